Background: an optimization exercise with open tools, aiming at small area, a short achievable clock period and few clock cycles. Do not read the settings as production practice. Where RTL was checked, it was by simulation tests only, not by an equivalence proof against the original. Runs are listed by start time; runs that overlapped did not see each other's results, and the first one shown may already differ from the original design. Some runs may be left out. An edit can pass the tests and still lose a function that they never use. No functional check of the RTL was part of runs 3 and 5. Power and IR drop assume default switching activity.

==> design/flow/design.v <==
package ebv_pkg;
   localparam int unsigned ModBits     = 32;
   localparam int unsigned DigestBytes = 32;
   localparam int unsigned CountBits   = 6;
   localparam int unsigned MulCntBits  = $clog2(ModBits + 1);
   localparam logic [CountBits-1:0] CountMax = 6'd63;
   localparam logic [ModBits-1:0] ModulusReset   = 32'd30803;
   localparam logic [ModBits-1:0] GeneratorReset = 32'd2;
   localparam logic [ModBits-1:0] PublicReset    = 32'd1;
   localparam logic [1:0] RegModulus   = 2'd0;
   localparam logic [1:0] RegGenerator = 2'd1;
   localparam logic [1:0] RegPublic    = 2'd2;
   typedef struct packed {
      logic [7:0]         digest_byte;
      logic [ModBits-1:0] sig_r;
      logic [ModBits-1:0] sig_s;
      logic               last_pair;
   } req_payload_type;
   typedef struct packed {
      logic pair_ok;
      logic all_ok;
      logic final_res;
   } rsp_payload_type;
   typedef enum logic [1:0] {
      MUL_IDLE,
      MUL_RUN,
      MUL_DONE
   } mul_state_type;
   typedef enum logic [3:0] {
      SEQ_IDLE,
      SEQ_START,
      SEQ_G_RED,
      SEQ_LHS_MUL,
      SEQ_LHS_SQR,
      SEQ_Y_RED,
      SEQ_Y_MUL,
      SEQ_Y_SQR,
      SEQ_R_MUL,
      SEQ_R_SQR,
      SEQ_FINAL,
      SEQ_OUT
   } seq_state_type;
   typedef struct packed {
      logic               start;
      logic [ModBits-1:0] a;
      logic [ModBits-1:0] b;
   } mul_req_type;
   typedef struct packed {
      logic               done;
      logic [ModBits-1:0] product;
   } mul_rsp_type;
endpackage
module ebv_modmul (
   input  logic                                clock,
   input  logic                                reset,
   input  logic [ebv_pkg::ModBits-1:0]         modulus,
   input  ebv_pkg::mul_req_type                mul_req,
   output ebv_pkg::mul_rsp_type                mul_rsp
);
   ebv_pkg::mul_state_type state_ff, state_in;
   logic [ebv_pkg::ModBits-1:0] acc_ff, acc_in;
   logic [ebv_pkg::ModBits-1:0] mcand_ff, mcand_in;
   logic [ebv_pkg::ModBits-1:0] mplier_ff, mplier_in;
   logic [ebv_pkg::MulCntBits-1:0] cnt_ff, cnt_in;
   logic [ebv_pkg::ModBits:0]   dbl, dbl_red, add_sum;
   logic [ebv_pkg::ModBits-1:0] acc_step;
   always_comb begin
      dbl      = {acc_ff, 1'b0};
      dbl_red  = (dbl >= {1'b0, modulus}) ? dbl - {1'b0, modulus} : dbl;
      add_sum  = dbl_red + {1'b0, mcand_ff};
      if (mplier_ff[ebv_pkg::ModBits-1]) begin
         acc_step = (add_sum >= {1'b0, modulus}) ?
                    ebv_pkg::ModBits'(add_sum - {1'b0, modulus}) :
                    ebv_pkg::ModBits'(add_sum);
      end else begin
         acc_step = ebv_pkg::ModBits'(dbl_red);
      end
   end
   always_comb begin
      state_in = state_ff;
      unique case (state_ff)
         ebv_pkg::MUL_IDLE: if (mul_req.start) state_in = ebv_pkg::MUL_RUN;
         ebv_pkg::MUL_RUN:  if (cnt_ff == ebv_pkg::MulCntBits'(1)) state_in = ebv_pkg::MUL_DONE;
         ebv_pkg::MUL_DONE: state_in = ebv_pkg::MUL_IDLE;
         default:           state_in = ebv_pkg::MUL_IDLE;
      endcase
   end
   always_comb begin
      acc_in    = acc_ff;
      mcand_in  = mcand_ff;
      mplier_in = mplier_ff;
      cnt_in    = cnt_ff;
      unique case (state_ff)
         ebv_pkg::MUL_IDLE: begin
            acc_in    = '0;
            mcand_in  = mul_req.a;
            mplier_in = mul_req.b;
            cnt_in    = ebv_pkg::MulCntBits'(ebv_pkg::ModBits);
         end
         ebv_pkg::MUL_RUN: begin
            acc_in    = acc_step;
            mplier_in = {mplier_ff[ebv_pkg::ModBits-2:0], 1'b0};
            cnt_in    = cnt_ff - ebv_pkg::MulCntBits'(1);
         end
         default: ;
      endcase
   end
   always_comb begin
      mul_rsp.done    = (state_ff == ebv_pkg::MUL_DONE);
      mul_rsp.product = acc_ff;
   end
   always_ff @(posedge clock) begin
      if (reset) begin
         state_ff <= ebv_pkg::MUL_IDLE;
         cnt_ff   <= '0;
      end else begin
         state_ff <= state_in;
         cnt_ff   <= cnt_in;
      end
      acc_ff    <= acc_in;
      mcand_ff  <= mcand_in;
      mplier_ff <= mplier_in;
   end
endmodule
module ebv_seq (
   input  logic                              clock,
   input  logic                              reset,
   input  logic [ebv_pkg::ModBits-1:0]       modulus,
   input  logic [ebv_pkg::ModBits-1:0]       generator,
   input  logic [ebv_pkg::ModBits-1:0]       public_value,
   input  logic                              req_valid,
   output logic                              req_ready,
   input  ebv_pkg::req_payload_type          req_data,
   output logic                              rsp_valid,
   input  logic                              rsp_ready,
   output ebv_pkg::rsp_payload_type          rsp_data
);
   ebv_pkg::seq_state_type state_ff, state_in;
   ebv_pkg::req_payload_type item_ff, item_in;
   logic [ebv_pkg::ModBits-1:0] base_ff, base_in, acc_ff, acc_in, exp_ff, exp_in;
   logic [ebv_pkg::ModBits-1:0] lhs_ff, lhs_in, yr_ff, yr_in;
   logic         ok_ff, ok_in;
   logic [ebv_pkg::CountBits-1:0] count_ff, count_in;
   logic         run_ff, run_in;
   logic         rv_ff, rv_in;
   ebv_pkg::rsp_payload_type out_ff, out_in;
   ebv_pkg::mul_req_type mreq;
   ebv_pkg::mul_rsp_type mrsp;
   logic         in_range, mul_phase, sqr_phase, red_phase, exp_last, fin_ok, all_v;
   logic [ebv_pkg::CountBits-1:0] count_inc;
   ebv_modmul u_mul (
      .clock   (clock),
      .reset   (reset),
      .modulus (modulus),
      .mul_req (mreq),
      .mul_rsp (mrsp)
   );
   assign in_range = (modulus >= ebv_pkg::ModBits'(3)) && (item_ff.sig_r != '0) &&
                     (item_ff.sig_r < modulus) && (item_ff.sig_s != '0) &&
                     (item_ff.sig_s < modulus - ebv_pkg::ModBits'(1));
   assign mul_phase = (state_ff == ebv_pkg::SEQ_LHS_MUL) || (state_ff == ebv_pkg::SEQ_Y_MUL) ||
                      (state_ff == ebv_pkg::SEQ_R_MUL) || (state_ff == ebv_pkg::SEQ_FINAL);
   assign sqr_phase = (state_ff == ebv_pkg::SEQ_LHS_SQR) || (state_ff == ebv_pkg::SEQ_Y_SQR) ||
                      (state_ff == ebv_pkg::SEQ_R_SQR);
   assign red_phase = (state_ff == ebv_pkg::SEQ_G_RED) || (state_ff == ebv_pkg::SEQ_Y_RED);
   assign exp_last  = (exp_ff[ebv_pkg::ModBits-1:1] == '0);
   assign fin_ok    = (mrsp.product == lhs_ff);
   assign count_inc = (count_ff < ebv_pkg::CountMax) ? count_ff + 1'b1 : count_ff;
   always_comb begin
      mreq.a     = sqr_phase ? base_ff : acc_ff;
      mreq.b     = base_ff;
      mreq.start = 1'b0;
      if (state_ff == ebv_pkg::SEQ_G_RED) mreq.b = generator;
      if (state_ff == ebv_pkg::SEQ_Y_RED) mreq.b = public_value;
      if (state_ff == ebv_pkg::SEQ_FINAL) begin
         mreq.a = yr_ff;
         mreq.b = acc_ff;
      end
      if ((mul_phase || sqr_phase || red_phase) && !mrsp.done) mreq.start = 1'b1;
   end
   always_comb begin
      state_in = state_ff;
      unique case (state_ff)
         ebv_pkg::SEQ_IDLE: if (req_valid) state_in = ebv_pkg::SEQ_START;
         ebv_pkg::SEQ_START: state_in = in_range ? ebv_pkg::SEQ_G_RED : ebv_pkg::SEQ_OUT;
         ebv_pkg::SEQ_G_RED: if (mrsp.done) state_in = ebv_pkg::SEQ_LHS_MUL;
         ebv_pkg::SEQ_LHS_MUL: if (mrsp.done) state_in = ebv_pkg::SEQ_LHS_SQR;
         ebv_pkg::SEQ_LHS_SQR: if (mrsp.done) state_in = exp_last ? ebv_pkg::SEQ_Y_RED
                                                                   : ebv_pkg::SEQ_LHS_MUL;
         ebv_pkg::SEQ_Y_RED: if (mrsp.done) state_in = ebv_pkg::SEQ_Y_MUL;
         ebv_pkg::SEQ_Y_MUL: if (mrsp.done) state_in = ebv_pkg::SEQ_Y_SQR;
         ebv_pkg::SEQ_Y_SQR: if (mrsp.done) state_in = exp_last ? ebv_pkg::SEQ_R_MUL
                                                                 : ebv_pkg::SEQ_Y_MUL;
         ebv_pkg::SEQ_R_MUL: if (mrsp.done) state_in = ebv_pkg::SEQ_R_SQR;
         ebv_pkg::SEQ_R_SQR: if (mrsp.done) state_in = exp_last ? ebv_pkg::SEQ_FINAL
                                                                 : ebv_pkg::SEQ_R_MUL;
         ebv_pkg::SEQ_FINAL: if (mrsp.done) state_in = ebv_pkg::SEQ_OUT;
         ebv_pkg::SEQ_OUT: if (!rv_ff || rsp_ready) state_in = ebv_pkg::SEQ_IDLE;
         default: state_in = ebv_pkg::SEQ_IDLE;
      endcase
   end
   always_comb begin
      item_in  = item_ff;
      base_in  = base_ff;
      acc_in   = acc_ff;
      exp_in   = exp_ff;
      lhs_in   = lhs_ff;
      yr_in    = yr_ff;
      ok_in    = ok_ff;
      count_in = count_ff;
      run_in   = run_ff;
      rv_in    = rv_ff;
      out_in   = out_ff;
      all_v    = run_ff && ok_ff;
      if (rv_ff && rsp_ready) rv_in = 1'b0;
      unique case (state_ff)
         ebv_pkg::SEQ_IDLE: begin
            if (req_valid) item_in = req_data;
         end
         ebv_pkg::SEQ_START: begin
            ok_in   = 1'b0;
            acc_in  = ebv_pkg::ModBits'(1);
            exp_in  = ebv_pkg::ModBits'(item_ff.digest_byte);
         end
         ebv_pkg::SEQ_G_RED, ebv_pkg::SEQ_Y_RED: begin
            if (mrsp.done) base_in = mrsp.product;
         end
         ebv_pkg::SEQ_LHS_MUL, ebv_pkg::SEQ_Y_MUL, ebv_pkg::SEQ_R_MUL: begin
            if (mrsp.done && exp_ff[0]) acc_in = mrsp.product;
         end
         ebv_pkg::SEQ_LHS_SQR, ebv_pkg::SEQ_Y_SQR, ebv_pkg::SEQ_R_SQR: begin
            if (mrsp.done) begin
               base_in = mrsp.product;
               exp_in  = exp_ff >> 1;
               if (exp_last) begin
                  acc_in = ebv_pkg::ModBits'(1);
                  unique case (state_ff)
                     ebv_pkg::SEQ_LHS_SQR: begin
                        lhs_in  = acc_ff;
                        exp_in  = item_ff.sig_r;
                     end
                     ebv_pkg::SEQ_Y_SQR: begin
                        yr_in   = acc_ff;
                        base_in = item_ff.sig_r;
                        exp_in  = item_ff.sig_s;
                     end
                     default: acc_in = acc_ff;
                  endcase
               end
            end
         end
         ebv_pkg::SEQ_FINAL: begin
            if (mrsp.done) ok_in = fin_ok;
         end
         ebv_pkg::SEQ_OUT: begin
            if (!rv_ff || rsp_ready) begin
               rv_in = 1'b1;
               out_in.pair_ok   = ok_ff;
               out_in.final_res = item_ff.last_pair;
               if (item_ff.last_pair) begin
                  out_in.all_ok = all_v &&
                     (count_inc == ebv_pkg::CountBits'(ebv_pkg::DigestBytes));
                  count_in = '0;
                  run_in   = 1'b1;
               end else begin
                  out_in.all_ok = all_v;
                  count_in = count_inc;
                  run_in   = all_v;
               end
            end
         end
         default: ;
      endcase
   end
   assign req_ready = (state_ff == ebv_pkg::SEQ_IDLE);
   assign rsp_valid = rv_ff;
   assign rsp_data  = out_ff;
   always_ff @(posedge clock) begin
      if (reset) begin
         state_ff <= ebv_pkg::SEQ_IDLE;
         count_ff <= '0;
         run_ff   <= 1'b1;
         rv_ff    <= 1'b0;
      end else begin
         state_ff <= state_in;
         count_ff <= count_in;
         run_ff   <= run_in;
         rv_ff    <= rv_in;
      end
      item_ff <= item_in;
      base_ff <= base_in;
      acc_ff  <= acc_in;
      exp_ff  <= exp_in;
      lhs_ff  <= lhs_in;
      yr_ff   <= yr_in;
      ok_ff   <= ok_in;
      out_ff  <= out_in;
   end
endmodule
module elgamal_byte_verifier_top (
   input  logic                              clock,
   input  logic                              reset,
   input  logic                              req_valid,
   output logic                              req_ready,
   input  logic [72:0]                       req_data,
   output logic                              rsp_valid,
   input  logic                              rsp_ready,
   output logic [2:0]                        rsp_data,
   input  logic                              psel,
   input  logic                              penable,
   input  logic                              pwrite,
   input  logic [3:0]                        paddr,
   input  logic [31:0]                       pwdata,
   output logic [31:0]                       prdata,
   output logic                              pready
);
   logic [ebv_pkg::ModBits-1:0] mod_ff, gen_ff, pub_ff;
   logic                        wr_en;
   ebv_pkg::req_payload_type    req_pl;
   ebv_pkg::rsp_payload_type    rsp_pl;
   assign req_pl   = ebv_pkg::req_payload_type'(req_data);
   assign rsp_data = rsp_pl;
   assign pready = 1'b1;
   assign wr_en  = psel && penable && pwrite;
   always_ff @(posedge clock) begin
      if (reset) begin
         mod_ff <= ebv_pkg::ModulusReset;
         gen_ff <= ebv_pkg::GeneratorReset;
         pub_ff <= ebv_pkg::PublicReset;
      end else if (wr_en && paddr[1:0] == 2'b00) begin
         if (paddr[3:2] == ebv_pkg::RegModulus)   mod_ff <= pwdata;
         if (paddr[3:2] == ebv_pkg::RegGenerator) gen_ff <= pwdata;
         if (paddr[3:2] == ebv_pkg::RegPublic)    pub_ff <= pwdata;
      end
   end
   always_comb begin
      unique case (paddr[3:2])
         ebv_pkg::RegModulus:   prdata = mod_ff;
         ebv_pkg::RegGenerator: prdata = gen_ff;
         ebv_pkg::RegPublic:    prdata = pub_ff;
         default:               prdata = '0;
      endcase
   end
   ebv_seq u_seq (
      .clock        (clock),
      .reset        (reset),
      .modulus      (mod_ff),
      .generator    (gen_ff),
      .public_value (pub_ff),
      .req_valid    (req_valid),
      .req_ready    (req_ready),
      .req_data     (req_pl),
      .rsp_valid    (rsp_valid),
      .rsp_ready    (rsp_ready),
      .rsp_data     (rsp_pl)
   );
endmodule
==> design/flow/run.sh <==
#!/bin/bash
# synth_recipe.tcl (not shown) runs the flow's synth.tcl, then flattens the netlist and writes it again
# the make line also repeats each setting of config.mk as NAME=value (left out here)
make -C /OpenROAD-flow-scripts/flow DESIGN_CONFIG=/design/flow/config.mk WORK_HOME=/design/flow/orfs CLKGATE_MAP_FILE= SYNTH_SCRIPT=/design/flow/synth_recipe.tcl finish
==> design/flow/config.mk <==
export PLATFORM = sky130hd
export DESIGN_NAME = elgamal_byte_verifier_top
export DESIGN_NICKNAME = elgamal_byte_verifier_top
export VERILOG_FILES = /design/flow/design.v
export SDC_FILE = /design/flow/constraint.sdc
export NUM_CORES = 4
export LEC_CHECK = 0
export CAP_MARGIN = 20
export CORE_MARGIN = 2
export CORE_UTILIZATION = 40
export SLEW_MARGIN = 20
==> design/flow/constraint.sdc <==
create_clock -name core_clock -period 8.0 [get_ports {clock}]
set_input_delay 1.6000 -clock core_clock [delete_from_list [all_inputs] [get_ports {clock}]]
set_output_delay 1.6000 -clock core_clock [all_outputs]
set_load 0.01 [all_outputs]
==> impl_metrics.json, run 1 <==
{
  "regToRegSetupSlack_ns": 0.33,
  "fin_ws_ns": 0.330,
  "ant_nets": 0,
  "avgSynthCellArea_um2": 9.64,
  "htree_num_levels": 2,
  "rows": 95,
  "critical_path_peak_fanout": 10,
  "max_freq_ghz": 0.130,
  "ys_ff_latch": 449,
  "ys.flop_type": "edfxtp_1",
  "relSlewSlack_pct": 22.1,
  "cts-hold-fix-buffers": 0,
  "io-pin-count": 154,
  "syn-num-nets": 3081,
  "cts_tree": "done",
  "drv_slew": 0,
  "diodes": 0,
  "reg2reg_from": "mod_ff[3]",
  "grt_pass1_wl_um": 138000,
  "vias": 23053,
  "yosys.area.top_type_share_pct": 37.1,
  "post-route-min-period_ns": 7.67,
  "die_h_um": 264,
  "ys_top_cells_by_area": "edfxtp_1 37%, dfxtp_1 8.6%, ha_1 7.6%",
  "regToRegEndpoint": "u_seq.u_mul.acc_ff[30]",
  "final_nets": 3233,
  "io_buffers": 152,
  "clk-insertion-delay-late_ns": 0.60,
  "dieArea_mm2": 0.0695,
  "max_stage_delay_ns": 0.46,
  "clk_pin_slew_ns": 0.06,
  "via_per_inst": 5.96,
  "first_iter_violations": 2292,
  "critPathRequiredTime_ns": 8.34,
  "die_w_um": 264,
  "synth_edf_count": 333,
  "grt_pass1_vias": 22054,
  "outcome": "timing/DRC/antenna clean",
  "core_area_mm2": 0.0669,
  "routed_wl_um": 93000,
  "hp-class": "reg2reg",
  "grt.total_usage_pct": 26.0,
  "tightestPinTransition_ns": 1.16,
  "endpoint_kind": "register",
  "drc_errors": 0,
  "yosysSeqAreaShare_pct": 45.7,
  "placed_area_mm2": 0.0298,
  "syn2layout_area_growth_pct": 17.2,
  "clockBufferDepth": 3,
  "crit_start": "mod_ff[3]",
  "critPathArrivalTime_ns": 8.01,
  "final_cell_area_mm2": 0.0316,
  "clockRootBuffer": "clkbuf_16",
  "drtPass1Iterations": 6,
  "endpoint": "u_seq.u_mul.acc_ff[30]",
  "wl_per_cell_um": 24.1,
  "synth_common_cells": "422 x nand2_1, 333 x edfxtp_1, 259 x a21oi_1",
  "post-place-ws_ns": 0.0798,
  "start_util_pct": 40.3,
  "fin_crit_sh_pct": 95.9,
  "grt_overflow_total": 0,
  "syn-instance-count": 2799,
  "cts_buffers": 49,
  "clock_sinks": 449,
  "finalHoldViolCount": 0,
  "yosys_warnings": 3,
  "synth_cell_types": 79,
  "gp_congestion": 0.952,
  "dpl.hpwl_um": 69200,
  "critical_path_class": "reg2reg",
  "synth.most_common_cell": "nand2_1",
  "antenna_found_initial": 1,
  "synth_top_cell_by_area": "edfxtp_1",
  "async_flop_share_pct": 0,
  "maxCapViolCount": 0,
  "setup_viol": 0,
  "cp-start-kind": "register",
  "worstHoldPathCells": 2,
  "syn-cell-area_mm2": 0.0270,
  "crit_slowest_cell": "dfxtp_1",
  "drive_gt1_share_pct": 8.89,
  "grt_max_degree": 84,
  "fin_worst_skew_ns": 0.0259,
  "r2r_cells": 32
}
[layout by cell type, fill, tap and decap left out, drive strengths merged, types with 53 or more instances in the layout]
cell type and n:
edfxtp 333, a21o 78, clkdlybuf4s50 150, inv 77
a211oi 53, o21ai 194, nand2 422, mux2i 102
buf 92, a21oi 262, xnor2 110, dfxtp 116
clkbuf 62, ha 163, nor2 152
[per-layer routing]
layer	global-route usage (%)	routed length, µm	vias up
li1	-	-	10656
met4	8.97	3310	0
met5	0	0	-
met1	37.0	40900	11123
met3	3.82	7740	178
met2	40.3	41100	1096
[flip-flops by register name (all words and copies together), names as in the netlist, 4 cells and up]
register / cells
pub_ff: 32
u_seq.u_mul.mcand_ff: 32
u_seq.acc_ff: 32
u_seq.u_mul.acc_ff: 32
u_seq.lhs_ff: 32
gen_ff: 32
u_seq.u_mul.mplier_ff: 32
mod_ff: 32
u_seq.exp_ff: 32
u_seq.state_ff: 4
u_seq.item_ff: 73
u_seq.yr_ff: 32
u_seq.base_ff: 32
u_seq.count_ff: 6
u_seq.u_mul.cnt_ff: 6
[worst min-delay path by stage]
stage	from	endpoint	slack, ns
2_1_floorplan	u_seq.item_ff[0]	u_seq.out_ff[0]	0.42
3_3_place_gp	u_seq.run_ff	u_seq.run_ff	0.45
3_5_place_dp	pub_ff[11]	pub_ff[11]	0.46
4_1_cts	pub_ff[11]	pub_ff[11]	0.47
5_1_grt	gen_ff[11]	gen_ff[11]	0.49
6_report	gen_ff[0]	gen_ff[0]	0.47
[layout make-up]
type / count / area (µm²)
Fill cell: 6246 / 35300
Multi-Input combinational cell: 2136 / 14000
Sequential cell: 449 / 12300
Timing Repair Buffer: 242 / 2210
Clock buffer: 62 / 1370
Tap cell: 873 / 1090
Clock inverter: 30 / 353
Inverter: 73 / 274
[what timing repair did]
item | in CTS | in global routing
gates resized for setup | 0 | 20
setup endpoints to repair | 0 | 32
endpoints found under the hold margin | 0 | 0
setup buffers | 0 | 4
[critical path, delay by kind of cell, from the launching register on]
kind | cells | cell delay, ns
flops | 1 | 0.46
simple gates | 9 | 1.52
fa+ha+maj | 3 | 1.25
compound gates | 16 | 3.48
buf+inv | 4 | 0.68
[metrics by stage]
stage / cells / util (%) / TNS [ns] / hold WS, ns
finish: 3865 / 47.2 / 0 / 0.471
CTS: 3859 / 47.1 / 0 / 0.471
global route: 3865 / 47.2 / -0.0947 / 0.487
detailed placement: 3767 / 44.5 / 0 / 0.462
floorplan: 2799 / - / 0 / 0.424
global placement: 3767 / 44.5 / 0 / 0.452
[cells by family (layout without fill, tap and decap cells)]
group | count (synthesis) | after routing | share of synthesized area (%)
flip-flops | 449 | 449 | 45.7
multiplexers | 139 | 139 | 5.33
other | 1 | 1 | 0.0139
XOR/XNOR | 146 | 146 | 4.80
AND/OR/NAND/NOR | 896 | 896 | 15.2
buffers and inverters | 216 | 407 | 3.09
adder cells (fa/ha/maj) | 166 | 166 | 7.78
AO/OA/AOI/OAI | 786 | 788 | 18.1
Testbench counts, summed over its fixed seeds: cycles 2,430,200.
Power of run 1 is not shown: the default activity estimate is doubtful for this run.
==> run 2, diff against run 1 <==
==> design/flow/design.v (replaced) <==
package ebv_pkg;
   localparam int unsigned ModBits     = 32;
   localparam int unsigned DigestBytes = 32;
   localparam int unsigned CountBits   = 6;
   localparam logic [CountBits-1:0] CountMax = 6'd63;
   localparam logic [ModBits-1:0] ModulusReset   = 32'd30803;
   localparam logic [ModBits-1:0] GeneratorReset = 32'd2;
   localparam logic [ModBits-1:0] PublicReset    = 32'd1;
   localparam logic [1:0] RegModulus   = 2'd0;
   localparam logic [1:0] RegGenerator = 2'd1;
   localparam logic [1:0] RegPublic    = 2'd2;
   localparam int unsigned MontSteps = 34;
   localparam int unsigned MulK      = 4;
   localparam int unsigned MulCycles = (MontSteps + MulK - 1) / MulK;
   localparam int unsigned MulLastSteps = MontSteps - MulK * (MulCycles - 1);
   localparam logic [ModBits-1:0] R2Reset = 32'd13269;
endpackage
module ebv_modmul (
   input  logic                        clock,
   input  logic                        run,     
   input  logic                        last,    
   input  logic [ebv_pkg::MulK-1:0]    a_dig,   
   input  logic [32:0]                 b,
   input  logic [31:0]                 modulus,
   output logic [32:0]                 res
);
   localparam int K = ebv_pkg::MulK;
   localparam int J = ebv_pkg::MulLastSteps;
   logic [33:0] ss_ff, sc_ff;
   logic [33:0] s_v [0:K];
   logic [33:0] c_v [0:K];
   logic [34:0] ts, tc, qp, us, uc;
   logic [33:0] pp;
   logic [33:0] sum_last;
   always_comb begin
      s_v[0] = ss_ff;
      c_v[0] = sc_ff;
      for (int j = 0; j < K; j++) begin
         pp = a_dig[j] ? {1'b0, b} : 34'd0;
         ts = {1'b0, s_v[j] ^ c_v[j] ^ pp};
         tc = {(s_v[j] & c_v[j]) | (s_v[j] & pp) | (c_v[j] & pp), 1'b0};
         qp = ts[0] ? {3'b000, modulus} : 35'd0;
         us = ts ^ tc ^ qp;
         uc = {(ts[33:0] & tc[33:0]) | (ts[33:0] & qp[33:0]) | (tc[33:0] & qp[33:0]), 1'b0};
         s_v[j+1] = us[34:1];
         c_v[j+1] = uc[34:1];
      end
      sum_last = s_v[J] + c_v[J];
      res      = sum_last[32:0];
   end
   always_ff @(posedge clock) begin
      if (run && !last) begin
         ss_ff <= s_v[K];
         sc_ff <= c_v[K];
      end else begin
         ss_ff <= '0;
         sc_ff <= '0;
      end
   end
endmodule
module ebv_seq (
   input  logic                              clock,
   input  logic                              reset,
   input  logic [31:0]                       modulus,
   input  logic [31:0]                       generator,
   input  logic [31:0]                       public_value,
   input  logic                              mod_write,
   input  logic                              req_valid,
   output logic                              req_ready,
   input  logic [72:0]                       req_data,
   output logic                              rsp_valid,
   input  logic                              rsp_ready,
   output logic [2:0]                        rsp_data
);
   localparam int K = ebv_pkg::MulK;
   localparam int C = ebv_pkg::MulCycles;
   localparam logic [4:0] S_IDLE = 5'd0,  S_R2C  = 5'd1,  S_CHK  = 5'd2,  S_LDR2 = 5'd3,
                          S_CVY  = 5'd4,  S_CVR  = 5'd5,  S_CVG  = 5'd6,  S_GSQ  = 5'd7,
                          S_GMUL = 5'd8,  S_GRED = 5'd9,  S_LDY  = 5'd10, S_CVYR = 5'd11,
                          S_YTOP = 5'd12, S_YLD  = 5'd13, S_YSQ  = 5'd14, S_YMUL = 5'd15,
                          S_YRED = 5'd16, S_DONE = 5'd17;
   logic [4:0]  state_ff, state_in;
   logic [6:0]  cnt_ff, cnt_in;
   logic [32:0] acc_ff, acc_in;
   logic [32:0] by_ff, br_ff, byr_ff, bg_ff;
   logic [31:0] r2_ff;
   logic        dirty_ff;
   logic [4:0]  ei_ff, ei_in;
   logic [2:0]  hi_ff, hi_in;
   logic [1:0]  tsel_ff;
   logic        hb_ff, hz_ff, rng_ff, ok_ff;
   logic [ebv_pkg::CountBits-1:0] count_ff;
   logic        run_ff, rv_ff;
   logic [2:0]  out_ff;
   logic [7:0]  h_in;
   logic [31:0] r_in, s_in;
   logic        last_in, in_range, rs_bit, accept;
   logic        mm, mm_last, a_one, all_v;
   logic [32:0] bmux, a_src, mres;
   logic [K*C-1:0] a_ext;
   logic [K-1:0] a_dig;
   logic [33:0] red_x;
   logic [34:0] red_d;
   logic [32:0] red;
   logic [ebv_pkg::CountBits-1:0] count_inc;
   logic        by_we, br_we, byr_we, bg_we, bg_red;
   assign h_in    = req_data[72:65];
   assign r_in    = req_data[64:33];
   assign s_in    = req_data[32:1];
   assign last_in = req_data[0];
   assign in_range = (modulus >= 32'd3) && (r_in != 32'd0) && (r_in < modulus) &&
                     (s_in != 32'd0) && (s_in < modulus - 32'd1);
   assign rs_bit   = r_in[ei_ff] | s_in[ei_ff];
   assign mm = (state_ff == S_CVY) || (state_ff == S_CVR) || (state_ff == S_CVG) ||
               (state_ff == S_GSQ) || (state_ff == S_GMUL) || (state_ff == S_CVYR) ||
               (state_ff == S_YSQ) || (state_ff == S_YMUL);
   assign mm_last = (cnt_ff == 7'(C - 1));
   always_comb begin
      unique case (state_ff)
         S_CVY:                 bmux = {1'b0, public_value};
         S_CVR, S_CVYR:         bmux = br_ff;
         S_CVG:                 bmux = hz_ff ? acc_ff : {1'b0, generator};
         S_GSQ, S_YSQ:          bmux = acc_ff;
         S_GMUL:                bmux = bg_ff;
         S_LDR2:                bmux = {1'b0, r2_ff};
         S_LDY:                 bmux = by_ff;
         default: begin
            unique case (tsel_ff)
               2'b10:   bmux = by_ff;
               2'b01:   bmux = br_ff;
               default: bmux = byr_ff;
            endcase
         end
      endcase
   end
   assign a_one = (state_ff == S_CVG) && hz_ff;
   assign a_src = a_one ? 33'd1 : acc_ff;
   assign a_ext = (K*C)'(a_src);
   assign a_dig = a_ext[K*cnt_ff[5:0] +: K];
   ebv_modmul u_mul (
      .clock   (clock),
      .run     (mm),
      .last    (mm_last),
      .a_dig   (a_dig),
      .b       (bmux),
      .modulus (modulus),
      .res     (mres)
   );
   assign red_x = (state_ff == S_R2C) ? {acc_ff, 1'b0} : {1'b0, acc_ff};
   assign red_d = {1'b0, red_x} - {3'b000, modulus};
   assign red   = red_d[34] ? red_x[32:0] : red_d[32:0];
   assign count_inc = (count_ff < ebv_pkg::CountMax) ? count_ff + 1'b1 : count_ff;
   assign all_v     = run_ff && ok_ff;
   assign req_ready = (state_ff == S_DONE) && !rv_ff;
   assign accept    = req_valid && req_ready;
   assign rsp_valid = rv_ff;
   assign rsp_data  = out_ff;
   always_comb begin
      state_in = state_ff;
      cnt_in   = mm ? (mm_last ? 7'd0 : cnt_ff + 7'd1) : 7'd0;
      acc_in   = acc_ff;
      ei_in    = ei_ff;
      hi_in    = hi_ff;
      by_we = 1'b0; br_we = 1'b0; byr_we = 1'b0; bg_we = 1'b0; bg_red = 1'b0;
      if ((state_ff == S_CHK) || (state_ff == S_LDR2) || (state_ff == S_CVY) ||
          (state_ff == S_CVR)) begin
         if (!h_in[hi_ff] && hi_ff != 3'd0) hi_in = hi_ff - 3'd1;
      end
      if ((state_ff >= S_CHK) && (state_ff <= S_YTOP) && (state_ff != S_GSQ) &&
          (state_ff != S_GMUL)) begin
         if (!rs_bit && ei_ff != 5'd0) ei_in = ei_ff - 5'd1;
      end
      unique case (state_ff)
         S_IDLE: begin
            ei_in = 5'd31;
            hi_in = 3'd7;
            if (dirty_ff) begin
               acc_in   = 33'd1;
               state_in = S_R2C;
            end else if (req_valid) begin
               state_in = S_CHK;
            end
         end
         S_R2C: begin
            acc_in = red;
            cnt_in = cnt_ff + 7'd1;
            if (cnt_ff == 7'(2 * ebv_pkg::MontSteps - 1)) state_in = S_IDLE;
            if (mod_write) state_in = S_IDLE;
         end
         S_CHK: state_in = rng_ff ? S_LDR2 : S_DONE;
         S_LDR2: begin
            acc_in   = bmux;
            br_we    = 1'b1;
            state_in = S_CVY;
         end
         S_CVY: if (mm_last) begin
            by_we    = 1'b1;
            state_in = S_CVR;
         end
         S_CVR: if (mm_last) begin
            br_we    = 1'b1;
            state_in = S_CVG;
         end
         S_CVG: if (mm_last) begin
            acc_in = mres;
            bg_we  = 1'b1;
            if (hz_ff || hi_ff == 3'd0) state_in = S_GRED;
            else begin
               hi_in    = hi_ff - 3'd1;
               state_in = S_GSQ;
            end
         end
         S_GSQ: if (mm_last) begin
            acc_in = mres;
            if (hb_ff) state_in = S_GMUL;
            else if (hi_ff == 3'd0) state_in = S_GRED;
            else hi_in = hi_ff - 3'd1;
         end
         S_GMUL: if (mm_last) begin
            acc_in = mres;
            if (hi_ff == 3'd0) state_in = S_GRED;
            else begin
               hi_in    = hi_ff - 3'd1;
               state_in = S_GSQ;
            end
         end
         S_GRED: begin
            bg_red   = 1'b1;
            state_in = S_LDY;
         end
         S_LDY: begin
            acc_in   = bmux;
            state_in = S_CVYR;
         end
         S_CVYR: if (mm_last) begin
            byr_we   = 1'b1;
            state_in = S_YTOP;
         end
         S_YTOP: if (rs_bit) state_in = S_YLD;
         S_YLD: begin
            acc_in = bmux;
            if (ei_ff == 5'd0) state_in = S_YRED;
            else begin
               ei_in    = ei_ff - 5'd1;
               state_in = S_YSQ;
            end
         end
         S_YSQ: if (mm_last) begin
            acc_in = mres;
            if (tsel_ff != 2'b00) state_in = S_YMUL;
            else if (ei_ff == 5'd0) state_in = S_YRED;
            else ei_in = ei_ff - 5'd1;
         end
         S_YMUL: if (mm_last) begin
            acc_in = mres;
            if (ei_ff == 5'd0) state_in = S_YRED;
            else begin
               ei_in    = ei_ff - 5'd1;
               state_in = S_YSQ;
            end
         end
         S_YRED: state_in = S_DONE;
         S_DONE: if (accept) state_in = S_IDLE;
         default: state_in = S_IDLE;
      endcase
   end
   always_ff @(posedge clock) begin
      if (reset) begin
         state_ff <= S_IDLE;
         dirty_ff <= 1'b0;
         r2_ff    <= ebv_pkg::R2Reset;
         count_ff <= '0;
         run_ff   <= 1'b1;
         rv_ff    <= 1'b0;
      end else begin
         state_ff <= state_in;
         if (mod_write) dirty_ff <= 1'b1;
         else if (state_ff == S_R2C && state_in == S_IDLE) dirty_ff <= 1'b0;
         if (state_ff == S_R2C && cnt_ff == 7'(2 * ebv_pkg::MontSteps - 1)) r2_ff <= red[31:0];
         if (rv_ff && rsp_ready) rv_ff <= 1'b0;
         if (accept) begin
            rv_ff <= 1'b1;
            if (last_in) begin
               count_ff <= '0;
               run_ff   <= 1'b1;
            end else begin
               count_ff <= count_inc;
               run_ff   <= all_v;
            end
         end
      end
      cnt_ff  <= cnt_in;
      acc_ff  <= acc_in;
      ei_ff   <= ei_in;
      hi_ff   <= hi_in;
      tsel_ff <= {r_in[ei_ff], s_in[ei_ff]};
      hb_ff   <= h_in[hi_ff];
      hz_ff   <= (hi_ff == 3'd0) && !h_in[0];
      rng_ff  <= in_range;
      if (br_we) br_ff <= (state_ff == S_LDR2) ? {1'b0, r_in} : mres;
      if (by_we) by_ff <= mres;
      if (byr_we) byr_ff <= mres;
      if (bg_we) bg_ff <= mres;
      else if (bg_red) bg_ff <= red;
      if (state_ff == S_CHK && !rng_ff) ok_ff <= 1'b0;
      if (state_ff == S_YRED) ok_ff <= (red == bg_ff);
      if (accept) begin
         out_ff[2] <= ok_ff;
         out_ff[0] <= last_in;
         out_ff[1] <= last_in ? (all_v && (count_inc == ebv_pkg::CountBits'(ebv_pkg::DigestBytes)))
                              : all_v;
      end
   end
endmodule
module elgamal_byte_verifier_top (
   input  logic                              clock,
   input  logic                              reset,
   input  logic                              req_valid,
   output logic                              req_ready,
   input  logic [72:0]                       req_data,
   output logic                              rsp_valid,
   input  logic                              rsp_ready,
   output logic [2:0]                        rsp_data,
   input  logic                              psel,
   input  logic                              penable,
   input  logic                              pwrite,
   input  logic [3:0]                        paddr,
   input  logic [31:0]                       pwdata,
   output logic [31:0]                       prdata,
   output logic                              pready
);
   logic [ebv_pkg::ModBits-1:0] mod_ff, gen_ff, pub_ff;
   logic                        wr_en;
   assign pready = 1'b1;
   assign wr_en  = psel && penable && pwrite && (paddr[1:0] == 2'b00);
   always_ff @(posedge clock) begin
      if (reset) begin
         mod_ff <= ebv_pkg::ModulusReset;
         gen_ff <= ebv_pkg::GeneratorReset;
         pub_ff <= ebv_pkg::PublicReset;
      end else if (wr_en) begin
         if (paddr[3:2] == ebv_pkg::RegModulus)   mod_ff <= pwdata;
         if (paddr[3:2] == ebv_pkg::RegGenerator) gen_ff <= pwdata;
         if (paddr[3:2] == ebv_pkg::RegPublic)    pub_ff <= pwdata;
      end
   end
   always_comb begin
      unique case (paddr[3:2])
         ebv_pkg::RegModulus:   prdata = mod_ff;
         ebv_pkg::RegGenerator: prdata = gen_ff;
         ebv_pkg::RegPublic:    prdata = pub_ff;
         default:               prdata = '0;
      endcase
   end
   ebv_seq u_seq (
      .clock        (clock),
      .reset        (reset),
      .modulus      (mod_ff),
      .generator    (gen_ff),
      .public_value (pub_ff),
      .mod_write    (wr_en && !reset && (paddr[3:2] == ebv_pkg::RegModulus)),
      .req_valid    (req_valid),
      .req_ready    (req_ready),
      .req_data     (req_data),
      .rsp_valid    (rsp_valid),
      .rsp_ready    (rsp_ready),
      .rsp_data     (rsp_data)
   );
endmodule
==> impl_metrics.json, run 2 <==
{
  "outcome": "timing/DRC/antenna clean",
  "yosys_warnings": 5,
  "regToRegSetupSlack_ns": 0.40,
  "endpoint": "u_seq.acc_ff[30]",
  "fillers": 7853,
  "post-route-min-period_ns": 7.60,
  "core_area_mm2": 0.0821,
  "fin_crit_sh_pct": 95.0,
  "synth_common_cells": "566 x nand2_1, 320 x inv_1, 316 x nor2_1",
  "yosys.area.top_type_share_pct": 15.7,
  "critPathRequiredTime_ns": 8.32,
  "die_w_um": 292,
  "syn2layout_area_growth_pct": 15.4,
  "grt_pass1_wl_um": 200000,
  "ys.flop_type": "dfxtp_1",
  "setup_viol": 0,
  "grt_pass1_vias": 29107,
  "routed_wl_um": 138000,
  "critPathArrivalTime_ns": 7.92,
  "io_buffers": 152,
  "ys_ff_latch": 399,
  "post_cts_buffers": 0,
  "die_h_um": 292,
  "cts_buffers": 49,
  "syn-instance-count": 3768,
  "grt.total_usage_pct": 32.0,
  "syn-num-nets": 4295,
  "gp_congestion": 1.05,
  "final_cell_mix": "564 x nand2_1, 320 x inv_1, 306 x nor2_1, 260 x fa_1, 256 x a21oi_1",
  "clk-insertion-delay-late_ns": 0.63,
  "wl_per_cell_um": 27.5,
  "max_freq_ghz": 0.132,
  "critical_path_class": "reg2reg",
  "endpoint_kind": "register",
  "r2r_cells": 30,
  "crit_start": "u_seq.state_ff[3]",
  "vias": 30277,
  "cts-hold-fix-buffers": 0,
  "drv_slew": 0,
  "fin_worst_skew_ns": 0.0327,
  "synth_edf_count": 169,
  "critical_path_peak_fanout": 21,
  "max_stage_delay_ns": 0.49,
  "synth.most_common_cell": "nand2_1",
  "grt_max_degree": 61,
  "ys_top_cells_by_area": "fa_1 16%, edfxtp_1 15%, dfxtp_1 14%",
  "reg2reg_from": "u_seq.state_ff[3]",
  "drc_errors": 0,
  "cp-start-kind": "register",
  "grt_overflow_total": 0,
  "top_regs": "u_seq.u_mul.sc_ff (34), u_seq.u_mul.ss_ff (34)",
  "start_util_pct": 40.4,
  "finalHoldViolCount": 0,
  "dpl.hpwl_um": 104000,
  "yosysSeqAreaShare_pct": 29.1,
  "final_nets": 4428,
  "clockBufferDepth": 3,
  "ant_nets": 0,
  "regToRegEndpoint": "u_seq.acc_ff[30]",
  "syn-cell-area_mm2": 0.0332,
  "relSlewSlack_pct": 15.4,
  "first_iter_violations": 3862,
  "async_flop_share_pct": 0,
  "clk_pin_slew_ns": 0.06,
  "drtPass1Iterations": 6,
  "via_per_inst": 6.04,
  "clock_sinks": 399,
  "clockRootBuffer": "clkbuf_16",
  "drive_gt1_share_pct": 9.44,
  "synth_top_cell_by_area": "fa_1",
  "avgSynthCellArea_um2": 8.81,
  "hp-class": "reg2reg",
  "synth_cell_types": 106,
  "rows": 105,
  "maxCapViolCount": 0,
  "dieArea_mm2": 0.0854,
  "antenna_found_initial": 4,
  "layout_commonest_cell": "nand2_1",
  "htree_num_levels": 2,
  "cts_tree": "done",
  "holdWs_ns": 0.453,
  "tightestPinTransition_ns": 1.26,
  "diodes": 0,
  "io-pin-count": 154,
  "crit_slowest_cell": "fa_1"
}
run 2: cell count changes in the layout (fill, tap and decap cells not counted), moves of 33 or more:
cell / previous run / this run
buf_4: 88 / 150
a22oi_1: 14 / 94
nand2b_1: 23 / 137
inv_1: 68 / 320
dfxtp_1: 116 / 229
nand2_1: 421 / 564
fa_1: 3 / 260
edfxtp_1: 333 / 169
nor2_1: 147 / 306
a21o_1: 78 / 45
run 2: area by class of cell:
type	count	area (µm²)	area share, %
Clock buffer	61	1400	3.64
Inverter	321	1200	3.14
Timing Repair Buffer	310	2780	7.26
Clock inverter	31	310	0.810
Tap cell	1070	1340	3.49
Sequential cell	399	9680	25.3
Multi-Input combinational cell	2820	21600	56.4
run 2: logic make-up after synthesis:
family                   Yosys count  synth area share, %
multiplexers                     108                 4.38
AO/OA/AOI/OAI                    871                 17.5
adder cells (fa/ha/maj)          411                 21.4
XOR/XNOR                         109                 2.87
other                              1               0.0113
AND/OR/NAND/NOR                 1320                 18.2
buffers and inverters            549                 6.48
flip-flops                       399                 29.1
run 2: worst min-delay path by stage:
stage / from / to / slack (ns) / cells past startpoint
6_report: u_seq.r2_ff[1] / u_seq.r2_ff[1] / 0.45 / 2
5_1_grt: u_seq.r2_ff[30] / u_seq.r2_ff[30] / 0.47 / 2
4_1_cts: u_seq.r2_ff[30] / u_seq.r2_ff[30] / 0.46 / 2
3_5_place_dp: u_seq.r2_ff[30] / u_seq.r2_ff[30] / 0.45 / 2
3_3_place_gp: u_seq.r2_ff[23] / u_seq.r2_ff[23] / 0.44 / 2
2_1_floorplan: u_seq.r2_ff[15] / u_seq.r2_ff[15] / 0.44 / 2
run 2: routing by layer:
metal	part of all wire [%]	track usage (%)
met1	41	44.4
met2	44	48.9
met3	11	6.17
met4	4.8	13.2
met5	0.0087	0
run 2: per-stage QoR:
step	std cells	instance area (µm²)	worst slack, ns	utilization [%]	TNS, ns
2_1_floorplan	3768	33200	0.102	-	0
3_3_place_gp	4919	36500	0.136	44.4	0
3_5_place_dp	4919	36500	-0.0243	44.4	-0.0243
4_1_cts	5011	38200	0.0351	46.5	0
5_1_grt	5012	38300	-0.00603	46.7	-0.00992
6_report	5012	38300	0.401	46.7	0
run 2: timing repair:
item / 4_1_cts / 5_1_grt
hold endpoints to repair: 0 / 0
gates resized for setup: 2 / 22
pin swaps: 0 / 1
setup endpoints to repair: 1 / 52
run 2: worst max-delay path: cells and delay by family, from the launching register on:
family / cells / cell delay, ns
buf+inv: 6 / 0.99
fa+ha+maj: 5 / 2.26
flops: 1 / 0.41
xor+xnor: 1 / 0.24
simple gates: 3 / 0.51
compound gates: 15 / 2.84
Testbench counts for the RTL of run 2, summed over its fixed seeds: cycles 309,708.
Power of run 2 is not shown: default switching activity piles up to over one toggle a cycle in this logic, so the estimate is an artifact.
==> run 3, diff against run 2 <==
--- a/design/flow/design.v
+++ b/design/flow/design.v
@@ -10,50 +10,72 @@
    localparam logic [1:0] RegGenerator = 2'd1;
    localparam logic [1:0] RegPublic    = 2'd2;
-   localparam int unsigned MontSteps = 34;
    localparam int unsigned MulK      = 4;
-   localparam int unsigned MulCycles = (MontSteps + MulK - 1) / MulK;
-   localparam int unsigned MulLastSteps = MontSteps - MulK * (MulCycles - 1);
-   localparam logic [ModBits-1:0] R2Reset = 32'd13269;
+   localparam int unsigned MulCycles = 9;
+   localparam int unsigned MontSteps = MulK * MulCycles;
+   localparam logic [ModBits-1:0] R2Reset = 32'd27486;
 endpackage
 module ebv_modmul (
-   input  logic                        clock,
-   input  logic                        run,     
-   input  logic                        last,    
-   input  logic [ebv_pkg::MulK-1:0]    a_dig,   
-   input  logic [32:0]                 b,
-   input  logic [31:0]                 modulus,
-   output logic [32:0]                 res
+   input  logic        clock,
+   input  logic        run,       
+   input  logic [3:0]  a_dig,     
+   input  logic [32:0] b,
+   input  logic [31:0] modulus,
+   input  logic [3:0]  pinv,      
+   input  logic [3:0]  ab_low,    
+   output logic [32:0] res
 );
-   localparam int K = ebv_pkg::MulK;
-   localparam int J = ebv_pkg::MulLastSteps;
+   localparam int W = 40;
    logic [33:0] ss_ff, sc_ff;
-   logic [33:0] s_v [0:K];
-   logic [33:0] c_v [0:K];
-   logic [34:0] ts, tc, qp, us, uc;
-   logic [33:0] pp;
-   logic [33:0] sum_last;
+   logic [7:0]  lo_ff;            
+   logic        ci;
+   logic [W-1:0] r_s, r_c, a0, a1, a2, a3, q0, q1, q2, q3;
+   logic [W-1:0] e1s, e1c, e2s, e2c, e3s, e3c, es, ec;
+   logic [W-1:0] f1s, f1c, f2s, f2c, f3s, f3c, os, oc;
+   logic [3:0]  tlow, q;
+   logic [7:0]  qfull;
+   logic [33:0] sum;
+   function automatic logic [2*W-1:0] csa(input logic [W-1:0] x, input logic [W-1:0] y,
+                                          input logic [W-1:0] z);
+      logic [W-1:0] s, c;
+      s = x ^ y ^ z;
+      c = {((x & y) | (x & z) | (y & z)), 1'b0};
+      csa = {s, c};
+   endfunction
    always_comb begin
-      s_v[0] = ss_ff;
-      c_v[0] = sc_ff;
-      for (int j = 0; j < K; j++) begin
-         pp = a_dig[j] ? {1'b0, b} : 34'd0;
-         ts = {1'b0, s_v[j] ^ c_v[j] ^ pp};
-         tc = {(s_v[j] & c_v[j]) | (s_v[j] & pp) | (c_v[j] & pp), 1'b0};
-         qp = ts[0] ? {3'b000, modulus} : 35'd0;
-         us = ts ^ tc ^ qp;
-         uc = {(ts[33:0] & tc[33:0]) | (ts[33:0] & qp[33:0]) | (tc[33:0] & qp[33:0]), 1'b0};
-         s_v[j+1] = us[34:1];
-         c_v[j+1] = uc[34:1];
-      end
-      sum_last = s_v[J] + c_v[J];
-      res      = sum_last[32:0];
+      ci  = |lo_ff;
+      r_s = W'(ss_ff);
+      r_c = W'(sc_ff);
+      a0  = a_dig[0] ? W'(b)      : '0;
+      a1  = a_dig[1] ? W'(b) << 1 : '0;
+      a2  = a_dig[2] ? W'(b) << 2 : '0;
+      a3  = a_dig[3] ? W'(b) << 3 : '0;
+      a1[0] = ci;
+      tlow  = ss_ff[3:0] + sc_ff[3:0] + {3'b000, ci} + ab_low;
+      qfull = tlow * pinv;
+      q     = qfull[3:0];
+      q0  = q[0] ? W'(modulus)      : '0;
+      q1  = q[1] ? W'(modulus) << 1 : '0;
+      q2  = q[2] ? W'(modulus) << 2 : '0;
+      q3  = q[3] ? W'(modulus) << 3 : '0;
+      {e1s, e1c} = csa(r_s, r_c, a0);
+      {e2s, e2c} = csa(a1, a2, a3);
+      {e3s, e3c} = csa(e1s, e1c, e2s);
+      {es, ec}   = csa(e3s, e3c, e2c);
+      {f1s, f1c} = csa(es, ec, q0);
+      {f2s, f2c} = csa(q1, q2, q3);
+      {f3s, f3c} = csa(f1s, f1c, f2s);
+      {os, oc}   = csa(f3s, f3c, f2c);
+      sum = ss_ff + sc_ff + {33'd0, ci};
+      res = sum[32:0];
    end
    always_ff @(posedge clock) begin
-      if (run && !last) begin
-         ss_ff <= s_v[K];
-         sc_ff <= c_v[K];
+      if (run) begin
+         ss_ff <= os[37:4];
+         sc_ff <= oc[37:4];
+         lo_ff <= {os[3:0], oc[3:0]};
       end else begin
          ss_ff <= '0;
          sc_ff <= '0;
+         lo_ff <= '0;
       end
    end
@@ -73,5 +95,4 @@
    output logic [2:0]                        rsp_data
 );
-   localparam int K = ebv_pkg::MulK;
    localparam int C = ebv_pkg::MulCycles;
    localparam logic [4:0] S_IDLE = 5'd0,  S_R2C  = 5'd1,  S_CHK  = 5'd2,  S_LDR2 = 5'd3,
@@ -79,5 +100,7 @@
                           S_GMUL = 5'd8,  S_GRED = 5'd9,  S_LDY  = 5'd10, S_CVYR = 5'd11,
                           S_YTOP = 5'd12, S_YLD  = 5'd13, S_YSQ  = 5'd14, S_YMUL = 5'd15,
-                          S_YRED = 5'd16, S_DONE = 5'd17;
+                          S_YRED = 5'd16, S_DONE = 5'd17, S_CMP = 5'd18;
+   localparam logic [2:0] A_ACC = 3'd0, A_Y = 3'd1, A_R = 3'd2, A_G = 3'd3, A_ONE = 3'd4,
+                          A_BG = 3'd5, A_BY = 3'd6, A_TAB = 3'd7;
    logic [4:0]  state_ff, state_in;
    logic [6:0]  cnt_ff, cnt_in;
@@ -85,4 +108,5 @@
    logic [32:0] by_ff, br_ff, byr_ff, bg_ff;
    logic [31:0] r2_ff;
+   logic [3:0]  pinv_ff, a_dig_ff, a_dig_in, ab_low_ff;
    logic        dirty_ff;
    logic [4:0]  ei_ff, ei_in;
@@ -96,8 +120,9 @@
    logic [31:0] r_in, s_in;
    logic        last_in, in_range, rs_bit, accept;
-   logic        mm, mm_last, a_one, all_v;
-   logic [32:0] bmux, a_src, mres;
-   logic [K*C-1:0] a_ext;
-   logic [K-1:0] a_dig;
+   logic        mm, mm_last, all_v;
+   logic [2:0]  asel_in, asel_cur;
+   logic [3:0]  a_mid, a_first;
+   logic [32:0] tab, mres, a_src;
+   logic [35:0] a_ext;
    logic [33:0] red_x;
    logic [34:0] red_d;
@@ -105,4 +130,5 @@
    logic [ebv_pkg::CountBits-1:0] count_inc;
    logic        by_we, br_we, byr_we, bg_we, bg_red;
+   logic [7:0]  inv8;
    assign h_in    = req_data[72:65];
    assign r_in    = req_data[64:33];
@@ -110,41 +136,29 @@
    assign last_in = req_data[0];
    assign in_range = (modulus >= 32'd3) && (r_in != 32'd0) && (r_in < modulus) &&
-                     (s_in != 32'd0) && (s_in < modulus - 32'd1);
+                     (s_in != 32'd0) && (s_in < modulus) &&
+                     (s_in != {modulus[31:1], 1'b0});
    assign rs_bit   = r_in[ei_ff] | s_in[ei_ff];
    assign mm = (state_ff == S_CVY) || (state_ff == S_CVR) || (state_ff == S_CVG) ||
                (state_ff == S_GSQ) || (state_ff == S_GMUL) || (state_ff == S_CVYR) ||
                (state_ff == S_YSQ) || (state_ff == S_YMUL);
-   assign mm_last = (cnt_ff == 7'(C - 1));
+   assign mm_last = (cnt_ff == 7'(C));
    always_comb begin
-      unique case (state_ff)
-         S_CVY:                 bmux = {1'b0, public_value};
-         S_CVR, S_CVYR:         bmux = br_ff;
-         S_CVG:                 bmux = hz_ff ? acc_ff : {1'b0, generator};
-         S_GSQ, S_YSQ:          bmux = acc_ff;
-         S_GMUL:                bmux = bg_ff;
-         S_LDR2:                bmux = {1'b0, r2_ff};
-         S_LDY:                 bmux = by_ff;
-         default: begin
-            unique case (tsel_ff)
-               2'b10:   bmux = by_ff;
-               2'b01:   bmux = br_ff;
-               default: bmux = byr_ff;
-            endcase
-         end
+      unique case ((state_ff == S_GRED) ? 2'b01 : tsel_ff)
+         2'b10:   tab = by_ff;
+         2'b01:   tab = br_ff;
+         default: tab = byr_ff;
       endcase
    end
-   assign a_one = (state_ff == S_CVG) && hz_ff;
-   assign a_src = a_one ? 33'd1 : acc_ff;
-   assign a_ext = (K*C)'(a_src);
-   assign a_dig = a_ext[K*cnt_ff[5:0] +: K];
    ebv_modmul u_mul (
       .clock   (clock),
-      .run     (mm),
-      .last    (mm_last),
-      .a_dig   (a_dig),
-      .b       (bmux),
+      .run     (mm && !mm_last),
+      .a_dig   (a_dig_ff),
+      .b       (acc_ff),
       .modulus (modulus),
+      .pinv    (pinv_ff),
+      .ab_low  (ab_low_ff),
       .res     (mres)
    );
+   assign inv8 = modulus[7:0] * (8'd2 - modulus[7:0] * modulus[7:0]);
    assign red_x = (state_ff == S_R2C) ? {acc_ff, 1'b0} : {1'b0, acc_ff};
    assign red_d = {1'b0, red_x} - {3'b000, modulus};
@@ -190,6 +204,5 @@
          S_CHK: state_in = rng_ff ? S_LDR2 : S_DONE;
          S_LDR2: begin
-            acc_in   = bmux;
-            br_we    = 1'b1;
+            acc_in   = {1'b0, r2_ff};
             state_in = S_CVY;
          end
@@ -227,8 +240,5 @@
          S_GRED: begin
             bg_red   = 1'b1;
-            state_in = S_LDY;
-         end
-         S_LDY: begin
-            acc_in   = bmux;
+            acc_in   = tab;
             state_in = S_CVYR;
          end
@@ -237,7 +247,7 @@
             state_in = S_YTOP;
          end
-         S_YTOP: if (rs_bit) state_in = S_YLD;
+         S_YTOP: if (tsel_ff != 2'b00) state_in = S_YLD;
          S_YLD: begin
-            acc_in = bmux;
+            acc_in = tab;
             if (ei_ff == 5'd0) state_in = S_YRED;
             else begin
@@ -260,9 +270,51 @@
             end
          end
-         S_YRED: state_in = S_DONE;
+         S_YRED: begin
+            acc_in   = red;
+            state_in = S_CMP;
+         end
+         S_CMP: state_in = S_DONE;
          S_DONE: if (accept) state_in = S_IDLE;
          default: state_in = S_IDLE;
       endcase
    end
+   function automatic logic [2:0] asel_of(input logic [4:0] st, input logic hz);
+      unique case (st)
+         S_CVY:   asel_of = A_Y;
+         S_CVR:   asel_of = A_R;
+         S_CVG:   asel_of = hz ? A_ONE : A_G;
+         S_GMUL:  asel_of = A_BG;
+         S_CVYR:  asel_of = A_BY;
+         S_YMUL:  asel_of = A_TAB;
+         default: asel_of = A_ACC;
+      endcase
+   endfunction
+   always_comb begin
+      asel_cur = asel_of(state_ff, hz_ff);
+      asel_in  = asel_of(state_in, hz_ff);
+      unique case (asel_cur)
+         A_Y:     a_src = {1'b0, public_value};
+         A_R:     a_src = {1'b0, r_in};
+         A_G:     a_src = {1'b0, generator};
+         A_ONE:   a_src = 33'd1;
+         A_BG:    a_src = bg_ff;
+         A_BY:    a_src = by_ff;
+         A_TAB:   a_src = tab;
+         default: a_src = acc_ff;
+      endcase
+      a_ext   = 36'(a_src) >> 4;
+      a_mid   = a_ext[4*cnt_ff[3:0] +: 4];
+      unique case (asel_in)
+         A_Y:     a_first = public_value[3:0];
+         A_R:     a_first = r_in[3:0];
+         A_G:     a_first = generator[3:0];
+         A_ONE:   a_first = 4'd1;
+         A_BG:    a_first = bg_ff[3:0];
+         A_BY:    a_first = by_ff[3:0];
+         A_TAB:   a_first = tab[3:0];
+         default: a_first = acc_in[3:0];
+      endcase
+      a_dig_in = (cnt_in == 7'd0) ? a_first : a_mid;
+   end
    always_ff @(posedge clock) begin
       if (reset) begin
@@ -290,13 +342,16 @@
          end
       end
-      cnt_ff  <= cnt_in;
-      acc_ff  <= acc_in;
-      ei_ff   <= ei_in;
-      hi_ff   <= hi_in;
-      tsel_ff <= {r_in[ei_ff], s_in[ei_ff]};
-      hb_ff   <= h_in[hi_ff];
-      hz_ff   <= (hi_ff == 3'd0) && !h_in[0];
-      rng_ff  <= in_range;
-      if (br_we) br_ff <= (state_ff == S_LDR2) ? {1'b0, r_in} : mres;
+      cnt_ff   <= cnt_in;
+      acc_ff   <= acc_in;
+      a_dig_ff <= a_dig_in;
+      ab_low_ff <= a_dig_in * acc_in[3:0];
+      pinv_ff  <= 4'd0 - inv8[3:0];
+      ei_ff    <= ei_in;
+      hi_ff    <= hi_in;
+      tsel_ff  <= {r_in[ei_ff], s_in[ei_ff]};
+      hb_ff    <= h_in[hi_ff];
+      hz_ff    <= (hi_ff == 3'd0) && !h_in[0];
+      rng_ff   <= in_range;
+      if (br_we) br_ff <= mres;
       if (by_we) by_ff <= mres;
       if (byr_we) byr_ff <= mres;
@@ -304,5 +359,5 @@
       else if (bg_red) bg_ff <= red;
       if (state_ff == S_CHK && !rng_ff) ok_ff <= 1'b0;
-      if (state_ff == S_YRED) ok_ff <= (red == bg_ff);
+      if (state_ff == S_CMP) ok_ff <= (acc_ff == bg_ff);
       if (accept) begin
          out_ff[2] <= ok_ff;
==> impl_metrics.json, run 3 <==
{
  "cp_common_cell": "ha_1",
  "tightestPinTransition_ns": 1.18,
  "synth_edf_count": 165,
  "reg2reg_from": "u_seq.state_ff[4]",
  "first_iter_violations": 4173,
  "cts_buffers": 51,
  "cts_tree": "done",
  "synth_top_cell_by_area": "fa_1",
  "max_stage_delay_ns": 0.46,
  "grt_pass1_vias": 28892,
  "syn-num-nets": 4208,
  "drive_gt1_share_pct": 8.16,
  "io-pin-count": 154,
  "critPathRequiredTime_ns": 8.52,
  "avgSynthCellArea_um2": 9.21,
  "layout_commonest_cell": "nand2_1",
  "synth_cell_types": 113,
  "cp-start-kind": "register",
  "grt_overflow_total": 0,
  "regToRegEndpoint": "u_seq.ab_low_ff[3]",
  "hp-class": "reg2reg",
  "drv_slew": 0,
  "critPathArrivalTime_ns": 7.13,
  "synth-simple-area-share_pct": 17.9,
  "critical_path_class": "reg2reg",
  "routed_wl_um": 138000,
  "synth_fa_ha_area_share_pct": 21.8,
  "io_buffers": 152,
  "ys_ff_latch": 416,
  "vias": 30343,
  "yosys_warnings": 3,
  "final_cell_mix": "452 x nand2_1, 347 x inv_1, 263 x fa_1, 256 x and2_1, 248 x dfxtp_1",
  "grt_max_degree": 74,
  "final_nets": 4300,
  "fin_util_pct": 45.9,
  "endpoint_kind": "register",
  "core_area_mm2": 0.0836,
  "gp_congestion": 1.03,
  "max_freq_ghz": 0.151,
  "synth_comb_area_leader": "adder cells",
  "drc_errors": 0,
  "wl_per_cell_um": 28.2,
  "clockRootBuffer": "clkbuf_16",
  "regToRegSetupSlack_ns": 1.39,
  "start_util_pct": 40.4,
  "rows": 106,
  "worstHoldPathCells": 2,
  "drtPass1Iterations": 10,
  "crit_slowest_cell": "nand2_2",
  "grt_pass1_wl_um": 199000,
  "via_per_inst": 6.21,
  "synth_compound_area_share_pct": 17.1,
  "yosysSeqAreaShare_pct": 29.6,
  "synth.most_common_cell": "nand2_1",
  "dpl.hpwl_um": 103000,
  "die_w_um": 294,
  "syn2layout_area_growth_pct": 13.7,
  "ys_top_cells_by_area": "fa_1 16%, dfxtp_1 15%, edfxtp_1 15%",
  "clockBufferDepth": 3,
  "yosys-mux-area-fraction_pct": 4.67,
  "finalHoldViolCount": 0,
  "syn-cell-area_mm2": 0.0337,
  "syn-instance-count": 3663,
  "critical_path_peak_fanout": 32,
  "yosys.area.top_type_share_pct": 15.6,
  "post_cts_buffers": 0,
  "hold_end": "u_seq.count_ff[1]",
  "fin_crit_sh_pct": 82.7,
  "relSlewSlack_pct": 20.9,
  "synth_common_cells": "452 x nand2_1, 347 x inv_1, 263 x fa_1",
  "post_cts_resized": 0,
  "grt_setup_unrepaired": "no",
  "ant_nets": 0,
  "clk-insertion-delay-late_ns": 0.63,
  "grt.total_usage_pct": 31.5,
  "htree_num_levels": 2,
  "post-route-min-period_ns": 6.61,
  "async_flop_share_pct": 0,
  "dieArea_mm2": 0.0866,
  "maxCapViolCount": 0,
  "antenna_found_initial": 11,
  "clock_sinks": 416,
  "synthXorXnorAreaFrac_pct": 2.56,
  "r2r_cells": 26,
  "fin_worst_skew_ns": 0.0384,
  "cts-hold-fix-buffers": 0,
  "top_regs": "u_seq.u_mul.sc_ff (34), u_seq.u_mul.ss_ff (34)",
  "setup_viol": 0,
  "hp-start": "u_seq.count_ff[1]",
  "setup_tns_ns": 0,
  "ys.flop_type": "dfxtp_1",
  "outcome": "timing/DRC/antenna clean",
  "die_h_um": 294,
  "clk_pin_slew_ns": 0.06
}
## run 3: cell types whose count changed after synthesis, sizes merged, moves of 21 or more
cell and delta:
dfxtp +21, clkbuf -54, nor2b -21, and2 +237, o211ai +24, nor2 -123
a21oi -35, a222oi +31, nand2 -114, a22oi -34, nand2b -111, inv +29
mux2 +31
## run 3: area by class of cell
class	count	area, µm²
sequential	416	9980
clock buffer	73	1510
timing repair buffer	231	2130
clock inverter	23	303
fill	8093	45200
multi-input combinational	2704	21700
inverter	351	1320
tap	1080	1350
antenna	7	17.5
## run 3: metrics by stage
stage / hold slack, ns / setup slack (ns) / std cells / instance area (µm²)
5_1_grt: 0.511 / 1.07 / 4880 / 38300
6_report: 0.474 / 1.39 / 4885 / 38400
2_1_floorplan: 0.377 / 2.00 / 3663 / 33700
4_1_cts: 0.478 / 1.52 / 4877 / 38300
3_5_place_dp: 0.469 / 1.57 / 4781 / 36500
3_3_place_gp: 0.464 / 1.57 / 4779 / 36500
## run 3: worst max-delay path, delay by kind of cell, from the launching register on
kind	cells	cell delay (ns)
compound gates	5	1.41
simple gates	7	1.47
mux	1	0.30
fa+ha+maj	4	1.14
xor+xnor	4	0.80
flops	1	0.31
buf+inv	5	1.02
## run 3: kinds of logic after synthesis
group                    Yosys count
AO/OA/AOI/OAI                    843
flip-flops                       416
AND/OR/NAND/NOR                 1213
other                              1
XOR/XNOR                          97
multiplexers                     121
buffers and inverters            543
adder cells (fa/ha/maj)          429
## run 3: how the worst max path moves through the flow
| stage | startpoint | endpoint | slack [ns] | cells after the start |
|---|---|---|---|---|
| 4_1_cts | u_seq.state_ff[4] | u_seq.ab_low_ff[3] | 1.52 | 26 |
| 2_1_floorplan | u_seq.state_ff[2] | u_seq.ab_low_ff[3] | 2.00 | 27 |
| 6_report | u_seq.state_ff[4] | u_seq.ab_low_ff[3] | 1.39 | 26 |
| 3_5_place_dp | u_seq.state_ff[4] | u_seq.ab_low_ff[3] | 1.57 | 26 |
| 5_1_grt | u_seq.state_ff[4] | u_seq.ab_low_ff[3] | 1.07 | 26 |
| 3_3_place_gp | u_seq.state_ff[4] | u_seq.ab_low_ff[3] | 1.57 | 26 |
## run 3: layer usage
metal,wire length [µm],global-route usage (%),vias to the layer above
met3,16500,9.26,442
li1,-,-,12992
met5,101,0.567,-
met4,7460,15.3,8
met1,55000,41.9,14930
met2,58500,46.8,1971
Power of run 3 is not shown: the default activity estimate is doubtful for this run.
==> run 4, diff against run 3 <==
--- a/design/flow/design.v
+++ b/design/flow/design.v
@@ -21,4 +21,5 @@
    input  logic [32:0] b,
    input  logic [31:0] modulus,
+   input  logic [33:0] tp,        
    input  logic [3:0]  pinv,      
    input  logic [3:0]  ab_low,    
@@ -29,9 +30,8 @@
    logic [7:0]  lo_ff;            
    logic        ci;
-   logic [W-1:0] r_s, r_c, a0, a1, a2, a3, q0, q1, q2, q3;
+   logic [W-1:0] r_s, r_c, a0, a1, a2, a3, ql, qh;
    logic [W-1:0] e1s, e1c, e2s, e2c, e3s, e3c, es, ec;
-   logic [W-1:0] f1s, f1c, f2s, f2c, f3s, f3c, os, oc;
-   logic [3:0]  tlow, q;
-   logic [7:0]  qfull;
+   logic [W-1:0] f1s, f1c, os, oc;
+   logic [3:0]  u, v, g, pr, t, q;
    logic [33:0] sum;
    function automatic logic [2*W-1:0] csa(input logic [W-1:0] x, input logic [W-1:0] y,
@@ -51,19 +51,158 @@
       a3  = a_dig[3] ? W'(b) << 3 : '0;
       a1[0] = ci;
-      tlow  = ss_ff[3:0] + sc_ff[3:0] + {3'b000, ci} + ab_low;
-      qfull = tlow * pinv;
-      q     = qfull[3:0];
-      q0  = q[0] ? W'(modulus)      : '0;
-      q1  = q[1] ? W'(modulus) << 1 : '0;
-      q2  = q[2] ? W'(modulus) << 2 : '0;
-      q3  = q[3] ? W'(modulus) << 3 : '0;
+      u  = ss_ff[3:0] ^ sc_ff[3:0] ^ ab_low;
+      v  = {(ss_ff[2:0] & sc_ff[2:0]) | (ss_ff[2:0] & ab_low[2:0]) | (sc_ff[2:0] & ab_low[2:0]), ci};
+      g  = u & v;
+      pr = u ^ v;
+      t  = pr ^ {g[2] | (pr[2] & g[1]) | (pr[2] & pr[1] & g[0]), g[1] | (pr[1] & g[0]), g[0], 1'b0};
+      unique case ({pinv[3:1], t})
+         7'd0: q = 4'd0;
+         7'd1: q = 4'd1;
+         7'd2: q = 4'd2;
+         7'd3: q = 4'd3;
+         7'd4: q = 4'd4;
+         7'd5: q = 4'd5;
+         7'd6: q = 4'd6;
+         7'd7: q = 4'd7;
+         7'd8: q = 4'd8;
+         7'd9: q = 4'd9;
+         7'd10: q = 4'd10;
+         7'd11: q = 4'd11;
+         7'd12: q = 4'd12;
+         7'd13: q = 4'd13;
+         7'd14: q = 4'd14;
+         7'd15: q = 4'd15;
+         7'd16: q = 4'd0;
+         7'd17: q = 4'd3;
+         7'd18: q = 4'd6;
+         7'd19: q = 4'd9;
+         7'd20: q = 4'd12;
+         7'd21: q = 4'd15;
+         7'd22: q = 4'd2;
+         7'd23: q = 4'd5;
+         7'd24: q = 4'd8;
+         7'd25: q = 4'd11;
+         7'd26: q = 4'd14;
+         7'd27: q = 4'd1;
+         7'd28: q = 4'd4;
+         7'd29: q = 4'd7;
+         7'd30: q = 4'd10;
+         7'd31: q = 4'd13;
+         7'd32: q = 4'd0;
+         7'd33: q = 4'd5;
+         7'd34: q = 4'd10;
+         7'd35: q = 4'd15;
+         7'd36: q = 4'd4;
+         7'd37: q = 4'd9;
+         7'd38: q = 4'd14;
+         7'd39: q = 4'd3;
+         7'd40: q = 4'd8;
+         7'd41: q = 4'd13;
+         7'd42: q = 4'd2;
+         7'd43: q = 4'd7;
+         7'd44: q = 4'd12;
+         7'd45: q = 4'd1;
+         7'd46: q = 4'd6;
+         7'd47: q = 4'd11;
+         7'd48: q = 4'd0;
+         7'd49: q = 4'd7;
+         7'd50: q = 4'd14;
+         7'd51: q = 4'd5;
+         7'd52: q = 4'd12;
+         7'd53: q = 4'd3;
+         7'd54: q = 4'd10;
+         7'd55: q = 4'd1;
+         7'd56: q = 4'd8;
+         7'd57: q = 4'd15;
+         7'd58: q = 4'd6;
+         7'd59: q = 4'd13;
+         7'd60: q = 4'd4;
+         7'd61: q = 4'd11;
+         7'd62: q = 4'd2;
+         7'd63: q = 4'd9;
+         7'd64: q = 4'd0;
+         7'd65: q = 4'd9;
+         7'd66: q = 4'd2;
+         7'd67: q = 4'd11;
+         7'd68: q = 4'd4;
+         7'd69: q = 4'd13;
+         7'd70: q = 4'd6;
+         7'd71: q = 4'd15;
+         7'd72: q = 4'd8;
+         7'd73: q = 4'd1;
+         7'd74: q = 4'd10;
+         7'd75: q = 4'd3;
+         7'd76: q = 4'd12;
+         7'd77: q = 4'd5;
+         7'd78: q = 4'd14;
+         7'd79: q = 4'd7;
+         7'd80: q = 4'd0;
+         7'd81: q = 4'd11;
+         7'd82: q = 4'd6;
+         7'd83: q = 4'd1;
+         7'd84: q = 4'd12;
+         7'd85: q = 4'd7;
+         7'd86: q = 4'd2;
+         7'd87: q = 4'd13;
+         7'd88: q = 4'd8;
+         7'd89: q = 4'd3;
+         7'd90: q = 4'd14;
+         7'd91: q = 4'd9;
+         7'd92: q = 4'd4;
+         7'd93: q = 4'd15;
+         7'd94: q = 4'd10;
+         7'd95: q = 4'd5;
+         7'd96: q = 4'd0;
+         7'd97: q = 4'd13;
+         7'd98: q = 4'd10;
+         7'd99: q = 4'd7;
+         7'd100: q = 4'd4;
+         7'd101: q = 4'd1;
+         7'd102: q = 4'd14;
+         7'd103: q = 4'd11;
+         7'd104: q = 4'd8;
+         7'd105: q = 4'd5;
+         7'd106: q = 4'd2;
+         7'd107: q = 4'd15;
+         7'd108: q = 4'd12;
+         7'd109: q = 4'd9;
+         7'd110: q = 4'd6;
+         7'd111: q = 4'd3;
+         7'd112: q = 4'd0;
+         7'd113: q = 4'd15;
+         7'd114: q = 4'd14;
+         7'd115: q = 4'd13;
+         7'd116: q = 4'd12;
+         7'd117: q = 4'd11;
+         7'd118: q = 4'd10;
+         7'd119: q = 4'd9;
+         7'd120: q = 4'd8;
+         7'd121: q = 4'd7;
+         7'd122: q = 4'd6;
+         7'd123: q = 4'd5;
+         7'd124: q = 4'd4;
+         7'd125: q = 4'd3;
+         7'd126: q = 4'd2;
+         7'd127: q = 4'd1;
+         default: q = 4'd0;
+      endcase
+      unique case (q[1:0])
+         2'd0:    ql = '0;
+         2'd1:    ql = W'(modulus);
+         2'd2:    ql = W'(modulus) << 1;
+         default: ql = W'(tp);
+      endcase
+      unique case (q[3:2])
+         2'd0:    qh = '0;
+         2'd1:    qh = W'(modulus) << 2;
+         2'd2:    qh = W'(modulus) << 3;
+         default: qh = W'(tp) << 2;
+      endcase
       {e1s, e1c} = csa(r_s, r_c, a0);
       {e2s, e2c} = csa(a1, a2, a3);
       {e3s, e3c} = csa(e1s, e1c, e2s);
       {es, ec}   = csa(e3s, e3c, e2c);
-      {f1s, f1c} = csa(es, ec, q0);
-      {f2s, f2c} = csa(q1, q2, q3);
-      {f3s, f3c} = csa(f1s, f1c, f2s);
-      {os, oc}   = csa(f3s, f3c, f2c);
+      {f1s, f1c} = csa(es, ec, ql);
+      {os, oc}   = csa(f1s, f1c, qh);
       sum = ss_ff + sc_ff + {33'd0, ci};
       res = sum[32:0];
@@ -98,20 +237,21 @@
    localparam logic [4:0] S_IDLE = 5'd0,  S_R2C  = 5'd1,  S_CHK  = 5'd2,  S_LDR2 = 5'd3,
                           S_CVY  = 5'd4,  S_CVR  = 5'd5,  S_CVG  = 5'd6,  S_GSQ  = 5'd7,
-                          S_GMUL = 5'd8,  S_GRED = 5'd9,  S_LDY  = 5'd10, S_CVYR = 5'd11,
+                          S_GMUL = 5'd8,  S_GRED = 5'd9,  S_CVYR = 5'd11,
                           S_YTOP = 5'd12, S_YLD  = 5'd13, S_YSQ  = 5'd14, S_YMUL = 5'd15,
-                          S_YRED = 5'd16, S_DONE = 5'd17, S_CMP = 5'd18;
+                          S_YRED = 5'd16, S_DONE = 5'd17, S_CMP  = 5'd18, S_CHKS = 5'd19;
    localparam logic [2:0] A_ACC = 3'd0, A_Y = 3'd1, A_R = 3'd2, A_G = 3'd3, A_ONE = 3'd4,
                           A_BG = 3'd5, A_BY = 3'd6, A_TAB = 3'd7;
-   logic [4:0]  state_ff, state_in;
-   logic [6:0]  cnt_ff, cnt_in;
+   logic [4:0]  state_ff, state_in, follow_ff, follow;
+   logic [3:0]  cnt_ff, cnt_in;
    logic [32:0] acc_ff, acc_in;
    logic [32:0] by_ff, br_ff, byr_ff, bg_ff;
    logic [31:0] r2_ff;
-   logic [3:0]  pinv_ff, a_dig_ff, a_dig_in, ab_low_ff;
+   logic [33:0] tp_ff;
+   logic [3:0]  pinv, a_dig_ff, a_dig_in, ab_low_ff;
    logic        dirty_ff;
    logic [4:0]  ei_ff, ei_in;
    logic [2:0]  hi_ff, hi_in;
    logic [1:0]  tsel_ff;
-   logic        hb_ff, hz_ff, rng_ff, ok_ff;
+   logic        hb_ff, hz_ff, nz_ff, rlt_ff, ok_ff;
    logic [ebv_pkg::CountBits-1:0] count_ff;
    logic        run_ff, rv_ff;
@@ -119,8 +259,8 @@
    logic [7:0]  h_in;
    logic [31:0] r_in, s_in;
-   logic        last_in, in_range, rs_bit, accept;
-   logic        mm, mm_last, all_v;
+   logic        last_in, rs_bit, accept, s_ok;
+   logic        mm, mm_last, all_v, acc_mm;
    logic [2:0]  asel_in, asel_cur;
-   logic [3:0]  a_mid, a_first;
+   logic [3:0]  a_mid, a_first, acc_low_in;
    logic [32:0] tab, mres, a_src;
    logic [35:0] a_ext;
@@ -129,18 +269,16 @@
    logic [32:0] red;
    logic [ebv_pkg::CountBits-1:0] count_inc;
-   logic        by_we, br_we, byr_we, bg_we, bg_red;
-   logic [7:0]  inv8;
    assign h_in    = req_data[72:65];
    assign r_in    = req_data[64:33];
    assign s_in    = req_data[32:1];
    assign last_in = req_data[0];
-   assign in_range = (modulus >= 32'd3) && (r_in != 32'd0) && (r_in < modulus) &&
-                     (s_in != 32'd0) && (s_in < modulus) &&
-                     (s_in != {modulus[31:1], 1'b0});
+   assign s_ok = red_d[34] && !(&red_d);
    assign rs_bit   = r_in[ei_ff] | s_in[ei_ff];
    assign mm = (state_ff == S_CVY) || (state_ff == S_CVR) || (state_ff == S_CVG) ||
                (state_ff == S_GSQ) || (state_ff == S_GMUL) || (state_ff == S_CVYR) ||
                (state_ff == S_YSQ) || (state_ff == S_YMUL);
-   assign mm_last = (cnt_ff == 7'(C));
+   assign acc_mm = (state_ff == S_CVG) || (state_ff == S_GSQ) || (state_ff == S_GMUL) ||
+                   (state_ff == S_YSQ) || (state_ff == S_YMUL);
+   assign mm_last = (cnt_ff == 4'(C));
    always_comb begin
       unique case ((state_ff == S_GRED) ? 2'b01 : tsel_ff)
@@ -156,9 +294,21 @@
       .b       (acc_ff),
       .modulus (modulus),
-      .pinv    (pinv_ff),
+      .tp      (tp_ff),
+      .pinv    (pinv),
       .ab_low  (ab_low_ff),
       .res     (mres)
    );
-   assign inv8 = modulus[7:0] * (8'd2 - modulus[7:0] * modulus[7:0]);
+   always_comb begin
+      unique case (modulus[3:1])
+         3'd0: pinv = 4'd15;
+         3'd1: pinv = 4'd5;
+         3'd2: pinv = 4'd3;
+         3'd3: pinv = 4'd9;
+         3'd4: pinv = 4'd7;
+         3'd5: pinv = 4'd13;
+         3'd6: pinv = 4'd11;
+         default: pinv = 4'd1;
+      endcase
+   end
    assign red_x = (state_ff == S_R2C) ? {acc_ff, 1'b0} : {1'b0, acc_ff};
    assign red_d = {1'b0, red_x} - {3'b000, modulus};
@@ -171,80 +321,71 @@
    assign rsp_data  = out_ff;
    always_comb begin
+      unique case (state_ff)
+         S_CVY:   follow = S_CVR;
+         S_CVR:   follow = S_CVG;
+         S_CVG:   follow = (hz_ff || hi_ff == 3'd0) ? S_GRED : S_GSQ;
+         S_GSQ:   follow = hb_ff ? S_GMUL : ((hi_ff == 3'd0) ? S_GRED : S_GSQ);
+         S_GMUL:  follow = (hi_ff == 3'd0) ? S_GRED : S_GSQ;
+         S_CVYR:  follow = S_YTOP;
+         S_YSQ:   follow = (tsel_ff != 2'b00) ? S_YMUL : ((ei_ff == 5'd0) ? S_YRED : S_YSQ);
+         S_YMUL:  follow = (ei_ff == 5'd0) ? S_YRED : S_YSQ;
+         default: follow = S_IDLE;
+      endcase
+   end
+   always_comb begin
       state_in = state_ff;
-      cnt_in   = mm ? (mm_last ? 7'd0 : cnt_ff + 7'd1) : 7'd0;
+      cnt_in   = (mm && !mm_last) ? cnt_ff + 4'd1 : 4'd0;
       acc_in   = acc_ff;
       ei_in    = ei_ff;
       hi_in    = hi_ff;
-      by_we = 1'b0; br_we = 1'b0; byr_we = 1'b0; bg_we = 1'b0; bg_red = 1'b0;
-      if ((state_ff == S_CHK) || (state_ff == S_LDR2) || (state_ff == S_CVY) ||
-          (state_ff == S_CVR)) begin
+      if ((state_ff == S_CHK) || (state_ff == S_CHKS) || (state_ff == S_LDR2) ||
+          (state_ff == S_CVY) || (state_ff == S_CVR)) begin
          if (!h_in[hi_ff] && hi_ff != 3'd0) hi_in = hi_ff - 3'd1;
       end
-      if ((state_ff >= S_CHK) && (state_ff <= S_YTOP) && (state_ff != S_GSQ) &&
-          (state_ff != S_GMUL)) begin
+      if ((state_ff == S_CHK) || (state_ff == S_CHKS) || (state_ff == S_LDR2) ||
+          (state_ff == S_CVY) || (state_ff == S_CVR) || (state_ff == S_CVG) ||
+          (state_ff == S_GRED) || (state_ff == S_CVYR) || (state_ff == S_YTOP)) begin
          if (!rs_bit && ei_ff != 5'd0) ei_in = ei_ff - 5'd1;
       end
+      if (mm && mm_last) begin
+         state_in = follow_ff;
+         if (acc_mm) acc_in = mres;
+         if (follow_ff == S_GSQ) hi_in = hi_ff - 3'd1;
+         if (follow_ff == S_YSQ) ei_in = ei_ff - 5'd1;
+      end
       unique case (state_ff)
          S_IDLE: begin
-            ei_in = 5'd31;
-            hi_in = 3'd7;
             if (dirty_ff) begin
+               {hi_in, ei_in} = 8'd0;
                acc_in   = 33'd1;
                state_in = S_R2C;
-            end else if (req_valid) begin
-               state_in = S_CHK;
+            end else begin
+               ei_in = 5'd31;
+               hi_in = 3'd7;
+               if (req_valid) begin
+                  acc_in   = {1'b0, r_in};
+                  state_in = S_CHK;
+               end
             end
          end
          S_R2C: begin
             acc_in = red;
-            cnt_in = cnt_ff + 7'd1;
-            if (cnt_ff == 7'(2 * ebv_pkg::MontSteps - 1)) state_in = S_IDLE;
+            {hi_in, ei_in} = {hi_ff, ei_ff} + 8'd1;
+            if ({hi_ff, ei_ff} == 8'(2 * ebv_pkg::MontSteps - 1)) state_in = S_IDLE;
             if (mod_write) state_in = S_IDLE;
          end
-         S_CHK: state_in = rng_ff ? S_LDR2 : S_DONE;
+         S_CHK: begin
+            acc_in   = {1'b0, s_in};
+            state_in = S_CHKS;
+         end
+         S_CHKS: state_in = (nz_ff && rlt_ff && s_ok) ? S_LDR2 : S_DONE;
          S_LDR2: begin
             acc_in   = {1'b0, r2_ff};
             state_in = S_CVY;
          end
-         S_CVY: if (mm_last) begin
-            by_we    = 1'b1;
-            state_in = S_CVR;
-         end
-         S_CVR: if (mm_last) begin
-            br_we    = 1'b1;
-            state_in = S_CVG;
-         end
-         S_CVG: if (mm_last) begin
-            acc_in = mres;
-            bg_we  = 1'b1;
-            if (hz_ff || hi_ff == 3'd0) state_in = S_GRED;
-            else begin
-               hi_in    = hi_ff - 3'd1;
-               state_in = S_GSQ;
-            end
-         end
-         S_GSQ: if (mm_last) begin
-            acc_in = mres;
-            if (hb_ff) state_in = S_GMUL;
-            else if (hi_ff == 3'd0) state_in = S_GRED;
-            else hi_in = hi_ff - 3'd1;
-         end
-         S_GMUL: if (mm_last) begin
-            acc_in = mres;
-            if (hi_ff == 3'd0) state_in = S_GRED;
-            else begin
-               hi_in    = hi_ff - 3'd1;
-               state_in = S_GSQ;
-            end
-         end
          S_GRED: begin
-            bg_red   = 1'b1;
             acc_in   = tab;
             state_in = S_CVYR;
          end
-         S_CVYR: if (mm_last) begin
-            byr_we   = 1'b1;
-            state_in = S_YTOP;
-         end
          S_YTOP: if (tsel_ff != 2'b00) state_in = S_YLD;
          S_YLD: begin
@@ -256,18 +397,4 @@
             end
          end
-         S_YSQ: if (mm_last) begin
-            acc_in = mres;
-            if (tsel_ff != 2'b00) state_in = S_YMUL;
-            else if (ei_ff == 5'd0) state_in = S_YRED;
-            else ei_in = ei_ff - 5'd1;
-         end
-         S_YMUL: if (mm_last) begin
-            acc_in = mres;
-            if (ei_ff == 5'd0) state_in = S_YRED;
-            else begin
-               ei_in    = ei_ff - 5'd1;
-               state_in = S_YSQ;
-            end
-         end
          S_YRED: begin
             acc_in   = red;
@@ -276,5 +403,14 @@
          S_CMP: state_in = S_DONE;
          S_DONE: if (accept) state_in = S_IDLE;
-         default: state_in = S_IDLE;
+         default: ;
+      endcase
+   end
+   always_comb begin
+      acc_low_in = acc_ff[3:0];
+      if (mm && mm_last && acc_mm) acc_low_in = mres[3:0];
+      unique case (state_ff)
+         S_LDR2:         acc_low_in = r2_ff[3:0];
+         S_GRED, S_YLD:  acc_low_in = tab[3:0];
+         default: ;
       endcase
    end
@@ -292,5 +428,9 @@
    always_comb begin
       asel_cur = asel_of(state_ff, hz_ff);
-      asel_in  = asel_of(state_in, hz_ff);
+      unique case (state_ff)
+         S_LDR2:  asel_in = A_Y;
+         S_GRED:  asel_in = A_BY;
+         default: asel_in = (mm && mm_last) ? asel_of(follow_ff, hz_ff) : A_ACC;
+      endcase
       unique case (asel_cur)
          A_Y:     a_src = {1'b0, public_value};
@@ -304,5 +444,5 @@
       endcase
       a_ext   = 36'(a_src) >> 4;
-      a_mid   = a_ext[4*cnt_ff[3:0] +: 4];
+      a_mid   = a_ext[4*cnt_ff +: 4];
       unique case (asel_in)
          A_Y:     a_first = public_value[3:0];
@@ -313,7 +453,7 @@
          A_BY:    a_first = by_ff[3:0];
          A_TAB:   a_first = tab[3:0];
-         default: a_first = acc_in[3:0];
+         default: a_first = acc_low_in;
       endcase
-      a_dig_in = (cnt_in == 7'd0) ? a_first : a_mid;
+      a_dig_in = (mm && !mm_last) ? a_mid : a_first;
    end
    always_ff @(posedge clock) begin
@@ -329,5 +469,6 @@
          if (mod_write) dirty_ff <= 1'b1;
          else if (state_ff == S_R2C && state_in == S_IDLE) dirty_ff <= 1'b0;
-         if (state_ff == S_R2C && cnt_ff == 7'(2 * ebv_pkg::MontSteps - 1)) r2_ff <= red[31:0];
+         if (state_ff == S_R2C && {hi_ff, ei_ff} == 8'(2 * ebv_pkg::MontSteps - 1))
+            r2_ff <= red[31:0];
          if (rv_ff && rsp_ready) rv_ff <= 1'b0;
          if (accept) begin
@@ -342,21 +483,23 @@
          end
       end
-      cnt_ff   <= cnt_in;
-      acc_ff   <= acc_in;
-      a_dig_ff <= a_dig_in;
-      ab_low_ff <= a_dig_in * acc_in[3:0];
-      pinv_ff  <= 4'd0 - inv8[3:0];
-      ei_ff    <= ei_in;
-      hi_ff    <= hi_in;
-      tsel_ff  <= {r_in[ei_ff], s_in[ei_ff]};
-      hb_ff    <= h_in[hi_ff];
-      hz_ff    <= (hi_ff == 3'd0) && !h_in[0];
-      rng_ff   <= in_range;
-      if (br_we) br_ff <= mres;
-      if (by_we) by_ff <= mres;
-      if (byr_we) byr_ff <= mres;
-      if (bg_we) bg_ff <= mres;
-      else if (bg_red) bg_ff <= red;
-      if (state_ff == S_CHK && !rng_ff) ok_ff <= 1'b0;
+      cnt_ff    <= cnt_in;
+      follow_ff <= follow;
+      acc_ff    <= acc_in;
+      a_dig_ff  <= a_dig_in;
+      ab_low_ff <= a_dig_in * acc_low_in;
+      ei_ff     <= ei_in;
+      hi_ff     <= hi_in;
+      tsel_ff   <= {r_in[ei_ff], s_in[ei_ff]};
+      hb_ff     <= h_in[hi_ff];
+      hz_ff     <= (hi_ff == 3'd0) && !h_in[0];
+      tp_ff     <= {2'b00, modulus} + {1'b0, modulus, 1'b0};
+      nz_ff     <= (modulus >= 32'd3) && (r_in != 32'd0) && (s_in != 32'd0);
+      rlt_ff    <= red_d[34];
+      if (mm && mm_last && state_ff == S_CVR) br_ff <= mres;
+      if (mm && mm_last && state_ff == S_CVY) by_ff <= mres;
+      if (mm && mm_last && state_ff == S_CVYR) byr_ff <= mres;
+      if (mm && mm_last && state_ff == S_CVG) bg_ff <= mres;
+      else if (state_ff == S_GRED) bg_ff <= red;
+      if (state_ff == S_CHKS) ok_ff <= 1'b0;
       if (state_ff == S_CMP) ok_ff <= (acc_ff == bg_ff);
       if (accept) begin
--- a/design/flow/config.mk
+++ b/design/flow/config.mk
@@ -6,6 +6,7 @@
 export NUM_CORES = 4
 export LEC_CHECK = 0
-export CAP_MARGIN = 20
+export CAP_MARGIN = 30
 export CORE_MARGIN = 2
 export CORE_UTILIZATION = 40
-export SLEW_MARGIN = 20
+export SETUP_SLACK_MARGIN = 3.5
+export SLEW_MARGIN = 30
==> impl_metrics.json, run 4 <==
{
  "vdd_drop_max_mv": 0.355,
  "critPathRequiredTime_ns": 8.55,
  "rows": 108,
  "io-pin-count": 154,
  "wl_per_cell_um": 27.6,
  "hp-class": "reg2reg",
  "grt.total_usage_pct": 32.6,
  "critical_path_class": "reg2reg",
  "ys_top_cells_by_area": "dfxtp_1 18%, fa_1 12%, edfxtp_1 12%",
  "dpl.hpwl_um": 109000,
  "grt_pass1_wl_um": 216000,
  "async_flop_share_pct": 0,
  "synth.most_common_cell": "nand2_1",
  "htree_num_levels": 2,
  "top_regs": "u_seq.tp_ff (34), u_seq.u_mul.sc_ff (34)",
  "maxCapViolCount": 0,
  "drtPass1Iterations": 9,
  "tightestPinTransition_ns": 1.12,
  "die_w_um": 299,
  "critPathBufInv": 10,
  "clockBufferDepth": 3,
  "syn-instance-count": 4083,
  "gp_congestion": 1.02,
  "fin_util_pct": 50.1,
  "synth_edf_count": 136,
  "syn-num-nets": 4562,
  "vias": 33422,
  "cts_tree": "done",
  "pwr_density_cell_mw_per_mm2": 447,
  "finalHoldViolCount": 0,
  "avgSynthCellArea_um2": 8.50,
  "io_buffers": 152,
  "cts-hold-fix-buffers": 0,
  "final_cell_area_mm2": 0.0432,
  "max_stage_delay_ns": 0.41,
  "start_util_pct": 40.2,
  "via_per_inst": 6.12,
  "p_total_uw": 19300,
  "antenna_found_initial": 5,
  "cp_common_cell": "buf_4",
  "path_cells": "or3b_4, buf_4, buf_6, buf_4, nor2_4, buf_12, buf_8, buf_6, mux2i_1, inv_1, ha_4, and3_4, buf_4, nand4_1, o21bai_4, a211oi_2, buf_4, buf_4, o2111ai_4, a31oi_4, o211ai_1, a2111oi_4, nand4_1, a311oi_2",
  "setup_viol": 0,
  "relSlewSlack_pct": 24.8,
  "critPathArrivalTime_ns": 5.67,
  "max_freq_ghz": 0.195,
  "fin_crit_sh_pct": 64.0,
  "synth_common_cells": "536 x nand2_1, 346 x a21oi_1, 327 x nor2_1",
  "syn-cell-area_mm2": 0.0347,
  "synth_top_cell_by_area": "dfxtp_1",
  "grt_max_degree": 70,
  "core_area_mm2": 0.0863,
  "cts_buffers": 53,
  "final_nets": 4742,
  "fin_worst_skew_ns": 0.0368,
  "ys.flop_type": "dfxtp_1",
  "die_h_um": 299,
  "cp-start-kind": "register",
  "dieArea_mm2": 0.0892,
  "cpLargestDelayFamily": "compound AO/OA/AOI/OAI gates",
  "endpoint_kind": "register",
  "ant_nets": 0,
  "clk-insertion-delay-late_ns": 0.66,
  "routed_wl_um": 151000,
  "drv_slew": 0,
  "grt_setup_unrepaired": "yes",
  "drive_gt1_share_pct": 16.5,
  "post-route-min-period_ns": 5.12,
  "yosys.area.top_type_share_pct": 18.0,
  "grt_pass1_vias": 31879,
  "clock_sinks": 449,
  "ys_ff_latch": 449,
  "yosysSeqAreaShare_pct": 29.8,
  "outcome": "timing/DRC/antenna clean",
  "holdWs_ns": 0.474,
  "layout_commonest_cell": "nand2_1",
  "final_cell_mix": "524 x nand2_1, 321 x a21oi_1, 310 x inv_1, 305 x dfxtp_1, 287 x nor2_1",
  "grt_overflow_total": 0,
  "syn2layout_area_growth_pct": 24.6,
  "yosys_warnings": 3,
  "clockRootBuffer": "clkbuf_16",
  "synth_cell_types": 90,
  "placed_area_mm2": 0.0375,
  "regToRegSetupSlack_ns": 2.88,
  "p_leak_uw": 0.0167,
  "drc_errors": 0,
  "diodes": 0,
  "clk_pin_slew_ns": 0.07,
  "setup_tns_ns": 0,
  "critical_path_peak_fanout": 4,
  "crit_slowest_cell": "or3b_4",
  "first_iter_violations": 3990
}
-- run 4: cell count changes in the layout (fill, tap and decap cells not counted), moves of 29 or more --
| cell | delta |
|---|---|
| edfxtp_1 | -29 |
| buf_4 | +89 |
| nand2_1 | +72 |
| clkdlybuf4s50_1 | -29 |
| and2_1 | -71 |
| nor2_1 | +96 |
| inv_1 | -37 |
| a21oi_1 | +98 |
| fa_1 | -61 |
| dfxtp_1 | +57 |
-- run 4: metal layers --
layer / up-vias / routed length, µm / track usage, %
li1: 14620 / - / -
met1: 16308 / 60200 / 43.7
met2: 2049 / 63600 / 48.4
met3: 437 / 17200 / 8.21
met4: 8 / 9400 / 16.6
met5: - / 179 / 1.11
-- run 4: where the power goes --
part	switching (µW)	internal (µW)	leakage [µW]
logic	7730	5650	0.0120
registers	510	2640	0.00381
clock network	1110	1670	0.000942
total	9350	9970	0.0167
-- run 4: cell families after synthesis --
logic type | after synthesis | share of synthesized area (%)
AO/OA/AOI/OAI | 1052 | 19.8
adder cells (fa/ha/maj) | 363 | 17.5
XOR/XNOR | 121 | 3.10
multiplexers | 139 | 5.02
other | 1 | 0.0108
AND/OR/NAND/NOR | 1374 | 18.4
buffers and inverters | 584 | 6.42
flip-flops | 449 | 29.8
-- run 4: through the flow --
| stage | setup WS [ns] | instances |
|---|---|---|
| 3_3_place_gp | 1.70 | 5217 |
| 6_report | 2.88 | 5463 |
| 4_1_cts | 3.06 | 5403 |
| 2_1_floorplan | 3.39 | 4083 |
| 3_5_place_dp | 1.48 | 5217 |
| 5_1_grt | 2.80 | 5463 |
-- run 4: final timing paths --
check,start,end,cells past startpoint
worst min register to register,u_seq.r2_ff[28],u_seq.r2_ff[28],2
worst max-delay path,u_seq.state_ff[0],u_seq.state_ff[4],24
worst max register to register,u_seq.state_ff[0],u_seq.state_ff[4],24
worst min-delay path,u_seq.r2_ff[28],u_seq.r2_ff[28],2
-- run 4: repair_timing --
item                       CTS  global route
gates cloned                 9             4
setup buffers               77            56
setup endpoints to repair  210           192
resized for setup          247           303
pin swaps                   33           143
-- run 4: worst reg2reg max path: cells and delay by family (launching register included) --
family / cells / cell delay (ns)
AO/OA/AOI/OAI: 7 / 1.72
adder cells (fa/ha/maj): 1 / 0.29
buffers and inverters: 10 / 1.28
flip-flops: 1 / 0.40
multiplexers: 1 / 0.23
AND/OR/NAND/NOR: 5 / 1.12
-- run 4: cell type report --
class | count | area [µm²]
clock inverters | 39 | 591
well taps | 1155 | 1450
inverters | 325 | 1230
fillers | 7842 | 43100
clock buffers | 61 | 1390
flip-flops and latches | 449 | 10400
repair buffers | 382 | 3840
multi-input cells | 3052 | 24400
Testbench counts for the RTL of run 4, summed over its fixed seeds: cycles 344,056.
==> run 5, diff against run 4 <==
--- a/design/flow/design.v
+++ b/design/flow/design.v
@@ -227,4 +227,5 @@
    input  logic [31:0]                       public_value,
    input  logic                              mod_write,
+   input  logic                              pub_write,
    input  logic                              req_valid,
    output logic                              req_ready,
@@ -250,4 +251,5 @@
    logic [3:0]  pinv, a_dig_ff, a_dig_in, ab_low_ff;
    logic        dirty_ff;
+   logic        yok_ff;           
    logic [4:0]  ei_ff, ei_in;
    logic [2:0]  hi_ff, hi_in;
@@ -382,5 +384,5 @@
          S_LDR2: begin
             acc_in   = {1'b0, r2_ff};
-            state_in = S_CVY;
+            state_in = yok_ff ? S_CVR : S_CVY;
          end
          S_GRED: begin
@@ -429,5 +431,5 @@
       asel_cur = asel_of(state_ff, hz_ff);
       unique case (state_ff)
-         S_LDR2:  asel_in = A_Y;
+         S_LDR2:  asel_in = yok_ff ? A_R : A_Y;
          S_GRED:  asel_in = A_BY;
          default: asel_in = (mm && mm_last) ? asel_of(follow_ff, hz_ff) : A_ACC;
@@ -461,4 +463,5 @@
          state_ff <= S_IDLE;
          dirty_ff <= 1'b0;
+         yok_ff   <= 1'b0;
          r2_ff    <= ebv_pkg::R2Reset;
          count_ff <= '0;
@@ -467,4 +470,6 @@
       end else begin
          state_ff <= state_in;
+         if (mod_write || pub_write) yok_ff <= 1'b0;
+         else if (mm && mm_last && state_ff == S_CVY) yok_ff <= 1'b1;
          if (mod_write) dirty_ff <= 1'b1;
          else if (state_ff == S_R2C && state_in == S_IDLE) dirty_ff <= 1'b0;
@@ -558,4 +563,5 @@
       .public_value (pub_ff),
       .mod_write    (wr_en && !reset && (paddr[3:2] == ebv_pkg::RegModulus)),
+      .pub_write    (wr_en && !reset && (paddr[3:2] == ebv_pkg::RegPublic)),
       .req_valid    (req_valid),
       .req_ready    (req_ready),
--- a/design/flow/config.mk
+++ b/design/flow/config.mk
@@ -8,5 +8,5 @@
 export CAP_MARGIN = 30
 export CORE_MARGIN = 2
-export CORE_UTILIZATION = 40
+export CORE_UTILIZATION = 50
 export SETUP_SLACK_MARGIN = 3.5
 export SLEW_MARGIN = 30
==> impl_metrics.json, run 5 <==
{
  "outcome": "timing/DRC/antenna clean",
  "antenna_found_initial": 11,
  "critical_path_peak_fanout": 6,
  "cp_common_cell": "nor4_4",
  "cpLargestDelayFamily": "simple AND/OR/NAND/NOR gates",
  "ys.flop_type": "dfxtp_1",
  "maxCapViolCount": 0,
  "synth_comb_area_leader": "compound AO/OA/AOI/OAI gates",
  "yosys.area.top_type_share_pct": 18.1,
  "max_stage_delay_ns": 0.52,
  "setup_viol": 0,
  "dpl.hpwl_um": 112000,
  "dieArea_mm2": 0.0716,
  "drv_slew": 0,
  "post-route-min-period_ns": 4.89,
  "top_regs": "u_seq.tp_ff (34), u_seq.u_mul.sc_ff (34)",
  "avgSynthCellArea_um2": 8.46,
  "drc_errors": 0,
  "grt_setup_unrepaired": "yes",
  "routed_wl_um": 154000,
  "final_cell_mix": "578 x nand2_1, 340 x a21oi_1, 306 x dfxtp_1, 297 x inv_1, 290 x nor2_1",
  "die_w_um": 268,
  "syn2layout_area_growth_pct": 19.3,
  "wl_per_cell_um": 29.5,
  "gp_congestion": 1.08,
  "async_flop_share_pct": 0,
  "grt_pass1_vias": 31176,
  "final_nets": 4725,
  "p_total_uw": 16800,
  "relSlewSlack_pct": 22.5,
  "cts-hold-fix-buffers": 0,
  "fin_crit_sh_pct": 61.1,
  "hp-class": "reg2reg",
  "start_util_pct": 50.6,
  "grt.total_usage_pct": 42.3,
  "synth_cell_types": 92,
  "holdWs_ns": 0.458,
  "vias": 33447,
  "drtPass1Iterations": 7,
  "synth_compound_area_share_pct": 19.2,
  "crit_slowest_cell": "or4b_4",
  "clockRootBuffer": "clkbuf_16",
  "setup_tns_ns": 0,
  "endpoint_kind": "register",
  "synthXorXnorAreaFrac_pct": 3.33,
  "synth_top_cell_by_area": "dfxtp_1",
  "syn-instance-count": 4108,
  "syn-num-nets": 4588,
  "clockBufferDepth": 3,
  "fin_worst_skew_ns": 0.0610,
  "drive_gt1_share_pct": 13.9,
  "critPathBufInv": 4,
  "core_area_mm2": 0.0687,
  "r2r_cells": 19,
  "synth.most_common_cell": "nand2_1",
  "ys_ff_latch": 450,
  "io_buffers": 152,
  "yosys_warnings": 3,
  "first_iter_violations": 5037,
  "clock_sinks": 450,
  "yosys-mux-area-fraction_pct": 5.06,
  "vdd_drop_max_mv": 0.670,
  "layout_commonest_cell": "nand2_1",
  "htree_num_levels": 2,
  "critPathRequiredTime_ns": 8.58,
  "clk-insertion-delay-late_ns": 0.66,
  "critPathArrivalTime_ns": 5.47,
  "die_h_um": 268,
  "via_per_inst": 6.40,
  "cts_buffers": 54,
  "grt_max_degree": 143,
  "synth-simple-area-share_pct": 18.9,
  "synth_fa_ha_area_share_pct": 17.5,
  "rows": 96,
  "p_leak_uw": 0.0161,
  "path_cells": "nor4_4, buf_4, buf_6, and2_4, mux2i_4, inv_2, ha_4, nor2b_1, o31a_1, a21o_1, or4_4, nor4_4, nand4bb_1, nor4b_2, or4b_4, nor4_4, buf_4, o21bai_1, a211oi_2",
  "cts_tree": "done",
  "io-pin-count": 154,
  "ant_nets": 0,
  "syn-cell-area_mm2": 0.0348,
  "pwr_density_cell_mw_per_mm2": 405,
  "crit_cells": 19,
  "critical_path_class": "reg2reg",
  "max_freq_ghz": 0.204,
  "worstHoldPathCells": 2,
  "synth_edf_count": 136,
  "yosysSeqAreaShare_pct": 29.8,
  "ys_top_cells_by_area": "dfxtp_1 18%, fa_1 12%, edfxtp_1 12%",
  "grt_overflow_total": 0,
  "tightestPinTransition_ns": 1.16,
  "clk_pin_slew_ns": 0.06,
  "finalHoldViolCount": 0,
  "cp-start-kind": "register",
  "synth_common_cells": "587 x nand2_1, 370 x a21oi_1, 314 x dfxtp_1",
  "grt_pass1_wl_um": 219000
}
## run 5: cell types whose count changed in the layout (fill, tap and decap cells not counted), moves of 19 or more
cell	previous run	this run
o211ai_1	47	26
o2bb2ai_2	20	1
nor2_2	29	9
buf_4	167	141
buf_2	2	25
mux2i_4	23	4
a21oi_1	321	340
nand2_1	524	578
mux2i_1	53	100
## run 5: timing repair
action                                  4_1_cts  5_1_grt
pin swaps                                    22       44
cloned                                        6        3
gates resized for setup                     305      185
setup buffers                                51       33
endpoints found under the setup margin      206      192
## run 5: power by group
group          switching, µW  total [µW]  internal (µW)
logic                   6720       11100           4340
clock network           1120        2550           1430
registers                537        3180           2640
## run 5: final timing paths
check                           slack (ns)              start           endpoint
worst max-delay path                  3.11  u_seq.state_ff[2]  u_seq.state_ff[4]
worst min-delay path                  0.46    u_seq.r2_ff[30]    u_seq.r2_ff[30]
worst min register to register        0.46    u_seq.r2_ff[30]    u_seq.r2_ff[30]
worst max register to register        3.11  u_seq.state_ff[2]  u_seq.state_ff[4]
## run 5: worst min-delay path, stage by stage, from the launching register on
cell	delay, ns
dfxtp_1	0.31
nand2_1	0.05
a21oi_1	0.05
## run 5: final cells by class
class                   count  area [µm²]
multi-input cells        3095       23700
clock inverters            41         383
diodes                      3        7.51
repair buffers            338        3300
inverters                 306        1160
well taps                 931        1160
fillers                  6193       27200
flip-flops and latches    450       10400
clock buffers              60        1400
## run 5: logic make-up (layout without fill, tap and decap cells)
logic type      count (synthesis)  after routing
simple gates                 1408           1409
compound gates               1046           1046
buf+inv                       564            745
flops                         450            450
fa+ha+maj                     364            364
mux                           143            143
xor+xnor                      132            132
other cells                     1              4
## run 5: routing by layer
layer	up-vias	part of all wire (%)	track usage (%)
met4	10	7.7	26.0
met2	2145	42	61.5
met5	-	0.044	0
met3	493	12	11.0
li1	14565	-	-
met1	16234	39	56.3
## run 5: per-stage QoR
step	util, %	instances	worst slack [ns]	instance area [µm²]
global placement	54.3	5023	1.88	37300
floorplan	-	4108	3.50	34900
CTS	58.7	5185	3.23	40300
finish	60.4	5224	3.11	41500
detailed placement	54.4	5027	1.77	37400
global route	60.3	5221	3.02	41500
==> run 6, diff against run 5 <==
--- a/design/flow/design.v
+++ b/design/flow/design.v
@@ -33,5 +33,6 @@
    logic [W-1:0] e1s, e1c, e2s, e2c, e3s, e3c, es, ec;
    logic [W-1:0] f1s, f1c, os, oc;
-   logic [3:0]  u, v, g, pr, t, q;
+   logic [3:0]  t, q;
+   logic [1:0]  cy2;
    logic [33:0] sum;
    function automatic logic [2*W-1:0] csa(input logic [W-1:0] x, input logic [W-1:0] y,
@@ -51,9 +52,394 @@
       a3  = a_dig[3] ? W'(b) << 3 : '0;
       a1[0] = ci;
-      u  = ss_ff[3:0] ^ sc_ff[3:0] ^ ab_low;
-      v  = {(ss_ff[2:0] & sc_ff[2:0]) | (ss_ff[2:0] & ab_low[2:0]) | (sc_ff[2:0] & ab_low[2:0]), ci};
-      g  = u & v;
-      pr = u ^ v;
-      t  = pr ^ {g[2] | (pr[2] & g[1]) | (pr[2] & pr[1] & g[0]), g[1] | (pr[1] & g[0]), g[0], 1'b0};
+      unique case ({ss_ff[1:0], sc_ff[1:0], ab_low[1:0], ci})
+         7'd0: {cy2, t[1:0]} = 4'd0;
+         7'd1: {cy2, t[1:0]} = 4'd1;
+         7'd2: {cy2, t[1:0]} = 4'd1;
+         7'd3: {cy2, t[1:0]} = 4'd2;
+         7'd4: {cy2, t[1:0]} = 4'd2;
+         7'd5: {cy2, t[1:0]} = 4'd3;
+         7'd6: {cy2, t[1:0]} = 4'd3;
+         7'd7: {cy2, t[1:0]} = 4'd4;
+         7'd8: {cy2, t[1:0]} = 4'd1;
+         7'd9: {cy2, t[1:0]} = 4'd2;
+         7'd10: {cy2, t[1:0]} = 4'd2;
+         7'd11: {cy2, t[1:0]} = 4'd3;
+         7'd12: {cy2, t[1:0]} = 4'd3;
+         7'd13: {cy2, t[1:0]} = 4'd4;
+         7'd14: {cy2, t[1:0]} = 4'd4;
+         7'd15: {cy2, t[1:0]} = 4'd5;
+         7'd16: {cy2, t[1:0]} = 4'd2;
+         7'd17: {cy2, t[1:0]} = 4'd3;
+         7'd18: {cy2, t[1:0]} = 4'd3;
+         7'd19: {cy2, t[1:0]} = 4'd4;
+         7'd20: {cy2, t[1:0]} = 4'd4;
+         7'd21: {cy2, t[1:0]} = 4'd5;
+         7'd22: {cy2, t[1:0]} = 4'd5;
+         7'd23: {cy2, t[1:0]} = 4'd6;
+         7'd24: {cy2, t[1:0]} = 4'd3;
+         7'd25: {cy2, t[1:0]} = 4'd4;
+         7'd26: {cy2, t[1:0]} = 4'd4;
+         7'd27: {cy2, t[1:0]} = 4'd5;
+         7'd28: {cy2, t[1:0]} = 4'd5;
+         7'd29: {cy2, t[1:0]} = 4'd6;
+         7'd30: {cy2, t[1:0]} = 4'd6;
+         7'd31: {cy2, t[1:0]} = 4'd7;
+         7'd32: {cy2, t[1:0]} = 4'd1;
+         7'd33: {cy2, t[1:0]} = 4'd2;
+         7'd34: {cy2, t[1:0]} = 4'd2;
+         7'd35: {cy2, t[1:0]} = 4'd3;
+         7'd36: {cy2, t[1:0]} = 4'd3;
+         7'd37: {cy2, t[1:0]} = 4'd4;
+         7'd38: {cy2, t[1:0]} = 4'd4;
+         7'd39: {cy2, t[1:0]} = 4'd5;
+         7'd40: {cy2, t[1:0]} = 4'd2;
+         7'd41: {cy2, t[1:0]} = 4'd3;
+         7'd42: {cy2, t[1:0]} = 4'd3;
+         7'd43: {cy2, t[1:0]} = 4'd4;
+         7'd44: {cy2, t[1:0]} = 4'd4;
+         7'd45: {cy2, t[1:0]} = 4'd5;
+         7'd46: {cy2, t[1:0]} = 4'd5;
+         7'd47: {cy2, t[1:0]} = 4'd6;
+         7'd48: {cy2, t[1:0]} = 4'd3;
+         7'd49: {cy2, t[1:0]} = 4'd4;
+         7'd50: {cy2, t[1:0]} = 4'd4;
+         7'd51: {cy2, t[1:0]} = 4'd5;
+         7'd52: {cy2, t[1:0]} = 4'd5;
+         7'd53: {cy2, t[1:0]} = 4'd6;
+         7'd54: {cy2, t[1:0]} = 4'd6;
+         7'd55: {cy2, t[1:0]} = 4'd7;
+         7'd56: {cy2, t[1:0]} = 4'd4;
+         7'd57: {cy2, t[1:0]} = 4'd5;
+         7'd58: {cy2, t[1:0]} = 4'd5;
+         7'd59: {cy2, t[1:0]} = 4'd6;
+         7'd60: {cy2, t[1:0]} = 4'd6;
+         7'd61: {cy2, t[1:0]} = 4'd7;
+         7'd62: {cy2, t[1:0]} = 4'd7;
+         7'd63: {cy2, t[1:0]} = 4'd8;
+         7'd64: {cy2, t[1:0]} = 4'd2;
+         7'd65: {cy2, t[1:0]} = 4'd3;
+         7'd66: {cy2, t[1:0]} = 4'd3;
+         7'd67: {cy2, t[1:0]} = 4'd4;
+         7'd68: {cy2, t[1:0]} = 4'd4;
+         7'd69: {cy2, t[1:0]} = 4'd5;
+         7'd70: {cy2, t[1:0]} = 4'd5;
+         7'd71: {cy2, t[1:0]} = 4'd6;
+         7'd72: {cy2, t[1:0]} = 4'd3;
+         7'd73: {cy2, t[1:0]} = 4'd4;
+         7'd74: {cy2, t[1:0]} = 4'd4;
+         7'd75: {cy2, t[1:0]} = 4'd5;
+         7'd76: {cy2, t[1:0]} = 4'd5;
+         7'd77: {cy2, t[1:0]} = 4'd6;
+         7'd78: {cy2, t[1:0]} = 4'd6;
+         7'd79: {cy2, t[1:0]} = 4'd7;
+         7'd80: {cy2, t[1:0]} = 4'd4;
+         7'd81: {cy2, t[1:0]} = 4'd5;
+         7'd82: {cy2, t[1:0]} = 4'd5;
+         7'd83: {cy2, t[1:0]} = 4'd6;
+         7'd84: {cy2, t[1:0]} = 4'd6;
+         7'd85: {cy2, t[1:0]} = 4'd7;
+         7'd86: {cy2, t[1:0]} = 4'd7;
+         7'd87: {cy2, t[1:0]} = 4'd8;
+         7'd88: {cy2, t[1:0]} = 4'd5;
+         7'd89: {cy2, t[1:0]} = 4'd6;
+         7'd90: {cy2, t[1:0]} = 4'd6;
+         7'd91: {cy2, t[1:0]} = 4'd7;
+         7'd92: {cy2, t[1:0]} = 4'd7;
+         7'd93: {cy2, t[1:0]} = 4'd8;
+         7'd94: {cy2, t[1:0]} = 4'd8;
+         7'd95: {cy2, t[1:0]} = 4'd9;
+         7'd96: {cy2, t[1:0]} = 4'd3;
+         7'd97: {cy2, t[1:0]} = 4'd4;
+         7'd98: {cy2, t[1:0]} = 4'd4;
+         7'd99: {cy2, t[1:0]} = 4'd5;
+         7'd100: {cy2, t[1:0]} = 4'd5;
+         7'd101: {cy2, t[1:0]} = 4'd6;
+         7'd102: {cy2, t[1:0]} = 4'd6;
+         7'd103: {cy2, t[1:0]} = 4'd7;
+         7'd104: {cy2, t[1:0]} = 4'd4;
+         7'd105: {cy2, t[1:0]} = 4'd5;
+         7'd106: {cy2, t[1:0]} = 4'd5;
+         7'd107: {cy2, t[1:0]} = 4'd6;
+         7'd108: {cy2, t[1:0]} = 4'd6;
+         7'd109: {cy2, t[1:0]} = 4'd7;
+         7'd110: {cy2, t[1:0]} = 4'd7;
+         7'd111: {cy2, t[1:0]} = 4'd8;
+         7'd112: {cy2, t[1:0]} = 4'd5;
+         7'd113: {cy2, t[1:0]} = 4'd6;
+         7'd114: {cy2, t[1:0]} = 4'd6;
+         7'd115: {cy2, t[1:0]} = 4'd7;
+         7'd116: {cy2, t[1:0]} = 4'd7;
+         7'd117: {cy2, t[1:0]} = 4'd8;
+         7'd118: {cy2, t[1:0]} = 4'd8;
+         7'd119: {cy2, t[1:0]} = 4'd9;
+         7'd120: {cy2, t[1:0]} = 4'd6;
+         7'd121: {cy2, t[1:0]} = 4'd7;
+         7'd122: {cy2, t[1:0]} = 4'd7;
+         7'd123: {cy2, t[1:0]} = 4'd8;
+         7'd124: {cy2, t[1:0]} = 4'd8;
+         7'd125: {cy2, t[1:0]} = 4'd9;
+         7'd126: {cy2, t[1:0]} = 4'd9;
+         7'd127: {cy2, t[1:0]} = 4'd10;
+         default: {cy2, t[1:0]} = 4'd0;
+      endcase
+      unique case ({ss_ff[3:2], sc_ff[3:2], ab_low[3:2], cy2})
+         8'd0: t[3:2] = 2'd0;
+         8'd1: t[3:2] = 2'd1;
+         8'd2: t[3:2] = 2'd2;
+         8'd3: t[3:2] = 2'd3;
+         8'd4: t[3:2] = 2'd1;
+         8'd5: t[3:2] = 2'd2;
+         8'd6: t[3:2] = 2'd3;
+         8'd7: t[3:2] = 2'd0;
+         8'd8: t[3:2] = 2'd2;
+         8'd9: t[3:2] = 2'd3;
+         8'd10: t[3:2] = 2'd0;
+         8'd11: t[3:2] = 2'd1;
+         8'd12: t[3:2] = 2'd3;
+         8'd13: t[3:2] = 2'd0;
+         8'd14: t[3:2] = 2'd1;
+         8'd15: t[3:2] = 2'd2;
+         8'd16: t[3:2] = 2'd1;
+         8'd17: t[3:2] = 2'd2;
+         8'd18: t[3:2] = 2'd3;
+         8'd19: t[3:2] = 2'd0;
+         8'd20: t[3:2] = 2'd2;
+         8'd21: t[3:2] = 2'd3;
+         8'd22: t[3:2] = 2'd0;
+         8'd23: t[3:2] = 2'd1;
+         8'd24: t[3:2] = 2'd3;
+         8'd25: t[3:2] = 2'd0;
+         8'd26: t[3:2] = 2'd1;
+         8'd27: t[3:2] = 2'd2;
+         8'd28: t[3:2] = 2'd0;
+         8'd29: t[3:2] = 2'd1;
+         8'd30: t[3:2] = 2'd2;
+         8'd31: t[3:2] = 2'd3;
+         8'd32: t[3:2] = 2'd2;
+         8'd33: t[3:2] = 2'd3;
+         8'd34: t[3:2] = 2'd0;
+         8'd35: t[3:2] = 2'd1;
+         8'd36: t[3:2] = 2'd3;
+         8'd37: t[3:2] = 2'd0;
+         8'd38: t[3:2] = 2'd1;
+         8'd39: t[3:2] = 2'd2;
+         8'd40: t[3:2] = 2'd0;
+         8'd41: t[3:2] = 2'd1;
+         8'd42: t[3:2] = 2'd2;
+         8'd43: t[3:2] = 2'd3;
+         8'd44: t[3:2] = 2'd1;
+         8'd45: t[3:2] = 2'd2;
+         8'd46: t[3:2] = 2'd3;
+         8'd47: t[3:2] = 2'd0;
+         8'd48: t[3:2] = 2'd3;
+         8'd49: t[3:2] = 2'd0;
+         8'd50: t[3:2] = 2'd1;
+         8'd51: t[3:2] = 2'd2;
+         8'd52: t[3:2] = 2'd0;
+         8'd53: t[3:2] = 2'd1;
+         8'd54: t[3:2] = 2'd2;
+         8'd55: t[3:2] = 2'd3;
+         8'd56: t[3:2] = 2'd1;
+         8'd57: t[3:2] = 2'd2;
+         8'd58: t[3:2] = 2'd3;
+         8'd59: t[3:2] = 2'd0;
+         8'd60: t[3:2] = 2'd2;
+         8'd61: t[3:2] = 2'd3;
+         8'd62: t[3:2] = 2'd0;
+         8'd63: t[3:2] = 2'd1;
+         8'd64: t[3:2] = 2'd1;
+         8'd65: t[3:2] = 2'd2;
+         8'd66: t[3:2] = 2'd3;
+         8'd67: t[3:2] = 2'd0;
+         8'd68: t[3:2] = 2'd2;
+         8'd69: t[3:2] = 2'd3;
+         8'd70: t[3:2] = 2'd0;
+         8'd71: t[3:2] = 2'd1;
+         8'd72: t[3:2] = 2'd3;
+         8'd73: t[3:2] = 2'd0;
+         8'd74: t[3:2] = 2'd1;
+         8'd75: t[3:2] = 2'd2;
+         8'd76: t[3:2] = 2'd0;
+         8'd77: t[3:2] = 2'd1;
+         8'd78: t[3:2] = 2'd2;
+         8'd79: t[3:2] = 2'd3;
+         8'd80: t[3:2] = 2'd2;
+         8'd81: t[3:2] = 2'd3;
+         8'd82: t[3:2] = 2'd0;
+         8'd83: t[3:2] = 2'd1;
+         8'd84: t[3:2] = 2'd3;
+         8'd85: t[3:2] = 2'd0;
+         8'd86: t[3:2] = 2'd1;
+         8'd87: t[3:2] = 2'd2;
+         8'd88: t[3:2] = 2'd0;
+         8'd89: t[3:2] = 2'd1;
+         8'd90: t[3:2] = 2'd2;
+         8'd91: t[3:2] = 2'd3;
+         8'd92: t[3:2] = 2'd1;
+         8'd93: t[3:2] = 2'd2;
+         8'd94: t[3:2] = 2'd3;
+         8'd95: t[3:2] = 2'd0;
+         8'd96: t[3:2] = 2'd3;
+         8'd97: t[3:2] = 2'd0;
+         8'd98: t[3:2] = 2'd1;
+         8'd99: t[3:2] = 2'd2;
+         8'd100: t[3:2] = 2'd0;
+         8'd101: t[3:2] = 2'd1;
+         8'd102: t[3:2] = 2'd2;
+         8'd103: t[3:2] = 2'd3;
+         8'd104: t[3:2] = 2'd1;
+         8'd105: t[3:2] = 2'd2;
+         8'd106: t[3:2] = 2'd3;
+         8'd107: t[3:2] = 2'd0;
+         8'd108: t[3:2] = 2'd2;
+         8'd109: t[3:2] = 2'd3;
+         8'd110: t[3:2] = 2'd0;
+         8'd111: t[3:2] = 2'd1;
+         8'd112: t[3:2] = 2'd0;
+         8'd113: t[3:2] = 2'd1;
+         8'd114: t[3:2] = 2'd2;
+         8'd115: t[3:2] = 2'd3;
+         8'd116: t[3:2] = 2'd1;
+         8'd117: t[3:2] = 2'd2;
+         8'd118: t[3:2] = 2'd3;
+         8'd119: t[3:2] = 2'd0;
+         8'd120: t[3:2] = 2'd2;
+         8'd121: t[3:2] = 2'd3;
+         8'd122: t[3:2] = 2'd0;
+         8'd123: t[3:2] = 2'd1;
+         8'd124: t[3:2] = 2'd3;
+         8'd125: t[3:2] = 2'd0;
+         8'd126: t[3:2] = 2'd1;
+         8'd127: t[3:2] = 2'd2;
+         8'd128: t[3:2] = 2'd2;
+         8'd129: t[3:2] = 2'd3;
+         8'd130: t[3:2] = 2'd0;
+         8'd131: t[3:2] = 2'd1;
+         8'd132: t[3:2] = 2'd3;
+         8'd133: t[3:2] = 2'd0;
+         8'd134: t[3:2] = 2'd1;
+         8'd135: t[3:2] = 2'd2;
+         8'd136: t[3:2] = 2'd0;
+         8'd137: t[3:2] = 2'd1;
+         8'd138: t[3:2] = 2'd2;
+         8'd139: t[3:2] = 2'd3;
+         8'd140: t[3:2] = 2'd1;
+         8'd141: t[3:2] = 2'd2;
+         8'd142: t[3:2] = 2'd3;
+         8'd143: t[3:2] = 2'd0;
+         8'd144: t[3:2] = 2'd3;
+         8'd145: t[3:2] = 2'd0;
+         8'd146: t[3:2] = 2'd1;
+         8'd147: t[3:2] = 2'd2;
+         8'd148: t[3:2] = 2'd0;
+         8'd149: t[3:2] = 2'd1;
+         8'd150: t[3:2] = 2'd2;
+         8'd151: t[3:2] = 2'd3;
+         8'd152: t[3:2] = 2'd1;
+         8'd153: t[3:2] = 2'd2;
+         8'd154: t[3:2] = 2'd3;
+         8'd155: t[3:2] = 2'd0;
+         8'd156: t[3:2] = 2'd2;
+         8'd157: t[3:2] = 2'd3;
+         8'd158: t[3:2] = 2'd0;
+         8'd159: t[3:2] = 2'd1;
+         8'd160: t[3:2] = 2'd0;
+         8'd161: t[3:2] = 2'd1;
+         8'd162: t[3:2] = 2'd2;
+         8'd163: t[3:2] = 2'd3;
+         8'd164: t[3:2] = 2'd1;
+         8'd165: t[3:2] = 2'd2;
+         8'd166: t[3:2] = 2'd3;
+         8'd167: t[3:2] = 2'd0;
+         8'd168: t[3:2] = 2'd2;
+         8'd169: t[3:2] = 2'd3;
+         8'd170: t[3:2] = 2'd0;
+         8'd171: t[3:2] = 2'd1;
+         8'd172: t[3:2] = 2'd3;
+         8'd173: t[3:2] = 2'd0;
+         8'd174: t[3:2] = 2'd1;
+         8'd175: t[3:2] = 2'd2;
+         8'd176: t[3:2] = 2'd1;
+         8'd177: t[3:2] = 2'd2;
+         8'd178: t[3:2] = 2'd3;
+         8'd179: t[3:2] = 2'd0;
+         8'd180: t[3:2] = 2'd2;
+         8'd181: t[3:2] = 2'd3;
+         8'd182: t[3:2] = 2'd0;
+         8'd183: t[3:2] = 2'd1;
+         8'd184: t[3:2] = 2'd3;
+         8'd185: t[3:2] = 2'd0;
+         8'd186: t[3:2] = 2'd1;
+         8'd187: t[3:2] = 2'd2;
+         8'd188: t[3:2] = 2'd0;
+         8'd189: t[3:2] = 2'd1;
+         8'd190: t[3:2] = 2'd2;
+         8'd191: t[3:2] = 2'd3;
+         8'd192: t[3:2] = 2'd3;
+         8'd193: t[3:2] = 2'd0;
+         8'd194: t[3:2] = 2'd1;
+         8'd195: t[3:2] = 2'd2;
+         8'd196: t[3:2] = 2'd0;
+         8'd197: t[3:2] = 2'd1;
+         8'd198: t[3:2] = 2'd2;
+         8'd199: t[3:2] = 2'd3;
+         8'd200: t[3:2] = 2'd1;
+         8'd201: t[3:2] = 2'd2;
+         8'd202: t[3:2] = 2'd3;
+         8'd203: t[3:2] = 2'd0;
+         8'd204: t[3:2] = 2'd2;
+         8'd205: t[3:2] = 2'd3;
+         8'd206: t[3:2] = 2'd0;
+         8'd207: t[3:2] = 2'd1;
+         8'd208: t[3:2] = 2'd0;
+         8'd209: t[3:2] = 2'd1;
+         8'd210: t[3:2] = 2'd2;
+         8'd211: t[3:2] = 2'd3;
+         8'd212: t[3:2] = 2'd1;
+         8'd213: t[3:2] = 2'd2;
+         8'd214: t[3:2] = 2'd3;
+         8'd215: t[3:2] = 2'd0;
+         8'd216: t[3:2] = 2'd2;
+         8'd217: t[3:2] = 2'd3;
+         8'd218: t[3:2] = 2'd0;
+         8'd219: t[3:2] = 2'd1;
+         8'd220: t[3:2] = 2'd3;
+         8'd221: t[3:2] = 2'd0;
+         8'd222: t[3:2] = 2'd1;
+         8'd223: t[3:2] = 2'd2;
+         8'd224: t[3:2] = 2'd1;
+         8'd225: t[3:2] = 2'd2;
+         8'd226: t[3:2] = 2'd3;
+         8'd227: t[3:2] = 2'd0;
+         8'd228: t[3:2] = 2'd2;
+         8'd229: t[3:2] = 2'd3;
+         8'd230: t[3:2] = 2'd0;
+         8'd231: t[3:2] = 2'd1;
+         8'd232: t[3:2] = 2'd3;
+         8'd233: t[3:2] = 2'd0;
+         8'd234: t[3:2] = 2'd1;
+         8'd235: t[3:2] = 2'd2;
+         8'd236: t[3:2] = 2'd0;
+         8'd237: t[3:2] = 2'd1;
+         8'd238: t[3:2] = 2'd2;
+         8'd239: t[3:2] = 2'd3;
+         8'd240: t[3:2] = 2'd2;
+         8'd241: t[3:2] = 2'd3;
+         8'd242: t[3:2] = 2'd0;
+         8'd243: t[3:2] = 2'd1;
+         8'd244: t[3:2] = 2'd3;
+         8'd245: t[3:2] = 2'd0;
+         8'd246: t[3:2] = 2'd1;
+         8'd247: t[3:2] = 2'd2;
+         8'd248: t[3:2] = 2'd0;
+         8'd249: t[3:2] = 2'd1;
+         8'd250: t[3:2] = 2'd2;
+         8'd251: t[3:2] = 2'd3;
+         8'd252: t[3:2] = 2'd1;
+         8'd253: t[3:2] = 2'd2;
+         8'd254: t[3:2] = 2'd3;
+         8'd255: t[3:2] = 2'd0;
+         default: t[3:2] = 2'd0;
+      endcase
       unique case ({pinv[3:1], t})
          7'd0: q = 4'd0;
@@ -240,5 +626,6 @@
                           S_GMUL = 5'd8,  S_GRED = 5'd9,  S_CVYR = 5'd11,
                           S_YTOP = 5'd12, S_YLD  = 5'd13, S_YSQ  = 5'd14, S_YMUL = 5'd15,
-                          S_YRED = 5'd16, S_DONE = 5'd17, S_CMP  = 5'd18, S_CHKS = 5'd19;
+                          S_YRED = 5'd16, S_DONE = 5'd17, S_CMP  = 5'd18, S_CHKS = 5'd19,
+                          S_CHKD = 5'd20;
    localparam logic [2:0] A_ACC = 3'd0, A_Y = 3'd1, A_R = 3'd2, A_G = 3'd3, A_ONE = 3'd4,
                           A_BG = 3'd5, A_BY = 3'd6, A_TAB = 3'd7;
@@ -255,5 +642,5 @@
    logic [2:0]  hi_ff, hi_in;
    logic [1:0]  tsel_ff;
-   logic        hb_ff, hz_ff, nz_ff, rlt_ff, ok_ff;
+   logic        hb_ff, hz_ff, nz_ff, rlt_ff, slt_ff, sm1_ff, ok_ff;
    logic [ebv_pkg::CountBits-1:0] count_ff;
    logic        run_ff, rv_ff;
@@ -261,5 +648,5 @@
    logic [7:0]  h_in;
    logic [31:0] r_in, s_in;
-   logic        last_in, rs_bit, accept, s_ok;
+   logic        last_in, rs_bit, accept;
    logic        mm, mm_last, all_v, acc_mm;
    logic [2:0]  asel_in, asel_cur;
@@ -267,5 +654,4 @@
    logic [32:0] tab, mres, a_src;
    logic [35:0] a_ext;
-   logic [33:0] red_x;
    logic [34:0] red_d;
    logic [32:0] red;
@@ -275,5 +661,4 @@
    assign s_in    = req_data[32:1];
    assign last_in = req_data[0];
-   assign s_ok = red_d[34] && !(&red_d);
    assign rs_bit   = r_in[ei_ff] | s_in[ei_ff];
    assign mm = (state_ff == S_CVY) || (state_ff == S_CVR) || (state_ff == S_CVG) ||
@@ -313,7 +698,6 @@
       endcase
    end
-   assign red_x = (state_ff == S_R2C) ? {acc_ff, 1'b0} : {1'b0, acc_ff};
-   assign red_d = {1'b0, red_x} - {3'b000, modulus};
-   assign red   = red_d[34] ? red_x[32:0] : red_d[32:0];
+   assign red_d = {2'b00, acc_ff} - {3'b000, modulus};
+   assign red   = red_d[34] ? acc_ff : red_d[32:0];
    assign count_inc = (count_ff < ebv_pkg::CountMax) ? count_ff + 1'b1 : count_ff;
    assign all_v     = run_ff && ok_ff;
@@ -341,10 +725,10 @@
       ei_in    = ei_ff;
       hi_in    = hi_ff;
-      if ((state_ff == S_CHK) || (state_ff == S_CHKS) || (state_ff == S_LDR2) ||
-          (state_ff == S_CVY) || (state_ff == S_CVR)) begin
+      if ((state_ff == S_CHK) || (state_ff == S_CHKS) || (state_ff == S_CHKD) ||
+          (state_ff == S_LDR2) || (state_ff == S_CVY) || (state_ff == S_CVR)) begin
          if (!h_in[hi_ff] && hi_ff != 3'd0) hi_in = hi_ff - 3'd1;
       end
-      if ((state_ff == S_CHK) || (state_ff == S_CHKS) || (state_ff == S_LDR2) ||
-          (state_ff == S_CVY) || (state_ff == S_CVR) || (state_ff == S_CVG) ||
+      if ((state_ff == S_CHK) || (state_ff == S_CHKS) || (state_ff == S_CHKD) ||
+          (state_ff == S_LDR2) || (state_ff == S_CVY) || (state_ff == S_CVR) || (state_ff == S_CVG) ||
           (state_ff == S_GRED) || (state_ff == S_CVYR) || (state_ff == S_YTOP)) begin
          if (!rs_bit && ei_ff != 5'd0) ei_in = ei_ff - 5'd1;
@@ -360,5 +744,5 @@
             if (dirty_ff) begin
                {hi_in, ei_in} = 8'd0;
-               acc_in   = 33'd1;
+               acc_in   = 33'd2;
                state_in = S_R2C;
             end else begin
@@ -372,5 +756,5 @@
          end
          S_R2C: begin
-            acc_in = red;
+            acc_in = {red[31:0], 1'b0};
             {hi_in, ei_in} = {hi_ff, ei_ff} + 8'd1;
             if ({hi_ff, ei_ff} == 8'(2 * ebv_pkg::MontSteps - 1)) state_in = S_IDLE;
@@ -381,5 +765,6 @@
             state_in = S_CHKS;
          end
-         S_CHKS: state_in = (nz_ff && rlt_ff && s_ok) ? S_LDR2 : S_DONE;
+         S_CHKS: state_in = S_CHKD;
+         S_CHKD: state_in = (nz_ff && rlt_ff && slt_ff && !sm1_ff) ? S_LDR2 : S_DONE;
          S_LDR2: begin
             acc_in   = {1'b0, r2_ff};
@@ -417,4 +802,16 @@
       endcase
    end
+   function automatic logic [3:0] mul4(input logic [3:0] x, input logic [3:0] y);
+      logic t1, t2, t3, c1;
+      t1 = x[2] & y[0];
+      t2 = x[1] & y[1];
+      t3 = x[0] & y[2];
+      c1 = x[1] & y[0] & x[0] & y[1];
+      mul4[0] = x[0] & y[0];
+      mul4[1] = (x[1] & y[0]) ^ (x[0] & y[1]);
+      mul4[2] = t1 ^ t2 ^ t3 ^ c1;
+      mul4[3] = (x[3] & y[0]) ^ (x[2] & y[1]) ^ (x[1] & y[2]) ^ (x[0] & y[3]) ^
+                (t1 & t2) ^ (t1 & t3) ^ (t1 & c1) ^ (t2 & t3) ^ (t2 & c1) ^ (t3 & c1);
+   endfunction
    function automatic logic [2:0] asel_of(input logic [4:0] st, input logic hz);
       unique case (st)
@@ -437,5 +834,5 @@
       unique case (asel_cur)
          A_Y:     a_src = {1'b0, public_value};
-         A_R:     a_src = {1'b0, r_in};
+         A_R:     a_src = br_ff;
          A_G:     a_src = {1'b0, generator};
          A_ONE:   a_src = 33'd1;
@@ -445,9 +842,19 @@
          default: a_src = acc_ff;
       endcase
-      a_ext   = 36'(a_src) >> 4;
-      a_mid   = a_ext[4*cnt_ff +: 4];
+      a_ext   = 36'(a_src);
+      unique case (cnt_ff)
+         4'd0:    a_mid = a_ext[7:4];
+         4'd1:    a_mid = a_ext[11:8];
+         4'd2:    a_mid = a_ext[15:12];
+         4'd3:    a_mid = a_ext[19:16];
+         4'd4:    a_mid = a_ext[23:20];
+         4'd5:    a_mid = a_ext[27:24];
+         4'd6:    a_mid = a_ext[31:28];
+         4'd7:    a_mid = a_ext[35:32];
+         default: a_mid = 4'd0;
+      endcase
       unique case (asel_in)
          A_Y:     a_first = public_value[3:0];
-         A_R:     a_first = r_in[3:0];
+         A_R:     a_first = br_ff[3:0];
          A_G:     a_first = generator[3:0];
          A_ONE:   a_first = 4'd1;
@@ -492,5 +899,5 @@
       acc_ff    <= acc_in;
       a_dig_ff  <= a_dig_in;
-      ab_low_ff <= a_dig_in * acc_low_in;
+      ab_low_ff <= mul4(a_dig_in, acc_low_in);
       ei_ff     <= ei_in;
       hi_ff     <= hi_in;
@@ -500,11 +907,14 @@
       tp_ff     <= {2'b00, modulus} + {1'b0, modulus, 1'b0};
       nz_ff     <= (modulus >= 32'd3) && (r_in != 32'd0) && (s_in != 32'd0);
-      rlt_ff    <= red_d[34];
+      rlt_ff    <= (state_ff == S_CHKS) ? rlt_ff : red_d[34];
+      slt_ff    <= red_d[34];
+      sm1_ff    <= &red_d;
       if (mm && mm_last && state_ff == S_CVR) br_ff <= mres;
+      else if (state_ff == S_CHK) br_ff <= {1'b0, r_in};
       if (mm && mm_last && state_ff == S_CVY) by_ff <= mres;
       if (mm && mm_last && state_ff == S_CVYR) byr_ff <= mres;
       if (mm && mm_last && state_ff == S_CVG) bg_ff <= mres;
       else if (state_ff == S_GRED) bg_ff <= red;
-      if (state_ff == S_CHKS) ok_ff <= 1'b0;
+      if (state_ff == S_CHKD) ok_ff <= 1'b0;
       if (state_ff == S_CMP) ok_ff <= (acc_ff == bg_ff);
       if (accept) begin
--- a/design/flow/config.mk
+++ b/design/flow/config.mk
@@ -8,5 +8,5 @@
 export CAP_MARGIN = 30
 export CORE_MARGIN = 2
-export CORE_UTILIZATION = 50
-export SETUP_SLACK_MARGIN = 3.5
+export CORE_UTILIZATION = 40
+export SETUP_SLACK_MARGIN = 3.0
 export SLEW_MARGIN = 30
==> impl_metrics.json, run 6 <==
{
  "dieArea_mm2": 0.0891,
  "clk_pin_slew_ns": 0.06,
  "dpl.hpwl_um": 98400,
  "critPathRequiredTime_ns": 8.52,
  "max_freq_ghz": 0.202,
  "fin_cells": 5195,
  "grt.total_usage_pct": 28.8,
  "dp_cells": 5083,
  "via_per_inst": 5.99,
  "multi_input_area_mm2": 0.0225,
  "setup_tns_ns": 0,
  "outcome": "timing/DRC/antenna clean",
  "layout_commonest_cell": "nand2_1",
  "p_leak_uw": 0.0154,
  "drive_gt1_share_pct": 7.55,
  "relSlewSlack_pct": 27.7,
  "clockRootBuffer": "clkbuf_16",
  "finalHoldViolCount": 0,
  "die_w_um": 299,
  "tightestPinTransition_ns": 1.08,
  "ys_top_cells_by_area": "dfxtp_1 18%, edfxtp_1 12%, fa_1 12%",
  "avgSynthCellArea_um2": 8.77,
  "endpoint_kind": "register",
  "cts_tree": "done",
  "synth_common_cells": "528 x nand2_1, 315 x dfxtp_1, 300 x inv_1",
  "synth_cell_types": 90,
  "yosysSeqAreaShare_pct": 30.0,
  "ys_ff_latch": 452,
  "critical_path_peak_fanout": 31,
  "drv_slew": 0,
  "post-route-min-period_ns": 4.96,
  "core_area_mm2": 0.0863,
  "clk-insertion-delay-late_ns": 0.63,
  "synth.most_common_cell": "nand2_1",
  "synth_top_cell_by_area": "dfxtp_1",
  "die_h_um": 299,
  "clock_sinks": 452,
  "grt_overflow_total": 0,
  "vdd_drop_max_mv": 0.547,
  "fin_crit_sh_pct": 61.9,
  "drtPass1Iterations": 9,
  "gp_congestion": 0.942,
  "first_iter_violations": 3342,
  "cts_buffers": 54,
  "cp-start-kind": "register",
  "async_flop_share_pct": 0,
  "clockBufferDepth": 3,
  "htree_num_levels": 2,
  "top_regs": "u_seq.tp_ff (34), u_seq.u_mul.sc_ff (34)",
  "regArea_mm2": 0.0104,
  "syn-cell-area_mm2": 0.0347,
  "drc_errors": 0,
  "grt_max_degree": 80,
  "final_nets": 4465,
  "wl_per_cell_um": 25.1,
  "critPathArrivalTime_ns": 5.47,
  "setup_viol": 0,
  "io-pin-count": 154,
  "synth_edf_count": 137,
  "syn2layout_area_growth_pct": 14.1,
  "post-place-ws_ns": 2.20,
  "critical_path_class": "reg2reg",
  "grt_pass1_wl_um": 194000,
  "io_buffers": 152,
  "yosys.area.top_type_share_pct": 18.2,
  "pwr_density_cell_mw_per_mm2": 414,
  "fin_ws_ns": 3.04,
  "rows": 108,
  "fin_worst_skew_ns": 0.0229,
  "syn-num-nets": 4430,
  "vias": 31101,
  "ys.flop_type": "dfxtp_1",
  "fillers": 8401,
  "routed_wl_um": 131000,
  "final_cell_mix": "525 x nand2_1, 310 x dfxtp_1, 297 x inv_1, 293 x a21oi_1, 208 x o21ai_0",
  "maxCapViolCount": 0,
  "antenna_found_initial": 3,
  "grt_setup_unrepaired": "no",
  "start_util_pct": 40.2,
  "ant_nets": 0,
  "yosys_warnings": 3,
  "syn-instance-count": 3958,
  "grt_pass1_vias": 29905,
  "hp-class": "reg2reg"
}
==> run 6: changes by cell type in the layout (fill, tap and decap cells not counted), moves of 21 or more <==
cell | previous run | this run
clkdlybuf4s50_1 | 116 | 148
xnor2_1 | 82 | 104
o21ai_2 | 31 | 2
o21ai_0 | 166 | 208
mux2_2 | 11 | 32
mux2i_1 | 100 | 155
nand2_1 | 578 | 525
a21oi_1 | 340 | 293
nor2_1 | 290 | 204
buf_4 | 141 | 54
buf_2 | 25 | 0
==> run 6: final timing paths <==
path,startpoint,to,slack [ns],depth (start not counted)
setup / recovery,u_seq.state_ff[0],u_seq.ab_low_ff[3],3.04,17
hold reg to reg,u_seq.r2_ff[22],u_seq.r2_ff[22],0.46,2
setup reg to reg,u_seq.state_ff[0],u_seq.ab_low_ff[3],3.04,17
hold / removal,u_seq.r2_ff[22],u_seq.r2_ff[22],0.46,2
==> run 6: metal layers <==
metal / up-vias / part of all wire (%) / global-route usage, %
li1: 13990 / - / -
met1: 15237 / 39 / 36.4
met2: 1490 / 46 / 46.8
met3: 380 / 7.9 / 4.33
met4: 4 / 7.1 / 17.3
met5: - / 0.021 / 0
==> run 6: power by group <==
part / total, µW / switching (µW) / internal, µW
Combinational: 10400 / 6240 / 4180
Sequential: 3340 / 616 / 2720
Clock: 2630 / 1090 / 1540
Total: 16400 / 7950 / 8440
==> run 6: layout make-up <==
class	count	area share [%]
repair buffers	218	5.46
flip-flops and latches	452	26.3
inverters	302	2.87
clock buffers	71	3.76
diodes	1	0.00632
clock inverters	31	0.948
well taps	1155	3.65
multi-input cells	2965	57.0
==> run 6: through the flow <==
stage	cell area [µm²]	hold WS [ns]	total power (µW)	utilization [%]
final	39600	0.457	16400	45.8
after global routing	39600	0.469	17700	45.8
after CTS	39400	0.455	16100	45.6
after detailed placement	37400	0.447	13300	43.3
after global placement	37300	0.443	13200	43.2
after floorplan	34700	0.429	10500	-
==> run 6: critical path, stage by stage (launching register included) <==
cell and delay, ns:
dfxtp_1 0.31, buf_4 0.30, nor2b_2 0.30, nand2_1 0.23, nand2_1 0.15, ha_1 0.22, clkinvlp_4 0.29, buf_16 0.26
o21ai_0 0.26, nor2_1 0.10, a221oi_1 0.23, a31oi_1 0.22, or4_1 0.53, o31ai_1 0.65, o21ai_0 0.26, nand2_1 0.14
xnor3_1 0.22, xnor2_1 0.13
==> run 6: kinds of logic (layout without fill, tap and decap cells) <==
group           Yosys count  after routing  share of synthesized area, %
compound gates         1002           1002                          18.9
mux                     223            223                          7.34
flops                   452            452                          30.0
other cells               1              2                        0.0108
buf+inv                 542            622                          5.94
xor+xnor                146            146                          3.72
simple gates           1236           1237                          16.9
fa+ha+maj               356            356                          17.2
==> run 6: what timing repair did <==
item / 4_1_cts / 5_1_grt
pin swaps: 1 / 2
gates cloned: 2 / 0
endpoints found under the setup margin: 138 / 153
resized for setup: 25 / 31
hold buffers: 0 / 0
setup buffers: 4 / 2
Testbench counts for the RTL of run 6, summed over its fixed seeds: cycles 339,608.
==> run 7, diff against run 6 <==
--- a/design/flow/config.mk
+++ b/design/flow/config.mk
@@ -8,5 +8,5 @@
 export CAP_MARGIN = 30
 export CORE_MARGIN = 2
-export CORE_UTILIZATION = 40
-export SETUP_SLACK_MARGIN = 3.0
+export CORE_UTILIZATION = 60
+export SETUP_SLACK_MARGIN = 3.2
 export SLEW_MARGIN = 30
==> impl_metrics.json, run 7 <==
{
  "tightestPinTransition_ns": 0.988,
  "htree_num_levels": 2,
  "clockRootBuffer": "clkbuf_16",
  "die_w_um": 244,
  "yosys_warnings": 3,
  "grt_max_degree": 82,
  "vdd_drop_max_mv": 0.702,
  "clock_sinks": 452,
  "grt_setup_unrepaired": "no",
  "critPathRequiredTime_ns": 6.40,
  "fin_crit_sh_pct": 59.4,
  "dieArea_mm2": 0.0598,
  "hp-class": "reg2reg",
  "grt.total_usage_pct": 44.1,
  "final_cell_mix": "525 x nand2_1, 309 x dfxtp_1, 297 x inv_1, 293 x a21oi_1, 209 x o21ai_0",
  "yosysSeqAreaShare_pct": 30.0,
  "layout_commonest_cell": "nand2_1",
  "max_freq_ghz": 0.210,
  "start_util_pct": 60.4,
  "synth_common_cells": "528 x nand2_1, 315 x dfxtp_1, 300 x inv_1",
  "syn-cell-area_mm2": 0.0347,
  "avgSynthCellArea_um2": 8.77,
  "critical_path_peak_fanout": 35,
  "synth.most_common_cell": "nand2_1",
  "maxCapViolCount": 0,
  "path_cells": "clkdlybuf4s15_2, buf_4, o21ai_0, clkdlybuf4s50_1",
  "critical_path_class": "in2out",
  "routed_wl_um": 135000,
  "drc_errors": 0,
  "dpl.hpwl_um": 98800,
  "clockBufferDepth": 3,
  "setup_viol": 0,
  "syn-instance-count": 3958,
  "clk-insertion-delay-late_ns": 0.65,
  "relSlewSlack_pct": 32.3,
  "drtPass1Iterations": 8,
  "post-route-min-period_ns": 4.75,
  "wl_per_cell_um": 28.1,
  "cts_buffers": 51,
  "clk_pin_slew_ns": 0.06,
  "synth_cell_types": 90,
  "fin_worst_skew_ns": 0.0248,
  "ys_ff_latch": 452,
  "io_buffers": 152,
  "max_stage_delay_ns": 0.60,
  "async_flop_share_pct": 0,
  "vias": 32908,
  "outcome": "timing/DRC/antenna clean",
  "p_total_uw": 17100,
  "io-pin-count": 154,
  "synth_top_cell_by_area": "dfxtp_1",
  "ys_top_cells_by_area": "dfxtp_1 18%, edfxtp_1 12%, fa_1 12%",
  "top_regs": "u_seq.tp_ff (34), u_seq.u_mul.sc_ff (34)",
  "yosys.area.top_type_share_pct": 18.2,
  "first_iter_violations": 4400,
  "grt_pass1_vias": 31713,
  "final_nets": 4472,
  "rows": 88,
  "gp_congestion": 1.03,
  "syn-num-nets": 4430,
  "core_area_mm2": 0.0575,
  "p_leak_uw": 0.0154,
  "critPathArrivalTime_ns": 3.15,
  "die_h_um": 244,
  "pwr_density_cell_mw_per_mm2": 437,
  "grt_pass1_wl_um": 197000,
  "endpoint_kind": "primary output",
  "antenna_found_initial": 5,
  "ant_nets": 0,
  "cts-hold-fix-buffers": 0,
  "crit_slowest_cell": "clkdlybuf4s50_1",
  "via_per_inst": 6.84,
  "synth_edf_count": 137,
  "regToRegSetupSlack_ns": 3.31,
  "finalHoldViolCount": 0,
  "cts_tree": "done",
  "grt_overflow_total": 0,
  "cp-start-kind": "primary input",
  "drive_gt1_share_pct": 8.04,
  "drv_slew": 0,
  "ys.flop_type": "dfxtp_1",
  "syn2layout_area_growth_pct": 12.9,
  "setup_tns_ns": 0
}
-- run 7: cell counts after synthesis --
No cell type changed its count.
-- run 7: timing repair --
| item | in CTS | in global routing |
|---|---|---|
| gates cloned | 1 | 3 |
| gates resized for setup | 33 | 50 |
| setup endpoints to repair | 165 | 141 |
| setup buffers | 1 | 8 |
| pin swaps | 2 | 10 |
-- run 7: worst max-delay path: cells and delay by family --
| kind | cells | cell delay [ns] |
|---|---|---|
| buffers and inverters | 3 | 1.17 |
| AOI/OAI and AO/OA | 1 | 0.36 |
-- run 7: through the flow --
step	instance area [µm²]	cells	hold WS, ns	setup slack [ns]	util, %
6_report	39200	4808	0.458	3.25	68.1
2_1_floorplan	34700	3958	0.429	3.54	-
5_1_grt	39200	4807	0.468	3.18	68.1
3_3_place_gp	36900	4695	0.444	2.61	64.2
4_1_cts	38800	4795	0.457	3.20	67.6
3_5_place_dp	36900	4699	0.448	2.56	64.3
-- run 7: cell families (layout without fill, tap and decap cells) --
kind of cell,Yosys count,after routing,share of synthesized area [%]
simple gates,1236,1236,16.9
compound gates,1002,1003,18.9
buf+inv,542,624,5.94
flops,452,452,30.0
fa+ha+maj,356,356,17.2
mux,223,223,7.34
xor+xnor,146,146,3.72
other cells,1,3,0.0108
-- run 7: final timing paths --
path,start,endpoint,depth (start not counted)
worst max register to register,u_seq.state_ff[4],u_seq.ab_low_ff[3],15
worst min-delay path,u_seq.r2_ff[10],u_seq.r2_ff[10],2
worst min register to register,u_seq.r2_ff[10],u_seq.r2_ff[10],2
worst max-delay path,paddr[3],prdata[6],4
-- run 7: report_power, final --
group / internal [µW] / switching (µW) / total, µW
combinational: 4500 / 6780 / 11300
clock: 1470 / 1060 / 2540
sequential: 2720 / 584 / 3310
-- run 7: final cells by class --
cell class                      instances  area (µm²)
Multi-Input combinational cell       2965       22700
Clock inverter                         23         313
Tap cell                              765         957
Clock buffer                           71        1430
Fill cell                            4621       18300
Timing Repair Buffer                  228        2220
Inverter                              302        1130
Antenna cell                            2        5.00
Sequential cell                       452       10400
-- run 7: metal layers --
layer / vias to the layer above / share of wire [%] / GRT usage (%) / routed length [µm]
met2: 2430 / 44 / 68.6 / 59600
met3: 670 / 11 / 9.46 / 15000
met1: 15797 / 35 / 53.1 / 47500
li1: 14005 / - / - / -
met4: 6 / 9.7 / 35.4 / 13100
met5: - / 0.031 / 0 / 42
==> run 8, diff against run 7 <==
--- a/design/flow/design.v
+++ b/design/flow/design.v
@@ -11,7 +11,7 @@
    localparam logic [1:0] RegPublic    = 2'd2;
    localparam int unsigned MulK      = 4;
-   localparam int unsigned MulCycles = 9;
+   localparam int unsigned MulCycles = 8;
    localparam int unsigned MontSteps = MulK * MulCycles;
-   localparam logic [ModBits-1:0] R2Reset = 32'd27486;
+   localparam logic [ModBits-1:0] R2Reset = 32'd18156;
 endpackage
 module ebv_modmul (
@@ -19,10 +19,17 @@
    input  logic        run,       
    input  logic [3:0]  a_dig,     
-   input  logic [32:0] b,
+   input  logic [31:0] b,
    input  logic [31:0] modulus,
    input  logic [33:0] tp,        
    input  logic [3:0]  pinv,      
    input  logic [3:0]  ab_low,    
-   output logic [32:0] res
+   input  logic        ld,        
+   input  logic [31:0] ld_val,
+   input  logic        dbl,       
+   output logic [31:0] res,
+   output logic [3:0]  sum_lo,    
+   output logic [3:0]  dif_lo,    
+   output logic        lt,        
+   output logic        m1         
 );
    localparam int W = 40;
@@ -35,5 +42,6 @@
    logic [3:0]  t, q;
    logic [1:0]  cy2;
-   logic [33:0] sum;
+   logic [34:0] sum, dif;
+   logic [33:0] ds, dc;
    function automatic logic [2*W-1:0] csa(input logic [W-1:0] x, input logic [W-1:0] y,
                                           input logic [W-1:0] z);
@@ -591,6 +599,14 @@
       {f1s, f1c} = csa(es, ec, ql);
       {os, oc}   = csa(f1s, f1c, qh);
-      sum = ss_ff + sc_ff + {33'd0, ci};
-      res = sum[32:0];
+      sum = {1'b0, ss_ff} + {1'b0, sc_ff} + {34'd0, ci};
+      ds  = ss_ff ^ sc_ff ^ {2'b11, ~modulus};
+      dc  = {(ss_ff[32:0] & sc_ff[32:0]) | (ss_ff[32:0] & {1'b1, ~modulus}) |
+             (sc_ff[32:0] & {1'b1, ~modulus}), ci};
+      dif = {1'b1, ds} + {1'b0, dc} + 35'd1;
+      res = dif[34] ? sum[31:0] : dif[31:0];
+      lt  = dif[34];
+      sum_lo = sum[3:0];
+      dif_lo = dif[3:0];
+      m1  = &dif;
    end
    always_ff @(posedge clock) begin
@@ -600,5 +616,5 @@
          lo_ff <= {os[3:0], oc[3:0]};
       end else begin
-         ss_ff <= '0;
+         ss_ff <= ld ? {2'b00, ld_val} : (dbl ? {res, 1'b0} : '0);
          sc_ff <= '0;
          lo_ff <= '0;
@@ -632,9 +648,9 @@
    logic [4:0]  state_ff, state_in, follow_ff, follow;
    logic [3:0]  cnt_ff, cnt_in;
-   logic [32:0] acc_ff, acc_in;
-   logic [32:0] by_ff, br_ff, byr_ff, bg_ff;
+   logic [31:0] acc_ff, acc_in;
+   logic [31:0] by_ff, br_ff, byr_ff, bg_ff;
    logic [31:0] r2_ff;
    logic [33:0] tp_ff;
-   logic [3:0]  pinv, a_dig_ff, a_dig_in, ab_low_ff;
+   logic [3:0]  pinv, a_dig_ff, a_dig_in, ab_low_ff, ab_low_in;
    logic        dirty_ff;
    logic        yok_ff;           
@@ -651,9 +667,10 @@
    logic        mm, mm_last, all_v, acc_mm;
    logic [2:0]  asel_in, asel_cur;
-   logic [3:0]  a_mid, a_first, acc_low_in;
-   logic [32:0] tab, mres, a_src;
-   logic [35:0] a_ext;
-   logic [34:0] red_d;
-   logic [32:0] red;
+   logic [3:0]  a_mid, a_other, acc_low_in, res_sum_lo, res_dif_lo;
+   logic [3:0]  acc_lo_s, acc_lo_d, a_first_s, a_first_d;
+   logic [31:0] tab, mres, a_src;
+   logic [31:0] a_ext;
+   logic        mlt, mm1, ld, dbl;
+   logic [31:0] ld_val;
    logic [ebv_pkg::CountBits-1:0] count_inc;
    assign h_in    = req_data[72:65];
@@ -684,5 +701,12 @@
       .pinv    (pinv),
       .ab_low  (ab_low_ff),
-      .res     (mres)
+      .ld      (ld || (state_ff == S_IDLE && dirty_ff)),
+      .ld_val  (ld_val),
+      .dbl     (dbl),
+      .res     (mres),
+      .sum_lo  (res_sum_lo),
+      .dif_lo  (res_dif_lo),
+      .lt      (mlt),
+      .m1      (mm1)
    );
    always_comb begin
@@ -698,6 +722,7 @@
       endcase
    end
-   assign red_d = {2'b00, acc_ff} - {3'b000, modulus};
-   assign red   = red_d[34] ? acc_ff : red_d[32:0];
+   assign ld     = (state_ff == S_IDLE && !dirty_ff) || (state_ff == S_CHK);
+   assign ld_val = (state_ff == S_CHK) ? s_in : (dirty_ff ? 32'd2 : r_in);
+   assign dbl    = (state_ff == S_R2C);
    assign count_inc = (count_ff < ebv_pkg::CountMax) ? count_ff + 1'b1 : count_ff;
    assign all_v     = run_ff && ok_ff;
@@ -714,6 +739,6 @@
          S_GMUL:  follow = (hi_ff == 3'd0) ? S_GRED : S_GSQ;
          S_CVYR:  follow = S_YTOP;
-         S_YSQ:   follow = (tsel_ff != 2'b00) ? S_YMUL : ((ei_ff == 5'd0) ? S_YRED : S_YSQ);
-         S_YMUL:  follow = (ei_ff == 5'd0) ? S_YRED : S_YSQ;
+         S_YSQ:   follow = (tsel_ff != 2'b00) ? S_YMUL : ((ei_ff == 5'd0) ? S_CMP : S_YSQ);
+         S_YMUL:  follow = (ei_ff == 5'd0) ? S_CMP : S_YSQ;
          default: follow = S_IDLE;
       endcase
@@ -744,5 +769,4 @@
             if (dirty_ff) begin
                {hi_in, ei_in} = 8'd0;
-               acc_in   = 33'd2;
                state_in = S_R2C;
             end else begin
@@ -750,5 +774,4 @@
                hi_in = 3'd7;
                if (req_valid) begin
-                  acc_in   = {1'b0, r_in};
                   state_in = S_CHK;
                end
@@ -756,5 +779,4 @@
          end
          S_R2C: begin
-            acc_in = {red[31:0], 1'b0};
             {hi_in, ei_in} = {hi_ff, ei_ff} + 8'd1;
             if ({hi_ff, ei_ff} == 8'(2 * ebv_pkg::MontSteps - 1)) state_in = S_IDLE;
@@ -762,5 +784,4 @@
          end
          S_CHK: begin
-            acc_in   = {1'b0, s_in};
             state_in = S_CHKS;
          end
@@ -768,5 +789,5 @@
          S_CHKD: state_in = (nz_ff && rlt_ff && slt_ff && !sm1_ff) ? S_LDR2 : S_DONE;
          S_LDR2: begin
-            acc_in   = {1'b0, r2_ff};
+            acc_in   = r2_ff;
             state_in = yok_ff ? S_CVR : S_CVY;
          end
@@ -778,5 +799,5 @@
          S_YLD: begin
             acc_in = tab;
-            if (ei_ff == 5'd0) state_in = S_YRED;
+            if (ei_ff == 5'd0) state_in = S_CMP;
             else begin
                ei_in    = ei_ff - 5'd1;
@@ -784,8 +805,4 @@
             end
          end
-         S_YRED: begin
-            acc_in   = red;
-            state_in = S_CMP;
-         end
          S_CMP: state_in = S_DONE;
          S_DONE: if (accept) state_in = S_IDLE;
@@ -795,5 +812,4 @@
    always_comb begin
       acc_low_in = acc_ff[3:0];
-      if (mm && mm_last && acc_mm) acc_low_in = mres[3:0];
       unique case (state_ff)
          S_LDR2:         acc_low_in = r2_ff[3:0];
@@ -833,8 +849,8 @@
       endcase
       unique case (asel_cur)
-         A_Y:     a_src = {1'b0, public_value};
+         A_Y:     a_src = public_value;
          A_R:     a_src = br_ff;
-         A_G:     a_src = {1'b0, generator};
-         A_ONE:   a_src = 33'd1;
+         A_G:     a_src = generator;
+         A_ONE:   a_src = 32'd1;
          A_BG:    a_src = bg_ff;
          A_BY:    a_src = by_ff;
@@ -842,5 +858,5 @@
          default: a_src = acc_ff;
       endcase
-      a_ext   = 36'(a_src);
+      a_ext   = 32'(a_src);
       unique case (cnt_ff)
          4'd0:    a_mid = a_ext[7:4];
@@ -851,18 +867,30 @@
          4'd5:    a_mid = a_ext[27:24];
          4'd6:    a_mid = a_ext[31:28];
-         4'd7:    a_mid = a_ext[35:32];
          default: a_mid = 4'd0;
       endcase
       unique case (asel_in)
-         A_Y:     a_first = public_value[3:0];
-         A_R:     a_first = br_ff[3:0];
-         A_G:     a_first = generator[3:0];
-         A_ONE:   a_first = 4'd1;
-         A_BG:    a_first = bg_ff[3:0];
-         A_BY:    a_first = by_ff[3:0];
-         A_TAB:   a_first = tab[3:0];
-         default: a_first = acc_low_in;
-      endcase
-      a_dig_in = (mm && !mm_last) ? a_mid : a_first;
+         A_Y:     a_other = public_value[3:0];
+         A_R:     a_other = br_ff[3:0];
+         A_G:     a_other = generator[3:0];
+         A_ONE:   a_other = 4'd1;
+         A_BG:    a_other = bg_ff[3:0];
+         A_BY:    a_other = by_ff[3:0];
+         A_TAB:   a_other = tab[3:0];
+         default: a_other = 4'd0;
+      endcase
+      acc_lo_s  = (mm && mm_last && acc_mm) ? res_sum_lo : acc_low_in;
+      acc_lo_d  = (mm && mm_last && acc_mm) ? res_dif_lo : acc_low_in;
+      a_first_s = (asel_in == A_ACC) ? acc_lo_s : a_other;
+      a_first_d = (asel_in == A_ACC) ? acc_lo_d : a_other;
+      if (mm && !mm_last) begin
+         a_dig_in  = a_mid;
+         ab_low_in = mul4(a_mid, acc_ff[3:0]);
+      end else if (mlt) begin
+         a_dig_in  = a_first_s;
+         ab_low_in = mul4(a_first_s, acc_lo_s);
+      end else begin
+         a_dig_in  = a_first_d;
+         ab_low_in = mul4(a_first_d, acc_lo_d);
+      end
    end
    always_ff @(posedge clock) begin
@@ -882,5 +910,5 @@
          else if (state_ff == S_R2C && state_in == S_IDLE) dirty_ff <= 1'b0;
          if (state_ff == S_R2C && {hi_ff, ei_ff} == 8'(2 * ebv_pkg::MontSteps - 1))
-            r2_ff <= red[31:0];
+            r2_ff <= mres[31:0];
          if (rv_ff && rsp_ready) rv_ff <= 1'b0;
          if (accept) begin
@@ -899,5 +927,5 @@
       acc_ff    <= acc_in;
       a_dig_ff  <= a_dig_in;
-      ab_low_ff <= mul4(a_dig_in, acc_low_in);
+      ab_low_ff <= ab_low_in;
       ei_ff     <= ei_in;
       hi_ff     <= hi_in;
@@ -907,13 +935,13 @@
       tp_ff     <= {2'b00, modulus} + {1'b0, modulus, 1'b0};
       nz_ff     <= (modulus >= 32'd3) && (r_in != 32'd0) && (s_in != 32'd0);
-      rlt_ff    <= (state_ff == S_CHKS) ? rlt_ff : red_d[34];
-      slt_ff    <= red_d[34];
-      sm1_ff    <= &red_d;
+      rlt_ff    <= (state_ff == S_CHKS) ? rlt_ff : mlt;
+      slt_ff    <= mlt;
+      sm1_ff    <= mm1;
       if (mm && mm_last && state_ff == S_CVR) br_ff <= mres;
-      else if (state_ff == S_CHK) br_ff <= {1'b0, r_in};
+      else if (state_ff == S_CHK) br_ff <= r_in;
       if (mm && mm_last && state_ff == S_CVY) by_ff <= mres;
       if (mm && mm_last && state_ff == S_CVYR) byr_ff <= mres;
       if (mm && mm_last && state_ff == S_CVG) bg_ff <= mres;
-      else if (state_ff == S_GRED) bg_ff <= red;
+      else if (state_ff == S_GRED) bg_ff <= acc_ff;
       if (state_ff == S_CHKD) ok_ff <= 1'b0;
       if (state_ff == S_CMP) ok_ff <= (acc_ff == bg_ff);
==> impl_metrics.json, run 8 <==
{
  "drv_slew": 0,
  "critical_path_class": "reg2reg",
  "fin_crit_sh_pct": 62.1,
  "clk-insertion-delay-late_ns": 0.65,
  "syn2layout_area_growth_pct": 16.0,
  "post-place-ws_ns": 1.73,
  "ant_nets": 0,
  "io_buffers": 152,
  "gp_congestion": 1.07,
  "rows": 88,
  "dieArea_mm2": 0.0606,
  "grt_pass1_vias": 32498,
  "synth_common_cells": "539 x nand2_1, 393 x inv_1, 325 x a21oi_1",
  "regMostFlops": "u_seq.tp_ff",
  "clockRootBuffer": "clkbuf_16",
  "tightestPinTransition_ns": 1.05,
  "multi_input_area_mm2": 0.0232,
  "maxCapViolCount": 0,
  "drive_gt1_share_pct": 11.1,
  "final_cell_mix": "533 x nand2_1, 388 x inv_1, 315 x a21oi_1, 267 x dfxtp_1, 222 x fa_1",
  "fin_worst_skew_ns": 0.0325,
  "vias": 33834,
  "final_nets": 4637,
  "cts_buffers": 52,
  "fin_ws_ns": 3.03,
  "clock_sinks": 446,
  "r2r_cells": 20,
  "synth_cell_types": 104,
  "grt.total_usage_pct": 46.8,
  "core_area_mm2": 0.0579,
  "max_freq_ghz": 0.201,
  "syn-cell-area_mm2": 0.0352,
  "relSlewSlack_pct": 29.9,
  "avgSynthCellArea_um2": 8.74,
  "top_regs": "u_seq.tp_ff (34), u_seq.u_mul.sc_ff (33), u_seq.u_mul.ss_ff (33)",
  "clockBufferDepth": 3,
  "syn-num-nets": 4532,
  "yosys_warnings": 3,
  "post-route-min-period_ns": 4.97,
  "synth_edf_count": 165,
  "syn-instance-count": 4030,
  "crit_slowest_cell": "mux4_2",
  "setup_viol": 0,
  "synth_top_cell_by_area": "dfxtp_1",
  "ys_ff_latch": 446,
  "placed_area_mm2": 0.0373,
  "worstHoldPathCells": 0,
  "grt_setup_unrepaired": "yes",
  "layout_commonest_cell": "nand2_1",
  "path_cells": "nor2_4, nand3_4, inv_4, ha_4, o21ba_4, o41ai_4, nor2_2, o31ai_4, xnor2_4, mux4_2, clkinv_1, mux2i_4, nor3_2, nor3_4, nand2b_4, buf_4, o21ai_2, fa_2, a222oi_1, o21ai_1",
  "die_h_um": 246,
  "synth.most_common_cell": "nand2_1",
  "cp-start-kind": "register",
  "outcome": "timing/DRC/antenna clean",
  "yosys.area.top_type_share_pct": 16.0,
  "regArea_mm2": 0.0106,
  "first_iter_violations": 5061,
  "routed_wl_um": 143000,
  "ys.flop_type": "dfxtp_1",
  "async_flop_share_pct": 0,
  "grt_overflow_total": 0,
  "critPathArrivalTime_ns": 5.46,
  "setup_tns_ns": 0,
  "yosysSeqAreaShare_pct": 30.0,
  "antenna_found_initial": 12,
  "io-pin-count": 154,
  "wl_per_cell_um": 29.0,
  "fillers": 4478,
  "max_stage_delay_ns": 0.58,
  "htree_num_levels": 2,
  "final_cell_area_mm2": 0.0409,
  "clk_pin_slew_ns": 0.06,
  "critPathRequiredTime_ns": 8.49,
  "endpoint_kind": "register",
  "start_util_pct": 60.8,
  "drtPass1Iterations": 12,
  "critical_path_peak_fanout": 7,
  "dpl.hpwl_um": 103000,
  "cts-hold-fix-buffers": 0,
  "grt_pass1_wl_um": 208000,
  "ys_top_cells_by_area": "dfxtp_1 16%, edfxtp_1 14%, fa_1 13%",
  "die_w_um": 246,
  "via_per_inst": 6.84,
  "largest_register_ffs": 34,
  "fin_util_pct": 70.6,
  "finalHoldViolCount": 0,
  "grt_max_degree": 79,
  "cts_tree": "done",
  "drc_errors": 0,
  "hp-class": "reg2reg"
}
[run 8: cell types whose count changed after synthesis, moves of 18 or more]
cell	delta
mux2_2	-25
o21ai_1	+33
and2_1	-42
o211ai_1	-18
fa_1	+28
a22oi_1	+38
edfxtp_1	+28
dfxtp_1	-34
a21oi_1	+30
inv_1	+93
o21ai_0	+19
a221oi_1	-23
clkbuf_1	-32
mux2i_1	-97
[run 8: layer usage]
layer / GRT usage (%) / routed length [µm] / part of all wire [%] / up-vias
li1: - / - / - / 14301
met1: 55.3 / 47400 / 33 / 16181
met2: 69.9 / 61500 / 43 / 2642
met3: 13.8 / 19200 / 13 / 700
met4: 39.8 / 15100 / 11 / 10
met5: 0.408 / 91 / 0.063 / -
[run 8: worst paths after layout]
check | from | end | slack [ns]
setup / recovery | u_seq.u_mul.lo_ff[4] | u_seq.u_mul.ss_ff[22] | 3.03
hold / removal | mod_ff[0] | u_seq.tp_ff[0] | 0.45
setup reg to reg | u_seq.u_mul.lo_ff[4] | u_seq.u_mul.ss_ff[22] | 3.03
hold reg to reg | mod_ff[0] | u_seq.tp_ff[0] | 0.45
[run 8: layout make-up]
type	instances	share of cell area, %
antenna	4	0.0245
timing repair inverter	2	0.0490
tap	765	2.34
sequential	446	26.0
clock inverter	31	1.10
inverter	397	3.72
timing repair buffer	272	6.49
clock buffer	67	3.44
multi-input combinational	2964	56.9
[run 8: stage by stage]
step           instances  hold WS (ns)
6_report            4948         0.449
5_1_grt             4945         0.456
4_1_cts             4915         0.455
3_5_place_dp        4777         0.447
3_3_place_gp        4775         0.442
2_1_floorplan       4030         0.435
[run 8: kinds of logic after synthesis]
| family | share of synthesized area, % |
|---|---|
| muxes | 3.95 |
| buffers and inverters | 6.89 |
| DFF | 30.0 |
| xor gates and xnor gates | 3.67 |
| other | 0.0106 |
| AOI/OAI and AO/OA | 20.6 |
| adders and majority gates | 18.6 |
| and+or+nand+nor | 16.3 |
[run 8: timing repair]
item,CTS,global route
pin swaps,40,57
cloned,4,1
endpoints found under the setup margin,304,143
setup buffers,36,28
resized for setup,171,131
[run 8: critical path, delay by kind of cell (launching register included)]
family                     cells  cell delay [ns]
DFF                            1             0.33
adders and majority gates      2             0.66
AOI/OAI and AO/OA              6             1.73
xor gates and xnor gates       1             0.24
and+or+nand+nor                6             0.83
muxes                          2             0.67
buffers and inverters          3             0.35
Testbench counts for the RTL of run 8, summed over its fixed seeds: cycles 305,692.
Power of run 8 is not shown: the default activity estimate is doubtful for this run.
==> run 9, diff against run 8 <==
==> design/flow/flow/run.sh (new file) <==
#!/bin/bash
# Layout flow: the standard flow, but letting the resizer pick any cell
# of the same function when it sizes (not only cells of the same footprint).
set -euo pipefail
bash standard.sh MATCH_CELL_FOOTPRINT=0 finish > standard.log 2>&1
==> design/flow/standard.sh (new file) <==
#!/bin/bash
# synth_recipe.tcl (not shown) runs the flow's synth.tcl, then flattens the netlist and writes it again
# the make line also repeats each setting of config.mk as NAME=value (left out here)
make -C /OpenROAD-flow-scripts/flow DESIGN_CONFIG=/design/flow/config.mk WORK_HOME=/design/flow/orfs CLKGATE_MAP_FILE= SYNTH_SCRIPT=/design/flow/synth_recipe.tcl "${@:-finish}"
removed: design/flow/run.sh
==> impl_metrics.json, run 9 <==
{
  "largest_register_ffs": 34,
  "wl_met2_um": 60600,
  "dieArea_mm2": 0.0606,
  "async_flop_share_pct": 0,
  "critPathArrivalTime_ns": 5.53,
  "drive_gt1_share_pct": 11.1,
  "drtPass1Iterations": 7,
  "die_w_um": 246,
  "critical_path_peak_fanout": 6,
  "cts_tree": "done",
  "syn-cell-area_mm2": 0.0352,
  "synth_cell_types": 104,
  "grt_max_degree": 79,
  "max_freq_ghz": 0.198,
  "critPathRequiredTime_ns": 8.49,
  "tightestPinTransition_ns": 1.06,
  "setup_tns_ns": 0,
  "vias": 33790,
  "max_stage_delay_ns": 0.58,
  "maxCapViolCount": 0,
  "fin_crit_sh_pct": 63.0,
  "ys_top_cells_by_area": "dfxtp_1 16%, edfxtp_1 14%, fa_1 13%",
  "wl_per_cell_um": 29.0,
  "yosys-mux-area-fraction_pct": 3.95,
  "final_cell_mix": "533 x nand2_1, 388 x inv_1, 316 x a21oi_1, 270 x dfxtp_1, 222 x fa_1",
  "yosysSeqAreaShare_pct": 30.0,
  "crit_cells": 18,
  "via_per_inst": 6.83,
  "synth_comb_area_leader": "compound AO/OA/AOI/OAI gates",
  "synth_edf_count": 165,
  "grt_pass1_wl_um": 207000,
  "critPathBufInv": 1,
  "gp_congestion": 1.07,
  "antenna_found_initial": 7,
  "die_h_um": 246,
  "wl_met1_um": 48000,
  "cp-start-kind": "register",
  "relSlewSlack_pct": 29.2,
  "routed_wl_um": 143000,
  "final_nets": 4635,
  "clk_pin_slew_ns": 0.06,
  "outcome": "timing/DRC/antenna clean",
  "syn2layout_area_growth_pct": 15.8,
  "r2r_cells": 18,
  "first_iter_violations": 4863,
  "met3RoutedLength_um": 19000,
  "top_layer_used": "met5",
  "clk-insertion-delay-late_ns": 0.65,
  "rows": 88,
  "cts_buffers": 52,
  "yosys.area.top_type_share_pct": 16.0,
  "dpl.hpwl_um": 103000,
  "hp-class": "reg2reg",
  "clockRootBuffer": "clkbuf_16",
  "endpoint_kind": "register",
  "grt_setup_unrepaired": "yes",
  "setup_viol": 0,
  "cpLargestDelayFamily": "compound AO/OA/AOI/OAI gates",
  "io_buffers": 152,
  "worstHoldPathCells": 0,
  "path_cells": "nor2_1, nand3_2, buf_4, ha_4, nor3b_4, o41ai_4, nor2_2, o31ai_4, xnor2_4, mux4_2, mux2i_4, nand2_2, a31o_4, a22oi_1, o21ai_2, fa_2, a222oi_1, o21ai_1",
  "regMostFlops": "u_seq.tp_ff",
  "post-route-min-period_ns": 5.04,
  "synthXorXnorAreaFrac_pct": 3.67,
  "synth.most_common_cell": "nand2_1",
  "regToRegSetupSlack_ns": 2.96,
  "fillers": 4492,
  "crit_slowest_cell": "mux4_2",
  "synth_common_cells": "539 x nand2_1, 393 x inv_1, 325 x a21oi_1",
  "yosys_warnings": 3,
  "grt_pass1_vias": 32432,
  "fin_worst_skew_ns": 0.0273,
  "io-pin-count": 154,
  "synth-simple-area-share_pct": 16.3,
  "syn-instance-count": 4030,
  "synth_fa_ha_area_share_pct": 18.6,
  "htree_num_levels": 2,
  "finalHoldViolCount": 0,
  "grt_overflow_total": 0,
  "drv_slew": 0,
  "ant_nets": 0,
  "ys_ff_latch": 446,
  "clock_sinks": 446,
  "syn-num-nets": 4532,
  "top_regs": "u_seq.tp_ff (34), u_seq.u_mul.sc_ff (33), u_seq.u_mul.ss_ff (33)",
  "clockBufferDepth": 3,
  "start_util_pct": 60.8,
  "layout_commonest_cell": "nand2_1",
  "grt.total_usage_pct": 46.6,
  "synth_top_cell_by_area": "dfxtp_1",
  "cts-hold-fix-buffers": 0,
  "synth_compound_area_share_pct": 20.6,
  "ys.flop_type": "dfxtp_1",
  "critical_path_class": "reg2reg",
  "drc_errors": 0,
  "avgSynthCellArea_um2": 8.74,
  "core_area_mm2": 0.0579
}
-- run 9: final cells by class --
| class | instances | area [µm²] | area share (%) |
|---|---|---|---|
| Antenna cell | 5 | 12.5 | 0.0307 |
| Clock buffer | 67 | 1420 | 3.48 |
| Clock inverter | 31 | 332 | 0.813 |
| Inverter | 397 | 1510 | 3.71 |
| Multi-Input combinational cell | 2965 | 23300 | 57.1 |
| Sequential cell | 446 | 10600 | 26.0 |
| Tap cell | 765 | 957 | 2.35 |
| Timing Repair Buffer | 269 | 2610 | 6.40 |
| Timing Repair inverter | 2 | 17.5 | 0.0430 |
-- run 9: final timing paths --
| check | startpoint | endpoint |
|---|---|---|
| setup reg to reg | u_seq.u_mul.lo_ff[4] | u_seq.u_mul.ss_ff[22] |
| hold reg to reg | mod_ff[0] | u_seq.tp_ff[0] |
| setup / recovery | u_seq.u_mul.lo_ff[4] | u_seq.u_mul.ss_ff[22] |
| hold / removal | mod_ff[0] | u_seq.tp_ff[0] |
-- run 9: what timing repair did --
action	in CTS	in global routing
setup buffers	36	25
endpoints found under the setup margin	304	136
resized for setup	158	133
pin swaps	39	83
cloned	5	1
endpoints found under the hold margin	0	0
-- run 9: layer usage --
metal,vias to the layer above,GRT usage [%]
met5,-,0
met4,2,40.2
met3,725,14.2
met2,2619,69.3
met1,16129,54.9
li1,14315,-
-- run 9: metrics by stage --
stage	utilization, %	instance area, µm²	setup WS (ns)	hold WS (ns)	cells
finish	70.4	40800	2.96	0.444	4947
global route	70.4	40800	2.87	0.450	4942
CTS	69.1	40000	3.08	0.455	4916
detailed placement	64.3	37300	1.73	0.447	4777
global placement	64.3	37200	1.54	0.442	4775
floorplan	-	35200	3.44	0.435	4030
-- run 9: cells by family (layout without fill, tap and decap cells) --
kind of cell    after synthesis  count (layout)
buf+inv                     622             766
other cells                   1               6
xor+xnor                    146             147
flops                       446             446
simple gates               1216            1218
mux                         106             106
fa+ha+maj                   386             386
compound gates             1107            1107
Power of run 9 is not shown: the default activity estimate is doubtful for this run.
==> run 10, diff against run 9 <==
--- a/design/flow/design.v
+++ b/design/flow/design.v
@@ -651,5 +651,5 @@
    logic [31:0] by_ff, br_ff, byr_ff, bg_ff;
    logic [31:0] r2_ff;
-   logic [33:0] tp_ff;
+   logic [33:0] tp;
    logic [3:0]  pinv, a_dig_ff, a_dig_in, ab_low_ff, ab_low_in;
    logic        dirty_ff;
@@ -692,4 +692,5 @@
       endcase
    end
+   assign tp = {2'b00, modulus} + {1'b0, modulus, 1'b0};
    ebv_modmul u_mul (
       .clock   (clock),
@@ -698,5 +699,5 @@
       .b       (acc_ff),
       .modulus (modulus),
-      .tp      (tp_ff),
+      .tp      (tp),
       .pinv    (pinv),
       .ab_low  (ab_low_ff),
@@ -933,5 +934,4 @@
       hb_ff     <= h_in[hi_ff];
       hz_ff     <= (hi_ff == 3'd0) && !h_in[0];
-      tp_ff     <= {2'b00, modulus} + {1'b0, modulus, 1'b0};
       nz_ff     <= (modulus >= 32'd3) && (r_in != 32'd0) && (s_in != 32'd0);
       rlt_ff    <= (state_ff == S_CHKS) ? rlt_ff : mlt;
==> design/flow/run.sh (new file) <==
#!/bin/bash
# synth_recipe.tcl (not shown) runs the flow's synth.tcl, then flattens the netlist and writes it again
# the make line also repeats each setting of config.mk as NAME=value (left out here)
make -C /OpenROAD-flow-scripts/flow DESIGN_CONFIG=/design/flow/config.mk WORK_HOME=/design/flow/orfs CLKGATE_MAP_FILE= SYNTH_SCRIPT=/design/flow/synth_recipe.tcl finish
removed: design/flow/flow/run.sh
removed: design/flow/standard.sh
==> impl_metrics.json, run 10 <==
{
  "outcome": "timing/DRC/antenna clean",
  "tightestPinTransition_ns": 0.975,
  "clockRootBuffer": "clkbuf_16",
  "drc_errors": 0,
  "first_iter_violations": 5161,
  "drv_slew": 0,
  "synthXorXnorAreaFrac_pct": 3.95,
  "synth_cell_types": 98,
  "fillers": 4429,
  "ys_ff_latch": 412,
  "avgSynthCellArea_um2": 8.63,
  "final_cell_mix": "545 x nand2_1, 380 x inv_1, 338 x a21oi_1, 221 x fa_1, 219 x dfxtp_1",
  "top_layer_used": "met5",
  "synth_compound_area_share_pct": 21.4,
  "cp-start-kind": "register",
  "fin_util_pct": 70.9,
  "critical_path_peak_fanout": 31,
  "clock_sinks": 412,
  "dieArea_mm2": 0.0596,
  "wl_per_cell_um": 28.4,
  "final_nets": 4668,
  "grt_pass1_wl_um": 204000,
  "grt_pass1_vias": 32439,
  "cts_tree": "done",
  "layout_commonest_cell": "nand2_1",
  "htree_num_levels": 2,
  "ys_top_cells_by_area": "edfxtp_1 14%, dfxtp_1 14%, fa_1 13%",
  "grt_setup_unrepaired": "yes",
  "syn2layout_area_growth_pct": 16.3,
  "synth-simple-area-share_pct": 16.6,
  "synth_edf_count": 165,
  "grt.total_usage_pct": 46.0,
  "endpoint": "u_seq.u_mul.ss_ff[0]",
  "core_area_mm2": 0.0567,
  "synth_fa_ha_area_share_pct": 18.8,
  "yosys_warnings": 3,
  "regToRegSetupSlack_ns": 2.84,
  "via_per_inst": 6.84,
  "finalHoldViolCount": 0,
  "ant_nets": 0,
  "critical_path_class": "reg2reg",
  "cts_buffers": 47,
  "met3RoutedLength_um": 17700,
  "syn-num-nets": 4506,
  "relSlewSlack_pct": 34.3,
  "async_flop_share_pct": 0,
  "synth_comb_area_leader": "compound AO/OA/AOI/OAI gates",
  "die_w_um": 244,
  "synth_top_cell_by_area": "edfxtp_1",
  "hp-class": "reg2reg",
  "dpl.hpwl_um": 101000,
  "clockBufferDepth": 3,
  "cts-hold-fix-buffers": 0,
  "clk_pin_slew_ns": 0.06,
  "grt_max_degree": 76,
  "yosys.area.top_type_share_pct": 14.3,
  "maxCapViolCount": 0,
  "yosysSeqAreaShare_pct": 28.6,
  "ys.flop_type": "dfxtp_1",
  "synth_common_cells": "546 x nand2_1, 385 x inv_1, 359 x a21oi_1",
  "top_regs": "u_seq.u_mul.sc_ff (33), u_seq.u_mul.ss_ff (33)",
  "fin_worst_skew_ns": 0.0388,
  "syn-cell-area_mm2": 0.0346,
  "io-pin-count": 154,
  "max_freq_ghz": 0.194,
  "drtPass1Iterations": 8,
  "drive_gt1_share_pct": 12.3,
  "synth.most_common_cell": "nand2_1",
  "setup_tns_ns": 0,
  "io_buffers": 152,
  "post-route-min-period_ns": 5.16,
  "grt_overflow_total": 0,
  "routed_wl_um": 141000,
  "fin_cells": 4967,
  "wl_met1_um": 47600,
  "crit_start": "u_seq.u_mul.lo_ff[3]",
  "vias": 33964,
  "start_util_pct": 61.0,
  "reg2reg_from": "u_seq.u_mul.lo_ff[3]",
  "rows": 87,
  "critPathArrivalTime_ns": 5.59,
  "endpoint_kind": "register",
  "r2r_cells": 20,
  "dp_cells": 4769,
  "critPathRequiredTime_ns": 8.43,
  "yosys-mux-area-fraction_pct": 3.63,
  "wl_met2_um": 60500,
  "syn-instance-count": 4006,
  "fin_crit_sh_pct": 64.4,
  "antenna_found_initial": 4,
  "gp_congestion": 1.05,
  "setup_viol": 0,
  "regToRegEndpoint": "u_seq.u_mul.ss_ff[0]",
  "clk-insertion-delay-late_ns": 0.62,
  "die_h_um": 244
}
run 10: changes by cell type in the layout (fill, tap and decap cells not counted), moves of 18 or more:
| cell | delta |
|---|---|
| a21oi_1 | +22 |
| a221o_1 | -27 |
| and2_1 | -38 |
| and3_1 | +59 |
| nor2_1 | +21 |
| a22oi_2 | -20 |
| dlygate4sd2_1 | +22 |
| clkdlybuf4s50_1 | -29 |
| o2bb2ai_2 | +25 |
| a222oi_1 | +22 |
| buf_4 | +61 |
| o221ai_1 | -18 |
| dfxtp_1 | -51 |
run 10: layout make-up:
type | instances | area (µm²) | share of cell area (%)
multi-input combinational | 2980 | 23100 | 57.5
clock inverter | 22 | 195 | 0.485
sequential | 412 | 9970 | 24.8
antenna | 4 | 10.0 | 0.0249
inverter | 388 | 1470 | 3.65
timing repair buffer | 339 | 3190 | 7.94
clock buffer | 66 | 1330 | 3.31
tap | 756 | 946 | 2.35
run 10: worst min-delay path by stage:
stage               startpoint         endpoint  slack (ns)  cells after the start
2_1_floorplan     u_seq.run_ff     u_seq.run_ff        0.43                      2
3_3_place_gp   u_seq.r2_ff[14]  u_seq.r2_ff[14]        0.44                      1
3_5_place_dp    u_seq.r2_ff[5]   u_seq.r2_ff[5]        0.45                      1
4_1_cts         u_seq.r2_ff[0]   u_seq.r2_ff[0]        0.46                      2
5_1_grt         u_seq.r2_ff[9]   u_seq.r2_ff[9]        0.48                      1
6_report        u_seq.r2_ff[5]   u_seq.r2_ff[5]        0.47                      1
run 10: kinds of logic after synthesis:
family / count (synthesis)
adder cells (fa/ha/maj): 384
XOR/XNOR: 152
flip-flops: 412
other: 1
AO/OA/AOI/OAI: 1113
multiplexers: 95
buffers and inverters: 616
AND/OR/NAND/NOR: 1233
run 10: routing by layer:
metal / up-vias / global-route usage (%)
li1: 14380 / -
met1: 16310 / 54.9
met2: 2538 / 69.6
met3: 732 / 12.0
met4: 4 / 38.9
met5: - / 0
run 10: timing repair:
action,4_1_cts,5_1_grt
setup endpoints to repair,250,79
resized for setup,190,112
pin swaps,37,51
gates cloned,6,1
setup buffers,39,53
run 10: critical path, cell delays in order (launching register included):
cell,delay [ns]
dfxtp_2,0.31
nor2_2,0.15
nand3_4,0.11
buf_12,0.15
ha_4,0.15
buf_4,0.13
mux2i_1,0.19
o22ai_1,0.14
a21oi_2,0.24
inv_1,0.17
nand2_1,0.26
o21ai_2,0.10
buf_4,0.25
nor2_2,0.15
buf_6,0.28
a21oi_1,0.15
fa_1,0.49
inv_1,0.06
fa_2,0.56
a222oi_1,0.78
inv_1,0.12
run 10: metrics by stage:
stage | hold WS (ns) | worst slack [ns] | cell area [µm²]
6_report | 0.469 | 2.84 | 40200
5_1_grt | 0.481 | 2.80 | 40200
2_1_floorplan | 0.435 | 3.40 | 34600
4_1_cts | 0.461 | 3.00 | 39300
3_5_place_dp | 0.452 | 1.47 | 36800
3_3_place_gp | 0.444 | 1.55 | 36800
Testbench counts for the RTL of run 10, summed over its fixed seeds: cycles 305,692.
Power of run 10 is not shown: the default activity estimate is doubtful for this run.
==> run 11, diff against run 10 <==
==> design/flow/flow/run.sh (new file) <==
#!/bin/bash
# Layout flow: the standard flow with two sizing changes. Ports are still
# buffered, but with buf_4 cells instead of the flow's default choice, and the
# resizer may pick any cell of the same function when it sizes, not only
# cells of the same footprint. The whole make output goes to standard.log.
set -euo pipefail
bash standard.sh MATCH_CELL_FOOTPRINT=0 \
   "BUFFER_PORTS_ARGS=-buffer_cell sky130_fd_sc_hd__buf_4" finish > standard.log 2>&1
==> design/flow/standard.sh (new file) <==
#!/bin/bash
# synth_recipe.tcl (not shown) runs the flow's synth.tcl, then flattens the netlist and writes it again
# the make line also repeats each setting of config.mk as NAME=value (left out here)
make -C /OpenROAD-flow-scripts/flow DESIGN_CONFIG=/design/flow/config.mk WORK_HOME=/design/flow/orfs CLKGATE_MAP_FILE= SYNTH_SCRIPT=/design/flow/synth_recipe.tcl "${@:-finish}"
removed: design/flow/run.sh
==> impl_metrics.json, run 11 <==
{
  "htree_num_levels": 2,
  "grt.total_usage_pct": 46.6,
  "placed_area_mm2": 0.0364,
  "final_cell_area_mm2": 0.0396,
  "setup_tns_ns": 0,
  "core_area_mm2": 0.0567,
  "yosys_warnings": 3,
  "ant_nets": 0,
  "routed_wl_um": 141000,
  "relSlewSlack_pct": 31.1,
  "tightestPinTransition_ns": 1.02,
  "grt_pass1_wl_um": 206000,
  "drive_gt1_share_pct": 15.7,
  "first_iter_violations": 5343,
  "gp_congestion": 1.04,
  "clk_pin_slew_ns": 0.06,
  "synth.most_common_cell": "nand2_1",
  "critPathRequiredTime_ns": 8.46,
  "holdWs_ns": 0.465,
  "wl_met1_um": 47000,
  "clk-insertion-delay-late_ns": 0.62,
  "clock_sinks": 412,
  "met3RoutedLength_um": 17200,
  "grt_max_degree": 81,
  "syn-instance-count": 4006,
  "outcome": "timing/DRC/antenna clean",
  "clockRootBuffer": "clkbuf_16",
  "endpoint_kind": "register",
  "syn-cell-area_mm2": 0.0346,
  "max_freq_ghz": 0.192,
  "yosysSeqAreaShare_pct": 28.6,
  "fin_worst_skew_ns": 0.0172,
  "critPathArrivalTime_ns": 5.67,
  "synth_common_cells": "546 x nand2_1, 385 x inv_1, 359 x a21oi_1",
  "syn2layout_area_growth_pct": 14.5,
  "io-pin-count": 154,
  "syn-num-nets": 4506,
  "dieArea_mm2": 0.0596,
  "grt_pass1_vias": 32690,
  "critical_path_class": "reg2reg",
  "drtPass1Iterations": 10,
  "via_per_inst": 6.84,
  "cts_tree": "done",
  "critical_path_peak_fanout": 6,
  "start_util_pct": 61.0,
  "drc_errors": 0,
  "synth_cell_types": 98,
  "ys_top_cells_by_area": "edfxtp_1 14%, dfxtp_1 14%, fa_1 13%",
  "grt_setup_unrepaired": "yes",
  "fin_cells": 4935,
  "final_cell_mix": "543 x nand2_1, 380 x inv_1, 336 x a21oi_1, 287 x buf_4, 219 x dfxtp_1",
  "wl_met2_um": 61900,
  "die_h_um": 244,
  "antenna_found_initial": 6,
  "die_w_um": 244,
  "finalHoldViolCount": 0,
  "hp-class": "reg2reg",
  "clockBufferDepth": 3,
  "synth_edf_count": 165,
  "drv_slew": 0,
  "maxCapViolCount": 0,
  "setup_viol": 0,
  "fin_crit_sh_pct": 65.0,
  "layout_commonest_cell": "nand2_1",
  "rows": 87,
  "post-route-min-period_ns": 5.20,
  "cp-start-kind": "register",
  "top_regs": "u_seq.u_mul.sc_ff (33), u_seq.u_mul.ss_ff (33)",
  "final_nets": 4640,
  "vias": 33758,
  "dp_cells": 4754,
  "cts_buffers": 46,
  "io_buffers": 152,
  "avgSynthCellArea_um2": 8.63,
  "dpl.hpwl_um": 102000,
  "synth_top_cell_by_area": "edfxtp_1",
  "ys.flop_type": "dfxtp_1",
  "ys_ff_latch": 412,
  "top_layer_used": "met5",
  "async_flop_share_pct": 0,
  "wl_per_cell_um": 28.6,
  "grt_overflow_total": 0,
  "yosys.area.top_type_share_pct": 14.3
}
## run 11: cell counts after synthesis
Identical to the previous run, type by type.
## run 11: layout make-up
| type | instances | area, µm² |
|---|---|---|
| inverters | 388 | 1470 |
| fillers | 4482 | 17100 |
| repair buffers | 313 | 2510 |
| diodes | 1 | 2.50 |
| multi-input cells | 2979 | 23200 |
| clock buffers | 58 | 1250 |
| flip-flops and latches | 412 | 9980 |
| clock inverters | 28 | 229 |
| well taps | 756 | 946 |
## run 11: stage by stage
step / utilization [%] / setup WS (ns)
floorplan: - / 3.40
global placement: 64.1 / 1.87
detailed placement: 64.1 / 1.76
CTS: 68.4 / 3.01
global route: 69.8 / 2.80
finish: 69.8 / 2.80
## run 11: path summary, 6_finish.rpt
kind	start	to	slack, ns	cells after the start
setup / recovery	u_seq.ab_low_ff[0]	u_seq.u_mul.ss_ff[0]	2.80	17
hold / removal	u_seq.r2_ff[0]	u_seq.r2_ff[0]	0.46	2
hold reg to reg	u_seq.r2_ff[0]	u_seq.r2_ff[0]	0.46	2
setup reg to reg	u_seq.ab_low_ff[0]	u_seq.u_mul.ss_ff[0]	2.80	17
## run 11: routing by layer
layer	GRT usage, %	up-vias
met5	0	-
li1	-	14312
met2	72.3	2615
met1	54.5	16126
met3	11.9	703
met4	38.5	2
## run 11: worst max-delay path, cell delays in order, from the launching register on
cell and delay, ns:
dfxtp_1 0.48, inv_1 0.12, ha_4 0.19, a211o_1 0.32, and2_4 0.22, o221a_4 0.32, a211oi_4 0.33, mux2_4 0.36
a22oi_2 0.20, mux2i_1 0.11, or2_1 0.26, o211ai_4 0.21, and2_4 0.30, buf_12 0.13, o2bb2ai_4 0.11, fa_2 0.53
a222oi_1 0.73, inv_1 0.11
## run 11: cells by family (layout without fill, tap and decap cells)
group	count (synthesis)	count (layout)	synth area share, %
other	1	2	0.0108
XOR/XNOR	152	152	3.95
AO/OA/AOI/OAI	1113	1113	21.4
multiplexers	95	95	3.63
adder cells (fa/ha/maj)	384	384	18.8
AND/OR/NAND/NOR	1233	1234	16.6
flip-flops	412	412	28.6
buffers and inverters	616	787	6.90
## run 11: timing repair
action | 4_1_cts | 5_1_grt
setup buffers | 40 | 49
pin swaps | 45 | 43
hold buffers | 0 | 0
endpoints found under the hold margin | 0 | 0
resized for setup | 156 | 101
endpoints found under the setup margin | 267 | 96
gates cloned | 2 | 0
Power of run 11 is not shown: the default activity estimate is doubtful for this run.
==> run 12, diff against run 11 <==
==> design/flow/run.sh (new file) <==
#!/bin/bash
# synth_recipe.tcl (not shown) runs the flow's synth.tcl, then flattens the netlist and writes it again
# the make line also repeats each setting of config.mk as NAME=value (left out here)
make -C /OpenROAD-flow-scripts/flow DESIGN_CONFIG=/design/flow/config.mk WORK_HOME=/design/flow/orfs CLKGATE_MAP_FILE= SYNTH_SCRIPT=/design/flow/synth_recipe.tcl finish
--- a/design/flow/config.mk
+++ b/design/flow/config.mk
@@ -8,5 +8,6 @@
 export CAP_MARGIN = 30
 export CORE_MARGIN = 2
-export CORE_UTILIZATION = 60
+export CORE_UTILIZATION = 55
 export SETUP_SLACK_MARGIN = 3.2
 export SLEW_MARGIN = 30
+export TNS_END_PERCENT = 10
removed: design/flow/flow/run.sh
removed: design/flow/standard.sh
==> impl_metrics.json, run 12 <==
{
  "dieArea_mm2": 0.0649,
  "grt_overflow_total": 0,
  "synth.most_common_cell": "nand2_1",
  "max_stage_delay_ns": 0.90,
  "outcome": "timing/DRC/antenna clean",
  "yosys.area.top_type_share_pct": 14.3,
  "finalHoldViolCount": 0,
  "yosys-mux-area-fraction_pct": 3.63,
  "grt_setup_unrepaired": "yes",
  "synth_common_cells": "546 x nand2_1, 385 x inv_1, 359 x a21oi_1",
  "drive_gt1_share_pct": 11.6,
  "ys_top_cells_by_area": "edfxtp_1 14%, dfxtp_1 14%, fa_1 13%",
  "fin_worst_skew_ns": 0.0475,
  "vias": 33550,
  "top_usage_layer": "met2",
  "drv_slew": 0,
  "die_w_um": 255,
  "regToRegSetupSlack_ns": 2.96,
  "path_cells": "inv_1, fa_1, inv_1, ha_1, a21o_1, nor3_2, a21oi_2, or4_4, a31oi_2, a211oi_2, nand2b_2, nand2_1, o21a_1, inv_1, a222oi_1, a21oi_1",
  "fillers": 5249,
  "clockRootBuffer": "clkbuf_16",
  "synth_cell_types": 98,
  "top_regs": "u_seq.u_mul.sc_ff (33), u_seq.u_mul.ss_ff (33)",
  "synth-simple-area-share_pct": 16.6,
  "clockBufferDepth": 3,
  "grt_use_met1_pct": 53.6,
  "tightestPinTransition_ns": 1.06,
  "clk_pin_slew_ns": 0.07,
  "max_freq_ghz": 0.198,
  "drc_errors": 0,
  "gp_congestion": 1.03,
  "synth_comb_area_leader": "compound AO/OA/AOI/OAI gates",
  "syn-cell-area_mm2": 0.0346,
  "critical_path_peak_fanout": 4,
  "io_buffers": 152,
  "synth_edf_count": 165,
  "cts_tree": "done",
  "grt_max_degree": 82,
  "synthXorXnorAreaFrac_pct": 3.95,
  "critPathRequiredTime_ns": 8.48,
  "rows": 91,
  "cp-start-kind": "register",
  "avgSynthCellArea_um2": 8.63,
  "critPathArrivalTime_ns": 5.52,
  "ys.flop_type": "dfxtp_1",
  "final_cell_mix": "543 x nand2_1, 378 x inv_1, 344 x a21oi_1, 221 x fa_1, 220 x nor2_1",
  "cp_common_cell": "inv_1",
  "htree_num_levels": 2,
  "start_util_pct": 55.8,
  "wl_per_cell_um": 29.0,
  "worstHoldPathCells": 1,
  "fin_crit_sh_pct": 63.0,
  "post-route-min-period_ns": 5.04,
  "endpoint_kind": "register",
  "ys_ff_latch": 412,
  "clock_sinks": 412,
  "final_nets": 4638,
  "r2r_cells": 16,
  "crit_cells": 16,
  "syn2layout_area_growth_pct": 16.1,
  "setup_viol": 0,
  "syn-num-nets": 4506,
  "crit_slowest_cell": "a222oi_1",
  "grt_pass1_wl_um": 209000,
  "first_iter_violations": 4999,
  "async_flop_share_pct": 0,
  "cts-hold-fix-buffers": 0,
  "synth_top_cell_by_area": "edfxtp_1",
  "antenna_found_initial": 5,
  "die_h_um": 255,
  "io-pin-count": 154,
  "critPathBufInv": 3,
  "cpLargestDelayFamily": "compound AO/OA/AOI/OAI gates",
  "ant_nets": 0,
  "critical_path_class": "reg2reg",
  "core_area_mm2": 0.0619,
  "yosysSeqAreaShare_pct": 28.6,
  "grt_pass1_vias": 32312,
  "synth_compound_area_share_pct": 21.4,
  "synth_fa_ha_area_share_pct": 18.8,
  "maxCapViolCount": 0,
  "dpl.hpwl_um": 106000,
  "setup_tns_ns": 0,
  "hp-class": "reg2reg",
  "clk-insertion-delay-late_ns": 0.63,
  "use_met3_pct": 10.1,
  "yosys_warnings": 3,
  "grt.total_usage_pct": 44.1,
  "via_per_inst": 6.69,
  "use_met2_pct": 67.1,
  "relSlewSlack_pct": 29.2,
  "routed_wl_um": 145000,
  "cts_buffers": 48,
  "layout_commonest_cell": "nand2_1",
  "syn-instance-count": 4006,
  "drtPass1Iterations": 10
}
[run 12: changes by cell type in the layout (fill, tap and decap cells not counted), sizes merged, moves of 3 or more]
cell / change
buf: -157
bufinv: +3
clkbuf: +16
clkdlybuf4s50: +134
clkinv: -14
clkinvlp: -3
dlygate4sd2: +15
[run 12: cell type report]
type,count,area [µm²],area share (%)
multi-input cells,2980,23100,57.6
inverters,388,1470,3.67
clock buffers,74,1420,3.54
clock inverters,14,209,0.520
flip-flops and latches,412,9970,24.8
well taps,837,1050,2.61
repair buffers,308,2900,7.22
diodes,3,7.51,0.0187
[run 12: cell families after synthesis]
family / Yosys count
XOR/XNOR: 152
buffers and inverters: 616
adder cells (fa/ha/maj): 384
AND/OR/NAND/NOR: 1233
multiplexers: 95
AO/OA/AOI/OAI: 1113
other: 1
flip-flops: 412
[run 12: routing by layer]
layer  up-vias  part of all wire, %
li1      14306                    -
met1     16133                   35
met2      2425                   43
met3       680                   12
met4         6                   10
met5         -                0.032
[run 12: worst paths after layout]
check	to	startpoint
worst max-delay path	u_seq.u_mul.ss_ff[20]	u_seq.u_mul.ss_ff[4]
worst min-delay path	u_seq.r2_ff[3]	u_seq.r2_ff[3]
worst max register to register	u_seq.u_mul.ss_ff[20]	u_seq.u_mul.ss_ff[4]
worst min register to register	u_seq.r2_ff[3]	u_seq.r2_ff[3]
[run 12: through the flow]
stage	worst slack (ns)	utilization [%]	cells	instance area [µm²]	hold WS, ns
2_1_floorplan	3.40	-	4006	34600	0.435
3_3_place_gp	1.93	59.5	4839	36800	0.445
3_5_place_dp	1.85	59.5	4840	36900	0.450
4_1_cts	3.03	63.8	4981	39500	0.465
5_1_grt	2.93	64.8	5013	40200	0.480
6_report	2.96	64.8	5016	40200	0.465
[run 12: repair_timing]
action | CTS | global route
gates resized for setup | 170 | 85
setup endpoints to repair | 238 | 122
pin swaps | 43 | 63
gates cloned | 3 | 2
setup buffers | 50 | 30
Power of run 12 is not shown: the default activity estimate is doubtful for this run.
==> run 13, diff against run 12 <==
--- a/design/flow/design.v
+++ b/design/flow/design.v
@@ -611,13 +611,7 @@
    end
    always_ff @(posedge clock) begin
-      if (run) begin
-         ss_ff <= os[37:4];
-         sc_ff <= oc[37:4];
-         lo_ff <= {os[3:0], oc[3:0]};
-      end else begin
-         ss_ff <= ld ? {2'b00, ld_val} : (dbl ? {res, 1'b0} : '0);
-         sc_ff <= '0;
-         lo_ff <= '0;
-      end
+      ss_ff <= (run ? os[37:4] : '0) | (ld ? {2'b00, ld_val} : '0);
+      sc_ff <= (run ? oc[37:4] : '0) | (dbl ? {1'b0, res, 1'b0} : '0);
+      lo_ff <= run ? {os[3:0], oc[3:0]} : '0;
    end
 endmodule
@@ -666,9 +660,8 @@
    logic        last_in, rs_bit, accept;
    logic        mm, mm_last, all_v, acc_mm;
-   logic [2:0]  asel_in, asel_cur;
+   logic [2:0]  asel_in;
    logic [3:0]  a_mid, a_other, acc_low_in, res_sum_lo, res_dif_lo;
    logic [3:0]  acc_lo_s, acc_lo_d, a_first_s, a_first_d;
-   logic [31:0] tab, mres, a_src;
-   logic [31:0] a_ext;
+   logic [31:0] tab, mres, a_nxt, ar_ff, ar_in;
    logic        mlt, mm1, ld, dbl;
    logic [31:0] ld_val;
@@ -843,5 +836,4 @@
    endfunction
    always_comb begin
-      asel_cur = asel_of(state_ff, hz_ff);
       unique case (state_ff)
          S_LDR2:  asel_in = yok_ff ? A_R : A_Y;
@@ -849,25 +841,16 @@
          default: asel_in = (mm && mm_last) ? asel_of(follow_ff, hz_ff) : A_ACC;
       endcase
-      unique case (asel_cur)
-         A_Y:     a_src = public_value;
-         A_R:     a_src = br_ff;
-         A_G:     a_src = generator;
-         A_ONE:   a_src = 32'd1;
-         A_BG:    a_src = bg_ff;
-         A_BY:    a_src = by_ff;
-         A_TAB:   a_src = tab;
-         default: a_src = acc_ff;
-      endcase
-      a_ext   = 32'(a_src);
-      unique case (cnt_ff)
-         4'd0:    a_mid = a_ext[7:4];
-         4'd1:    a_mid = a_ext[11:8];
-         4'd2:    a_mid = a_ext[15:12];
-         4'd3:    a_mid = a_ext[19:16];
-         4'd4:    a_mid = a_ext[23:20];
-         4'd5:    a_mid = a_ext[27:24];
-         4'd6:    a_mid = a_ext[31:28];
-         default: a_mid = 4'd0;
+      unique case (asel_in)
+         A_Y:     a_nxt = public_value;
+         A_R:     a_nxt = br_ff;
+         A_G:     a_nxt = generator;
+         A_ONE:   a_nxt = 32'd1;
+         A_BG:    a_nxt = bg_ff;
+         A_BY:    a_nxt = by_ff;
+         A_TAB:   a_nxt = tab;
+         default: a_nxt = acc_in;
       endcase
+      ar_in = (mm && !mm_last) ? {4'd0, ar_ff[31:4]} : a_nxt;
+      a_mid = ar_ff[7:4];
       unique case (asel_in)
          A_Y:     a_other = public_value[3:0];
@@ -928,4 +911,5 @@
       acc_ff    <= acc_in;
       a_dig_ff  <= a_dig_in;
+      ar_ff     <= ar_in;
       ab_low_ff <= ab_low_in;
       ei_ff     <= ei_in;
==> design/flow/flow/run.sh (new file) <==
#!/bin/bash
# Layout flow: the standard flow with two sizing changes. Ports are still
# buffered, but with buf_4 cells instead of the flow's default choice, and the
# resizer may pick any cell of the same function when it sizes, not only
# cells of the same footprint. The whole make output goes to standard.log.
set -euo pipefail
bash standard.sh MATCH_CELL_FOOTPRINT=0 \
   "BUFFER_PORTS_ARGS=-buffer_cell sky130_fd_sc_hd__buf_4" finish > standard.log 2>&1
==> design/flow/standard.sh (new file) <==
#!/bin/bash
# synth_recipe.tcl (not shown) runs the flow's synth.tcl, then flattens the netlist and writes it again
# the make line also repeats each setting of config.mk as NAME=value (left out here)
make -C /OpenROAD-flow-scripts/flow DESIGN_CONFIG=/design/flow/config.mk WORK_HOME=/design/flow/orfs CLKGATE_MAP_FILE= SYNTH_SCRIPT=/design/flow/synth_recipe.tcl "${@:-finish}"
--- a/design/flow/config.mk
+++ b/design/flow/config.mk
@@ -11,3 +11,2 @@
 export SETUP_SLACK_MARGIN = 3.2
 export SLEW_MARGIN = 30
-export TNS_END_PERCENT = 10
removed: design/flow/run.sh
==> impl_metrics.json, run 13 <==
{
  "clk_pin_slew_ns": 0.06,
  "antenna_found_initial": 4,
  "hp-class": "reg2reg",
  "io_buffers": 152,
  "drtPass1Iterations": 7,
  "clk-insertion-delay-late_ns": 0.65,
  "dieArea_mm2": 0.0663,
  "grt_pass1_vias": 32400,
  "grt_max_degree": 84,
  "reg2reg_from": "u_seq.u_mul.sc_ff[0]",
  "htree_num_levels": 2,
  "drv_slew": 0,
  "routed_wl_um": 150000,
  "yosysSeqAreaShare_pct": 28.8,
  "ys_ff_latch": 439,
  "die_w_um": 257,
  "maxCapViolCount": 0,
  "crit_start": "u_seq.u_mul.sc_ff[0]",
  "outcome": "timing/DRC/antenna clean",
  "tightestPinTransition_ns": 1.13,
  "ys_top_cells_by_area": "dfxtp_1 17%, fa_1 13%, edfxtp_1 12%",
  "regToRegEndpoint": "u_seq.ar_ff[27]",
  "final_nets": 4820,
  "synth_edf_count": 137,
  "setup_tns_ns": 0,
  "met3RoutedLength_um": 20500,
  "core_area_mm2": 0.0633,
  "synth_cell_types": 99,
  "cp-start-kind": "register",
  "grt_overflow_total": 0,
  "syn-instance-count": 4213,
  "via_per_inst": 6.53,
  "async_flop_share_pct": 0,
  "critPathArrivalTime_ns": 5.30,
  "avgSynthCellArea_um2": 8.38,
  "cts_tree": "done",
  "yosys_warnings": 3,
  "endpoint": "u_seq.ar_ff[27]",
  "cpLargestDelayFamily": "compound AO/OA/AOI/OAI gates",
  "ys.flop_type": "dfxtp_1",
  "cp_common_cell": "inv_1",
  "r2r_cells": 20,
  "synth_common_cells": "584 x nand2_1, 436 x inv_1, 352 x o21ai_0",
  "wl_met1_um": 54800,
  "max_stage_delay_ns": 0.49,
  "clockBufferDepth": 3,
  "die_h_um": 257,
  "max_freq_ghz": 0.208,
  "regToRegSetupSlack_ns": 3.19,
  "critPathBufInv": 5,
  "finalHoldViolCount": 0,
  "rows": 92,
  "crit_cells": 20,
  "critPathRequiredTime_ns": 8.50,
  "syn-cell-area_mm2": 0.0353,
  "setup_viol": 0,
  "post-route-min-period_ns": 4.81,
  "crit_slowest_cell": "fa_1",
  "dpl.hpwl_um": 105000,
  "clockRootBuffer": "clkbuf_16",
  "critical_path_peak_fanout": 8,
  "wl_met2_um": 64300,
  "syn2layout_area_growth_pct": 14.9,
  "top_layer_used": "met5",
  "first_iter_violations": 5178,
  "grt_setup_unrepaired": "yes",
  "vias": 34047,
  "regMostFlops": "u_seq.u_mul.sc_ff",
  "cts-hold-fix-buffers": 0,
  "yosys.area.top_type_share_pct": 17.1,
  "io-pin-count": 154,
  "clock_sinks": 439,
  "grt.total_usage_pct": 44.1,
  "drc_errors": 0,
  "start_util_pct": 55.8,
  "synth_top_cell_by_area": "dfxtp_1",
  "fin_crit_sh_pct": 60.1,
  "final_cell_mix": "577 x nand2_1, 432 x inv_1, 333 x o21ai_0, 321 x a21oi_1, 273 x dfxtp_1",
  "endpoint_kind": "register",
  "layout_commonest_cell": "nand2_1",
  "fin_worst_skew_ns": 0.0393,
  "syn-num-nets": 4711,
  "cts_buffers": 54,
  "synth.most_common_cell": "nand2_1",
  "grt_pass1_wl_um": 214000,
  "path_cells": "inv_1, fa_1, ha_1, inv_1, fa_2, a21o_1, a21oi_4, o21ai_2, nand4_1, a2111oi_4, o31a_1, a211oi_4, nor2_4, clkbuf_16, buf_12, inv_16, mux2i_4, o21ai_1, o22ai_1, o21ai_0",
  "critical_path_class": "reg2reg",
  "relSlewSlack_pct": 24.7,
  "gp_congestion": 1.01,
  "drive_gt1_share_pct": 13.7,
  "wl_per_cell_um": 28.7,
  "ant_nets": 0,
  "largest_register_ffs": 33
}
-- run 13: changes by cell type after synthesis, sizes merged, moves of 26 or more --
cell	previous run	this run
o2bb2ai	31	3
a21oi	361	332
nand2	546	584
o22ai	10	48
o21ai	235	379
inv	385	437
nor2	231	257
and3	73	29
dfxtp	247	302
mux2i	63	100
edfxtp	165	137
-- run 13: worst min-delay path, stage by stage (launching register included) --
cell     delay (ns)
dfxtp_1        0.30
nand2_1        0.04
o21ai_0        0.05
-- run 13: logic make-up (layout without fill, tap and decap cells) --
family                   Yosys count  after routing  synth area share (%)
adder cells (fa/ha/maj)          382            382                  18.4
flip-flops                       439            439                  28.8
other                              1              4                0.0106
AO/OA/AOI/OAI                   1185           1185                  21.1
XOR/XNOR                         152            152                  3.81
multiplexers                     131            131                  4.55
buffers and inverters            677            829                  7.36
AND/OR/NAND/NOR                 1246           1247                  16.0
-- run 13: layer usage --
layer  track usage, %  vias to the layer above
li1                 -                    14790
met1             56.3                    16349
met2             67.2                     2366
met3             12.5                      538
met4             24.8                        4
met5                0                        -
-- run 13: how the worst min path moves through the flow --
stage | cells after the start | slack [ns] | to | start
after floorplan | 2 | 0.40 | u_seq.ar_ff[7] | u_seq.ar_ff[11]
after global placement | 2 | 0.41 | u_seq.ar_ff[7] | u_seq.ar_ff[11]
after detailed placement | 2 | 0.41 | u_seq.ar_ff[11] | u_seq.ar_ff[15]
after CTS | 2 | 0.43 | u_seq.ar_ff[11] | u_seq.ar_ff[15]
after global routing | 2 | 0.46 | u_seq.ar_ff[11] | u_seq.ar_ff[15]
final | 2 | 0.43 | u_seq.ar_ff[11] | u_seq.ar_ff[15]
-- run 13: timing repair --
item                       CTS  global route
gates resized for setup    127            95
setup buffers               19            52
pin swaps                   15            34
gates cloned                 2             4
setup endpoints to repair  317           245
-- run 13: per-stage QoR --
step / cells / util (%) / worst slack [ns] / instance area [µm²] / hold slack (ns)
final: 5215 / 64.1 / 3.19 / 40600 / 0.428
after global routing: 5213 / 64.1 / 3.09 / 40600 / 0.456
after CTS: 5156 / 62.7 / 3.10 / 39700 / 0.426
after detailed placement: 5035 / 58.8 / 1.93 / 37200 / 0.411
after global placement: 5033 / 58.7 / 2.01 / 37200 / 0.413
after floorplan: 4213 / - / 3.47 / 35300 / 0.399
-- run 13: area by class of cell --
type                            count  area [µm²]
Clock buffer                       76        1540
Fill cell                        5647       22700
Tap cell                          846        1060
Timing Repair Buffer              289        2350
Timing Repair inverter              2        40.0
Clock inverter                     24         205
Multi-Input combinational cell   3098       23500
Sequential cell                   439       10200
Inverter                          438        1680
Antenna cell                        3        7.51
Testbench counts for the RTL of run 13, summed over its fixed seeds: cycles 305,692.
Power of run 13 is not shown: the default activity estimate is doubtful for this run.
==> run 14, diff against run 13 <==
--- a/design/flow/config.mk
+++ b/design/flow/config.mk
@@ -8,5 +8,5 @@
 export CAP_MARGIN = 30
 export CORE_MARGIN = 2
-export CORE_UTILIZATION = 55
-export SETUP_SLACK_MARGIN = 3.2
+export CORE_UTILIZATION = 50
+export SETUP_SLACK_MARGIN = 3.4
 export SLEW_MARGIN = 30
==> impl_metrics.json, run 14 <==
{
  "outcome": "timing/DRC/antenna clean",
  "die_h_um": 270,
  "ys.flop_type": "dfxtp_1",
  "ys_top_cells_by_area": "dfxtp_1 17%, fa_1 13%, edfxtp_1 12%",
  "ys_ff_latch": 439,
  "via_per_inst": 6.30,
  "critical_path_class": "reg2reg",
  "endpoint_kind": "register",
  "grt_setup_unrepaired": "yes",
  "critPathArrivalTime_ns": 5.11,
  "htree_num_levels": 2,
  "drtPass1Iterations": 7,
  "drc_errors": 0,
  "final_nets": 4851,
  "die_w_um": 270,
  "clockBufferDepth": 3,
  "syn-num-nets": 4711,
  "maxCapViolCount": 0,
  "cts_buffers": 55,
  "yosys.area.top_type_share_pct": 17.1,
  "clk_pin_slew_ns": 0.06,
  "relSlewSlack_pct": 22.5,
  "synth.most_common_cell": "nand2_1",
  "avgSynthCellArea_um2": 8.38,
  "synth_common_cells": "584 x nand2_1, 436 x inv_1, 352 x o21ai_0",
  "setup_tns_ns": 0,
  "clockRootBuffer": "clkbuf_16",
  "max_freq_ghz": 0.219,
  "grt_pass1_wl_um": 215000,
  "grt_max_degree": 69,
  "cp_common_cell": "and2_2",
  "dp_cells": 5131,
  "syn-cell-area_mm2": 0.0353,
  "ant_nets": 0,
  "synth_top_cell_by_area": "dfxtp_1",
  "fin_cells": 5342,
  "post-route-min-period_ns": 4.56,
  "cp-start-kind": "register",
  "grt_pass1_vias": 32457,
  "dpl.hpwl_um": 105000,
  "fin_crit_sh_pct": 57.1,
  "regMostFlops": "u_seq.u_mul.sc_ff",
  "largest_register_ffs": 33,
  "regArea_mm2": 0.0103,
  "synth_cell_types": 99,
  "final_cell_area_mm2": 0.0415,
  "grt_overflow_total": 0,
  "io_buffers": 152,
  "clk-insertion-delay-late_ns": 0.65,
  "final_cell_mix": "577 x nand2_1, 427 x inv_1, 324 x o21ai_0, 317 x a21oi_1, 296 x buf_4",
  "max_stage_delay_ns": 0.58,
  "finalHoldViolCount": 0,
  "gp_congestion": 1.01,
  "hp-class": "reg2reg",
  "first_iter_violations": 4301,
  "drv_slew": 0,
  "dieArea_mm2": 0.0728,
  "cts-hold-fix-buffers": 0,
  "async_flop_share_pct": 0,
  "core_area_mm2": 0.0700,
  "routed_wl_um": 149000,
  "placed_area_mm2": 0.0373,
  "vias": 33678,
  "io-pin-count": 154,
  "grt.total_usage_pct": 39.8,
  "start_util_pct": 50.4,
  "fin_worst_skew_ns": 0.0427,
  "antenna_found_initial": 5,
  "layout_commonest_cell": "nand2_1",
  "critPathBufInv": 2,
  "yosysSeqAreaShare_pct": 28.8,
  "crit_slowest_cell": "a221o_2",
  "cts_tree": "done",
  "cpLargestDelayFamily": "compound AO/OA/AOI/OAI gates",
  "fin_util_pct": 59.2,
  "path_cells": "buf_4, nor3_1, a221o_2, o211ai_2, and2_2, buf_6, and2_2, nand2_1, a21oi_1, ha_1, xnor3_1, xnor2_1, xor2_1, nand3_1, o211ai_1",
  "critPathRequiredTime_ns": 8.54,
  "critical_path_peak_fanout": 50,
  "rows": 97,
  "syn-instance-count": 4213,
  "tightestPinTransition_ns": 1.16,
  "drive_gt1_share_pct": 15.6,
  "synth_edf_count": 137,
  "fillers": 6419,
  "multi_input_area_mm2": 0.0238,
  "syn2layout_area_growth_pct": 17.4,
  "yosys_warnings": 3,
  "clock_sinks": 439,
  "setup_viol": 0,
  "wl_per_cell_um": 27.9
}
==> run 14: cell counts after synthesis <==
Identical to the previous run, type by type.
==> run 14: layer usage <==
layer / vias to the layer above / part of all wire (%) / global-route usage (%)
li1: 14856 / - / -
met1: 16248 / 38 / 51.1
met2: 2071 / 44 / 62.4
met3: 499 / 12 / 9.42
met4: 4 / 6.4 / 21.0
met5: - / 0.023 / 0
==> run 14: kinds of logic (layout without fill, tap and decap cells) <==
group | count (synthesis) | in the layout | synth area share (%)
compound gates | 1185 | 1185 | 21.1
fa+ha+maj | 382 | 382 | 18.4
other cells | 1 | 4 | 0.0106
simple gates | 1246 | 1247 | 16.0
flops | 439 | 439 | 28.8
buf+inv | 677 | 862 | 7.36
xor+xnor | 152 | 152 | 3.81
mux | 131 | 131 | 4.55
==> run 14: final timing paths <==
path / startpoint / to / slack [ns] / cells past startpoint
max: u_seq.state_ff[1] / u_seq.ab_low_ff[3] / 3.44 / 15
min: u_seq.ar_ff[8] / u_seq.ar_ff[4] / 0.44 / 2
max reg2reg: u_seq.state_ff[1] / u_seq.ab_low_ff[3] / 3.44 / 15
min reg2reg: u_seq.ar_ff[8] / u_seq.ar_ff[4] / 0.44 / 2
==> run 14: worst reg2reg max path: stages (launching register included) <==
cell      delay [ns]
dfxtp_1         0.31
buf_4           0.32
nor3_1          0.16
a221o_2         0.58
o211ai_2        0.30
and2_2          0.28
buf_6           0.46
and2_2          0.51
nand2_1         0.19
a21oi_1         0.17
ha_1            0.16
xnor3_1         0.41
xnor2_1         0.21
xor2_1          0.17
nand3_1         0.10
o211ai_1        0.14
==> run 14: stage by stage <==
step / hold slack [ns] / setup WS [ns]
2_1_floorplan: 0.399 / 3.47
3_3_place_gp: 0.424 / 1.91
3_5_place_dp: 0.426 / 1.96
4_1_cts: 0.441 / 3.31
5_1_grt: 0.465 / 3.33
6_report: 0.441 / 3.44
==> run 14: what timing repair did <==
action	CTS	global route
setup buffers	51	49
pin swaps	32	48
setup endpoints to repair	342	220
gates resized for setup	185	122
gates cloned	2	3
==> run 14: cell type report <==
type / instances / area share (%)
antenna: 3 / 0.0181
timing repair buffer: 319 / 6.20
sequential: 439 / 24.7
clock buffer: 75 / 3.92
multi-input combinational: 3098 / 57.3
timing repair inverter: 2 / 0.0966
tap: 940 / 2.84
inverter: 438 / 4.06
clock inverter: 28 / 0.851
Power of run 14 is not shown: the default activity estimate is doubtful for this run.
==> run 15, diff against run 14 <==
--- a/design/flow/config.mk
+++ b/design/flow/config.mk
@@ -8,5 +8,6 @@
 export CAP_MARGIN = 30
 export CORE_MARGIN = 2
-export CORE_UTILIZATION = 50
-export SETUP_SLACK_MARGIN = 3.4
+export CORE_UTILIZATION = 55
+export SETUP_SLACK_MARGIN = 3.2
 export SLEW_MARGIN = 30
+export TNS_END_PERCENT = 10
==> impl_metrics.json, run 15 <==
{
  "outcome": "timing/DRC/antenna clean",
  "cp-start-kind": "primary input",
  "grt_overflow_total": 0,
  "wl_per_cell_um": 28.7,
  "regMostFlops": "u_seq.u_mul.sc_ff",
  "critPathRequiredTime_ns": 6.40,
  "gp_congestion": 1.01,
  "clockBufferDepth": 3,
  "ys_ff_latch": 439,
  "cts_tree": "done",
  "syn-instance-count": 4213,
  "regToRegSetupSlack_ns": 3.23,
  "io_buffers": 152,
  "start_util_pct": 55.8,
  "synth_cell_types": 99,
  "first_iter_violations": 4953,
  "grt_pass1_vias": 32345,
  "drtPass1Iterations": 10,
  "via_per_inst": 6.55,
  "use_met2_pct": 66.6,
  "max_stage_delay_ns": 0.52,
  "htree_num_levels": 2,
  "grt.total_usage_pct": 43.9,
  "maxCapViolCount": 0,
  "top_usage_layer": "met2",
  "finalHoldViolCount": 0,
  "final_nets": 4808,
  "io-pin-count": 154,
  "synth.most_common_cell": "nand2_1",
  "async_flop_share_pct": 0,
  "cp_common_cell": "buf_4",
  "clockRootBuffer": "clkbuf_16",
  "yosys_warnings": 3,
  "clock_sinks": 439,
  "setup_viol": 0,
  "cts_buffers": 54,
  "syn2layout_area_growth_pct": 14.5,
  "critical_path_class": "in2out",
  "rows": 92,
  "yosysSeqAreaShare_pct": 28.8,
  "critPathBufInv": 3,
  "antenna_found_initial": 3,
  "path_cells": "buf_4, buf_6, mux2i_1, o21ai_0, buf_4",
  "drv_slew": 0,
  "endpoint": "prdata[30]",
  "fin_worst_skew_ns": 0.0334,
  "r2r_cells": 18,
  "regToRegEndpoint": "u_seq.u_mul.ss_ff[28]",
  "layout_commonest_cell": "nand2_1",
  "synth_edf_count": 137,
  "crit_start": "paddr[3]",
  "die_h_um": 257,
  "syn-cell-area_mm2": 0.0353,
  "ant_nets": 0,
  "dpl.hpwl_um": 105000,
  "synth_top_cell_by_area": "dfxtp_1",
  "post-route-min-period_ns": 4.86,
  "clk-insertion-delay-late_ns": 0.65,
  "crit_slowest_cell": "o21ai_0",
  "synth_common_cells": "584 x nand2_1, 436 x inv_1, 352 x o21ai_0",
  "endpoint_kind": "primary output",
  "ys.flop_type": "dfxtp_1",
  "crit_cells": 5,
  "syn-num-nets": 4711,
  "core_area_mm2": 0.0633,
  "clk_pin_slew_ns": 0.06,
  "setup_tns_ns": 0,
  "vias": 34094,
  "grt_use_met1_pct": 56.0,
  "routed_wl_um": 149000,
  "fin_crit_sh_pct": 60.7,
  "yosys.area.top_type_share_pct": 17.1,
  "relSlewSlack_pct": 23.2,
  "avgSynthCellArea_um2": 8.38,
  "cpLargestDelayFamily": "buffers and inverters",
  "final_cell_mix": "577 x nand2_1, 431 x inv_1, 333 x o21ai_0, 321 x a21oi_1, 274 x dfxtp_1",
  "grt_pass1_wl_um": 213000,
  "dieArea_mm2": 0.0663,
  "max_freq_ghz": 0.206,
  "hp-class": "reg2reg",
  "critPathArrivalTime_ns": 3.26,
  "drive_gt1_share_pct": 13.4,
  "largest_register_ffs": 33,
  "drc_errors": 0,
  "grt_max_degree": 84,
  "reg2reg_from": "mod_ff[5]",
  "tightestPinTransition_ns": 1.15,
  "grt_setup_unrepaired": "yes",
  "die_w_um": 257,
  "ys_top_cells_by_area": "dfxtp_1 17%, fa_1 13%, edfxtp_1 12%",
  "use_met3_pct": 12.8,
  "holdWs_ns": 0.429,
  "critical_path_peak_fanout": 26
}
==> run 15: cell counts after synthesis <==
No cell type changed its count.
==> run 15: stage by stage <==
stage / cell area, µm² / cells / worst slack, ns / utilization [%]
2_1_floorplan: 35300 / 4213 / 3.47 / -
3_3_place_gp: 37200 / 5033 / 2.01 / 58.7
3_5_place_dp: 37200 / 5035 / 1.93 / 58.8
4_1_cts: 39500 / 5145 / 3.10 / 62.4
5_1_grt: 40400 / 5201 / 3.08 / 63.9
6_report: 40500 / 5203 / 3.14 / 63.9
==> run 15: area by class of cell <==
type / count / area, µm²
Clock inverter: 24 / 205
Tap cell: 846 / 1060
Sequential cell: 439 / 10200
Multi-Input combinational cell: 3098 / 23400
Timing Repair Buffer: 277 / 2270
Clock buffer: 76 / 1540
Fill cell: 5668 / 22900
Inverter: 438 / 1680
Timing Repair inverter: 2 / 50.0
Antenna cell: 3 / 7.51
==> run 15: timing repair <==
action / CTS / global route
hold endpoints to repair: 0 / 0
resized for setup: 103 / 113
hold buffers: 0 / 0
pin swaps: 10 / 29
setup buffers: 8 / 52
gates cloned: 2 / 3
setup endpoints to repair: 317 / 268
==> run 15: logic make-up after synthesis <==
group                      Yosys count  synth area share, %
DFF                                439                 28.8
muxes                              131                 4.55
buffers and inverters              677                 7.36
other                                1               0.0106
adders and majority gates          382                 18.4
AOI/OAI and AO/OA                 1185                 21.1
and+or+nand+nor                   1246                 16.0
xor gates and xnor gates           152                 3.81
==> run 15: worst reg2reg max path, delay by kind of cell, from the launching register on <==
family	cells	cell delay, ns
compound gates	9	1.90
fa+ha+maj	3	1.31
simple gates	3	0.74
flops	1	0.40
buf+inv	2	0.16
xor+xnor	1	0.13
==> run 15: per-layer routing <==
metal  vias to the layer above  routed length, µm
met4                         6              10300
li1                      14773                  -
met3                       553              19900
met1                     16375              55100
met5                         -                228
met2                      2387              63900
==> run 15: worst min path at each step <==
stage                          from              end  slack (ns)  depth (start not counted)
finish              u_seq.ar_ff[15]  u_seq.ar_ff[11]        0.43                          2
global route        u_seq.ar_ff[15]  u_seq.ar_ff[11]        0.46                          2
CTS                 u_seq.ar_ff[15]  u_seq.ar_ff[11]        0.43                          2
detailed placement  u_seq.ar_ff[15]  u_seq.ar_ff[11]        0.41                          2
floorplan           u_seq.ar_ff[11]   u_seq.ar_ff[7]        0.40                          2
global placement    u_seq.ar_ff[11]   u_seq.ar_ff[7]        0.41                          2
Power of run 15 is not shown: the default activity estimate is doubtful for this run.
==> run 16, diff against run 15 <==
--- a/design/flow/config.mk
+++ b/design/flow/config.mk
@@ -8,6 +8,5 @@
 export CAP_MARGIN = 30
 export CORE_MARGIN = 2
-export CORE_UTILIZATION = 55
-export SETUP_SLACK_MARGIN = 3.2
+export CORE_UTILIZATION = 50
+export SETUP_SLACK_MARGIN = 3.6
 export SLEW_MARGIN = 30
-export TNS_END_PERCENT = 10
==> impl_metrics.json, run 16 <==
{
  "tightestPinTransition_ns": 1.08,
  "setup_viol": 0,
  "hold_end": "u_seq.ar_ff[7]",
  "critical_path_peak_fanout": 4,
  "drv_slew": 0,
  "yosys_warnings": 3,
  "syn-cell-area_mm2": 0.0353,
  "grt_pass1_vias": 32417,
  "cts-hold-fix-buffers": 0,
  "via_per_inst": 6.37,
  "yosysSeqAreaShare_pct": 28.8,
  "ant_nets": 0,
  "clockBufferDepth": 3,
  "crit_start": "mod_ff[1]",
  "wl_per_cell_um": 28.4,
  "relSlewSlack_pct": 27.7,
  "drtPass1Iterations": 8,
  "yosys.area.top_type_share_pct": 17.1,
  "final_cell_mix": "575 x nand2_1, 420 x inv_1, 319 x buf_4, 300 x a21oi_1, 283 x o21ai_0",
  "dp_cells": 5129,
  "antenna_found_initial": 5,
  "syn-num-nets": 4711,
  "syn2layout_area_growth_pct": 20.8,
  "hp-start": "u_seq.ar_ff[11]",
  "grt_use_met1_pct": 51.7,
  "die_h_um": 270,
  "cts_buffers": 55,
  "ys_top_cells_by_area": "dfxtp_1 17%, fa_1 13%, edfxtp_1 12%",
  "maxCapViolCount": 0,
  "holdWs_ns": 0.452,
  "clockRootBuffer": "clkbuf_16",
  "regArea_mm2": 0.0103,
  "use_met3_pct": 9.06,
  "ys.flop_type": "dfxtp_1",
  "dpl.hpwl_um": 105000,
  "critPathRequiredTime_ns": 8.56,
  "endpoint_kind": "register",
  "r2r_cells": 19,
  "io-pin-count": 154,
  "htree_num_levels": 2,
  "grt_max_degree": 65,
  "grt_setup_unrepaired": "yes",
  "worstHoldPathCells": 2,
  "regToRegEndpoint": "u_seq.u_mul.ss_ff[24]",
  "synth.most_common_cell": "nand2_1",
  "use_met2_pct": 63.3,
  "ys_ff_latch": 439,
  "reg2reg_from": "mod_ff[1]",
  "async_flop_share_pct": 0,
  "setup_tns_ns": 0,
  "synth_cell_types": 99,
  "regToRegSetupSlack_ns": 3.50,
  "core_area_mm2": 0.0700,
  "drc_errors": 0,
  "cp-start-kind": "register",
  "regMostFlops": "u_seq.u_mul.sc_ff",
  "grt_pass1_wl_um": 216000,
  "first_iter_violations": 4710,
  "finalHoldViolCount": 0,
  "outcome": "timing/DRC/antenna clean",
  "top_usage_layer": "met2",
  "clock_sinks": 439,
  "synth_edf_count": 137,
  "syn-instance-count": 4213,
  "final_cell_area_mm2": 0.0427,
  "vias": 34451,
  "fin_crit_sh_pct": 56.2,
  "max_freq_ghz": 0.222,
  "fin_cells": 5410,
  "clk-insertion-delay-late_ns": 0.65,
  "avgSynthCellArea_um2": 8.38,
  "rows": 97,
  "grt.total_usage_pct": 40.3,
  "io_buffers": 152,
  "synth_top_cell_by_area": "dfxtp_1",
  "placed_area_mm2": 0.0373,
  "fillers": 6329,
  "layout_commonest_cell": "nand2_1",
  "fin_worst_skew_ns": 0.0288,
  "post-route-min-period_ns": 4.50,
  "routed_wl_um": 154000,
  "die_w_um": 270,
  "dieArea_mm2": 0.0728,
  "critPathArrivalTime_ns": 5.06,
  "drive_gt1_share_pct": 18.5,
  "start_util_pct": 50.4,
  "gp_congestion": 0.992,
  "critical_path_class": "reg2reg",
  "largest_register_ffs": 33,
  "cts_tree": "done",
  "grt_overflow_total": 0,
  "clk_pin_slew_ns": 0.06,
  "hp-class": "reg2reg",
  "multi_input_area_mm2": 0.0242,
  "final_nets": 4921,
  "synth_common_cells": "584 x nand2_1, 436 x inv_1, 352 x o21ai_0"
}
## run 16: kinds of logic after synthesis
family	synth area share (%)
AOI/OAI and AO/OA	21.1
muxes	4.55
adders and majority gates	18.4
xor gates and xnor gates	3.81
DFF	28.8
and+or+nand+nor	16.0
other	0.0106
buffers and inverters	7.36
## run 16: how the worst max path moves through the flow
stage,slack (ns),cells after the start,to
2_1_floorplan,3.57,19,u_seq.ar_ff[23]
3_3_place_gp,1.98,20,u_seq.ar_ff[4]
3_5_place_dp,1.90,20,u_seq.ar_ff[4]
4_1_cts,3.47,18,u_seq.u_mul.ss_ff[28]
5_1_grt,3.40,19,u_seq.u_mul.ss_ff[26]
6_report,3.50,19,u_seq.u_mul.ss_ff[24]
## run 16: routing by layer
layer	wire length, µm	part of all wire (%)
met4	9740	6.3
met3	18000	12
met2	67700	44
met1	58200	38
met5	51	0.033
## run 16: cell type report
cell class,count,area share [%]
inverter,438,3.96
clock buffer,67,3.45
timing repair buffer,387,8.19
tap,940,2.76
sequential,439,24.0
clock inverter,36,0.771
multi-input combinational,3100,56.7
timing repair inverter,2,0.141
antenna,1,0.00586
## run 16: stage by stage
stage	utilization, %	setup slack (ns)
floorplan	-	3.57
global placement	53.3	1.98
CTS	58.8	3.47
detailed placement	53.3	1.90
finish	60.9	3.50
global route	60.9	3.40
## run 16: timing repair
action / in CTS / in global routing
setup buffers: 88 / 74
cloned: 9 / 4
pin swaps: 59 / 105
gates resized for setup: 277 / 220
endpoints found under the setup margin: 352 / 219
## run 16: critical path, stage by stage, from the launching register on
cell and delay [ns]:
dfxtp_4 0.37, clkinvlp_4 0.16, ha_4 0.25, a21o_1 0.17
a21o_1 0.20, a2111oi_4 0.37, buf_6 0.18, nor2_4 0.06
o21ai_4 0.26, o31a_1 0.31, o21ai_2 0.15, o21ai_2 0.21
nor2b_2 0.21, xnor2_2 0.12, mux2i_1 0.09, o21ai_1 0.21
fa_1 0.45, inv_1 0.09, fa_2 0.42, o21ai_0 0.15
Power of run 16 is left out: the tool's default activity adds up to more than one toggle a clock period on the data nets, which glitch-free logic cannot reach.

## port drivers added, routing unchanged
No port has a modelled driver above. Below, the same layouts with a new extraction and two added sets of constraints. Step 1, drivers: a clkbuf_16 drives clock and a buf_2 each remaining input, both assumed. Step 2 also shifts input and output timing later by t, the mid clock arrival at the registers, as if the neighbouring blocks saw the same clock. Slacks: ideal / step 1 / step 2; pairs: ideal / step 1.
run	t, ns	setup slack, ns	worst data-port slew with drivers (ns)
run 1	0.649	0.330 / 0.330 / 0.330	0.06
run 2	0.673	0.401 / 0.401 / 0.401	0.08
run 3	0.681	1.387 / 1.387 / 1.387	0.13
run 4	0.716	2.879 / 2.879 / 2.637	0.11
run 5	0.709	3.109 / 3.109 / 2.681	0.06
run 6	0.694	3.045 / 3.020 / 3.020	0.06
run 7	0.697	3.246 / 3.221 / 3.221	0.07
run 8	0.708	3.030 / 3.030 / 2.910	0.05
run 9	0.696	2.958 / 2.958 / 2.848	0.05
run 10	0.663	2.845 / 2.845 / 2.639	0.05
run 11	0.674	2.796 / 2.796 / 2.796	0.06
run 12	0.678	2.962 / 2.962 / 2.727	0.06
run 13	0.695	3.194 / 3.194 / 3.194	0.11
run 14	0.701	3.436 / 3.425 / 3.425	0.07
run 15	0.698	3.142 / 3.117 / 3.117	0.11
run 16	0.697	3.501 / 3.501 / 3.501	0.08
After both steps setup and hold are still met in every run listed. The setup slack of run 5, which loses most, moves by 0.000 ns with the drivers and by -0.428 ns with both steps.
